Background: an optimization exercise with open tools, aiming at a short achievable clock period and few clock cycles. Do not read the settings as production practice. RTL that was checked went through simulation tests only; none was proved equivalent to the original. Runs are listed by start time; runs that overlapped did not see each other's results, and the first one shown may already differ from the original design. Not every run is shown, and edits may drop behaviour that the tests do not exercise. For runs 3, 4 and 8, only the layout was checked, not whether the RTL still works. Power is estimated from default activity; no workload was simulated.

===== flow/design.v =====
`default_nettype none
package cpu_pkg;
    localparam int data_width     = 32;
    localparam int reg_addr_width = 5;
    localparam logic [reg_addr_width-1:0] exc_reg  = 5'd30;
    localparam logic [reg_addr_width-1:0] link_reg = 5'd31;
    localparam logic [4:0] op_rtype = 5'd0;
    localparam logic [4:0] op_j     = 5'd1;
    localparam logic [4:0] op_bne   = 5'd2;
    localparam logic [4:0] op_jal   = 5'd3;
    localparam logic [4:0] op_addi  = 5'd5;
    localparam logic [4:0] op_blt   = 5'd6;
    localparam logic [4:0] op_sw    = 5'd7;
    localparam logic [4:0] op_lw    = 5'd8;
    localparam logic [4:0] alu_add = 5'd0;
    localparam logic [4:0] alu_sub = 5'd1;
    localparam logic [4:0] alu_and = 5'd2;
    localparam logic [4:0] alu_or  = 5'd3;
    localparam logic [4:0] alu_sll = 5'd4;
    localparam logic [4:0] alu_sra = 5'd5;
    localparam logic [data_width-1:0] exc_add  = 32'd1;
    localparam logic [data_width-1:0] exc_addi = 32'd2;
    localparam logic [data_width-1:0] exc_sub  = 32'd3;
    typedef struct packed {
        logic [4:0]                opcode;
        logic [reg_addr_width-1:0] rd;
        logic [reg_addr_width-1:0] rs;
        logic [reg_addr_width-1:0] rt;
        logic [4:0]                shamt;
        logic [4:0]                alu_op;
        logic [1:0]                pad;      
    } r_view_t;
    typedef struct packed {
        logic [4:0]                opcode;
        logic [reg_addr_width-1:0] rd;
        logic [reg_addr_width-1:0] rs;
        logic [16:0]               imm;      
    } i_view_t;
    typedef struct packed {
        logic [4:0]  opcode;
        logic [26:0] target;
    } j_view_t;
    typedef union packed {
        r_view_t r;
        i_view_t i;
        j_view_t j;
    } instr_t;
    typedef struct packed {
        logic [4:0]                alu_op;
        logic [4:0]                shamt;
        logic                      use_imm;
        logic                      is_load;
        logic                      is_store;
        logic                      is_bne;
        logic                      is_blt;
        logic                      is_jump;
        logic                      is_link;
        logic                      reg_write;
        logic [reg_addr_width-1:0] dest;
        logic [data_width-1:0]     exc_code;   
    } ctrl_t;
    typedef struct packed {
        logic [data_width-1:0]     pc_plus1;
        ctrl_t                     ctrl;
        logic [reg_addr_width-1:0] rs;
        logic [reg_addr_width-1:0] rt;         
        logic [data_width-1:0]     a;
        logic [data_width-1:0]     b;
        logic [data_width-1:0]     imm;
    } dx_t;
    typedef struct packed {
        ctrl_t                 ctrl;
        logic [data_width-1:0] result;
        logic [data_width-1:0] store_data;
    } xm_t;
    typedef struct packed {
        ctrl_t                 ctrl;
        logic [data_width-1:0] result;
        logic [data_width-1:0] load_data;
    } mw_t;
    typedef enum logic [1:0] {
        from_reg,
        from_xm,
        from_mw
    } fwd_sel_t;
endpackage
`default_nettype wire
`timescale 1ns/100ps
`default_nettype none
module instr_decoder (
    input  cpu_pkg::instr_t instr,
    output cpu_pkg::ctrl_t  ctrl
);
    always_comb begin
        ctrl = '0;   
        case (instr.r.opcode)
            cpu_pkg::op_rtype: begin
                ctrl.alu_op = instr.r.alu_op;
                ctrl.shamt  = instr.r.shamt;
                ctrl.dest   = instr.r.rd;
                case (instr.r.alu_op)
                    cpu_pkg::alu_add: begin
                        ctrl.reg_write = 1'b1;
                        ctrl.exc_code  = cpu_pkg::exc_add;
                    end
                    cpu_pkg::alu_sub: begin
                        ctrl.reg_write = 1'b1;
                        ctrl.exc_code  = cpu_pkg::exc_sub;
                    end
                    cpu_pkg::alu_and, cpu_pkg::alu_or,
                    cpu_pkg::alu_sll, cpu_pkg::alu_sra: ctrl.reg_write = 1'b1;
                    default: ctrl.reg_write = 1'b0;
                endcase
            end
            cpu_pkg::op_addi: begin
                ctrl.use_imm   = 1'b1;
                ctrl.reg_write = 1'b1;
                ctrl.dest      = instr.i.rd;
                ctrl.exc_code  = cpu_pkg::exc_addi;
            end
            cpu_pkg::op_lw: begin
                ctrl.use_imm   = 1'b1;
                ctrl.is_load   = 1'b1;
                ctrl.reg_write = 1'b1;
                ctrl.dest      = instr.i.rd;
            end
            cpu_pkg::op_sw: begin
                ctrl.use_imm  = 1'b1;
                ctrl.is_store = 1'b1;
                ctrl.dest     = instr.i.rd;   
            end
            cpu_pkg::op_bne: begin
                ctrl.is_bne = 1'b1;
                ctrl.alu_op = cpu_pkg::alu_sub;
            end
            cpu_pkg::op_blt: begin
                ctrl.is_blt = 1'b1;
                ctrl.alu_op = cpu_pkg::alu_sub;
            end
            cpu_pkg::op_j: ctrl.is_jump = 1'b1;
            cpu_pkg::op_jal: begin
                ctrl.is_jump   = 1'b1;
                ctrl.is_link   = 1'b1;
                ctrl.reg_write = 1'b1;
                ctrl.dest      = cpu_pkg::link_reg;
            end
            default: ctrl = '0;
        endcase
    end
endmodule
`default_nettype wire
`timescale 1ns/100ps
`default_nettype none
module fetch_unit (
    input  logic                            clock,
    input  logic                            reset,
    input  logic                            stall,
    input  logic                            redirect,
    input  logic [cpu_pkg::data_width-1:0]  redirect_pc,
    output logic [cpu_pkg::data_width-1:0]  address_imem,
    input  logic [cpu_pkg::data_width-1:0]  q_imem,
    output logic [cpu_pkg::data_width-1:0]  fd_pc,
    output cpu_pkg::instr_t                 fd_instr
);
    logic [cpu_pkg::data_width-1:0] pc;
    assign address_imem = pc;   
    always_ff @(posedge clock) begin
        if (reset) begin
            pc       <= '0;
            fd_instr <= '0;
        end else if (redirect) begin
            pc       <= redirect_pc;
            fd_instr <= '0;   
        end else if (!stall) begin
            pc       <= pc + 32'd1;
            fd_instr <= q_imem;
        end
    end
    always_ff @(posedge clock) begin
        if (redirect || !stall) begin
            fd_pc <= pc;
        end
    end
endmodule
`default_nettype wire
`timescale 1ns/100ps
`default_nettype none
module hazard_unit (
    input  logic [cpu_pkg::reg_addr_width-1:0] dx_rs,
    input  logic [cpu_pkg::reg_addr_width-1:0] dx_rt,
    input  logic [cpu_pkg::reg_addr_width-1:0] fd_rs,
    input  logic [cpu_pkg::reg_addr_width-1:0] fd_rt,
    input  cpu_pkg::ctrl_t                     dx_ctrl,
    input  cpu_pkg::ctrl_t                     xm_ctrl,
    input  cpu_pkg::ctrl_t                     mw_ctrl,
    output cpu_pkg::fwd_sel_t                  fwd_a,
    output cpu_pkg::fwd_sel_t                  fwd_b,
    output logic                               fwd_store,
    output logic                               fwd_dec_a,
    output logic                               fwd_dec_b,
    output logic                               stall
);
    logic xm_writes_a, mw_writes_a, xm_writes_b, mw_writes_b;
    assign xm_writes_a = xm_ctrl.reg_write && (dx_rs != '0) && (xm_ctrl.dest == dx_rs);
    assign mw_writes_a = mw_ctrl.reg_write && (dx_rs != '0) && (mw_ctrl.dest == dx_rs);
    assign xm_writes_b = xm_ctrl.reg_write && (dx_rt != '0) && (xm_ctrl.dest == dx_rt);
    assign mw_writes_b = mw_ctrl.reg_write && (dx_rt != '0) && (mw_ctrl.dest == dx_rt);
    assign fwd_a = xm_writes_a ? cpu_pkg::from_xm : mw_writes_a ? cpu_pkg::from_mw : cpu_pkg::from_reg;
    assign fwd_b = xm_writes_b ? cpu_pkg::from_xm : mw_writes_b ? cpu_pkg::from_mw : cpu_pkg::from_reg;
    assign fwd_store = xm_ctrl.is_store && mw_ctrl.reg_write && (xm_ctrl.dest != '0)
                       && (mw_ctrl.dest == xm_ctrl.dest);
    assign fwd_dec_a = mw_ctrl.reg_write && (fd_rs != '0) && (mw_ctrl.dest == fd_rs);
    assign fwd_dec_b = mw_ctrl.reg_write && (fd_rt != '0) && (mw_ctrl.dest == fd_rt);
    assign stall = dx_ctrl.is_load && dx_ctrl.reg_write
                 && (((fd_rs != '0) && (dx_ctrl.dest == fd_rs)) || ((fd_rt != '0) && (dx_ctrl.dest == fd_rt)));
endmodule
`default_nettype wire
`timescale 1ns/100ps
`default_nettype none
module alu #(
    parameter int width = 32
) (
    input  logic [width-1:0] a,
    input  logic [width-1:0] b,
    input  logic [4:0]       op,
    input  logic [4:0]       shamt,
    output logic [width-1:0] result,
    output logic             overflow,
    output logic             not_equal,
    output logic             less_than
);
    logic [width-1:0] sum;
    logic [width-1:0] diff;
    logic             add_ovf;
    logic             sub_ovf;
    assign sum  = a + b;
    assign diff = a - b;
    assign add_ovf = (a[width-1] == b[width-1]) && (sum[width-1] != a[width-1]);
    assign sub_ovf = (a[width-1] != b[width-1]) && (diff[width-1] != a[width-1]);
    assign not_equal = |diff;
    assign less_than = diff[width-1] ^ sub_ovf;   
    always_comb begin
        overflow = 1'b0;
        case (op)
            cpu_pkg::alu_add: begin
                result   = sum;
                overflow = add_ovf;
            end
            cpu_pkg::alu_sub: begin
                result   = diff;
                overflow = sub_ovf;
            end
            cpu_pkg::alu_and: result = a & b;
            cpu_pkg::alu_or:  result = a | b;
            cpu_pkg::alu_sll: result = a << shamt;
            cpu_pkg::alu_sra: result = $signed(a) >>> shamt;
            default:          result = sum;
        endcase
    end
endmodule
`default_nettype wire
`timescale 1ns/100ps
`default_nettype none
module execute_stage #(
    parameter int width = 32
) (
    input  logic              clock,
    input  logic              reset,
    input  cpu_pkg::dx_t      dx,
    input  logic [width-1:0]  xm_fwd,
    input  logic [width-1:0]  mw_fwd,
    input  cpu_pkg::fwd_sel_t fwd_a,
    input  cpu_pkg::fwd_sel_t fwd_b,
    output logic              redirect,
    output logic [width-1:0]  redirect_pc,
    output cpu_pkg::xm_t      xm
);
    logic [width-1:0] op_a;
    logic [width-1:0] op_b;
    logic [width-1:0] alu_b;
    logic [width-1:0] alu_result;
    logic             overflow;
    logic             not_equal;
    logic             less_than;
    logic             taken;
    cpu_pkg::xm_t     xm_next;
    assign op_a  = (fwd_a == cpu_pkg::from_xm) ? xm_fwd : (fwd_a == cpu_pkg::from_mw) ? mw_fwd : dx.a;
    assign op_b  = (fwd_b == cpu_pkg::from_xm) ? xm_fwd : (fwd_b == cpu_pkg::from_mw) ? mw_fwd : dx.b;   
    assign alu_b = dx.ctrl.use_imm ? dx.imm : op_b;
    alu #(
        .width(width)
    ) u_alu (
        .a        (op_a),
        .b        (alu_b),
        .op       (dx.ctrl.alu_op),
        .shamt    (dx.ctrl.shamt),
        .result   (alu_result),
        .overflow (overflow),
        .not_equal(not_equal),
        .less_than(less_than)
    );
    assign taken = (dx.ctrl.is_bne && not_equal)
                 || (dx.ctrl.is_blt && not_equal && !less_than);
    assign redirect    = taken || dx.ctrl.is_jump;
    assign redirect_pc = dx.ctrl.is_jump ? dx.imm : dx.pc_plus1 + dx.imm;
    always_comb begin
        xm_next.ctrl       = dx.ctrl;
        xm_next.result     = dx.ctrl.is_link ? dx.pc_plus1 : alu_result;
        xm_next.store_data = op_b;
        if (overflow && (dx.ctrl.exc_code != '0)) begin
            xm_next.ctrl.dest = cpu_pkg::exc_reg;
            xm_next.result    = dx.ctrl.exc_code;
        end
    end
    always_ff @(posedge clock) begin
        xm <= xm_next;
        if (reset) begin
            xm.ctrl <= '0;
        end
    end
endmodule
`default_nettype wire
`timescale 1ns/100ps
`default_nettype none
module processor (
    input  logic                                clock,
    input  logic                                reset,
    output logic [cpu_pkg::data_width-1:0]      address_imem,
    input  logic [cpu_pkg::data_width-1:0]      q_imem,
    output logic [cpu_pkg::data_width-1:0]      address_dmem,
    output logic [cpu_pkg::data_width-1:0]      data,
    output logic                                wren,
    input  logic [cpu_pkg::data_width-1:0]      q_dmem,
    output logic                                ctrl_write_enable,
    output logic [cpu_pkg::reg_addr_width-1:0]  ctrl_write_reg,
    output logic [cpu_pkg::reg_addr_width-1:0]  ctrl_read_reg_a,
    output logic [cpu_pkg::reg_addr_width-1:0]  ctrl_read_reg_b,
    output logic [cpu_pkg::data_width-1:0]      data_write_reg,
    input  logic [cpu_pkg::data_width-1:0]      data_read_reg_a,
    input  logic [cpu_pkg::data_width-1:0]      data_read_reg_b
);
    logic [cpu_pkg::data_width-1:0] fd_pc;
    cpu_pkg::instr_t                fd_instr;
    cpu_pkg::ctrl_t                 fd_ctrl;
    cpu_pkg::dx_t                   dx_next;
    cpu_pkg::dx_t                   dx;
    cpu_pkg::xm_t                   xm;
    cpu_pkg::mw_t                   mw;
    cpu_pkg::fwd_sel_t              fwd_a;
    cpu_pkg::fwd_sel_t              fwd_b;
    logic                           fwd_store;
    logic                           fwd_dec_a;
    logic                           fwd_dec_b;
    logic                           stall;
    logic                           redirect;
    logic [cpu_pkg::data_width-1:0] redirect_pc;
    logic [cpu_pkg::data_width-1:0] wb_data;
    logic                           read_rd;
    fetch_unit u_fetch (
        .clock       (clock),
        .reset       (reset),
        .stall       (stall),
        .redirect    (redirect),
        .redirect_pc (redirect_pc),
        .address_imem(address_imem),
        .q_imem      (q_imem),
        .fd_pc       (fd_pc),
        .fd_instr    (fd_instr)
    );
    instr_decoder u_decoder (
        .instr(fd_instr),
        .ctrl (fd_ctrl)
    );
    assign read_rd         = fd_ctrl.is_store || fd_ctrl.is_bne || fd_ctrl.is_blt;
    assign ctrl_read_reg_a = fd_instr.r.rs;
    assign ctrl_read_reg_b = read_rd ? fd_instr.r.rd : fd_instr.r.rt;
    hazard_unit u_hazard (
        .dx_rs    (dx.rs),
        .dx_rt    (dx.rt),
        .fd_rs    (ctrl_read_reg_a),
        .fd_rt    (ctrl_read_reg_b),
        .dx_ctrl  (dx.ctrl),
        .xm_ctrl  (xm.ctrl),
        .mw_ctrl  (mw.ctrl),
        .fwd_a    (fwd_a),
        .fwd_b    (fwd_b),
        .fwd_store(fwd_store),
        .fwd_dec_a(fwd_dec_a),
        .fwd_dec_b(fwd_dec_b),
        .stall    (stall)
    );
    always_comb begin
        dx_next.pc_plus1 = fd_pc + 32'd1;
        dx_next.ctrl     = fd_ctrl;
        dx_next.rs       = ctrl_read_reg_a;
        dx_next.rt       = ctrl_read_reg_b;
        dx_next.a        = fwd_dec_a ? wb_data : data_read_reg_a;
        dx_next.b        = fwd_dec_b ? wb_data : data_read_reg_b;
        if (fd_ctrl.is_jump) begin
            dx_next.imm = {5'b0, fd_instr.j.target};   
        end else begin
            dx_next.imm = {{15{fd_instr.i.imm[16]}}, fd_instr.i.imm};
        end
    end
    always_ff @(posedge clock) begin
        dx <= dx_next;
        if (reset || stall || redirect) begin
            dx.ctrl <= '0;   
        end
    end
    execute_stage #(
        .width(cpu_pkg::data_width)
    ) u_execute (
        .clock      (clock),
        .reset      (reset),
        .dx         (dx),
        .xm_fwd     (xm.result),
        .mw_fwd     (wb_data),
        .fwd_a      (fwd_a),
        .fwd_b      (fwd_b),
        .redirect   (redirect),
        .redirect_pc(redirect_pc),
        .xm         (xm)
    );
    assign address_dmem = xm.result;
    assign data         = fwd_store ? wb_data : xm.store_data;
    assign wren         = xm.ctrl.is_store;
    always_ff @(posedge clock) begin
        mw.result    <= xm.result;
        mw.load_data <= q_dmem;
        if (reset) begin
            mw.ctrl <= '0;
        end else begin
            mw.ctrl <= xm.ctrl;
        end
    end
    assign wb_data           = mw.ctrl.is_load ? mw.load_data : mw.result;
    assign data_write_reg    = wb_data;
    assign ctrl_write_reg    = mw.ctrl.dest;
    assign ctrl_write_enable = mw.ctrl.reg_write && (mw.ctrl.dest != '0);   
endmodule
`default_nettype wire

===== flow/run.sh =====
#!/bin/bash
# synth_recipe.tcl (not shown) runs the flow's synth.tcl, then flattens the netlist and writes it again
# the make line also repeats each setting of config.mk as NAME=value (left out here)
make -C /OpenROAD-flow-scripts/flow DESIGN_CONFIG=/design/flow/config.mk WORK_HOME=/design/flow/orfs CLKGATE_MAP_FILE= SYNTH_SCRIPT=/design/flow/synth_recipe.tcl finish

===== flow/config.mk =====
export PLATFORM = sky130hd
export DESIGN_NAME = processor
export DESIGN_NICKNAME = processor
export VERILOG_FILES = /design/flow/design.v
export SDC_FILE = /design/flow/constraint.sdc
export NUM_CORES = 4
export LEC_CHECK = 0
export CAP_MARGIN = 20
export CORE_MARGIN = 2
export CORE_UTILIZATION = 40
export SLEW_MARGIN = 20

===== flow/constraint.sdc =====
create_clock -name core_clock -period 9.0 [get_ports {clock}]
set_input_delay 1.8000 -clock core_clock [delete_from_list [all_inputs] [get_ports {clock}]]
set_output_delay 1.8000 -clock core_clock [all_outputs]
set_load 0.01 [all_outputs]

==> impl_metrics.env, run 1 <==
export IMPL_top_level_ports=275
export IMPL_max_freq_ghz=0.1161
export IMPL_cp_max_fo=44
export IMPL_cts_clk_slew_worst_paths_ps=60
export IMPL_port_buffers=274
export IMPL_slew_violations=0
export IMPL_first_pass_iters=6
export IMPL_coreArea_sq_um=65510
export IMPL_placed_cell_area_sq_um=30020
export IMPL_critPathMaxStageDelay_ps=710
export IMPL_synth_top_cell_area_share_pct=27.78
export IMPL_finalInstanceArea_sq_um=31530
export IMPL_peakVddDrop_v=0.0001444
export IMPL_dieWidth_um=260.8
export IMPL_crit_arrival_ps=9150
export IMPL_maxCapViolations=0
export IMPL_grt_use_total_pct=34.10
export IMPL_area_growth_pct=19.55
export IMPL_worstPathRequired_ps=9540
export IMPL_p_leak_nw=12.97
export IMPL_finalHoldViolations=0
export IMPL_die_h_um=260.8
export IMPL_htree_levels=2
export IMPL_finalCritPeriodShare_pct=95.66
export IMPL_synth_edf_count=32
export IMPL_synth_ff_type="dfxtp_1"
export IMPL_grt_antenna_before_repair=11
export IMPL_yosysWarningCount=5
export IMPL_grt_pass1_vias=24360
export IMPL_drive_above_1_share_pct=10.98
export IMPL_ant_nets=0
export IMPL_crit_path_start_kind="flip-flop"
export IMPL_dieArea_sq_um=68010
export IMPL_cts_root_buf="clkbuf_16"
export IMPL_drtIter0Drc=2743
export IMPL_synth_top_area_cell="dfxtp_1"
export IMPL_cts_tree="done"
export IMPL_multi_input_comb_area_sq_um=16290
export IMPL_fin_cells=4355
export IMPL_dp_hpwl_mm=94.40
export IMPL_final_common_cell="dfxtp_1"
export IMPL_worst_path_buf_inv=4
export IMPL_cts_buffers=43
export IMPL_worst_setup_path_end_kind="flip-flop"
export IMPL_setup_viol=0
export IMPL_drt_drc_violations_left=0
export IMPL_avgSynthCellArea_sq_um=8.079
export IMPL_grt_max_degree=73
export IMPL_grt_pass1_wl_mm=169.7
export IMPL_whs_ps=354.0
export IMPL_regArea_sq_um=8302
export IMPL_crit_start="dx[96]$_DFF_P_"
export IMPL_worst_path_stages=33
export IMPL_grt_ovfl_total=0
export IMPL_clock_skew_final_ps=44.47
export IMPL_async_flop_share_pct=0
export IMPL_r2r_start="dx[96]$_DFF_P_"
export IMPL_syn_instance_count=3265
export IMPL_whs_path_depth=0
export IMPL_rsz0062_at_grt="no"
export IMPL_nets=3719
export IMPL_hold_class="reg -> reg"
export IMPL_status="complete, no violations"
export IMPL_clock_path_buffers=3
export IMPL_mostFrequentLayoutCells="dfxtp_1 (355), nand2_1 (347), clkdlybuf4s50_1 (274)"
export IMPL_timing_worst_setup_path_type="reg -> reg"
export IMPL_vias_per_cell=5.974
export IMPL_worst_pin_slew_ps=1189
export IMPL_wirelength_mm=119.1
export IMPL_cts_sinks=398
export IMPL_worst_path_max_delay_cell="o21ai_0"
export IMPL_crit_family="simple AND/OR/NAND/NOR gates"
export IMPL_synth_seq_area_share_pct=31.42
export IMPL_synth_distinct_cells=98
export IMPL_wire_per_inst_um=27.35
export IMPL_num_rows=94
export IMPL_finalSetupTns_ps=0
export IMPL_clk_latency_ps=600
export IMPL_fin_crit_ps=8610
export IMPL_fillers=6515
export IMPL_start_util_pct=40.26
export IMPL_r2r_cells=33
export IMPL_dp_cells=4273
export IMPL_cellPowerDensity_nw_per_um2=196.6
export IMPL_synth_ff_latch_count=398
export IMPL_vias=26020
export IMPL_relSlewSlack_pct=20.56
export IMPL_synth_area_leaders="dfxtp_1 (28%), ha_1 (6.1%), mux2i_1 (5.0%)"
export IMPL_hold_path_startpoint="u_fetch.fd_instr[1]$_SDFFE_PP0N_"
export IMPL_synth_area_sq_um=26380
export IMPL_gp_congestion=1.067
sequential cells by signal, summed over array words and instances (netlist names):
signal / cells
mw: 71
u_execute.xm: 72
u_fetch.fd_instr: 32
u_fetch.pc: 32
dx: 159
u_fetch.fd_pc: 32
metrics by stage:
stage / power [mW] / worst slack, ps / utilization [%]
final: 6.200 / 390.3 / 48.13
after global routing: 6.419 / 2.157 / 48.13
after CTS: 6.161 / 388.7 / 48.05
after detailed placement: 4.356 / 443.9 / 45.82
after global placement: 4.371 / 545.8 / 45.82
after floorplan: 3.333 / 321.9 / -
synth_stat cells, drive strengths merged, types with 13 or more instances:
| library cell | n |
|---|---|
| a2111oi | 18 |
| a211oi | 39 |
| a21o | 32 |
| a21oi | 241 |
| a221oi | 31 |
| a31oi | 16 |
| and2 | 21 |
| and3 | 44 |
| buf | 95 |
| clkbuf | 163 |
| dfxtp | 366 |
| edfxtp | 32 |
| ha | 128 |
| inv | 165 |
| mux2 | 44 |
| mux2i | 133 |
| mux4 | 18 |
| nand2 | 348 |
| nand2b | 19 |
| nand3 | 80 |
| nand4 | 24 |
| nor2 | 307 |
| nor2b | 28 |
| nor3 | 70 |
| nor4 | 24 |
| o211ai | 33 |
| o21a | 28 |
| o21ai | 274 |
| o21bai | 18 |
| o221ai | 15 |
| o22ai | 29 |
| o31ai | 34 |
| or2 | 13 |
| or3 | 18 |
| xnor2 | 112 |
| xor2 | 50 |
cell families after synthesis:
logic type / synth area share (%)
compound gates: 22.69
xor+xnor: 5.379
fa+ha+maj: 6.375
buf+inv: 7.087
flops: 31.42
mux: 8.463
simple gates: 18.58
metal layers:
layer	wire (um)	up-vias	global-route usage, %
li1	-	11960	-
met1	50000	12430	45.57
met3	11330	261	7.372
met4	6392	4	16.44
met2	51370	1360	52.03
met5	26	-	0
final timing paths:
path                                       end  slack, ps
max          u_fetch.fd_instr[12]$_SDFFE_PP0N_        390
max reg2reg  u_fetch.fd_instr[12]$_SDFFE_PP0N_        390
min                              dx[1]$_DFF_P_        350
min reg2reg                      dx[1]$_DFF_P_        350
power breakdown:
part	switching, mW	internal (mW)
clock	0.766	1.04
sequential	0.248	2.00
combinational	1.29	0.865
total	2.30	3.90
final cells by class:
cell class	count	share of cell area [%]
timing repair buffer	405	11.98
inverter	166	1.976
antenna	2	0.01587
tap	864	3.428
sequential	398	26.33
clock inverter	18	0.6785
multi-input combinational	2443	51.65
clock buffer	59	3.952
timing repair:
action	in CTS	in global routing
resized for setup	0	15
setup buffers	0	3
endpoints found under the setup margin	0	101
hold buffers	0	0
hold endpoints to repair	0	0
Testbench counts, summed over its fixed seeds: cycles 54,353.
==> run 2: changes to the inputs <==
==> flow/design.v (replaced) <==
`default_nettype none
package cpu_pkg;
    localparam int data_width     = 32;
    localparam int reg_addr_width = 5;
    localparam logic [4:0] op_rtype = 5'd0;
    localparam logic [4:0] op_j     = 5'd1;
    localparam logic [4:0] op_bne   = 5'd2;
    localparam logic [4:0] op_jal   = 5'd3;
    localparam logic [4:0] op_addi  = 5'd5;
    localparam logic [4:0] op_blt   = 5'd6;
    localparam logic [4:0] op_sw    = 5'd7;
    localparam logic [4:0] op_lw    = 5'd8;
endpackage
`default_nettype wire
`timescale 1ns/100ps
`default_nettype none
module processor (
    input  logic        clock,
    input  logic        reset,
    output logic [31:0] address_imem,
    input  logic [31:0] q_imem,
    output logic [31:0] address_dmem,
    output logic [31:0] data,
    output logic        wren,
    input  logic [31:0] q_dmem,
    output logic        ctrl_write_enable,
    output logic [4:0]  ctrl_write_reg,
    output logic [4:0]  ctrl_read_reg_a,
    output logic [4:0]  ctrl_read_reg_b,
    output logic [31:0] data_write_reg,
    input  logic [31:0] data_read_reg_a,
    input  logic [31:0] data_read_reg_b
);
    logic [31:0] pc;
    logic [31:0] d_ir;        
    logic [31:0] d_pc1;       
    logic [31:0] d_alt;       
    logic        d_pt;        
    logic [31:0] x_a;
    logic [31:0] x_b;
    logic [31:0] x_addr;      
    logic [4:0]  x_rd;        
    logic        x_we;        
    logic        x_trap;      
    logic [1:0]  x_exc;       
    logic        x_add, x_sub, x_and, x_or, x_sll, x_sra;
    logic [4:0]  x_sh;
    logic        x_lw, x_sw, x_bne, x_blt;
    logic        x_pt;
    logic [31:0] x_alt;
    logic        w_we;
    logic [4:0]  w_rd;
    logic [31:0] w_res;
    logic        redirect;
    logic        stall;
    logic [31:0] pc1;
    logic [4:0]  f_op;
    logic        f_jump, f_bne, f_blt;
    logic [17:0] f_lo;
    logic [14:0] f_hi, f_hi_p, f_hi_m;
    logic [31:0] f_btgt;
    assign address_imem = pc;
    assign pc1   = pc + 32'd1;
    assign f_op  = q_imem[31:27];
    assign f_jump = (f_op == cpu_pkg::op_j) || (f_op == cpu_pkg::op_jal);
    assign f_bne  = (f_op == cpu_pkg::op_bne);
    assign f_blt  = (f_op == cpu_pkg::op_blt);
    assign f_lo   = {1'b0, pc1[16:0]} + {1'b0, q_imem[16:0]};
    assign f_hi   = pc1[31:17];
    assign f_hi_p = pc1[31:17] + 15'd1;
    assign f_hi_m = pc1[31:17] - 15'd1;
    always_comb begin
        case ({q_imem[16], f_lo[17]})
            2'b01:   f_btgt[31:17] = f_hi_p;
            2'b10:   f_btgt[31:17] = f_hi_m;
            default: f_btgt[31:17] = f_hi;
        endcase
        f_btgt[16:0] = f_lo[16:0];
    end
    always_ff @(posedge clock) begin
        if (reset) begin
            pc <= '0;
        end else if (redirect) begin
            pc <= x_alt;
        end else if (!stall) begin
            if (f_jump)     pc <= {5'b0, q_imem[26:0]};
            else if (f_bne) pc <= f_btgt;    
            else            pc <= pc1;
        end
    end
    always_ff @(posedge clock) begin
        if (reset || redirect) begin
            d_ir <= '0;
        end else if (!stall) begin
            d_ir <= q_imem;
        end
        if (!stall) begin
            d_pc1 <= pc1;
            d_alt <= f_bne ? pc1 : f_btgt;
            d_pt  <= f_bne;
        end
    end
    logic [4:0]  d_op, d_rd, d_rs, d_rt, d_fn;
    logic        d_r, d_ralu, d_addi, d_lw, d_sw, d_bne, d_blt, d_jal;
    logic        d_regw, d_trap;
    logic [4:0]  d_dest, d_rb;
    logic [31:0] d_simm;
    assign d_op = d_ir[31:27];
    assign d_rd = d_ir[26:22];
    assign d_rs = d_ir[21:17];
    assign d_rt = d_ir[16:12];
    assign d_fn = d_ir[6:2];
    assign d_simm = {{15{d_ir[16]}}, d_ir[16:0]};
    assign d_r    = (d_op == cpu_pkg::op_rtype);
    assign d_ralu = d_r && (d_fn <= 5'd5);
    assign d_addi = (d_op == cpu_pkg::op_addi);
    assign d_lw   = (d_op == cpu_pkg::op_lw);
    assign d_sw   = (d_op == cpu_pkg::op_sw);
    assign d_bne  = (d_op == cpu_pkg::op_bne);
    assign d_blt  = (d_op == cpu_pkg::op_blt);
    assign d_jal  = (d_op == cpu_pkg::op_jal);
    assign d_regw = d_ralu || d_addi || d_lw || d_jal;
    assign d_trap = (d_r && (d_fn == 5'd0 || d_fn == 5'd1)) || d_addi;
    assign d_dest = d_jal ? 5'd31 : d_rd;
    assign d_rb   = (d_sw || d_bne || d_blt) ? d_rd : d_rt;
    assign ctrl_read_reg_a = d_rs;
    assign ctrl_read_reg_b = d_rb;
    logic        ma_x, ma_x30, mb_x, mb_x30, ma_w, mb_w;
    logic        sel_xa, sel_xb;
    logic [31:0] x_res;
    logic        x_ovf;
    logic [31:0] fa, fb, fa_agu;
    assign ma_x   = x_we && (x_rd == d_rs);
    assign mb_x   = x_we && (x_rd == d_rb);
    assign ma_x30 = x_trap && (d_rs == 5'd30);
    assign mb_x30 = x_trap && (d_rb == 5'd30);
    assign ma_w   = w_we && (w_rd == d_rs);
    assign mb_w   = w_we && (w_rd == d_rb);
    assign sel_xa = x_ovf ? ma_x30 : ma_x;
    assign sel_xb = x_ovf ? mb_x30 : mb_x;
    assign fa = sel_xa ? x_res : ma_w ? w_res : data_read_reg_a;
    assign fb = sel_xb ? x_res : mb_w ? w_res : data_read_reg_b;
    assign fa_agu = (ma_x && x_lw) ? q_dmem : ma_w ? w_res : data_read_reg_a;
    assign stall  = (d_lw || d_sw) && ((ma_x && !x_lw) || ma_x30);
    always_ff @(posedge clock) begin
        x_a    <= d_jal ? d_pc1 : fa;
        x_b    <= d_addi ? d_simm : (d_jal ? 32'd0 : fb);
        x_addr <= fa_agu + d_simm;
        x_rd   <= d_dest;
        x_sh   <= d_ir[11:7];
        x_exc  <= d_addi ? 2'd2 : (d_fn == 5'd1 ? 2'd3 : 2'd1);
        x_pt   <= d_pt;
        x_alt  <= d_alt;
        if (reset || redirect || stall) begin
            x_we   <= 1'b0;
            x_trap <= 1'b0;
            x_add  <= 1'b0;
            x_sub  <= 1'b0;
            x_and  <= 1'b0;
            x_or   <= 1'b0;
            x_sll  <= 1'b0;
            x_sra  <= 1'b0;
            x_lw   <= 1'b0;
            x_sw   <= 1'b0;
            x_bne  <= 1'b0;
            x_blt  <= 1'b0;
        end else begin
            x_we   <= d_regw && (d_dest != 5'd0);
            x_trap <= d_trap;
            x_add  <= (d_r && d_fn == 5'd0) || d_addi;
            x_sub  <= d_r && d_fn == 5'd1;
            x_and  <= d_r && d_fn == 5'd2;
            x_or   <= (d_r && d_fn == 5'd3) || d_jal;
            x_sll  <= d_r && d_fn == 5'd4;
            x_sra  <= d_r && d_fn == 5'd5;
            x_lw   <= d_lw;
            x_sw   <= d_sw;
            x_bne  <= d_bne;
            x_blt  <= d_blt;
        end
    end
    logic [31:0] sum, diff, alu, sra_res;
    logic        add_ovf, sub_ovf, ne, lt, taken;
    assign sum     = x_a + x_b;
    assign diff    = x_a - x_b;
    assign add_ovf = (x_a[31] == x_b[31]) && (sum[31] != x_a[31]);
    assign sub_ovf = (x_a[31] != x_b[31]) && (diff[31] != x_a[31]);
    assign x_ovf   = x_trap && (x_sub ? sub_ovf : add_ovf);
    assign sra_res = $signed(x_a) >>> x_sh;
    always_comb begin
        alu = '0;
        if (x_add) alu = alu | sum;
        if (x_sub) alu = alu | diff;
        if (x_and) alu = alu | (x_a & x_b);
        if (x_or)  alu = alu | (x_a | x_b);
        if (x_sll) alu = alu | (x_a << x_sh);
        if (x_sra) alu = alu | sra_res;
    end
    assign x_res = x_lw ? q_dmem : (x_ovf ? {30'd0, x_exc} : alu);
    assign ne       = (x_a != x_b);
    assign lt       = $signed(x_b) < $signed(x_a);
    assign taken    = (x_bne && ne) || (x_blt && lt);
    assign redirect = (x_bne || x_blt) && (taken != x_pt);
    assign address_dmem = x_addr;
    assign data         = x_b;
    assign wren         = x_sw;
    always_ff @(posedge clock) begin
        w_res <= x_res;
        w_rd  <= x_ovf ? 5'd30 : x_rd;
        if (reset) begin
            w_we <= 1'b0;
        end else begin
            w_we <= x_we || x_ovf;
        end
    end
    assign ctrl_write_enable = w_we;
    assign ctrl_write_reg    = w_rd;
    assign data_write_reg    = w_res;
endmodule
`default_nettype wire
--- a/flow/config.mk
+++ b/flow/config.mk
@@ -7,2 +7,3 @@
 export LEC_CHECK = 0
+export ABC_CLOCK_PERIOD_IN_PS = 3000
 export CAP_MARGIN = 20
@@ -10,2 +11,3 @@
 export CORE_UTILIZATION = 40
+export SETUP_SLACK_MARGIN = 5
 export SLEW_MARGIN = 20
==> impl_metrics.env, run 2 <==
export IMPL_hold_class="reg -> reg"
export IMPL_num_rows=91
export IMPL_finalSetupTns_ps=0
export IMPL_status="complete, no violations"
export IMPL_dp_hpwl_mm=77.98
export IMPL_finalInstanceArea_sq_um=35370
export IMPL_avgSynthCellArea_sq_um=8.259
export IMPL_synth_ff_type="dfxtp_1"
export IMPL_vias=26720
export IMPL_clock_path_buffers=3
export IMPL_final_util_pct=57.53
export IMPL_synth_area_leaders="dfxtp_1 (21%), ha_1 (9.2%), edfxtp_1 (7.9%)"
export IMPL_synth_edf_count=65
export IMPL_grt_use_total_pct=33.99
export IMPL_crit_arrival_ps=6200
export IMPL_timing_worst_setup_path_type="in -> reg"
export IMPL_dieArea_sq_um=63950
export IMPL_coreArea_sq_um=61480
export IMPL_start_util_pct=40.30
export IMPL_p_sw_mw=1.876
export IMPL_power_share_clock_pct=29.0
export IMPL_cp_max_fo=4
export IMPL_syn_instance_count=3000
export IMPL_finalHoldViolations=0
export IMPL_htree_levels=2
export IMPL_worstPathRequired_ps=9430
export IMPL_die_h_um=252.9
export IMPL_worst_setup_path_end_kind="flip-flop"
export IMPL_port_buffers=274
export IMPL_first_pass_iters=6
export IMPL_cts_clk_slew_worst_paths_ps=60
export IMPL_yosysWarningCount=1
export IMPL_worst_pin_slew_ps=1267
export IMPL_synth_top_cell_area_share_pct=20.60
export IMPL_synth_top_area_cell="dfxtp_1"
export IMPL_drtIter0Drc=3124
export IMPL_maxCapViolations=0
export IMPL_async_flop_share_pct=0
export IMPL_synth_ff_latch_count=320
export IMPL_grt_antenna_before_repair=10
export IMPL_synth_seq_area_share_pct=28.48
export IMPL_postCtsHoldBufs=0
export IMPL_synth_area_sq_um=24780
export IMPL_cellPowerDensity_nw_per_um2=150.6
export IMPL_nets=3763
export IMPL_wirelength_mm=115.3
export IMPL_pwr_share_comb_pct=36.4
export IMPL_slew_violations=0
export IMPL_final_common_cell="nand2_1"
export IMPL_p_leak_nw=14.26
export IMPL_finalCritPeriodShare_pct=64.18
export IMPL_placed_cell_area_sq_um=28210
export IMPL_relSlewSlack_pct=15.56
export IMPL_p_int_mw=3.451
export IMPL_synthTopCellsByCount="nor2_1 (323), nand2_1 (304), dfxtp_1 (255)"
export IMPL_drive_above_1_share_pct=27.30
export IMPL_grt_pass1_wl_mm=164.6
export IMPL_dieWidth_um=252.9
export IMPL_fin_crit_ps=5776
export IMPL_area_growth_pct=42.76
export IMPL_peakVddDrop_v=0.0001205
export IMPL_mostFrequentLayoutCells="nand2_1 (290), nor2_1 (278), clkdlybuf4s50_1 (234)"
export IMPL_vias_per_cell=6.262
export IMPL_gp_congestion=0.9994
export IMPL_cts_root_buf="clkbuf_16"
export IMPL_top_level_ports=275
export IMPL_rsz0062_at_grt="yes"
export IMPL_ant_nets=0
export IMPL_synth_distinct_cells=84
export IMPL_switching_share_pct=35.22
export IMPL_drt_drc_violations_left=0
export IMPL_cts_buffers=36
export IMPL_setup_viol=0
export IMPL_synth_most_common_cell="nor2_1"
export IMPL_crit_path_start_kind="input port"
export IMPL_grt_ovfl_total=0
export IMPL_clock_skew_final_ps=18.07
export IMPL_clk_latency_ps=530
export IMPL_cts_tree="done"
export IMPL_grt_max_degree=68
export IMPL_grt_pass1_vias=25440
export IMPL_wire_per_inst_um=27.03
export IMPL_cts_sinks=320
export IMPL_p_seq_share_pct=34.6
export IMPL_max_freq_ghz=0.1731
run 2: repair_timing:
item,in CTS,in global routing
pin swaps,167,176
setup buffers,204,69
setup endpoints to repair,222,213
gates resized for setup,499,275
cloned,14,6
run 2: through the flow:
step,hold slack (ps),total power [mW],worst slack [ps],cells
after detailed placement,326.9,3.360,1547,3905
after CTS,338.8,5.132,3263,4187
after global placement,323.8,3.350,1706,3905
after floorplan,323.3,2.732,3073,3000
after global routing,350.0,5.521,3065,4264
final,339.4,5.327,3224,4267
run 2: critical path, stage by stage:
cell and delay [ps]:
buf_8 100, ha_4 200, a21o_1 180, a21oi_4 190
o21bai_4 90, a21oi_4 170, o31ai_4 110, o41ai_4 360
o21ai_2 100, a21o_1 220, a21oi_4 190, ha_4 210
ha_4 220, a31o_4 230, nor2_4 170, nor3_4 60
or4_4 540, a311oi_2 290, nand2_1 120, nor2_2 110
xnor2_1 70, o211a_1 250, a2111oi_2 220
run 2: power by group through the flow:
| stage | Sequential [mW] | Combinational (mW) | Clock (mW) |
|---|---|---|---|
| floorplan | 1.81 | 0.924 | 0 |
| global placement | 1.85 | 1.50 | 0 |
| detailed placement | 1.86 | 1.50 | 0 |
| CTS | 1.83 | 1.75 | 1.56 |
| global route | 1.86 | 2.05 | 1.61 |
| finish | 1.85 | 1.94 | 1.54 |
run 2: logic make-up (layout without fill, tap and decap cells):
group | Yosys count | count (layout) | synth area share (%)
buf+inv | 351 | 815 | 5.630
simple gates | 946 | 953 | 17.35
mux | 194 | 195 | 10.85
other cells | 0 | 5 | 0
xor+xnor | 124 | 124 | 4.383
compound gates | 878 | 878 | 23.72
fa+ha+maj | 187 | 187 | 9.595
flops | 320 | 320 | 28.48
run 2: worst paths after layout:
check | depth (start not counted) | endpoint | slack, ps | startpoint
setup / recovery | 23 | pc[24]$_SDFFE_PP0P_ | 3220 | q_imem[1]
hold / removal | 0 | x_alt[5]$_DFF_P_ | 340 | d_alt[5]$_DFFE_PN_
setup reg to reg | 24 | pc[24]$_SDFFE_PP0P_ | 3330 | pc[0]$_SDFFE_PP0P_
hold reg to reg | 0 | x_alt[5]$_DFF_P_ | 340 | d_alt[5]$_DFFE_PN_
run 2: final cells by class:
class                   instances  area, sq um
fillers                      5266        26110
inverters                     158        616.8
well taps                     790        988.4
flip-flops and latches        320         7193
multi-input cells            2337        19330
clock inverters                17        181.4
clock buffers                  47         1035
diodes                          5        12.51
repair buffers                593         6010
run 2: layer usage:
metal / GRT usage (%) / routed length, um / vias to the layer above
met1: 43.17 / 45530 / 13110
met3: 6.157 / 9555 / 326
li1: - / - / 11860
met2: 56.60 / 54060 / 1416
met5: 0 / 52 / -
met4: 14.34 / 6121 / 8
Testbench counts for the RTL of run 2, summed over its fixed seeds: cycles 43,862.
==> run 3: changes to the inputs <==
--- a/flow/design.v
+++ b/flow/design.v
@@ -14,2 +14,76 @@
 `default_nettype wire
+`timescale 1ns/100ps
+`default_nettype none
+module pfx_op (
+    input  logic g,
+    input  logic p,
+    input  logic g_lo,
+    input  logic p_lo,
+    output logic g_o,
+    output logic p_o
+);
+    assign g_o = g | (p & g_lo);
+    assign p_o = p & p_lo;
+endmodule
+module pfx_g (
+    input  logic g,
+    input  logic p,
+    input  logic g_lo,
+    output logic g_o
+);
+    assign g_o = g | (p & g_lo);
+endmodule
+module kadd #(
+    parameter int W = 32
+) (
+    input  logic [W-1:0] a,
+    input  logic [W-1:0] b,
+    input  logic         cin,
+    output logic [W-1:0] sum,
+    output logic         cout
+);
+    localparam int L = $clog2(W + 1);
+    wire [W:0] g [0:L];
+    wire [W:0] p [0:L];
+    assign g[0] = {a & b, cin};
+    assign p[0] = {a ^ b, 1'b0};
+    genvar l, i;
+    generate
+        for (l = 0; l < L; l++) begin : lvl
+            for (i = 0; i <= W; i++) begin : bitn
+                if (i >= (2 << l)) begin : op
+                    pfx_op u (.g(g[l][i]), .p(p[l][i]), .g_lo(g[l][i-(1<<l)]), .p_lo(p[l][i-(1<<l)]),
+                              .g_o(g[l+1][i]), .p_o(p[l+1][i]));
+                end else if (i >= (1 << l)) begin : opg
+                    pfx_g u (.g(g[l][i]), .p(p[l][i]), .g_lo(g[l][i-(1<<l)]), .g_o(g[l+1][i]));
+                    assign p[l+1][i] = 1'b0;
+                end else begin : pass
+                    assign g[l+1][i] = g[l][i];
+                    assign p[l+1][i] = p[l][i];
+                end
+            end
+        end
+    endgenerate
+    assign sum  = p[0][W:1] ^ g[L][W-1:0];
+    assign cout = g[L][W];
+endmodule
+`default_nettype wire
+module hi_pick #(
+    parameter int W = 15
+) (
+    input  logic         neg,
+    input  logic         c,
+    input  logic [W-1:0] hi,
+    input  logic [W-1:0] hi_p,
+    input  logic [W-1:0] hi_m,
+    output logic [W-1:0] y
+);
+    always_comb begin
+        case ({neg, c})
+            2'b01:   y = hi_p;
+            2'b10:   y = hi_m;
+            default: y = hi;
+        endcase
+    end
+endmodule
 `timescale 1ns/100ps
@@ -58,3 +132,3 @@
     logic        f_jump, f_bne, f_blt;
-    logic [17:0] f_lo;
+    logic [16:0] f_lo;
     logic [14:0] f_hi, f_hi_p, f_hi_m;
@@ -62,3 +136,4 @@
     assign address_imem = pc;
-    assign pc1   = pc + 32'd1;
+    logic        pc1_c;
+    kadd #(.W(32)) u_pc1 (.a(pc), .b(32'd0), .cin(1'b1), .sum(pc1), .cout(pc1_c));
     assign f_op  = q_imem[31:27];
@@ -67,14 +142,11 @@
     assign f_blt  = (f_op == cpu_pkg::op_blt);
-    assign f_lo   = {1'b0, pc1[16:0]} + {1'b0, q_imem[16:0]};
-    assign f_hi   = pc1[31:17];
-    assign f_hi_p = pc1[31:17] + 15'd1;
-    assign f_hi_m = pc1[31:17] - 15'd1;
-    always_comb begin
-        case ({q_imem[16], f_lo[17]})
-            2'b01:   f_btgt[31:17] = f_hi_p;
-            2'b10:   f_btgt[31:17] = f_hi_m;
-            default: f_btgt[31:17] = f_hi;
-        endcase
-        f_btgt[16:0] = f_lo[16:0];
-    end
+    logic        f_c;
+    kadd #(.W(17)) u_btgt (.a(pc[16:0]), .b(q_imem[16:0]), .cin(1'b1), .sum(f_lo), .cout(f_c));
+    assign f_hi   = pc[31:17];
+    logic        f_hp_c, f_hm_c;
+    kadd #(.W(15)) u_hip (.a(pc[31:17]), .b(15'd0), .cin(1'b1), .sum(f_hi_p), .cout(f_hp_c));
+    kadd #(.W(15)) u_him (.a(pc[31:17]), .b(15'h7fff), .cin(1'b0), .sum(f_hi_m), .cout(f_hm_c));
+    hi_pick #(.W(15)) u_hisel (.neg(q_imem[16]), .c(f_c), .hi(f_hi), .hi_p(f_hi_p), .hi_m(f_hi_m),
+                               .y(f_btgt[31:17]));
+    assign f_btgt[16:0] = f_lo;
     always_ff @(posedge clock) begin
@@ -143,2 +215,5 @@
     assign fa_agu = (ma_x && x_lw) ? q_dmem : ma_w ? w_res : data_read_reg_a;
+    logic [31:0] d_agu;
+    logic        d_agu_c;
+    kadd #(.W(32)) u_agu (.a(fa_agu), .b(d_simm), .cin(1'b0), .sum(d_agu), .cout(d_agu_c));
     assign stall  = (d_lw || d_sw) && ((ma_x && !x_lw) || ma_x30);
@@ -147,3 +222,3 @@
         x_b    <= d_addi ? d_simm : (d_jal ? 32'd0 : fb);
-        x_addr <= fa_agu + d_simm;
+        x_addr <= d_agu;
         x_rd   <= d_dest;
@@ -183,4 +258,5 @@
     logic        add_ovf, sub_ovf, ne, lt, taken;
-    assign sum     = x_a + x_b;
-    assign diff    = x_a - x_b;
+    logic        sum_c, diff_c;
+    kadd #(.W(32)) u_add (.a(x_a), .b(x_b), .cin(1'b0), .sum(sum), .cout(sum_c));
+    kadd #(.W(32)) u_sub (.a(x_a), .b(~x_b), .cin(1'b1), .sum(diff), .cout(diff_c));
     assign add_ovf = (x_a[31] == x_b[31]) && (sum[31] != x_a[31]);
@@ -200,3 +276,3 @@
     assign ne       = (x_a != x_b);
-    assign lt       = $signed(x_b) < $signed(x_a);
+    assign lt       = ne && !(diff[31] ^ sub_ovf);   
     assign taken    = (x_bne && ne) || (x_blt && lt);
--- a/flow/config.mk
+++ b/flow/config.mk
@@ -7,3 +7,2 @@
 export LEC_CHECK = 0
-export ABC_CLOCK_PERIOD_IN_PS = 3000
 export CAP_MARGIN = 20
@@ -13 +12,3 @@
 export SLEW_MARGIN = 20
+export SYNTH_HIERARCHICAL = 1
+export SYNTH_MINIMUM_KEEP_SIZE = 0
==> impl_metrics.env, run 3 <==
export IMPL_worst_path_stages=19
export IMPL_timing_worst_setup_path_type="reg -> reg"
export IMPL_final_common_cell="a21o_1"
export IMPL_drive_above_1_share_pct=13.86
export IMPL_nets=4377
export IMPL_grt_pass1_wl_mm=202.4
export IMPL_die_h_um=279.8
export IMPL_clock_path_buffers=3
export IMPL_clock_skew_final_ps=25.32
export IMPL_grt_max_degree=71
export IMPL_num_rows=101
export IMPL_start_util_pct=40.27
export IMPL_vias_per_cell=6.033
export IMPL_crit_path_start_kind="flip-flop"
export IMPL_setup_viol=0
export IMPL_htree_levels=2
export IMPL_cp_max_fo=6
export IMPL_worst_path_max_delay_cell="dfxtp_4"
export IMPL_cpMostUsedCell="a21o_1"
export IMPL_cts_sinks=320
export IMPL_dp_hpwl_mm=111.9
export IMPL_finalHoldViolations=0
export IMPL_peakVddDrop_v=0.0001745
export IMPL_holdPathEnd="x_alt[10]$_DFF_P_"
export IMPL_r2r_end="x_b[2]$_DFF_P_"
export IMPL_drt_drc_violations_left=0
export IMPL_synth_area_sq_um=30430
export IMPL_dieWidth_um=279.8
export IMPL_rsz0062_at_grt="yes"
export IMPL_worst_pin_slew_ps=1001
export IMPL_cts_tree="done"
export IMPL_postCtsHoldBufs=0
export IMPL_r2r_cells=19
export IMPL_mostFrequentLayoutCells="a21o_1 (664), and2_1 (491), nand2_1 (360)"
export IMPL_cts_clk_slew_worst_paths_ps=60
export IMPL_total_power_mw=8.852
export IMPL_hold_class="reg -> reg"
export IMPL_fin_crit_ps=4072
export IMPL_finalSetupTns_ps=0
export IMPL_top_level_ports=275
export IMPL_area_growth_pct=25.95
export IMPL_critPathMaxStageDelay_ps=370
export IMPL_fillers=7399
export IMPL_maxCapViolations=0
export IMPL_whs_path_depth=0
export IMPL_wire_per_inst_um=28.81
export IMPL_crit_chain="buf_12 > ha_4 > and2_1 > a21o_1 > a21o_1 > a21o_1 > a21o_1 > xor2_2 > xnor2_1 > o22ai_1 > buf_6 > buf_8 > buf_4 > a31oi_4 > buf_6 > clkbuf_16 > buf_4 > a21oi_4 > a22o_1"
export IMPL_reg2reg_slack_ps=4930
export IMPL_avgSynthCellArea_sq_um=8.376
export IMPL_drtIter0Drc=3464
export IMPL_port_buffers=274
export IMPL_hold_path_startpoint="d_alt[10]$_DFFE_PN_"
export IMPL_cellPowerDensity_nw_per_um2=231.0
export IMPL_ant_nets=0
export IMPL_worst_path_buf_inv=7
export IMPL_crit_family="compound AO/OA/AOI/OAI gates"
export IMPL_gp_congestion=1.062
export IMPL_first_pass_iters=8
export IMPL_final_util_pct=50.72
export IMPL_clk_latency_ps=600
export IMPL_yosysWarningCount=11
export IMPL_coreArea_sq_um=75570
export IMPL_vias=30270
export IMPL_dieArea_sq_um=78300
export IMPL_grt_ovfl_total=0
export IMPL_status="complete, no violations"
export IMPL_slew_violations=0
export IMPL_relSlewSlack_pct=33.25
export IMPL_wirelength_mm=144.6
export IMPL_syn_instance_count=3633
export IMPL_max_freq_ghz=0.2456
export IMPL_grt_pass1_vias=28720
export IMPL_worst_setup_path_end_kind="flip-flop"
export IMPL_worstPathRequired_ps=9530
export IMPL_cts_root_buf="clkbuf_16"
export IMPL_grt_use_total_pct=35.18
export IMPL_cts_buffers=41
export IMPL_r2r_start="x_b[1]$_DFF_P_"
export IMPL_finalCritPeriodShare_pct=45.25
export IMPL_grt_antenna_before_repair=0
export IMPL_p_leak_nw=20.27
export IMPL_crit_arrival_ps=4600
-- run 3: worst register-to-register path: cells and delay by family, from the launching register on --
| family | cells | cell delay (ps) |
|---|---|---|
| AOI/OAI and AO/OA | 8 | 1710 |
| xor gates and xnor gates | 2 | 410 |
| adders and majority gates | 1 | 220 |
| buffers and inverters | 7 | 1160 |
| DFF | 1 | 370 |
| and+or+nand+nor | 1 | 150 |
-- run 3: area by class of cell --
| cell class | instances | area (sq um) | share of cell area (%) |
|---|---|---|---|
| timing repair buffer | 393 | 3929 | 10.25 |
| clock inverter | 28 | 366.6 | 0.9565 |
| inverter | 100 | 386.6 | 1.009 |
| antenna | 1 | 2.502 | 0.006529 |
| sequential | 320 | 7258 | 18.94 |
| multi-input combinational | 3150 | 24050 | 62.74 |
| tap | 978 | 1224 | 3.193 |
| clock buffer | 48 | 1114 | 2.906 |
-- run 3: routing by layer --
layer	part of all wire [%]	vias up	GRT usage [%]	wire, um
met5	0	-	0	0
met1	43	14740	47.14	62050
met2	44	1480	55.51	63500
met3	7.8	343	5.771	11320
met4	5.3	0	15.74	7697
li1	-	13720	-	-
-- run 3: through the flow --
| step | worst slack, ps | hold WS (ps) | instance area, sq um | instances |
|---|---|---|---|---|
| 2_1_floorplan | 4992 | 323.3 | 31150 | 3733 |
| 3_3_place_gp | 3842 | 324.8 | 34770 | 4869 |
| 3_5_place_dp | 3803 | 328.8 | 34770 | 4869 |
| 4_1_cts | 4985 | 340.4 | 36930 | 4963 |
| 5_1_grt | 4958 | 339.6 | 38320 | 5017 |
| 6_report | 4928 | 340.9 | 38330 | 5018 |
-- run 3: repair_timing --
action,4_1_cts,5_1_grt
setup endpoints to repair,212,113
pin swaps,5,25
gates resized for setup,198,203
cloned,2,5
endpoints found under the hold margin,0,0
setup buffers,16,48
-- run 3: power by group --
group | switching [mW] | total [mW] | internal, mW
logic | 2.65 | 4.71 | 2.06
registers | 0.414 | 2.32 | 1.91
clock network | 0.740 | 1.82 | 1.08
-- run 3: how the worst max path moves through the flow --
stage	from	to	slack, ps
floorplan	q_imem[3]	pc[24]$_SDFFE_PP0P_	4990
global placement	q_imem[16]	pc[24]$_SDFFE_PP0P_	3840
detailed placement	q_imem[16]	pc[22]$_SDFFE_PP0P_	3800
CTS	d_ir[29]$_SDFFE_PP0N_	ctrl_read_reg_b[4]	4980
global route	q_imem[6]	pc[22]$_SDFFE_PP0P_	4960
finish	x_b[1]$_DFF_P_	x_b[2]$_DFF_P_	4930
==> run 4: changes to the inputs <==
--- a/flow/design.v
+++ b/flow/design.v
@@ -16,3 +16,3 @@
 `default_nettype none
-module pfx_op (
+module pfx_n (
     input  logic g,
@@ -21,2 +21,13 @@
     input  logic p_lo,
+    output logic gn_o,
+    output logic pn_o
+);
+    assign gn_o = ~(g | (p & g_lo));
+    assign pn_o = ~(p & p_lo);
+endmodule
+module pfx_p (
+    input  logic gn,
+    input  logic pn,
+    input  logic gn_lo,
+    input  logic pn_lo,
     output logic g_o,
@@ -24,6 +35,6 @@
 );
-    assign g_o = g | (p & g_lo);
-    assign p_o = p & p_lo;
+    assign g_o = ~(gn & (pn | gn_lo));
+    assign p_o = ~(pn | pn_lo);
 endmodule
-module pfx_g (
+module pfx_gn (
     input  logic g,
@@ -31,5 +42,19 @@
     input  logic g_lo,
+    output logic gn_o
+);
+    assign gn_o = ~(g | (p & g_lo));
+endmodule
+module pfx_gp (
+    input  logic gn,
+    input  logic pn,
+    input  logic gn_lo,
     output logic g_o
 );
-    assign g_o = g | (p & g_lo);
+    assign g_o = ~(gn & (pn | gn_lo));
+endmodule
+module inv_cell (
+    input  logic a,
+    output logic y
+);
+    assign y = ~a;
 endmodule
@@ -54,10 +79,20 @@
                 if (i >= (2 << l)) begin : op
-                    pfx_op u (.g(g[l][i]), .p(p[l][i]), .g_lo(g[l][i-(1<<l)]), .p_lo(p[l][i-(1<<l)]),
-                              .g_o(g[l+1][i]), .p_o(p[l+1][i]));
+                    if (l % 2 == 0) begin : n
+                        pfx_n u (.g(g[l][i]), .p(p[l][i]), .g_lo(g[l][i-(1<<l)]), .p_lo(p[l][i-(1<<l)]),
+                                 .gn_o(g[l+1][i]), .pn_o(p[l+1][i]));
+                    end else begin : t
+                        pfx_p u (.gn(g[l][i]), .pn(p[l][i]), .gn_lo(g[l][i-(1<<l)]), .pn_lo(p[l][i-(1<<l)]),
+                                 .g_o(g[l+1][i]), .p_o(p[l+1][i]));
+                    end
                 end else if (i >= (1 << l)) begin : opg
-                    pfx_g u (.g(g[l][i]), .p(p[l][i]), .g_lo(g[l][i-(1<<l)]), .g_o(g[l+1][i]));
-                    assign p[l+1][i] = 1'b0;
+                    if (l % 2 == 0) begin : n
+                        pfx_gn u (.g(g[l][i]), .p(p[l][i]), .g_lo(g[l][i-(1<<l)]), .gn_o(g[l+1][i]));
+                        assign p[l+1][i] = 1'b1;
+                    end else begin : t
+                        pfx_gp u (.gn(g[l][i]), .pn(p[l][i]), .gn_lo(g[l][i-(1<<l)]), .g_o(g[l+1][i]));
+                        assign p[l+1][i] = 1'b0;
+                    end
                 end else begin : pass
-                    assign g[l+1][i] = g[l][i];
-                    assign p[l+1][i] = p[l][i];
+                    inv_cell ug (.a(g[l][i]), .y(g[l+1][i]));
+                    assign p[l+1][i] = ~p[l][i];
                 end
@@ -66,6 +101,10 @@
     endgenerate
-    assign sum  = p[0][W:1] ^ g[L][W-1:0];
-    assign cout = g[L][W];
+    if (L % 2 == 0) begin : fin_t
+        assign sum  = p[0][W:1] ^ g[L][W-1:0];
+        assign cout = g[L][W];
+    end else begin : fin_n
+        assign sum  = p[0][W:1] ^ ~g[L][W-1:0];
+        assign cout = ~g[L][W];
+    end
 endmodule
-`default_nettype wire
 module hi_pick #(
@@ -107,3 +146,2 @@
 );
-    logic [31:0] pc;
     logic [31:0] d_ir;        
@@ -129,35 +167,68 @@
     logic        stall;
-    logic [31:0] pc1;
+    logic [16:0] pc_lo;
+    logic [14:0] pc_hi, pc_hip, pc_him;
+    logic        pc_dn, pc_dc;
     logic [4:0]  f_op;
-    logic        f_jump, f_bne, f_blt;
-    logic [16:0] f_lo;
-    logic [14:0] f_hi, f_hi_p, f_hi_m;
-    logic [31:0] f_btgt;
-    assign address_imem = pc;
-    logic        pc1_c;
-    kadd #(.W(32)) u_pc1 (.a(pc), .b(32'd0), .cin(1'b1), .sum(pc1), .cout(pc1_c));
-    assign f_op  = q_imem[31:27];
+    logic        f_jump, f_bne;
+    logic [14:0] f_hie, f_hiep, f_hiem;
+    logic [16:0] f_lo1, f_blo;
+    logic        f_c1, f_bc, f_hiep_c, f_hiem_c;
+    logic [14:0] f_jhi, f_jhip, f_jhim;
+    logic        f_jhip_c, f_jhim_c;
+    logic [14:0] x_alt_hip, x_alt_him;
+    hi_pick #(.W(15)) u_hie (.neg(pc_dn), .c(pc_dc), .hi(pc_hi), .hi_p(pc_hip), .hi_m(pc_him),
+                             .y(f_hie));
+    assign address_imem = {f_hie, pc_lo};
+    assign f_op   = q_imem[31:27];
     assign f_jump = (f_op == cpu_pkg::op_j) || (f_op == cpu_pkg::op_jal);
     assign f_bne  = (f_op == cpu_pkg::op_bne);
-    assign f_blt  = (f_op == cpu_pkg::op_blt);
-    logic        f_c;
-    kadd #(.W(17)) u_btgt (.a(pc[16:0]), .b(q_imem[16:0]), .cin(1'b1), .sum(f_lo), .cout(f_c));
-    assign f_hi   = pc[31:17];
-    logic        f_hp_c, f_hm_c;
-    kadd #(.W(15)) u_hip (.a(pc[31:17]), .b(15'd0), .cin(1'b1), .sum(f_hi_p), .cout(f_hp_c));
-    kadd #(.W(15)) u_him (.a(pc[31:17]), .b(15'h7fff), .cin(1'b0), .sum(f_hi_m), .cout(f_hm_c));
-    hi_pick #(.W(15)) u_hisel (.neg(q_imem[16]), .c(f_c), .hi(f_hi), .hi_p(f_hi_p), .hi_m(f_hi_m),
-                               .y(f_btgt[31:17]));
-    assign f_btgt[16:0] = f_lo;
+    kadd #(.W(17)) u_lo1 (.a(pc_lo), .b(17'd0), .cin(1'b1), .sum(f_lo1), .cout(f_c1));
+    kadd #(.W(17)) u_btgt (.a(pc_lo), .b(q_imem[16:0]), .cin(1'b1), .sum(f_blo), .cout(f_bc));
+    kadd #(.W(15)) u_hiep (.a(f_hie), .b(15'd0), .cin(1'b1), .sum(f_hiep), .cout(f_hiep_c));
+    kadd #(.W(15)) u_hiem (.a(f_hie), .b(15'h7fff), .cin(1'b0), .sum(f_hiem), .cout(f_hiem_c));
+    assign f_jhi = {5'b0, q_imem[26:17]};
+    kadd #(.W(15)) u_jhp (.a(f_jhi), .b(15'd0), .cin(1'b1), .sum(f_jhip), .cout(f_jhip_c));
+    kadd #(.W(15)) u_jhm (.a(f_jhi), .b(15'h7fff), .cin(1'b0), .sum(f_jhim), .cout(f_jhim_c));
     always_ff @(posedge clock) begin
         if (reset) begin
-            pc <= '0;
+            pc_lo  <= '0;
+            pc_hi  <= '0;
+            pc_hip <= 15'd1;
+            pc_him <= 15'h7fff;
+            pc_dn  <= 1'b0;
+            pc_dc  <= 1'b0;
         end else if (redirect) begin
-            pc <= x_alt;
+            pc_lo  <= x_alt[16:0];
+            pc_hi  <= x_alt[31:17];
+            pc_hip <= x_alt_hip;
+            pc_him <= x_alt_him;
+            pc_dn  <= 1'b0;
+            pc_dc  <= 1'b0;
         end else if (!stall) begin
-            if (f_jump)     pc <= {5'b0, q_imem[26:0]};
-            else if (f_bne) pc <= f_btgt;    
-            else            pc <= pc1;
+            if (f_jump) begin
+                pc_lo  <= q_imem[16:0];
+                pc_hi  <= f_jhi;
+                pc_hip <= f_jhip;
+                pc_him <= f_jhim;
+                pc_dn  <= 1'b0;
+                pc_dc  <= 1'b0;
+            end else begin
+                pc_hi  <= f_hie;
+                pc_hip <= f_hiep;
+                pc_him <= f_hiem;
+                if (f_bne) begin   
+                    pc_lo <= f_blo;
+                    pc_dn <= q_imem[16];
+                    pc_dc <= f_bc;
+                end else begin
+                    pc_lo <= f_lo1;
+                    pc_dn <= 1'b0;
+                    pc_dc <= f_c1;
+                end
+            end
         end
     end
+    logic [31:0] d_pc;        
+    logic [16:0] d_blo;       
+    logic        d_bc;        
     always_ff @(posedge clock) begin
@@ -169,4 +240,5 @@
         if (!stall) begin
-            d_pc1 <= pc1;
-            d_alt <= f_bne ? pc1 : f_btgt;
+            d_pc  <= address_imem;
+            d_blo <= f_blo;
+            d_bc  <= f_bc;
             d_pt  <= f_bne;
@@ -174,2 +246,12 @@
     end
+    logic        d_pc1_c, d_hp_c, d_hm_c;
+    logic [14:0] d_hp, d_hm;
+    logic [31:0] d_btgt;
+    kadd #(.W(32)) u_pc1 (.a(d_pc), .b(32'd0), .cin(1'b1), .sum(d_pc1), .cout(d_pc1_c));
+    kadd #(.W(15)) u_dhp (.a(d_pc[31:17]), .b(15'd0), .cin(1'b1), .sum(d_hp), .cout(d_hp_c));
+    kadd #(.W(15)) u_dhm (.a(d_pc[31:17]), .b(15'h7fff), .cin(1'b0), .sum(d_hm), .cout(d_hm_c));
+    hi_pick #(.W(15)) u_dbt (.neg(d_ir[16]), .c(d_bc), .hi(d_pc[31:17]), .hi_p(d_hp), .hi_m(d_hm),
+                             .y(d_btgt[31:17]));
+    assign d_btgt[16:0] = d_blo;
+    assign d_alt = d_pt ? d_pc1 : d_btgt;
     logic [4:0]  d_op, d_rd, d_rs, d_rt, d_fn;
@@ -279,2 +361,5 @@
     assign redirect = (x_bne || x_blt) && (taken != x_pt);
+    logic x_ahp_c, x_ahm_c;
+    kadd #(.W(15)) u_xahp (.a(x_alt[31:17]), .b(15'd0), .cin(1'b1), .sum(x_alt_hip), .cout(x_ahp_c));
+    kadd #(.W(15)) u_xahm (.a(x_alt[31:17]), .b(15'h7fff), .cin(1'b0), .sum(x_alt_him), .cout(x_ahm_c));
     assign address_dmem = x_addr;
==> flow/flow/run.sh (new file) <==
#!/bin/bash
set -euo pipefail
bash standard.sh SETUP_SLACK_MARGIN=6 finish > standard_flow.log 2>&1
==> flow/standard.sh (new file) <==
#!/bin/bash
# synth_recipe.tcl (not shown) runs the flow's synth.tcl, then flattens the netlist and writes it again
# the make line also repeats each setting of config.mk as NAME=value (left out here)
make -C /OpenROAD-flow-scripts/flow DESIGN_CONFIG=/design/flow/config.mk WORK_HOME=/design/flow/orfs CLKGATE_MAP_FILE= SYNTH_SCRIPT=/design/flow/synth_recipe.tcl "${@:-finish}"
--- a/flow/config.mk
+++ b/flow/config.mk
@@ -10,3 +10,2 @@
 export CORE_UTILIZATION = 40
-export SETUP_SLACK_MARGIN = 5
 export SLEW_MARGIN = 20
removed: flow/run.sh
==> impl_metrics.env, run 4 <==
export IMPL_status="complete, no violations"
export IMPL_dieArea_sq_um=99690
export IMPL_postCtsHoldBufs=0
export IMPL_fin_crit_ps=3956
export IMPL_regArea_sq_um=7734
export IMPL_top_level_ports=275
export IMPL_drt_met1_wl_mm=75.51
export IMPL_cpMostUsedCell="o21ai_2"
export IMPL_die_h_um=315.7
export IMPL_grt_ovfl_total=0
export IMPL_grt_pass1_wl_mm=270.3
export IMPL_start_util_pct=40.26
export IMPL_rsz0062_at_grt="yes"
export IMPL_gp_congestion=1.043
export IMPL_vias=42910
export IMPL_grt_use_total_pct=36.51
export IMPL_crit_chain="ha_4 > a21oi_4 > o21ai_2 > a21oi_2 > o21ai_2 > a21oi_2 > inv_2 > xor2_4 > xor2_4 > a22o_4 > o21ai_2 > o41a_1 > buf_6 > nand2_8 > o211ai_1"
export IMPL_slew_violations=0
export IMPL_finalHoldViolations=0
export IMPL_clock_path_buffers=3
export IMPL_num_rows=114
export IMPL_p_sw_mw=4.618
export IMPL_p_int_mw=5.241
export IMPL_worst_path_buf_inv=2
export IMPL_worst_setup_path_end_kind="flip-flop"
export IMPL_worst_path_max_delay_cell="o211ai_1"
export IMPL_final_common_cell="nand2_1"
export IMPL_mostFrequentLayoutCells="nand2_1 (711), a21oi_2 (561), inv_1 (466)"
export IMPL_multi_input_comb_area_sq_um=35540
export IMPL_timing_worst_setup_path_type="reg -> reg"
export IMPL_critPathMaxStageDelay_ps=750
export IMPL_max_freq_ghz=0.2528
export IMPL_finalSetupTns_ps=0
export IMPL_area_growth_pct=46.60
export IMPL_wirelength_mm=195.6
export IMPL_yosysWarningCount=11
export IMPL_htree_levels=2
export IMPL_clk_latency_ps=630
export IMPL_pwr_share_comb_pct=59.1
export IMPL_grt_antenna_before_repair=5
export IMPL_syn_instance_count=5059
export IMPL_fin_cells=7235
export IMPL_p_leak_nw=23.89
export IMPL_grt_pass1_vias=40620
export IMPL_ant_nets=0
export IMPL_nets=6405
export IMPL_relSlewSlack_pct=23.83
export IMPL_avgSynthCellArea_sq_um=7.684
export IMPL_crit_family="compound AO/OA/AOI/OAI gates"
export IMPL_synth_area_sq_um=38870
export IMPL_cts_tree="done"
export IMPL_dp_cells=6646
export IMPL_met2_length_mm=87.86
export IMPL_drtIter0Drc=4879
export IMPL_drt_drc_violations_left=0
export IMPL_dr_max_layer_used="met5"
export IMPL_coreArea_sq_um=96570
export IMPL_worstPathRequired_ps=9360
export IMPL_power_share_clock_pct=18.5
export IMPL_wire_per_inst_um=27.04
export IMPL_crit_arrival_ps=4320
export IMPL_cts_clk_slew_worst_paths_ps=60
export IMPL_peakVddDrop_v=0.0001414
export IMPL_p_seq_share_pct=22.5
export IMPL_worst_pin_slew_ps=1143
export IMPL_port_buffers=274
export IMPL_vias_per_cell=5.930
export IMPL_dieWidth_um=315.7
export IMPL_clock_skew_final_ps=73.28
export IMPL_drive_above_1_share_pct=45.38
export IMPL_fillers=8481
export IMPL_hold_class="reg -> reg"
export IMPL_cts_buffers=42
export IMPL_grt_max_degree=96
export IMPL_maxCapViolations=0
export IMPL_wl_met3_mm=18.15
export IMPL_cts_root_buf="clkbuf_16"
export IMPL_cts_sinks=338
export IMPL_dp_hpwl_mm=137.6
export IMPL_crit_path_start_kind="flip-flop"
export IMPL_first_pass_iters=9
export IMPL_switching_share_pct=46.84
export IMPL_setup_viol=0
export IMPL_cp_max_fo=14
export IMPL_finalCritPeriodShare_pct=43.96
export IMPL_cellPowerDensity_nw_per_um2=173.0
==> run 4: through the flow <==
step / instance area (sq um) / util, % / hold slack (ps) / total power [mW] / setup slack (ps)
2_1_floorplan: 41290 / - / 346.2 / 5.348 / 5589
3_3_place_gp: 44940 / 46.54 / 440.3 / 6.835 / 4201
3_5_place_dp: 44940 / 46.54 / 436.7 / 6.834 / 4212
4_1_cts: 54040 / 55.96 / 433.6 / 9.355 / 5211
5_1_grt: 56980 / 59.01 / 468.9 / 10.23 / 5146
6_report: 56990 / 59.01 / 467.9 / 9.859 / 5044
==> run 4: layer usage <==
layer | vias to the layer above | track usage, %
met3 | 679 | 7.182
met2 | 2396 | 58.55
met1 | 20530 | 45.76
li1 | 19290 | -
met4 | 10 | 20.70
met5 | - | 0.2841
==> run 4: final timing paths <==
kind,from,to,slack [ps],depth (start not counted)
setup reg to reg,x_b[10]$_DFF_P_,x_b[7]$_DFF_P_,5040,15
setup / recovery,x_b[10]$_DFF_P_,x_b[7]$_DFF_P_,5040,15
hold / removal,d_ir[9]$_SDFFE_PP0N_,x_sh[2]$_DFF_P_,470,0
hold reg to reg,d_ir[9]$_SDFFE_PP0N_,x_sh[2]$_DFF_P_,470,0
==> run 4: layout make-up <==
cell class	instances	area share, %
multi-input cells	4193	62.36
diodes	1	0.004391
clock inverters	18	0.3711
flip-flops and latches	338	13.57
clock buffers	59	2.191
repair buffers	820	15.15
inverters	530	3.546
well taps	1276	2.802
==> run 4: power groups by stage <==
stage	Combinational [mW]	Clock (mW)	Sequential (mW)
finish	5.82	1.82	2.21
global route	6.13	1.88	2.22
CTS	5.36	1.81	2.19
detailed placement	4.56	0	2.28
global placement	4.56	0	2.28
floorplan	3.25	0	2.10
==> run 4: worst register-to-register path, cell delays in order, from the launching register on <==
cell      delay (ps)
dfxtp_4          460
ha_4             260
a21oi_4          150
o21ai_2           90
a21oi_2          180
o21ai_2           90
a21oi_2          240
inv_2            100
xor2_4           240
xor2_4           160
a22o_4           320
o21ai_2          110
o41a_1           230
buf_6            180
nand2_8          140
o211ai_1         750
==> run 4: repair_timing <==
action                                   CTS  global route
resized for setup                       1666           407
endpoints found under the setup margin   454           296
pin swaps                                299           209
setup buffers                            351           112
gates cloned                              40             8
==> run 5: changes to the inputs <==
--- a/flow/design.v
+++ b/flow/design.v
@@ -16,3 +16,3 @@
 `default_nettype none
-module pfx_n (
+module pfx_op (
     input  logic g,
@@ -21,13 +21,2 @@
     input  logic p_lo,
-    output logic gn_o,
-    output logic pn_o
-);
-    assign gn_o = ~(g | (p & g_lo));
-    assign pn_o = ~(p & p_lo);
-endmodule
-module pfx_p (
-    input  logic gn,
-    input  logic pn,
-    input  logic gn_lo,
-    input  logic pn_lo,
     output logic g_o,
@@ -35,6 +24,6 @@
 );
-    assign g_o = ~(gn & (pn | gn_lo));
-    assign p_o = ~(pn | pn_lo);
+    assign g_o = g | (p & g_lo);
+    assign p_o = p & p_lo;
 endmodule
-module pfx_gn (
+module pfx_g (
     input  logic g,
@@ -42,19 +31,5 @@
     input  logic g_lo,
-    output logic gn_o
-);
-    assign gn_o = ~(g | (p & g_lo));
-endmodule
-module pfx_gp (
-    input  logic gn,
-    input  logic pn,
-    input  logic gn_lo,
     output logic g_o
 );
-    assign g_o = ~(gn & (pn | gn_lo));
-endmodule
-module inv_cell (
-    input  logic a,
-    output logic y
-);
-    assign y = ~a;
+    assign g_o = g | (p & g_lo);
 endmodule
@@ -69,3 +44,3 @@
 );
-    localparam int L = $clog2(W + 1);
+    localparam int L = (W < 16) ? 4 : (W < 32) ? 5 : 6;   
     wire [W:0] g [0:L];
@@ -79,20 +54,10 @@
                 if (i >= (2 << l)) begin : op
-                    if (l % 2 == 0) begin : n
-                        pfx_n u (.g(g[l][i]), .p(p[l][i]), .g_lo(g[l][i-(1<<l)]), .p_lo(p[l][i-(1<<l)]),
-                                 .gn_o(g[l+1][i]), .pn_o(p[l+1][i]));
-                    end else begin : t
-                        pfx_p u (.gn(g[l][i]), .pn(p[l][i]), .gn_lo(g[l][i-(1<<l)]), .pn_lo(p[l][i-(1<<l)]),
-                                 .g_o(g[l+1][i]), .p_o(p[l+1][i]));
-                    end
+                    pfx_op u (.g(g[l][i]), .p(p[l][i]), .g_lo(g[l][i-(1<<l)]), .p_lo(p[l][i-(1<<l)]),
+                              .g_o(g[l+1][i]), .p_o(p[l+1][i]));
                 end else if (i >= (1 << l)) begin : opg
-                    if (l % 2 == 0) begin : n
-                        pfx_gn u (.g(g[l][i]), .p(p[l][i]), .g_lo(g[l][i-(1<<l)]), .gn_o(g[l+1][i]));
-                        assign p[l+1][i] = 1'b1;
-                    end else begin : t
-                        pfx_gp u (.gn(g[l][i]), .pn(p[l][i]), .gn_lo(g[l][i-(1<<l)]), .g_o(g[l+1][i]));
-                        assign p[l+1][i] = 1'b0;
-                    end
+                    pfx_g u (.g(g[l][i]), .p(p[l][i]), .g_lo(g[l][i-(1<<l)]), .g_o(g[l+1][i]));
+                    assign p[l+1][i] = 1'b0;
                 end else begin : pass
-                    inv_cell ug (.a(g[l][i]), .y(g[l+1][i]));
-                    assign p[l+1][i] = ~p[l][i];
+                    assign g[l+1][i] = g[l][i];
+                    assign p[l+1][i] = p[l][i];
                 end
@@ -101,10 +66,6 @@
     endgenerate
-    if (L % 2 == 0) begin : fin_t
-        assign sum  = p[0][W:1] ^ g[L][W-1:0];
-        assign cout = g[L][W];
-    end else begin : fin_n
-        assign sum  = p[0][W:1] ^ ~g[L][W-1:0];
-        assign cout = ~g[L][W];
-    end
+    assign sum  = p[0][W:1] ^ g[L][W-1:0];
+    assign cout = g[L][W];
 endmodule
+`default_nettype wire
 module hi_pick #(
==> flow/run.sh (new file) <==
#!/bin/bash
# synth_recipe.tcl (not shown) runs the flow's synth.tcl, then flattens the netlist and writes it again
# the make line also repeats each setting of config.mk as NAME=value (left out here)
make -C /OpenROAD-flow-scripts/flow DESIGN_CONFIG=/design/flow/config.mk WORK_HOME=/design/flow/orfs CLKGATE_MAP_FILE= SYNTH_SCRIPT=/design/flow/synth_recipe.tcl finish
--- a/flow/config.mk
+++ b/flow/config.mk
@@ -10,2 +10,3 @@
 export CORE_UTILIZATION = 40
+export SETUP_SLACK_MARGIN = 5
 export SLEW_MARGIN = 20
removed: flow/flow/run.sh
removed: flow/standard.sh
==> impl_metrics.env, run 5 <==
export IMPL_holdPathEnd="x_alt[15]$_DFF_P_"
export IMPL_wirelength_mm=185.7
export IMPL_clock_skew_final_ps=43.34
export IMPL_final_common_cell="a21o_1"
export IMPL_grt_use_total_pct=36.05
export IMPL_relSlewSlack_pct=21.81
export IMPL_worst_setup_path_end_kind="flip-flop"
export IMPL_maxCapViolations=0
export IMPL_crit_path_start_kind="flip-flop"
export IMPL_area_growth_pct=20.50
export IMPL_top_level_ports=275
export IMPL_grt_pass1_wl_mm=260.0
export IMPL_vias=38550
export IMPL_cts_tree="done"
export IMPL_whs_ps=472.2
export IMPL_port_buffers=274
export IMPL_worstPathRequired_ps=9490
export IMPL_coreArea_sq_um=95010
export IMPL_ant_nets=0
export IMPL_worst_path_buf_inv=3
export IMPL_whs_path_depth=1
export IMPL_p_leak_nw=26.27
export IMPL_peakVddDrop_v=0.0001342
export IMPL_reg2reg_slack_ps=4930
export IMPL_cellPowerDensity_nw_per_um2=181.2
export IMPL_timing_worst_setup_path_type="reg -> reg"
export IMPL_fin_cells=6389
export IMPL_avgSynthCellArea_sq_um=8.285
export IMPL_cts_clk_slew_worst_paths_ps=80
export IMPL_num_rows=113
export IMPL_die_h_um=313.4
export IMPL_critPathMaxStageDelay_ps=410
export IMPL_cts_sinks=338
export IMPL_status="complete, no violations"
export IMPL_wire_per_inst_um=29.06
export IMPL_dp_hpwl_mm=147.6
export IMPL_slew_violations=0
export IMPL_dieArea_sq_um=98240
export IMPL_gp_congestion=1.099
export IMPL_final_util_pct=48.58
export IMPL_nets=5571
export IMPL_r2r_start="x_a[2]$_DFF_P_"
export IMPL_cts_root_buf="clkbuf_16"
export IMPL_drive_above_1_share_pct=10.07
export IMPL_worst_path_max_delay_cell="dfxtp_4"
export IMPL_dieWidth_um=313.4
export IMPL_synth_area_sq_um=38300
export IMPL_start_util_pct=40.31
export IMPL_htree_levels=2
export IMPL_yosysWarningCount=11
export IMPL_first_pass_iters=6
export IMPL_r2r_end="x_a[18]$_DFF_P_"
export IMPL_crit_chain="ha_1 > and2_1 > a21o_1 > a21o_1 > a21o_1 > a21o_4 > xor2_4 > xor2_4 > buf_4 > a221oi_4 > buf_6 > buf_4 > a32oi_1 > nand3_2 > o21ai_0 > a21oi_2"
export IMPL_fin_crit_ps=4066
export IMPL_grt_antenna_before_repair=13
export IMPL_dp_cells=6258
export IMPL_finalCritPeriodShare_pct=45.18
export IMPL_hold_path_startpoint="d_blo[15]$_DFFE_PN_"
export IMPL_cp_max_fo=13
export IMPL_vias_per_cell=6.033
export IMPL_mostFrequentLayoutCells="a21o_1 (990), and2_1 (725), nand2_1 (416)"
export IMPL_grt_max_degree=106
export IMPL_crit_arrival_ps=4560
export IMPL_drtIter0Drc=3932
export IMPL_rsz0062_at_grt="yes"
export IMPL_grt_pass1_vias=36970
export IMPL_cpMostUsedCell="a21o_1"
export IMPL_worst_pin_slew_ps=1140
export IMPL_finalSetupTns_ps=0
export IMPL_clk_latency_ps=620
export IMPL_finalHoldViolations=0
export IMPL_crit_family="compound AO/OA/AOI/OAI gates"
export IMPL_grt_ovfl_total=0
export IMPL_cts_buffers=42
export IMPL_syn_instance_count=4623
export IMPL_clock_path_buffers=3
export IMPL_drt_drc_violations_left=0
export IMPL_setup_viol=0
export IMPL_hold_class="reg -> reg"
export IMPL_max_freq_ghz=0.2459
export IMPL_r2r_cells=16
run 5: stage by stage:
step / cell area, sq um / total power, mW / setup WS (ps)
5_1_grt: 46150 / 8.757 / 4937
4_1_cts: 45410 / 8.163 / 4901
3_3_place_gp: 43050 / 6.217 / 3839
6_report: 46150 / 8.365 / 4934
2_1_floorplan: 39250 / 4.740 / 5235
3_5_place_dp: 43050 / 6.198 / 3721
run 5: worst max path at each step:
| stage | start | endpoint | slack [ps] | cells past startpoint |
|---|---|---|---|---|
| 2_1_floorplan | q_imem[1] | pc_lo[16]$_SDFFE_PP0P_ | 5240 | 10 |
| 3_3_place_gp | x_b[18]$_DFF_P_ | x_b[1]$_DFF_P_ | 3840 | 14 |
| 3_5_place_dp | x_a[6]$_DFF_P_ | x_b[2]$_DFF_P_ | 3720 | 13 |
| 4_1_cts | pc_dc$_SDFFE_PP0N_ | address_imem[21] | 4900 | 8 |
| 5_1_grt | x_b[10]$_DFF_P_ | x_b[6]$_DFF_P_ | 4940 | 17 |
| 6_report | x_a[2]$_DFF_P_ | x_a[18]$_DFF_P_ | 4930 | 16 |
run 5: layout make-up:
class                           instances  area, sq um
Inverter                               94        364.1
Clock buffer                           54         1156
Clock inverter                         22        352.8
Timing Repair Buffer                  377         3712
Antenna cell                            1        2.502
Multi-Input combinational cell       4238        31530
Sequential cell                       338         7457
Fill cell                            9462        48860
Tap cell                             1265         1583
run 5: metal layers:
layer	share of wire (%)	wire length (um)	GRT usage, %
met2	44	81260	57.13
met3	9.3	17360	8.576
met1	41	75310	45.46
met5	0.031	57	0
met4	6.3	11700	18.85
run 5: worst register-to-register path, cell delays in order (launching register included):
cell	delay (ps)
dfxtp_4	410
ha_1	370
and2_1	190
a21o_1	250
a21o_1	230
a21o_1	210
a21o_4	240
xor2_4	170
xor2_4	190
buf_4	180
a221oi_4	360
buf_6	200
buf_4	130
a32oi_1	110
nand3_2	230
o21ai_0	150
a21oi_2	320
run 5: where the power goes:
| group | switching [mW] | total (mW) | internal, mW | leakage, nW |
|---|---|---|---|---|
| sequential | 0.374 | 2.23 | 1.85 | 2.99 |
| combinational | 2.46 | 4.27 | 1.82 | 22.5 |
| clock | 0.763 | 1.86 | 1.10 | 0.729 |
| total | 3.60 | 8.37 | 4.77 | 26.3 |
run 5: repair_timing:
action,CTS,global route
cloned,0,4
setup endpoints to repair,208,171
setup buffers,33,17
resized for setup,199,135
hold buffers,0,0
pin swaps,17,21
Testbench counts for the RTL of run 5, summed over its fixed seeds: cycles 43,862.
==> run 6: changes to the inputs <==
==> flow/design.v (replaced) <==
`default_nettype none
package cpu_pkg;
    localparam int data_width     = 32;
    localparam int reg_addr_width = 5;
    localparam logic [4:0] op_rtype = 5'd0;
    localparam logic [4:0] op_j     = 5'd1;
    localparam logic [4:0] op_bne   = 5'd2;
    localparam logic [4:0] op_jal   = 5'd3;
    localparam logic [4:0] op_addi  = 5'd5;
    localparam logic [4:0] op_blt   = 5'd6;
    localparam logic [4:0] op_sw    = 5'd7;
    localparam logic [4:0] op_lw    = 5'd8;
endpackage
`default_nettype wire
`timescale 1ns/100ps
`default_nettype none
module pfx_n (
    input  logic g,
    input  logic p,
    input  logic g_lo,
    input  logic p_lo,
    output logic gn_o,
    output logic pn_o
);
    assign gn_o = ~(g | (p & g_lo));
    assign pn_o = ~(p & p_lo);
endmodule
module pfx_p (
    input  logic gn,
    input  logic pn,
    input  logic gn_lo,
    input  logic pn_lo,
    output logic g_o,
    output logic p_o
);
    assign g_o = ~(gn & (pn | gn_lo));
    assign p_o = ~(pn | pn_lo);
endmodule
module pfx_gn (
    input  logic g,
    input  logic p,
    input  logic g_lo,
    output logic gn_o
);
    assign gn_o = ~(g | (p & g_lo));
endmodule
module pfx_gp (
    input  logic gn,
    input  logic pn,
    input  logic gn_lo,
    output logic g_o
);
    assign g_o = ~(gn & (pn | gn_lo));
endmodule
module inv_cell (
    input  logic a,
    output logic y
);
    assign y = ~a;
endmodule
module kadd #(
    parameter int W = 32
) (
    input  logic [W-1:0] a,
    input  logic [W-1:0] b,
    input  logic         cin,
    output logic [W-1:0] sum,
    output logic         cm,       
    output logic         cout
);
    localparam int L = (W < 16) ? 4 : (W < 32) ? 5 : 6;   
    wire [W:0] g [0:L];
    wire [W:0] p [0:L];
    assign g[0] = {a & b, cin};
    assign p[0] = {a ^ b, 1'b0};
    genvar l, i;
    generate
        for (l = 0; l < L; l++) begin : lvl
            for (i = 0; i <= W; i++) begin : bitn
                if (i >= (2 << l)) begin : op
                    if (l % 2 == 0) begin : n
                        pfx_n u (.g(g[l][i]), .p(p[l][i]), .g_lo(g[l][i-(1<<l)]), .p_lo(p[l][i-(1<<l)]),
                                 .gn_o(g[l+1][i]), .pn_o(p[l+1][i]));
                    end else begin : t
                        pfx_p u (.gn(g[l][i]), .pn(p[l][i]), .gn_lo(g[l][i-(1<<l)]), .pn_lo(p[l][i-(1<<l)]),
                                 .g_o(g[l+1][i]), .p_o(p[l+1][i]));
                    end
                end else if (i >= (1 << l)) begin : opg
                    if (l % 2 == 0) begin : n
                        pfx_gn u (.g(g[l][i]), .p(p[l][i]), .g_lo(g[l][i-(1<<l)]), .gn_o(g[l+1][i]));
                        assign p[l+1][i] = 1'b1;
                    end else begin : t
                        pfx_gp u (.gn(g[l][i]), .pn(p[l][i]), .gn_lo(g[l][i-(1<<l)]), .g_o(g[l+1][i]));
                        assign p[l+1][i] = 1'b0;
                    end
                end else begin : pass
                    inv_cell ug (.a(g[l][i]), .y(g[l+1][i]));
                    assign p[l+1][i] = ~p[l][i];
                end
            end
        end
    endgenerate
    if (L % 2 == 0) begin : fin_t
        assign sum  = p[0][W:1] ^ g[L][W-1:0];
        assign cm   = g[L][W-1];
        assign cout = g[L][W];
    end else begin : fin_n
        assign sum  = p[0][W:1] ^ ~g[L][W-1:0];
        assign cm   = ~g[L][W-1];
        assign cout = ~g[L][W];
    end
endmodule
module fmux #(
    parameter int W = 32
) (
    input  logic         s,
    input  logic [W-1:0] a,      
    input  logic [W-1:0] b,      
    output logic [W-1:0] y
);
    assign y = s ? a : b;
endmodule
module fmuxi #(
    parameter int W = 32
) (
    input  logic         s,
    input  logic [W-1:0] a,
    input  logic [W-1:0] b,
    output logic [W-1:0] y
);
    assign y = ~(s ? a : b);
endmodule
module hi_sel3 #(
    parameter int W = 15
) (
    input  logic         s_p,
    input  logic         s_m,
    input  logic         s_0,
    input  logic [W-1:0] hi_p,
    input  logic [W-1:0] hi_m,
    input  logic [W-1:0] hi,
    output logic [W-1:0] y
);
    assign y = ({W{s_p}} & hi_p) | ({W{s_m}} & hi_m) | ({W{s_0}} & hi);
endmodule
module hi_pick #(
    parameter int W = 15
) (
    input  logic         neg,
    input  logic         c,
    input  logic [W-1:0] hi,
    input  logic [W-1:0] hi_p,
    input  logic [W-1:0] hi_m,
    output logic [W-1:0] y
);
    always_comb begin
        case ({neg, c})
            2'b01:   y = hi_p;
            2'b10:   y = hi_m;
            default: y = hi;
        endcase
    end
endmodule
`timescale 1ns/100ps
`default_nettype none
module processor (
    input  logic        clock,
    input  logic        reset,
    output logic [31:0] address_imem,
    input  logic [31:0] q_imem,
    output logic [31:0] address_dmem,
    output logic [31:0] data,
    output logic        wren,
    input  logic [31:0] q_dmem,
    output logic        ctrl_write_enable,
    output logic [4:0]  ctrl_write_reg,
    output logic [4:0]  ctrl_read_reg_a,
    output logic [4:0]  ctrl_read_reg_b,
    output logic [31:0] data_write_reg,
    input  logic [31:0] data_read_reg_a,
    input  logic [31:0] data_read_reg_b
);
    logic [16:0] pc_lo;
    logic [14:0] pc_hi, pc_hip, pc_him;
    logic        pc_sp, pc_sm, pc_s0;
    logic [31:0] d_ir;        
    logic        d_v;         
    logic [4:0]  d_rb;        
    logic [31:0] d_pc;        
    logic [16:0] d_blo;       
    logic        d_bc;        
    logic [31:0] x_a;
    logic [31:0] x_b;
    logic [31:0] x_bn;        
    logic [31:0] x_addr;      
    logic [4:0]  x_rd;        
    logic        x_we;        
    logic        x_tadd;      
    logic        x_tsub;      
    logic [1:0]  x_exc;       
    logic        x_add, x_sub, x_and, x_or, x_sll, x_sra;
    logic [4:0]  x_sh;
    logic        x_lw, x_sw, x_bne, x_blt;
    logic [31:0] x_alt;       
    logic        w_we;
    logic [4:0]  w_rd;
    logic [31:0] w_res;
    logic        redirect;
    logic        stall;
    logic [4:0]  f_op;
    logic        f_jump, f_bne, f_rdb;
    logic [14:0] f_hie, f_hiep, f_hiem;
    logic [16:0] f_lo1, f_blo;
    logic        f_c1, f_bc, f_neg;
    logic [14:0] f_jhi, f_jhip, f_jhim;
    logic [14:0] x_alt_hip, x_alt_him;
    logic        u0, u1, u2, u3, u4, u5, u6, u7, u8, u9, u10, u11, u12, u13, u14, u15;
    hi_sel3 #(.W(15)) u_hie (.s_p(pc_sp), .s_m(pc_sm), .s_0(pc_s0), .hi_p(pc_hip), .hi_m(pc_him),
                             .hi(pc_hi), .y(f_hie));
    assign address_imem = {f_hie, pc_lo};
    assign f_op   = q_imem[31:27];
    assign f_jump = (f_op == cpu_pkg::op_j) || (f_op == cpu_pkg::op_jal);
    assign f_bne  = (f_op == cpu_pkg::op_bne);
    assign f_rdb  = (f_op == cpu_pkg::op_sw) || (f_op == cpu_pkg::op_bne) || (f_op == cpu_pkg::op_blt);
    assign f_neg  = q_imem[16];
    kadd #(.W(17)) u_lo1 (.a(pc_lo), .b(17'd0), .cin(1'b1), .sum(f_lo1), .cm(u0), .cout(f_c1));
    kadd #(.W(17)) u_btgt (.a(pc_lo), .b(q_imem[16:0]), .cin(1'b1), .sum(f_blo), .cm(u1), .cout(f_bc));
    kadd #(.W(15)) u_hiep (.a(f_hie), .b(15'd0), .cin(1'b1), .sum(f_hiep), .cm(u2), .cout(u3));
    kadd #(.W(15)) u_hiem (.a(f_hie), .b(15'h7fff), .cin(1'b0), .sum(f_hiem), .cm(u4), .cout(u5));
    assign f_jhi = {5'b0, q_imem[26:17]};
    kadd #(.W(15)) u_jhp (.a(f_jhi), .b(15'd0), .cin(1'b1), .sum(f_jhip), .cm(u6), .cout(u7));
    kadd #(.W(15)) u_jhm (.a(f_jhi), .b(15'h7fff), .cin(1'b0), .sum(f_jhim), .cm(u8), .cout(u9));
    logic [16:0] f_lo_seq, f_lo_pred, f_lo_next;
    assign f_lo_seq = stall ? pc_lo : (f_jump ? q_imem[16:0] : f_lo1);
    fmux #(.W(17)) u_lop (.s(f_bne && !stall), .a(f_blo), .b(f_lo_seq), .y(f_lo_pred));
    fmux #(.W(17)) u_lor (.s(redirect), .a(x_alt[16:0]), .b(f_lo_pred), .y(f_lo_next));
    always_ff @(posedge clock) begin
        if (reset) begin
            pc_lo  <= '0;
            pc_hi  <= '0;
            pc_hip <= 15'd1;
            pc_him <= 15'h7fff;
            pc_sp  <= 1'b0;
            pc_sm  <= 1'b0;
            pc_s0  <= 1'b1;
        end else begin
            pc_lo <= f_lo_next;
            if (redirect) begin
                pc_hi  <= x_alt[31:17];
                pc_hip <= x_alt_hip;
                pc_him <= x_alt_him;
                pc_sp  <= 1'b0;
                pc_sm  <= 1'b0;
                pc_s0  <= 1'b1;
            end else if (!stall) begin
                if (f_jump) begin
                    pc_hi  <= f_jhi;
                    pc_hip <= f_jhip;
                    pc_him <= f_jhim;
                    pc_sp  <= 1'b0;
                    pc_sm  <= 1'b0;
                    pc_s0  <= 1'b1;
                end else begin
                    pc_hi  <= f_hie;
                    pc_hip <= f_hiep;
                    pc_him <= f_hiem;
                    if (f_bne) begin   
                        pc_sp <= !f_neg && f_bc;
                        pc_sm <= f_neg && !f_bc;
                        pc_s0 <= f_neg == f_bc;
                    end else begin
                        pc_sp <= f_c1;
                        pc_sm <= 1'b0;
                        pc_s0 <= !f_c1;
                    end
                end
            end
        end
    end
    always_ff @(posedge clock) begin
        if (reset || redirect) begin
            d_v <= 1'b0;
        end else if (!stall) begin
            d_v <= 1'b1;
        end
        if (!stall) begin
            d_ir  <= q_imem;
            d_rb  <= f_rdb ? q_imem[26:22] : q_imem[16:12];
            d_pc  <= address_imem;
            d_blo <= f_blo;
            d_bc  <= f_bc;
        end
    end
    logic [4:0]  d_op, d_rd, d_rs, d_fn;
    logic        d_r, d_ralu, d_addi, d_lw, d_sw, d_bne, d_blt, d_jal;
    logic        d_regw;
    logic [4:0]  d_dest;
    logic [31:0] d_simm;
    logic [31:0] d_pc1, d_btgt, d_alt;
    logic [14:0] d_hp, d_hm;
    assign d_op = d_ir[31:27];
    assign d_rd = d_ir[26:22];
    assign d_rs = d_ir[21:17];
    assign d_fn = d_ir[6:2];
    assign d_simm = {{15{d_ir[16]}}, d_ir[16:0]};
    assign d_r    = (d_op == cpu_pkg::op_rtype);
    assign d_ralu = d_r && (d_fn <= 5'd5);
    assign d_addi = (d_op == cpu_pkg::op_addi);
    assign d_lw   = (d_op == cpu_pkg::op_lw);
    assign d_sw   = (d_op == cpu_pkg::op_sw);
    assign d_bne  = (d_op == cpu_pkg::op_bne);
    assign d_blt  = (d_op == cpu_pkg::op_blt);
    assign d_jal  = (d_op == cpu_pkg::op_jal);
    assign d_regw = d_ralu || d_addi || d_lw || d_jal;
    assign d_dest = d_jal ? 5'd31 : d_rd;
    assign ctrl_read_reg_a = d_rs;
    assign ctrl_read_reg_b = d_rb;
    kadd #(.W(32)) u_pc1 (.a(d_pc), .b(32'd0), .cin(1'b1), .sum(d_pc1), .cm(u10), .cout(u11));
    kadd #(.W(15)) u_dhp (.a(d_pc[31:17]), .b(15'd0), .cin(1'b1), .sum(d_hp), .cm(u12), .cout(u13));
    kadd #(.W(15)) u_dhm (.a(d_pc[31:17]), .b(15'h7fff), .cin(1'b0), .sum(d_hm), .cm(u14), .cout(u15));
    hi_pick #(.W(15)) u_dbt (.neg(d_ir[16]), .c(d_bc), .hi(d_pc[31:17]), .hi_p(d_hp), .hi_m(d_hm),
                             .y(d_btgt[31:17]));
    assign d_btgt[16:0] = d_blo;
    assign d_alt = d_bne ? d_pc1 : d_btgt;   
    logic        ma_x, ma_x30, mb_x, mb_x30, ma_w, mb_w, a_imm, b_imm;
    logic [31:0] x_res;       
    logic        x_ovf;
    logic [31:0] old_a, old_b, vno_a, vov_a, vno_b, vov_b;
    logic [31:0] fa, fb, fbn, fa_agu;
    logic [31:0] exc_v;
    assign a_imm  = d_jal;               
    assign b_imm  = d_jal || d_addi;     
    assign ma_x   = x_we && (x_rd == d_rs);
    assign mb_x   = x_we && (x_rd == d_rb);
    assign ma_x30 = (x_tadd || x_tsub) && (d_rs == 5'd30);
    assign mb_x30 = (x_tadd || x_tsub) && (d_rb == 5'd30);
    assign ma_w   = w_we && (w_rd == d_rs);
    assign mb_w   = w_we && (w_rd == d_rb);
    assign exc_v  = {30'd0, x_exc};
    assign old_a = a_imm ? d_pc1 : (ma_w ? w_res : data_read_reg_a);
    assign old_b = b_imm ? (d_addi ? d_simm : 32'd0) : (mb_w ? w_res : data_read_reg_b);
    assign vno_a = (ma_x && !a_imm) ? x_res : old_a;
    assign vov_a = (ma_x30 && !a_imm) ? exc_v : old_a;
    assign vno_b = (mb_x && !b_imm) ? x_res : old_b;
    assign vov_b = (mb_x30 && !b_imm) ? exc_v : old_b;
    fmux  #(.W(32)) u_fa  (.s(x_ovf), .a(vov_a), .b(vno_a), .y(fa));
    fmux  #(.W(32)) u_fb  (.s(x_ovf), .a(vov_b), .b(vno_b), .y(fb));
    fmuxi #(.W(32)) u_fbn (.s(x_ovf), .a(vov_b), .b(vno_b), .y(fbn));
    logic [31:0] d_agu;
    logic        u16, u17;
    assign fa_agu = (ma_x && x_lw) ? q_dmem : ma_w ? w_res : data_read_reg_a;
    kadd #(.W(32)) u_agu (.a(fa_agu), .b(d_simm), .cin(1'b0), .sum(d_agu), .cm(u16), .cout(u17));
    assign stall = d_v && (d_lw || d_sw) && ((ma_x && !x_lw) || ma_x30);
    always_ff @(posedge clock) begin
        x_a    <= fa;
        x_b    <= fb;
        x_bn   <= fbn;
        x_addr <= d_agu;
        x_rd   <= d_dest;
        x_sh   <= d_ir[11:7];
        x_exc  <= d_addi ? 2'd2 : (d_fn == 5'd1 ? 2'd3 : 2'd1);
        x_alt  <= d_alt;
        if (reset || redirect || stall || !d_v) begin
            x_we   <= 1'b0;
            x_tadd <= 1'b0;
            x_tsub <= 1'b0;
            x_add  <= 1'b0;
            x_sub  <= 1'b0;
            x_and  <= 1'b0;
            x_or   <= 1'b0;
            x_sll  <= 1'b0;
            x_sra  <= 1'b0;
            x_lw   <= 1'b0;
            x_sw   <= 1'b0;
            x_bne  <= 1'b0;
            x_blt  <= 1'b0;
        end else begin
            x_we   <= d_regw && (d_dest != 5'd0);
            x_tadd <= (d_r && d_fn == 5'd0) || d_addi;
            x_tsub <= d_r && d_fn == 5'd1;
            x_add  <= (d_r && d_fn == 5'd0) || d_addi;
            x_sub  <= d_r && d_fn == 5'd1;
            x_and  <= d_r && d_fn == 5'd2;
            x_or   <= (d_r && d_fn == 5'd3) || d_jal;
            x_sll  <= d_r && d_fn == 5'd4;
            x_sra  <= d_r && d_fn == 5'd5;
            x_lw   <= d_lw;
            x_sw   <= d_sw;
            x_bne  <= d_bne;
            x_blt  <= d_blt;
        end
    end
    logic [31:0] sum, diff, sra_res, sll_res, other, cmp_s;
    logic        sum_cm, diff_cm, u18, u19, cmp_cm, cmp_c;
    logic        add_ovf, sub_ovf, ne, lt;
    kadd #(.W(32)) u_add (.a(x_a), .b(x_b), .cin(1'b0), .sum(sum), .cm(sum_cm), .cout(u18));
    kadd #(.W(32)) u_sub (.a(x_a), .b(x_bn), .cin(1'b1), .sum(diff), .cm(diff_cm), .cout(u19));
    assign add_ovf = (x_a[31] == x_b[31]) && (sum_cm != x_a[31]);
    assign sub_ovf = (x_a[31] == x_bn[31]) && (diff_cm != x_a[31]);
    assign x_ovf   = (x_tadd && add_ovf) || (x_tsub && sub_ovf);
    assign sra_res = $signed(x_a) >>> x_sh;
    assign sll_res = x_a << x_sh;
    always_comb begin
        other = '0;
        if (x_and) other = other | (x_a & x_b);
        if (x_or)  other = other | (x_a | x_b);
        if (x_sll) other = other | sll_res;
        if (x_sra) other = other | sra_res;
        if (x_lw)  other = other | q_dmem;
    end
    assign x_res = ({32{x_add}} & sum) | ({32{x_sub}} & diff) | other;
    kadd #(.W(32)) u_cmp (.a({~x_b[31], x_b[30:0]}), .b({x_a[31], ~x_a[30:0]}), .cin(1'b1),
                          .sum(cmp_s), .cm(cmp_cm), .cout(cmp_c));
    assign ne = (x_a != x_b);
    assign lt = !cmp_c;
    assign redirect = (x_bne && !ne) || (x_blt && lt);
    logic        u20, u21, u22, u23;
    kadd #(.W(15)) u_xahp (.a(x_alt[31:17]), .b(15'd0), .cin(1'b1), .sum(x_alt_hip), .cm(u20), .cout(u21));
    kadd #(.W(15)) u_xahm (.a(x_alt[31:17]), .b(15'h7fff), .cin(1'b0), .sum(x_alt_him), .cm(u22), .cout(u23));
    assign address_dmem = x_addr;
    assign data         = x_b;
    assign wren         = x_sw;
    logic [31:0] w_res_next;
    fmux #(.W(32)) u_wres (.s(x_ovf), .a(exc_v), .b(x_res), .y(w_res_next));
    always_ff @(posedge clock) begin
        w_res <= w_res_next;
        w_rd  <= x_ovf ? 5'd30 : x_rd;
        if (reset) begin
            w_we <= 1'b0;
        end else begin
            w_we <= x_we || x_ovf;
        end
    end
    assign ctrl_write_enable = w_we;
    assign ctrl_write_reg    = w_rd;
    assign data_write_reg    = w_res;
endmodule
`default_nettype wire
==> impl_metrics.env, run 6 <==
export IMPL_clock_skew_final_ps=68.82
export IMPL_worst_pin_slew_ps=1269
export IMPL_finalCritPeriodShare_pct=44.81
export IMPL_fin_ws_ps=4967
export IMPL_grt_ovfl_total=0
export IMPL_port_buffers=274
export IMPL_rsz0062_at_grt="yes"
export IMPL_p_sw_mw=4.546
export IMPL_maxCapViolations=0
export IMPL_cts_root_buf="clkbuf_16"
export IMPL_switching_share_pct=46.13
export IMPL_drive_above_1_share_pct=26.91
export IMPL_htree_levels=2
export IMPL_hold_class="reg -> reg"
export IMPL_cts_sinks=374
export IMPL_wire_per_inst_um=26.04
export IMPL_grt_max_degree=96
export IMPL_start_util_pct=40.27
export IMPL_fillers=10700
export IMPL_power_share_clock_pct=20.6
export IMPL_dieWidth_um=332.3
export IMPL_worstPathRequired_ps=9500
export IMPL_area_growth_pct=17.54
export IMPL_cpMostUsedCell="nand2_1"
export IMPL_final_common_cell="nand2_1"
export IMPL_slew_violations=0
export IMPL_wirelength_mm=186.9
export IMPL_finalSetupTns_ps=0
export IMPL_nets=6248
export IMPL_cts_tree="done"
export IMPL_worst_setup_path_end_kind="flip-flop"
export IMPL_p_int_mw=5.309
export IMPL_fin_crit_ps=4033
export IMPL_drt_met1_wl_mm=76.01
export IMPL_dp_hpwl_mm=149.4
export IMPL_pwr_share_comb_pct=54.3
export IMPL_synth_area_sq_um=43110
export IMPL_timing_worst_setup_path_type="reg -> reg"
export IMPL_grt_pass1_wl_mm=266.7
export IMPL_avgSynthCellArea_sq_um=8.161
export IMPL_die_h_um=332.3
export IMPL_wl_met3_mm=15.26
export IMPL_first_pass_iters=8
export IMPL_grt_pass1_vias=39960
export IMPL_met2_length_mm=84.49
export IMPL_top_level_ports=275
export IMPL_cts_clk_slew_worst_paths_ps=60
export IMPL_vias_per_cell=5.734
export IMPL_crit_chain="buf_4 > ha_1 > nand2_1 > nor2_1 > nand2_1 > nor2_1 > a21oi_2 > inv_1 > xor2_1 > a222oi_1 > nand3_1 > a221oi_2 > nand2_1 > a21o_1 > mux2_4"
export IMPL_dp_worst_setup_slack_ps=4305
export IMPL_coreArea_sq_um=107100
export IMPL_clock_path_buffers=3
export IMPL_drtIter0Drc=3796
export IMPL_worst_path_max_delay_cell="a222oi_1"
export IMPL_dr_max_layer_used="met5"
export IMPL_ant_nets=0
export IMPL_postCtsHoldBufs=0
export IMPL_dieArea_sq_um=110400
export IMPL_p_leak_nw=21.97
export IMPL_drt_drc_violations_left=0
export IMPL_final_util_pct=47.33
export IMPL_critPathMaxStageDelay_ps=490
export IMPL_grt_use_total_pct=32.50
export IMPL_setup_viol=0
export IMPL_grt_antenna_before_repair=6
export IMPL_status="complete, no violations"
export IMPL_clk_latency_ps=670
export IMPL_cts_buffers=48
export IMPL_mostFrequentLayoutCells="nand2_1 (690), a21oi_2 (589), inv_1 (536)"
export IMPL_gp_congestion=1.088
export IMPL_whs_ps=443.7
export IMPL_syn_instance_count=5282
export IMPL_crit_path_start_kind="flip-flop"
export IMPL_vias=41160
export IMPL_yosysWarningCount=11
export IMPL_peakVddDrop_v=0.0001693
export IMPL_finalHoldViolations=0
export IMPL_crit_arrival_ps=4530
export IMPL_cellPowerDensity_nw_per_um2=194.5
export IMPL_num_rows=120
export IMPL_antenna_cells=0
export IMPL_cp_max_fo=12
export IMPL_p_seq_share_pct=25.1
export IMPL_max_freq_ghz=0.2480
export IMPL_relSlewSlack_pct=15.37
-- run 6: power groups by stage --
stage,Sequential [mW],Clock [mW],Combinational (mW)
floorplan,2.30,0,3.70
global placement,2.50,0,5.07
detailed placement,2.50,0,5.09
CTS,2.47,2.06,5.13
global route,2.50,2.12,5.77
finish,2.48,2.03,5.35
-- run 6: worst max-delay path, delay by kind of cell (launching register included) --
family | cells | cell delay (ps)
adders and majority gates | 1 | 400
muxes | 1 | 260
buffers and inverters | 2 | 400
AOI/OAI and AO/OA | 4 | 1150
and+or+nand+nor | 6 | 1270
DFF | 1 | 300
xor gates and xnor gates | 1 | 130
-- run 6: final timing paths --
kind	startpoint	to	slack [ps]	depth (start not counted)
setup / recovery	x_a[22]$_DFF_P_	x_a[24]$_DFF_P_	4970	15
hold / removal	d_ir[24]$_DFFE_PN_	x_rd[2]$_DFF_P_	440	2
setup reg to reg	x_a[22]$_DFF_P_	x_a[24]$_DFF_P_	4970	15
hold reg to reg	d_ir[24]$_DFFE_PN_	x_rd[2]$_DFF_P_	440	2
-- run 6: cell type report --
| class | count | area (sq um) | area share (%) |
|---|---|---|---|
| repair buffers | 373 | 3655 | 7.213 |
| inverters | 553 | 2081 | 4.106 |
| clock buffers | 63 | 1339 | 2.642 |
| flip-flops and latches | 374 | 8471 | 16.72 |
| well taps | 1403 | 1755 | 3.464 |
| multi-input cells | 4386 | 33070 | 65.27 |
| clock inverters | 26 | 296.5 | 0.5852 |
-- run 6: timing repair --
action,in CTS,in global routing
cloned,2,1
gates resized for setup,94,132
setup endpoints to repair,231,95
setup buffers,2,42
pin swaps,5,33
-- run 6: metrics by stage --
stage | power, mW | area (sq um) | instances
floorplan | 5.998 | 44000 | 5518
global placement | 7.568 | 47770 | 7040
detailed placement | 7.585 | 47800 | 7042
CTS | 9.655 | 49750 | 7135
global route | 10.38 | 50670 | 7178
finish | 9.856 | 50670 | 7178
-- run 6: metal layers --
metal / global-route usage, % / vias to the layer above
met1: 40.39 / 19640
li1: - / 19180
met4: 16.05 / 8
met3: 6.621 / 464
met2: 53.38 / 1868
met5: 0 / -
Testbench counts for the RTL of run 6, summed over its fixed seeds: cycles 43,862.
==> run 7: changes to the inputs <==
==> flow/flow/run.sh (new file) <==
#!/bin/bash
set -euo pipefail
bash standard.sh SETUP_SLACK_MARGIN=6 finish > standard_flow.log 2>&1
==> flow/standard.sh (new file) <==
#!/bin/bash
# synth_recipe.tcl (not shown) runs the flow's synth.tcl, then flattens the netlist and writes it again
# the make line also repeats each setting of config.mk as NAME=value (left out here)
make -C /OpenROAD-flow-scripts/flow DESIGN_CONFIG=/design/flow/config.mk WORK_HOME=/design/flow/orfs CLKGATE_MAP_FILE= SYNTH_SCRIPT=/design/flow/synth_recipe.tcl "${@:-finish}"
--- a/flow/config.mk
+++ b/flow/config.mk
@@ -10,3 +10,2 @@
 export CORE_UTILIZATION = 40
-export SETUP_SLACK_MARGIN = 5
 export SLEW_MARGIN = 20
removed: flow/run.sh
==> impl_metrics.env, run 7 <==
export IMPL_status="complete, no violations"
export IMPL_worst_path_buf_inv=2
export IMPL_cts_clk_slew_worst_paths_ps=70
export IMPL_slew_violations=0
export IMPL_regArea_sq_um=8785
export IMPL_r2r_end="x_b[27]$_DFF_P_"
export IMPL_multi_input_comb_area_sq_um=38870
export IMPL_yosysWarningCount=11
export IMPL_dieWidth_um=332.3
export IMPL_gp_congestion=1.072
export IMPL_max_freq_ghz=0.2616
export IMPL_coreArea_sq_um=107100
export IMPL_fillers=9440
export IMPL_synth_area_sq_um=43110
export IMPL_r2r_start="x_a[4]$_DFF_P_"
export IMPL_vias=44760
export IMPL_first_pass_iters=9
export IMPL_dp_worst_setup_slack_ps=4299
export IMPL_timing_worst_setup_path_type="reg -> reg"
export IMPL_drtIter0Drc=4762
export IMPL_grt_pass1_vias=43730
export IMPL_grt_use_total_pct=35.95
export IMPL_postCtsHoldBufs=0
export IMPL_clock_path_buffers=3
export IMPL_rsz0062_at_grt="yes"
export IMPL_grt_ovfl_total=0
export IMPL_drive_above_1_share_pct=46.94
export IMPL_final_util_pct=57.21
export IMPL_clk_latency_ps=660
export IMPL_finalHoldViolations=0
export IMPL_grt_pass1_wl_mm=293.8
export IMPL_wire_per_inst_um=27.51
export IMPL_grt_antenna_before_repair=9
export IMPL_ant_nets=0
export IMPL_nets=6700
export IMPL_r2r_cells=14
export IMPL_final_common_cell="nand2_1"
export IMPL_dp_cells=7042
export IMPL_top_level_ports=275
export IMPL_fin_cells=7633
export IMPL_fin_crit_ps=3823
export IMPL_cts_sinks=374
export IMPL_crit_arrival_ps=4370
export IMPL_finalSetupTns_ps=0
export IMPL_maxCapViolations=0
export IMPL_crit_path_start_kind="flip-flop"
export IMPL_hold_class="reg -> reg"
export IMPL_vias_per_cell=5.863
export IMPL_avgSynthCellArea_sq_um=8.161
export IMPL_crit_chain="buf_8 > ha_4 > a21oi_4 > o21ai_2 > a21oi_2 > o21ai_4 > a21oi_4 > inv_2 > xor2_1 > a222oi_1 > o2111ai_1 > or3_4 > mux2_4 > mux2_4"
export IMPL_drt_drc_violations_left=0
export IMPL_crit_family="compound AO/OA/AOI/OAI gates"
export IMPL_peakVddDrop_v=0.0001515
export IMPL_syn_instance_count=5282
export IMPL_cts_buffers=47
export IMPL_cts_root_buf="clkbuf_16"
export IMPL_worst_path_max_delay_cell="a222oi_1"
export IMPL_fin_ws_ps=5177
export IMPL_worst_setup_path_end_kind="flip-flop"
export IMPL_grt_max_degree=74
export IMPL_p_leak_nw=25.93
export IMPL_dieArea_sq_um=110400
export IMPL_relSlewSlack_pct=19.54
export IMPL_cellPowerDensity_nw_per_um2=183.8
export IMPL_worstPathRequired_ps=9550
export IMPL_cp_max_fo=4
export IMPL_port_buffers=274
export IMPL_start_util_pct=40.27
export IMPL_worst_pin_slew_ps=1207
export IMPL_mostFrequentLayoutCells="nand2_1 (583), a21oi_2 (502), inv_1 (449)"
export IMPL_finalCritPeriodShare_pct=42.48
export IMPL_hold_path_startpoint="d_ir[25]$_DFFE_PN_"
export IMPL_clock_skew_final_ps=30.50
export IMPL_critPathMaxStageDelay_ps=680
export IMPL_cts_tree="done"
export IMPL_area_growth_pct=42.08
export IMPL_reg2reg_slack_ps=5180
export IMPL_holdPathEnd="x_rd[3]$_DFF_P_"
export IMPL_setup_viol=0
export IMPL_total_power_mw=11.26
export IMPL_whs_path_depth=1
export IMPL_htree_levels=2
export IMPL_wirelength_mm=210.0
export IMPL_dp_hpwl_mm=149.9
export IMPL_num_rows=120
export IMPL_die_h_um=332.3
[run 7: cell types whose count changed in the layout (fill, tap and decap cells not counted), sizes merged, moves of 4 or more]
cell	change
dlymetal6s2s	-4
clkdlybuf4s15	+10
clkdlybuf4s50	-187
buf	+600
bufinv	+5
inv	+4
dlygate4sd2	+14
[run 7: cell type report]
type	instances	area share (%)
inverters	553	3.448
multi-input cells	4394	63.46
well taps	1403	2.866
flip-flops and latches	374	14.34
repair buffers	818	13.11
clock buffers	54	1.979
clock inverters	34	0.7844
diodes	3	0.01226
[run 7: how the worst max path moves through the flow]
| stage | cells past startpoint | startpoint | slack, ps | end |
|---|---|---|---|---|
| CTS | 14 | x_a[21]$_DFF_P_ | 5320 | x_b[27]$_DFF_P_ |
| floorplan | 10 | q_imem[3] | 5570 | pc_lo[13]$_SDFF_PP0_ |
| finish | 14 | x_a[4]$_DFF_P_ | 5180 | x_b[27]$_DFF_P_ |
| global route | 16 | x_a[26]$_DFF_P_ | 5190 | x_b[30]$_DFF_P_ |
| global placement | 11 | data_read_reg_a[23] | 4340 | x_addr[28]$_DFF_P_ |
| detailed placement | 11 | data_read_reg_a[23] | 4300 | x_addr[28]$_DFF_P_ |
[run 7: metrics by stage]
step           hold WS (ps)  cell area, sq um
6_report              454.6             61250
2_1_floorplan         376.3             45060
5_1_grt               481.9             61240
3_5_place_dp          441.5             48800
4_1_cts               450.1             58730
3_3_place_gp          421.5             48800
[run 7: metal layers]
layer / part of all wire (%) / vias to the layer above / GRT usage, %
met5: 0.018 / - / 0
met4: 7.0 / 6 / 21.47
met3: 9.3 / 680 / 7.491
met2: 45 / 2478 / 58.33
met1: 39 / 21500 / 43.80
li1: - / 20090 / -
[run 7: repair_timing]
item / 4_1_cts / 5_1_grt
setup buffers: 394 / 67
gates cloned: 23 / 16
endpoints found under the setup margin: 462 / 304
gates resized for setup: 1952 / 356
pin swaps: 356 / 212
[run 7: power breakdown]
group,internal [mW],total [mW],switching [mW]
clock network,1.25,2.13,0.884
logic,2.71,6.70,3.99
registers,2.09,2.43,0.340
total,6.04,11.3,5.22
==> run 8: changes to the inputs <==
--- a/flow/design.v
+++ b/flow/design.v
@@ -163,2 +163,17 @@
 endmodule
+module fwd4 #(
+    parameter int W = 32
+) (
+    input  logic         s_sum,
+    input  logic         s_diff,
+    input  logic         s_oth,
+    input  logic         s_old,
+    input  logic [W-1:0] sum,
+    input  logic [W-1:0] diff,
+    input  logic [W-1:0] oth,
+    input  logic [W-1:0] old,
+    output logic [W-1:0] y
+);
+    assign y = ({W{s_sum}} & sum) | ({W{s_diff}} & diff) | ({W{s_oth}} & oth) | ({W{s_old}} & old);
+endmodule
 `timescale 1ns/100ps
@@ -326,2 +341,4 @@
     logic [31:0] x_res;       
+    logic [31:0] other;       
+    logic [31:0] sum, diff;
     logic        x_ovf;
@@ -332,8 +349,33 @@
     assign b_imm  = d_jal || d_addi;     
-    assign ma_x   = x_we && (x_rd == d_rs);
-    assign mb_x   = x_we && (x_rd == d_rb);
-    assign ma_x30 = (x_tadd || x_tsub) && (d_rs == 5'd30);
-    assign mb_x30 = (x_tadd || x_tsub) && (d_rb == 5'd30);
-    assign ma_w   = w_we && (w_rd == d_rs);
-    assign mb_w   = w_we && (w_rd == d_rb);
+    logic        ma_x_r, mb_x_r, ma_x30_r, mb_x30_r, ma_w_r, mb_w_r;
+    logic [4:0]  q_rs, q_rb;
+    logic        d_xwe, d_xtrap, x_trap;
+    assign q_rs    = q_imem[21:17];
+    assign q_rb    = f_rdb ? q_imem[26:22] : q_imem[16:12];
+    assign d_xwe   = d_v && d_regw && (d_dest != 5'd0);
+    assign d_xtrap = d_v && ((d_r && (d_fn == 5'd0 || d_fn == 5'd1)) || d_addi);
+    assign x_trap  = x_tadd || x_tsub;
+    always_ff @(posedge clock) begin
+        if (stall) begin
+            ma_x_r   <= 1'b0;
+            mb_x_r   <= 1'b0;
+            ma_x30_r <= 1'b0;
+            mb_x30_r <= 1'b0;
+            ma_w_r   <= x_ovf ? (x_trap && d_rs == 5'd30) : (x_we && x_rd == d_rs);
+            mb_w_r   <= x_ovf ? (x_trap && d_rb == 5'd30) : (x_we && x_rd == d_rb);
+        end else begin
+            ma_x_r   <= d_xwe && (d_dest == q_rs);
+            mb_x_r   <= d_xwe && (d_dest == q_rb);
+            ma_x30_r <= d_xtrap && (q_rs == 5'd30);
+            mb_x30_r <= d_xtrap && (q_rb == 5'd30);
+            ma_w_r   <= x_ovf ? (x_trap && q_rs == 5'd30) : (x_we && x_rd == q_rs);
+            mb_w_r   <= x_ovf ? (x_trap && q_rb == 5'd30) : (x_we && x_rd == q_rb);
+        end
+    end
+    assign ma_x   = ma_x_r;
+    assign mb_x   = mb_x_r;
+    assign ma_x30 = ma_x30_r;
+    assign mb_x30 = mb_x30_r;
+    assign ma_w   = ma_w_r;
+    assign mb_w   = mb_w_r;
     assign exc_v  = {30'd0, x_exc};
@@ -341,5 +383,9 @@
     assign old_b = b_imm ? (d_addi ? d_simm : 32'd0) : (mb_w ? w_res : data_read_reg_b);
-    assign vno_a = (ma_x && !a_imm) ? x_res : old_a;
+    fwd4 #(.W(32)) u_vnoa (.s_sum(ma_x && !a_imm && x_add), .s_diff(ma_x && !a_imm && x_sub),
+                           .s_oth(ma_x && !a_imm), .s_old(!(ma_x && !a_imm)),
+                           .sum(sum), .diff(diff), .oth(other), .old(old_a), .y(vno_a));
     assign vov_a = (ma_x30 && !a_imm) ? exc_v : old_a;
-    assign vno_b = (mb_x && !b_imm) ? x_res : old_b;
+    fwd4 #(.W(32)) u_vnob (.s_sum(mb_x && !b_imm && x_add), .s_diff(mb_x && !b_imm && x_sub),
+                           .s_oth(mb_x && !b_imm), .s_old(!(mb_x && !b_imm)),
+                           .sum(sum), .diff(diff), .oth(other), .old(old_b), .y(vno_b));
     assign vov_b = (mb_x30 && !b_imm) ? exc_v : old_b;
@@ -392,3 +438,3 @@
     end
-    logic [31:0] sum, diff, sra_res, sll_res, other, cmp_s;
+    logic [31:0] sra_res, sll_res, cmp_s;
     logic        sum_cm, diff_cm, u18, u19, cmp_cm, cmp_c;
@@ -410,3 +456,4 @@
     end
-    assign x_res = ({32{x_add}} & sum) | ({32{x_sub}} & diff) | other;
+    fwd4 #(.W(32)) u_xres (.s_sum(x_add), .s_diff(x_sub), .s_oth(1'b1), .s_old(1'b0),
+                           .sum(sum), .diff(diff), .oth(other), .old(32'd0), .y(x_res));
     kadd #(.W(32)) u_cmp (.a({~x_b[31], x_b[30:0]}), .b({x_a[31], ~x_a[30:0]}), .cin(1'b1),
==> impl_metrics.env, run 8 <==
export IMPL_num_rows=121
export IMPL_ant_nets=0
export IMPL_crit_chain="buf_12 > buf_6 > a222oi_1 > inv_2 > buf_6"
export IMPL_cts_clk_slew_worst_paths_ps=60
export IMPL_whs_ps=468.9
export IMPL_hold_class="reg -> reg"
export IMPL_critPathMaxStageDelay_ps=360
export IMPL_reg2reg_slack_ps=5720
export IMPL_cts_tree="done"
export IMPL_cts_root_buf="clkbuf_16"
export IMPL_first_pass_iters=7
export IMPL_start_util_pct=40.31
export IMPL_cp_max_fo=4
export IMPL_finalSetupTns_ps=0
export IMPL_r2r_cells=14
export IMPL_grt_pass1_vias=43630
export IMPL_wirelength_mm=213.8
export IMPL_top_level_ports=275
export IMPL_clk_latency_ps=650
export IMPL_grt_use_total_pct=36.04
export IMPL_cts_sinks=380
export IMPL_dp_cells=7213
export IMPL_grt_max_degree=113
export IMPL_worst_path_stages=5
export IMPL_slew_violations=0
export IMPL_worstPathRequired_ps=7200
export IMPL_r2r_end="x_b[9]$_DFF_P_"
export IMPL_worst_pin_slew_ps=1245
export IMPL_finalInstanceArea_sq_um=59650
export IMPL_fin_cells=7712
export IMPL_drtIter0Drc=4680
export IMPL_synth_area_sq_um=43870
export IMPL_setup_viol=0
export IMPL_cpMostUsedCell="buf_6"
export IMPL_port_buffers=274
export IMPL_grt_pass1_wl_mm=298.6
export IMPL_crit_path_start_kind="flip-flop"
export IMPL_coreArea_sq_um=108900
export IMPL_dieArea_sq_um=112300
export IMPL_drt_drc_violations_left=0
export IMPL_worst_path_buf_inv=4
export IMPL_area_growth_pct=35.95
export IMPL_vias_per_cell=5.855
export IMPL_worst_path_max_delay_cell="dfxtp_4"
export IMPL_clock_skew_final_ps=36.90
export IMPL_yosysWarningCount=11
export IMPL_nets=6772
export IMPL_crit_arrival_ps=1840
export IMPL_timing_worst_setup_path_type="reg -> out"
export IMPL_critPathCapture="address_imem[18]"
export IMPL_gp_congestion=1.038
export IMPL_relSlewSlack_pct=16.68
export IMPL_finalHoldViolations=0
export IMPL_final_common_cell="nand2_1"
export IMPL_placed_cell_area_sq_um=49210
export IMPL_grt_antenna_before_repair=3
export IMPL_max_freq_ghz=0.2750
export IMPL_wire_per_inst_um=27.72
export IMPL_avgSynthCellArea_sq_um=8.099
export IMPL_maxCapViolations=0
export IMPL_cellPowerDensity_nw_per_um2=218.2
export IMPL_fin_crit_ps=3636
export IMPL_peakVddDrop_v=0.0001529
export IMPL_dieWidth_um=335.2
export IMPL_r2r_start="x_b[2]$_DFF_P_"
export IMPL_grt_ovfl_total=0
export IMPL_postCtsHoldBufs=0
export IMPL_finalCritPeriodShare_pct=40.40
export IMPL_crit_start="pc_sp$_SDFFE_PP0N_"
export IMPL_final_util_pct=54.80
export IMPL_p_leak_nw=25.46
export IMPL_worst_setup_path_end_kind="output pin"
export IMPL_die_h_um=335.2
export IMPL_syn_instance_count=5417
export IMPL_dp_hpwl_mm=155.2
export IMPL_status="complete, no violations"
export IMPL_clock_path_buffers=3
export IMPL_crit_family="buffers and inverters"
export IMPL_drive_above_1_share_pct=42.68
export IMPL_mostFrequentLayoutCells="nand2_1 (695), a21oi_2 (526), inv_1 (499)"
export IMPL_cts_buffers=49
export IMPL_rsz0062_at_grt="yes"
export IMPL_vias=45150
export IMPL_antenna_cells=0
export IMPL_htree_levels=2
## run 8: worst min path at each step
stage,start,to,depth (start not counted)
after CTS,d_blo[13]$_DFFE_PN_,x_alt[13]$_DFF_P_,1
after floorplan,d_ir[7]$_DFFE_PN_,x_sh[0]$_DFF_P_,0
after global placement,d_blo[6]$_DFFE_PN_,x_alt[6]$_DFF_P_,1
after global routing,d_blo[13]$_DFFE_PN_,x_alt[13]$_DFF_P_,1
after detailed placement,d_blo[12]$_DFFE_PN_,x_alt[12]$_DFF_P_,1
final,d_blo[13]$_DFFE_PN_,x_alt[13]$_DFF_P_,1
## run 8: final cells by class
class / count / area, sq um
Inverter: 548 / 2113
Sequential cell: 380 / 8859
Clock buffer: 72 / 1458
Timing Repair Buffer: 721 / 6925
Multi-Input combinational cell: 4557 / 38260
Fill cell: 10170 / 49210
Timing Repair inverter: 3 / 55.05
Tap cell: 1414 / 1769
Clock inverter: 17 / 203.9
## run 8: where the power goes
group / internal, mW / leakage [nW] / switching, mW / total (mW)
clock: 1.24 / 0.811 / 0.859 / 2.10
sequential: 2.20 / 3.46 / 0.482 / 2.68
combinational: 3.29 / 21.2 / 4.95 / 8.24
total: 6.72 / 25.5 / 6.29 / 13.0
## run 8: repair_timing
action	CTS	global route
setup endpoints to repair	424	270
hold endpoints to repair	0	0
gates cloned	26	11
resized for setup	1860	426
setup buffers	274	99
pin swaps	236	229
## run 8: metrics by stage
stage / total power [mW] / setup WS (ps)
2_1_floorplan: 7.199 / 5180
3_3_place_gp: 9.379 / 4067
3_5_place_dp: 9.390 / 3990
4_1_cts: 12.33 / 5309
5_1_grt: 13.57 / 5294
6_report: 13.02 / 5364
## run 8: metal layers
| metal | share of wire (%) | up-vias | wire (um) | GRT usage (%) |
|---|---|---|---|---|
| li1 | - | 20490 | - | - |
| met1 | 40 | 21630 | 85240 | 45.25 |
| met2 | 44 | 2415 | 93360 | 56.64 |
| met3 | 9.2 | 619 | 19670 | 7.606 |
| met4 | 7.2 | 2 | 15490 | 21.60 |
| met5 | 0.0070 | - | 15 | 0 |
==> run 9: changes to the inputs <==
--- a/flow/design.v
+++ b/flow/design.v
@@ -102,11 +102,17 @@
     endgenerate
-    if (L % 2 == 0) begin : fin_t
-        assign sum  = p[0][W:1] ^ g[L][W-1:0];
-        assign cm   = g[L][W-1];
-        assign cout = g[L][W];
-    end else begin : fin_n
-        assign sum  = p[0][W:1] ^ ~g[L][W-1:0];
-        assign cm   = ~g[L][W-1];
-        assign cout = ~g[L][W];
-    end
+    wire [W:0] c;
+    generate
+        for (i = 0; i <= W; i++) begin : fin
+            localparam int LV = (i < 1) ? 0 : (i < 2) ? 1 : (i < 4) ? 2 : (i < 8) ? 3 :
+                                (i < 16) ? 4 : (i < 32) ? 5 : 6;
+            if (LV % 2 == 0) begin : t
+                assign c[i] = g[LV][i];
+            end else begin : n
+                assign c[i] = ~g[LV][i];
+            end
+        end
+    endgenerate
+    assign sum  = p[0][W:1] ^ c[W-1:0];
+    assign cm   = c[W-1];
+    assign cout = c[W];
 endmodule
@@ -178,2 +184,23 @@
 endmodule
+module op_pick (
+    input  logic [4:0] op,
+    input  logic       stall,
+    input  logic       redirect,
+    input  logic       reset,
+    output logic       y
+);
+    assign y = (op == 5'd2) && !stall && !redirect && !reset;
+endmodule
+module ovf_calc (
+    input  logic a31,
+    input  logic b31,
+    input  logic bn31,
+    input  logic sum_cm,     
+    input  logic diff_cm,    
+    input  logic tadd,
+    input  logic tsub,
+    output logic ovf
+);
+    assign ovf = (tadd && (a31 == b31) && (sum_cm != a31)) || (tsub && (a31 == bn31) && (diff_cm != a31));
+endmodule
 `timescale 1ns/100ps
@@ -198,4 +225,3 @@
     logic [16:0] pc_lo;
-    logic [14:0] pc_hi, pc_hip, pc_him;
-    logic        pc_sp, pc_sm, pc_s0;
+    logic [14:0] pc_hi;
     logic [31:0] d_ir;        
@@ -226,11 +252,7 @@
     logic        f_jump, f_bne, f_rdb;
-    logic [14:0] f_hie, f_hiep, f_hiem;
+    logic [14:0] f_hiep, f_hiem;
     logic [16:0] f_lo1, f_blo;
     logic        f_c1, f_bc, f_neg;
-    logic [14:0] f_jhi, f_jhip, f_jhim;
-    logic [14:0] x_alt_hip, x_alt_him;
-    logic        u0, u1, u2, u3, u4, u5, u6, u7, u8, u9, u10, u11, u12, u13, u14, u15;
-    hi_sel3 #(.W(15)) u_hie (.s_p(pc_sp), .s_m(pc_sm), .s_0(pc_s0), .hi_p(pc_hip), .hi_m(pc_him),
-                             .hi(pc_hi), .y(f_hie));
-    assign address_imem = {f_hie, pc_lo};
+    logic        u0, u1, u2, u3, u4, u5, u10, u11, u12, u13, u14, u15;
+    assign address_imem = {pc_hi, pc_lo};
     assign f_op   = q_imem[31:27];
@@ -242,53 +264,24 @@
     kadd #(.W(17)) u_btgt (.a(pc_lo), .b(q_imem[16:0]), .cin(1'b1), .sum(f_blo), .cm(u1), .cout(f_bc));
-    kadd #(.W(15)) u_hiep (.a(f_hie), .b(15'd0), .cin(1'b1), .sum(f_hiep), .cm(u2), .cout(u3));
-    kadd #(.W(15)) u_hiem (.a(f_hie), .b(15'h7fff), .cin(1'b0), .sum(f_hiem), .cm(u4), .cout(u5));
-    assign f_jhi = {5'b0, q_imem[26:17]};
-    kadd #(.W(15)) u_jhp (.a(f_jhi), .b(15'd0), .cin(1'b1), .sum(f_jhip), .cm(u6), .cout(u7));
-    kadd #(.W(15)) u_jhm (.a(f_jhi), .b(15'h7fff), .cin(1'b0), .sum(f_jhim), .cm(u8), .cout(u9));
-    logic [16:0] f_lo_seq, f_lo_pred, f_lo_next;
-    assign f_lo_seq = stall ? pc_lo : (f_jump ? q_imem[16:0] : f_lo1);
-    fmux #(.W(17)) u_lop (.s(f_bne && !stall), .a(f_blo), .b(f_lo_seq), .y(f_lo_pred));
-    fmux #(.W(17)) u_lor (.s(redirect), .a(x_alt[16:0]), .b(f_lo_pred), .y(f_lo_next));
+    kadd #(.W(15)) u_hiep (.a(pc_hi), .b(15'd0), .cin(1'b1), .sum(f_hiep), .cm(u2), .cout(u3));
+    kadd #(.W(15)) u_hiem (.a(pc_hi), .b(15'h7fff), .cin(1'b0), .sum(f_hiem), .cm(u4), .cout(u5));
+    logic        f_sel_b;
+    logic [16:0] f_lo_e, f_lo_next;
+    logic [14:0] f_hi_next;
+    op_pick u_opp (.op(f_op), .stall(stall), .redirect(redirect), .reset(reset), .y(f_sel_b));
+    assign f_lo_e  = reset ? 17'd0 : redirect ? x_alt[16:0] : stall ? pc_lo :
+                     f_jump ? q_imem[16:0] : f_lo1;
+    logic        f_sel_hb, f_hi_rr;
+    logic [14:0] f_hi_e, f_hi_c1, f_hi_c0, f_hi_b, f_hi_rv;
+    assign f_sel_hb = f_bne && !stall;
+    assign f_hi_e   = stall ? pc_hi : f_jump ? {5'b0, q_imem[26:17]} : (f_c1 ? f_hiep : pc_hi);
+    assign f_hi_c1  = f_sel_hb ? (f_neg ? pc_hi : f_hiep) : f_hi_e;
+    assign f_hi_c0  = f_sel_hb ? (f_neg ? f_hiem : pc_hi) : f_hi_e;
+    assign f_hi_rr  = reset || redirect;
+    assign f_hi_rv  = reset ? 15'd0 : x_alt[31:17];
+    fmux #(.W(17)) u_lop (.s(f_sel_b), .a(f_blo), .b(f_lo_e), .y(f_lo_next));
+    fmux #(.W(15)) u_hip (.s(f_bc), .a(f_hi_c1), .b(f_hi_c0), .y(f_hi_b));
+    fmux #(.W(15)) u_hir (.s(f_hi_rr), .a(f_hi_rv), .b(f_hi_b), .y(f_hi_next));
     always_ff @(posedge clock) begin
-        if (reset) begin
-            pc_lo  <= '0;
-            pc_hi  <= '0;
-            pc_hip <= 15'd1;
-            pc_him <= 15'h7fff;
-            pc_sp  <= 1'b0;
-            pc_sm  <= 1'b0;
-            pc_s0  <= 1'b1;
-        end else begin
-            pc_lo <= f_lo_next;
-            if (redirect) begin
-                pc_hi  <= x_alt[31:17];
-                pc_hip <= x_alt_hip;
-                pc_him <= x_alt_him;
-                pc_sp  <= 1'b0;
-                pc_sm  <= 1'b0;
-                pc_s0  <= 1'b1;
-            end else if (!stall) begin
-                if (f_jump) begin
-                    pc_hi  <= f_jhi;
-                    pc_hip <= f_jhip;
-                    pc_him <= f_jhim;
-                    pc_sp  <= 1'b0;
-                    pc_sm  <= 1'b0;
-                    pc_s0  <= 1'b1;
-                end else begin
-                    pc_hi  <= f_hie;
-                    pc_hip <= f_hiep;
-                    pc_him <= f_hiem;
-                    if (f_bne) begin   
-                        pc_sp <= !f_neg && f_bc;
-                        pc_sm <= f_neg && !f_bc;
-                        pc_s0 <= f_neg == f_bc;
-                    end else begin
-                        pc_sp <= f_c1;
-                        pc_sm <= 1'b0;
-                        pc_s0 <= !f_c1;
-                    end
-                end
-            end
-        end
+        pc_lo <= f_lo_next;
+        pc_hi <= f_hi_next;
     end
@@ -344,4 +337,5 @@
     logic        x_ovf;
+    logic        ovf_a, ovf_b, ovf_bn, ovf_w;   
     logic [31:0] old_a, old_b, vno_a, vov_a, vno_b, vov_b;
-    logic [31:0] fa, fb, fbn, fa_agu;
+    logic [31:0] fa, fb, fbn;
     logic [31:0] exc_v;
@@ -391,10 +385,11 @@
     assign vov_b = (mb_x30 && !b_imm) ? exc_v : old_b;
-    fmux  #(.W(32)) u_fa  (.s(x_ovf), .a(vov_a), .b(vno_a), .y(fa));
-    fmux  #(.W(32)) u_fb  (.s(x_ovf), .a(vov_b), .b(vno_b), .y(fb));
-    fmuxi #(.W(32)) u_fbn (.s(x_ovf), .a(vov_b), .b(vno_b), .y(fbn));
-    logic [31:0] d_agu;
-    logic        u16, u17;
-    assign fa_agu = (ma_x && x_lw) ? q_dmem : ma_w ? w_res : data_read_reg_a;
-    kadd #(.W(32)) u_agu (.a(fa_agu), .b(d_simm), .cin(1'b0), .sum(d_agu), .cm(u16), .cout(u17));
-    assign stall = d_v && (d_lw || d_sw) && ((ma_x && !x_lw) || ma_x30);
+    fmux  #(.W(32)) u_fa  (.s(ovf_a), .a(vov_a), .b(vno_a), .y(fa));
+    fmux  #(.W(32)) u_fb  (.s(ovf_b), .a(vov_b), .b(vno_b), .y(fb));
+    fmuxi #(.W(32)) u_fbn (.s(ovf_bn), .a(vov_b), .b(vno_b), .y(fbn));
+    logic [31:0] d_agu_r, d_agu_w, d_agu;
+    logic        u16, u17, u18a, u19a;
+    kadd #(.W(32)) u_agur (.a(data_read_reg_a), .b(d_simm), .cin(1'b0), .sum(d_agu_r), .cm(u16), .cout(u17));
+    kadd #(.W(32)) u_aguw (.a(w_res), .b(d_simm), .cin(1'b0), .sum(d_agu_w), .cm(u18a), .cout(u19a));
+    fmux #(.W(32)) u_agu (.s(ma_w), .a(d_agu_w), .b(d_agu_r), .y(d_agu));
+    assign stall = d_v && (d_lw || d_sw) && (ma_x || ma_x30);
     always_ff @(posedge clock) begin
@@ -446,2 +441,10 @@
     assign x_ovf   = (x_tadd && add_ovf) || (x_tsub && sub_ovf);
+    ovf_calc u_ova  (.a31(x_a[31]), .b31(x_b[31]), .bn31(x_bn[31]), .sum_cm(sum_cm), .diff_cm(diff_cm),
+                     .tadd(x_tadd), .tsub(x_tsub), .ovf(ovf_a));
+    ovf_calc u_ovb  (.a31(x_a[31]), .b31(x_b[31]), .bn31(x_bn[31]), .sum_cm(sum_cm), .diff_cm(diff_cm),
+                     .tadd(x_tadd), .tsub(x_tsub), .ovf(ovf_b));
+    ovf_calc u_ovbn (.a31(x_a[31]), .b31(x_b[31]), .bn31(x_bn[31]), .sum_cm(sum_cm), .diff_cm(diff_cm),
+                     .tadd(x_tadd), .tsub(x_tsub), .ovf(ovf_bn));
+    ovf_calc u_ovw  (.a31(x_a[31]), .b31(x_b[31]), .bn31(x_bn[31]), .sum_cm(sum_cm), .diff_cm(diff_cm),
+                     .tadd(x_tadd), .tsub(x_tsub), .ovf(ovf_w));
     assign sra_res = $signed(x_a) >>> x_sh;
@@ -463,5 +466,2 @@
     assign redirect = (x_bne && !ne) || (x_blt && lt);
-    logic        u20, u21, u22, u23;
-    kadd #(.W(15)) u_xahp (.a(x_alt[31:17]), .b(15'd0), .cin(1'b1), .sum(x_alt_hip), .cm(u20), .cout(u21));
-    kadd #(.W(15)) u_xahm (.a(x_alt[31:17]), .b(15'h7fff), .cin(1'b0), .sum(x_alt_him), .cm(u22), .cout(u23));
     assign address_dmem = x_addr;
@@ -470,3 +470,3 @@
     logic [31:0] w_res_next;
-    fmux #(.W(32)) u_wres (.s(x_ovf), .a(exc_v), .b(x_res), .y(w_res_next));
+    fmux #(.W(32)) u_wres (.s(ovf_w), .a(exc_v), .b(x_res), .y(w_res_next));
     always_ff @(posedge clock) begin
==> flow/flow/run.sh (replaced) <==
#!/bin/bash
set -euo pipefail
bash standard.sh SETUP_SLACK_MARGIN=6 "BUFFER_PORTS_ARGS=-buffer_cell sky130_fd_sc_hd__buf_4" finish \
    > standard_flow.log 2>&1
==> impl_metrics.env, run 9 <==
export IMPL_status="complete, no violations"
export IMPL_whs_path_depth=1
export IMPL_r2r_end="pc_lo[5]$_DFF_P_"
export IMPL_top_level_ports=275
export IMPL_vias_per_cell=5.899
export IMPL_r2r_start="x_a[28]$_DFF_P_"
export IMPL_antenna_cells=0
export IMPL_cp_max_fo=7
export IMPL_drt_drc_violations_left=0
export IMPL_peakVddDrop_v=0.0001842
export IMPL_area_growth_pct=28.52
export IMPL_gp_congestion=1.044
export IMPL_grt_use_total_pct=33.40
export IMPL_finalCritPeriodShare_pct=36.05
export IMPL_syn_instance_count=4793
export IMPL_slew_violations=0
export IMPL_finalHoldViolations=0
export IMPL_port_buffers=274
export IMPL_grt_max_degree=70
export IMPL_maxCapViolations=0
export IMPL_dieWidth_um=324.4
export IMPL_cts_root_buf="clkbuf_16"
export IMPL_holdPathEnd="x_alt[12]$_DFF_P_"
export IMPL_drive_above_1_share_pct=43.51
export IMPL_synth_area_sq_um=41060
export IMPL_crit_start="q_imem[8]"
export IMPL_vias=40160
export IMPL_hold_class="reg -> reg"
export IMPL_worst_pin_slew_ps=1181
export IMPL_finalSetupTns_ps=0
export IMPL_drtIter0Drc=4280
export IMPL_fin_crit_ps=3245
export IMPL_timing_worst_setup_path_type="in -> reg"
export IMPL_relSlewSlack_pct=21.23
export IMPL_p_leak_nw=20.86
export IMPL_nets=5889
export IMPL_num_rows=117
export IMPL_rsz0062_at_grt="yes"
export IMPL_die_h_um=324.4
export IMPL_start_util_pct=40.35
export IMPL_mostFrequentLayoutCells="nand2_1 (632), a21oi_2 (502), buf_4 (445)"
export IMPL_avgSynthCellArea_sq_um=8.566
export IMPL_clock_skew_final_ps=28.50
export IMPL_htree_levels=2
export IMPL_grt_antenna_before_repair=3
export IMPL_ant_nets=0
export IMPL_setup_viol=0
export IMPL_r2r_cells=16
export IMPL_wirelength_mm=185.6
export IMPL_grt_pass1_vias=38130
export IMPL_yosysWarningCount=11
export IMPL_dp_hpwl_mm=140.5
export IMPL_cellPowerDensity_nw_per_um2=202.6
export IMPL_placed_cell_area_sq_um=45750
export IMPL_worst_setup_path_end_kind="flip-flop"
export IMPL_crit_arrival_ps=3740
export IMPL_clk_latency_ps=620
export IMPL_cts_buffers=42
export IMPL_cts_tree="done"
export IMPL_reg2reg_slack_ps=5850
export IMPL_max_freq_ghz=0.3082
export IMPL_finalInstanceArea_sq_um=52770
export IMPL_grt_pass1_wl_mm=262.3
export IMPL_hold_path_startpoint="d_blo[12]$_DFFE_PN_"
export IMPL_dieArea_sq_um=105200
export IMPL_grt_ovfl_total=0
export IMPL_first_pass_iters=6
export IMPL_coreArea_sq_um=101700
export IMPL_cts_clk_slew_worst_paths_ps=60
export IMPL_wire_per_inst_um=27.27
export IMPL_cts_sinks=347
export IMPL_worstPathRequired_ps=9500
export IMPL_clock_path_buffers=3
export IMPL_final_common_cell="nand2_1"
export IMPL_crit_path_start_kind="input port"
==> run 9: what timing repair did <==
action / in CTS / in global routing
gates cloned: 17 / 5
setup buffers: 148 / 79
hold buffers: 0 / 0
gates resized for setup: 515 / 282
setup endpoints to repair: 289 / 199
pin swaps: 43 / 83
==> run 9: worst max path at each step <==
| stage | to | slack [ps] | cells past startpoint |
|---|---|---|---|
| 3_3_place_gp | pc_hi[2]$_DFF_P_ | 4450 | 10 |
| 4_1_cts | address_imem[28] | 5780 | 1 |
| 2_1_floorplan | pc_hi[10]$_DFF_P_ | 5120 | 9 |
| 3_5_place_dp | pc_hi[11]$_DFF_P_ | 4400 | 8 |
| 6_report | pc_hi[3]$_DFF_P_ | 5760 | 11 |
| 5_1_grt | pc_hi[3]$_DFF_P_ | 5740 | 11 |
==> run 9: power by group <==
| part | total, mW | leakage, nW | internal, mW | switching [mW] |
|---|---|---|---|---|
| sequential | 2.37 | 3.19 | 1.99 | 0.389 |
| combinational | 6.46 | 17.0 | 2.67 | 3.79 |
| clock | 1.85 | 0.709 | 1.07 | 0.778 |
==> run 9: routing by layer <==
| layer | routed length [um] | global-route usage, % | vias to the layer above |
|---|---|---|---|
| met2 | 81260 | 52.04 | 2031 |
| met3 | 16090 | 7.297 | 456 |
| met4 | 12030 | 17.63 | 2 |
| met5 | 13 | 0 | - |
| li1 | - | - | 18490 |
| met1 | 76230 | 43.08 | 19180 |
==> run 9: final cells by class <==
class / instances / area (sq um)
Inverter: 220 / 860.8
Multi-Input combinational cell: 4237 / 35240
Tap cell: 1368 / 1712
Timing Repair inverter: 2 / 12.51
Timing Repair Buffer: 557 / 5235
Clock inverter: 20 / 279.0
Clock buffer: 57 / 1179
Fill cell: 9532 / 48970
Sequential cell: 347 / 8247
==> run 9: worst max-delay path, cell delays in order <==
cell and delay [ps]:
buf_8 110, ha_4 240, a21oi_4 160, o21ai_2 90, a21oi_2 140, o21ai_2 90
a21oi_4 200, clkinvlp_4 170, buf_6 170, mux2_4 300, mux2_4 270
==> run 9: stage by stage <==
step / cells / hold WS [ps] / power [mW] / utilization, % / setup WS, ps
finish: 6808 / 472.7 / 10.69 / 51.87 / 5755
global route: 6808 / 482.3 / 11.20 / 51.87 / 5741
CTS: 6724 / 472.1 / 10.21 / 49.76 / 5785
detailed placement: 6482 / 454.9 / 7.927 / 44.97 / 4403
global placement: 6482 / 451.6 / 7.905 / 44.97 / 4448
floorplan: 5006 / 443.0 / 6.291 / - / 5122
Testbench counts for the RTL of run 9, summed over its fixed seeds: cycles 43,862.
==> run 10: changes to the inputs <==
--- a/flow/design.v
+++ b/flow/design.v
@@ -102,17 +102,11 @@
     endgenerate
-    wire [W:0] c;
-    generate
-        for (i = 0; i <= W; i++) begin : fin
-            localparam int LV = (i < 1) ? 0 : (i < 2) ? 1 : (i < 4) ? 2 : (i < 8) ? 3 :
-                                (i < 16) ? 4 : (i < 32) ? 5 : 6;
-            if (LV % 2 == 0) begin : t
-                assign c[i] = g[LV][i];
-            end else begin : n
-                assign c[i] = ~g[LV][i];
-            end
-        end
-    endgenerate
-    assign sum  = p[0][W:1] ^ c[W-1:0];
-    assign cm   = c[W-1];
-    assign cout = c[W];
+    if (L % 2 == 0) begin : fin_t
+        assign sum  = p[0][W:1] ^ g[L][W-1:0];
+        assign cm   = g[L][W-1];
+        assign cout = g[L][W];
+    end else begin : fin_n
+        assign sum  = p[0][W:1] ^ ~g[L][W-1:0];
+        assign cm   = ~g[L][W-1];
+        assign cout = ~g[L][W];
+    end
 endmodule
@@ -184,23 +178,2 @@
 endmodule
-module op_pick (
-    input  logic [4:0] op,
-    input  logic       stall,
-    input  logic       redirect,
-    input  logic       reset,
-    output logic       y
-);
-    assign y = (op == 5'd2) && !stall && !redirect && !reset;
-endmodule
-module ovf_calc (
-    input  logic a31,
-    input  logic b31,
-    input  logic bn31,
-    input  logic sum_cm,     
-    input  logic diff_cm,    
-    input  logic tadd,
-    input  logic tsub,
-    output logic ovf
-);
-    assign ovf = (tadd && (a31 == b31) && (sum_cm != a31)) || (tsub && (a31 == bn31) && (diff_cm != a31));
-endmodule
 `timescale 1ns/100ps
@@ -266,22 +239,23 @@
     kadd #(.W(15)) u_hiem (.a(pc_hi), .b(15'h7fff), .cin(1'b0), .sum(f_hiem), .cm(u4), .cout(u5));
-    logic        f_sel_b;
-    logic [16:0] f_lo_e, f_lo_next;
-    logic [14:0] f_hi_next;
-    op_pick u_opp (.op(f_op), .stall(stall), .redirect(redirect), .reset(reset), .y(f_sel_b));
-    assign f_lo_e  = reset ? 17'd0 : redirect ? x_alt[16:0] : stall ? pc_lo :
-                     f_jump ? q_imem[16:0] : f_lo1;
-    logic        f_sel_hb, f_hi_rr;
-    logic [14:0] f_hi_e, f_hi_c1, f_hi_c0, f_hi_b, f_hi_rv;
-    assign f_sel_hb = f_bne && !stall;
-    assign f_hi_e   = stall ? pc_hi : f_jump ? {5'b0, q_imem[26:17]} : (f_c1 ? f_hiep : pc_hi);
-    assign f_hi_c1  = f_sel_hb ? (f_neg ? pc_hi : f_hiep) : f_hi_e;
-    assign f_hi_c0  = f_sel_hb ? (f_neg ? f_hiem : pc_hi) : f_hi_e;
-    assign f_hi_rr  = reset || redirect;
-    assign f_hi_rv  = reset ? 15'd0 : x_alt[31:17];
-    fmux #(.W(17)) u_lop (.s(f_sel_b), .a(f_blo), .b(f_lo_e), .y(f_lo_next));
-    fmux #(.W(15)) u_hip (.s(f_bc), .a(f_hi_c1), .b(f_hi_c0), .y(f_hi_b));
-    fmux #(.W(15)) u_hir (.s(f_hi_rr), .a(f_hi_rv), .b(f_hi_b), .y(f_hi_next));
+    logic [16:0] f_lo_seq, f_lo_pred, f_lo_next;
+    logic [14:0] f_hi_seq, f_hi_pred, f_hi_next;
+    logic        f_pick;
+    assign f_pick   = f_bne && !stall;
+    assign f_lo_seq = stall ? pc_lo : (f_jump ? q_imem[16:0] : f_lo1);
+    fmux #(.W(17)) u_lop (.s(f_pick), .a(f_blo), .b(f_lo_seq), .y(f_lo_pred));
+    fmux #(.W(17)) u_lor (.s(redirect), .a(x_alt[16:0]), .b(f_lo_pred), .y(f_lo_next));
+    assign f_hi_seq = stall ? pc_hi : (f_jump ? {5'b0, q_imem[26:17]} : (f_c1 ? f_hiep : pc_hi));
+    logic [14:0] f_hi_c1, f_hi_c0;
+    assign f_hi_c1 = !f_pick ? f_hi_seq : (f_neg ? pc_hi : f_hiep);
+    assign f_hi_c0 = !f_pick ? f_hi_seq : (f_neg ? f_hiem : pc_hi);
+    fmux #(.W(15)) u_hip (.s(f_bc), .a(f_hi_c1), .b(f_hi_c0), .y(f_hi_pred));
+    fmux #(.W(15)) u_hir (.s(redirect), .a(x_alt[31:17]), .b(f_hi_pred), .y(f_hi_next));
     always_ff @(posedge clock) begin
-        pc_lo <= f_lo_next;
-        pc_hi <= f_hi_next;
+        if (reset) begin
+            pc_lo <= '0;
+            pc_hi <= '0;
+        end else begin
+            pc_lo <= f_lo_next;
+            pc_hi <= f_hi_next;
+        end
     end
@@ -337,5 +311,4 @@
     logic        x_ovf;
-    logic        ovf_a, ovf_b, ovf_bn, ovf_w;   
     logic [31:0] old_a, old_b, vno_a, vov_a, vno_b, vov_b;
-    logic [31:0] fa, fb, fbn;
+    logic [31:0] fa, fb, fbn, fa_agu;
     logic [31:0] exc_v;
@@ -385,11 +358,10 @@
     assign vov_b = (mb_x30 && !b_imm) ? exc_v : old_b;
-    fmux  #(.W(32)) u_fa  (.s(ovf_a), .a(vov_a), .b(vno_a), .y(fa));
-    fmux  #(.W(32)) u_fb  (.s(ovf_b), .a(vov_b), .b(vno_b), .y(fb));
-    fmuxi #(.W(32)) u_fbn (.s(ovf_bn), .a(vov_b), .b(vno_b), .y(fbn));
-    logic [31:0] d_agu_r, d_agu_w, d_agu;
-    logic        u16, u17, u18a, u19a;
-    kadd #(.W(32)) u_agur (.a(data_read_reg_a), .b(d_simm), .cin(1'b0), .sum(d_agu_r), .cm(u16), .cout(u17));
-    kadd #(.W(32)) u_aguw (.a(w_res), .b(d_simm), .cin(1'b0), .sum(d_agu_w), .cm(u18a), .cout(u19a));
-    fmux #(.W(32)) u_agu (.s(ma_w), .a(d_agu_w), .b(d_agu_r), .y(d_agu));
-    assign stall = d_v && (d_lw || d_sw) && (ma_x || ma_x30);
+    fmux  #(.W(32)) u_fa  (.s(x_ovf), .a(vov_a), .b(vno_a), .y(fa));
+    fmux  #(.W(32)) u_fb  (.s(x_ovf), .a(vov_b), .b(vno_b), .y(fb));
+    fmuxi #(.W(32)) u_fbn (.s(x_ovf), .a(vov_b), .b(vno_b), .y(fbn));
+    logic [31:0] d_agu;
+    logic        u16, u17;
+    assign fa_agu = (ma_x && x_lw) ? q_dmem : ma_w ? w_res : data_read_reg_a;
+    kadd #(.W(32)) u_agu (.a(fa_agu), .b(d_simm), .cin(1'b0), .sum(d_agu), .cm(u16), .cout(u17));
+    assign stall = d_v && (d_lw || d_sw) && ((ma_x && !x_lw) || ma_x30);
     always_ff @(posedge clock) begin
@@ -441,10 +413,2 @@
     assign x_ovf   = (x_tadd && add_ovf) || (x_tsub && sub_ovf);
-    ovf_calc u_ova  (.a31(x_a[31]), .b31(x_b[31]), .bn31(x_bn[31]), .sum_cm(sum_cm), .diff_cm(diff_cm),
-                     .tadd(x_tadd), .tsub(x_tsub), .ovf(ovf_a));
-    ovf_calc u_ovb  (.a31(x_a[31]), .b31(x_b[31]), .bn31(x_bn[31]), .sum_cm(sum_cm), .diff_cm(diff_cm),
-                     .tadd(x_tadd), .tsub(x_tsub), .ovf(ovf_b));
-    ovf_calc u_ovbn (.a31(x_a[31]), .b31(x_b[31]), .bn31(x_bn[31]), .sum_cm(sum_cm), .diff_cm(diff_cm),
-                     .tadd(x_tadd), .tsub(x_tsub), .ovf(ovf_bn));
-    ovf_calc u_ovw  (.a31(x_a[31]), .b31(x_b[31]), .bn31(x_bn[31]), .sum_cm(sum_cm), .diff_cm(diff_cm),
-                     .tadd(x_tadd), .tsub(x_tsub), .ovf(ovf_w));
     assign sra_res = $signed(x_a) >>> x_sh;
@@ -470,3 +434,3 @@
     logic [31:0] w_res_next;
-    fmux #(.W(32)) u_wres (.s(ovf_w), .a(exc_v), .b(x_res), .y(w_res_next));
+    fmux #(.W(32)) u_wres (.s(x_ovf), .a(exc_v), .b(x_res), .y(w_res_next));
     always_ff @(posedge clock) begin
==> flow/flow/run.sh (replaced) <==
#!/bin/bash
set -euo pipefail
bash standard.sh SETUP_SLACK_MARGIN=6 finish > standard_flow.log 2>&1
==> impl_metrics.env, run 10 <==
export IMPL_status="complete, no violations"
export IMPL_hold_path_startpoint="d_blo[8]$_DFFE_PN_"
export IMPL_cts_buffers=45
export IMPL_grt_pass1_vias=38730
export IMPL_finalHoldViolations=0
export IMPL_drt_met1_wl_mm=73.67
export IMPL_p_sw_mw=6.548
export IMPL_vias=40860
export IMPL_start_util_pct=40.34
export IMPL_crit_path_start_kind="input port"
export IMPL_fin_crit_ps=3472
export IMPL_reg2reg_slack_ps=5760
export IMPL_max_freq_ghz=0.2880
export IMPL_drtIter0Drc=4384
export IMPL_relSlewSlack_pct=25.56
export IMPL_slew_violations=0
export IMPL_dp_hpwl_mm=141.9
export IMPL_coreArea_sq_um=98280
export IMPL_setup_viol=0
export IMPL_crit_chain="clkdlybuf4s50_1 > mux2i_2 > a21oi_1 > ha_1 > buf_4 > a21oi_2 > o21ai_2 > a21oi_2 > o21ai_2 > a21oi_2 > inv_1 > xor2_1"
export IMPL_top_level_ports=275
export IMPL_die_h_um=318.8
export IMPL_clock_path_buffers=3
export IMPL_grt_ovfl_total=0
export IMPL_avgSynthCellArea_sq_um=8.313
export IMPL_p_leak_nw=22.90
export IMPL_num_rows=115
export IMPL_area_growth_pct=35.00
export IMPL_power_share_clock_pct=14.4
export IMPL_wire_per_inst_um=28.80
export IMPL_grt_max_degree=81
export IMPL_p_seq_share_pct=18.6
export IMPL_final_util_pct=54.46
export IMPL_cts_tree="done"
export IMPL_p_int_mw=6.744
export IMPL_cellPowerDensity_nw_per_um2=248.4
export IMPL_fin_cells=6844
export IMPL_final_common_cell="nand2_1"
export IMPL_worstPathRequired_ps=9560
export IMPL_mostFrequentLayoutCells="nand2_1 (530), a21oi_2 (445), inv_1 (441)"
export IMPL_maxCapViolations=0
export IMPL_hold_class="reg -> reg"
export IMPL_pwr_share_comb_pct=67.0
export IMPL_wl_met3_mm=20.27
export IMPL_grt_pass1_wl_mm=270.1
export IMPL_first_pass_iters=7
export IMPL_yosysWarningCount=11
export IMPL_ant_nets=0
export IMPL_synth_area_sq_um=39640
export IMPL_fin_ws_ps=5528
export IMPL_crit_arrival_ps=4030
export IMPL_grt_antenna_before_repair=10
export IMPL_gp_congestion=1.077
export IMPL_dieArea_sq_um=101600
export IMPL_peakVddDrop_v=0.0001640
export IMPL_clk_latency_ps=670
export IMPL_finalCritPeriodShare_pct=38.58
export IMPL_r2r_start="x_a[31]$_DFF_P_"
export IMPL_grt_use_total_pct=36.34
export IMPL_crit_family="compound AO/OA/AOI/OAI gates"
export IMPL_nets=5970
export IMPL_fillers=8990
export IMPL_crit_start="data_read_reg_a[30]"
export IMPL_cts_root_buf="clkbuf_16"
export IMPL_met2_length_mm=86.78
export IMPL_dp_cells=6379
export IMPL_port_buffers=274
export IMPL_worst_setup_path_end_kind="flip-flop"
export IMPL_cts_clk_slew_worst_paths_ps=60
export IMPL_critPathMaxStageDelay_ps=420
export IMPL_switching_share_pct=49.26
export IMPL_drt_drc_violations_left=0
export IMPL_dp_worst_setup_slack_ps=3750
export IMPL_dr_max_layer_used="met5"
export IMPL_vias_per_cell=5.970
export IMPL_rsz0062_at_grt="yes"
export IMPL_clock_skew_final_ps=44.40
export IMPL_worst_path_max_delay_cell="clkdlybuf4s50_1"
export IMPL_htree_levels=2
export IMPL_finalSetupTns_ps=0
export IMPL_drive_above_1_share_pct=42.46
export IMPL_cp_max_fo=3
export IMPL_cpMostUsedCell="a21oi_2"
export IMPL_syn_instance_count=4769
export IMPL_worst_path_buf_inv=3
export IMPL_dieWidth_um=318.8
export IMPL_wirelength_mm=197.1
export IMPL_timing_worst_setup_path_type="in -> reg"
export IMPL_cts_sinks=347
export IMPL_worst_pin_slew_ps=1117
run 10: layout make-up:
cell class              count  area, sq um  share of cell area (%)
diodes                      4        10.01                 0.01870
flip-flops and latches    347         8202                   15.33
repair inverters           15        280.3                  0.5237
well taps                1287         1610                   3.009
inverters                 465         1792                   3.348
multi-input cells        3953        33600                   62.78
clock inverters            24        284.0                  0.5307
repair buffers            693         6535                   12.21
clock buffers              56         1207                   2.256
run 10: metrics by stage:
step           hold WS [ps]  cell area (sq um)  total power [mW]
4_1_cts               457.4              50730             12.49
5_1_grt               483.2              53510             13.84
3_5_place_dp          456.7              44160             9.631
3_3_place_gp          452.1              44160             9.618
6_report              459.3              53520             13.29
2_1_floorplan         376.3              40710             7.338
run 10: path summary, 6_finish.rpt:
check	end	cells after the start
worst max-delay path	x_addr[31]$_DFF_P_	12
worst min-delay path	x_alt[8]$_DFF_P_	1
worst max register to register	pc_hi[12]$_SDFF_PP0_	9
worst min register to register	x_alt[8]$_DFF_P_	1
run 10: layer usage:
metal,track usage [%],vias to the layer above
met2,57.82,2406
met1,43.49,19520
met4,23.90,10
met3,9.068,748
li1,-,18170
met5,0,-
run 10: power by group through the flow:
stage | registers [mW] | logic, mW | clock network, mW
global route | 2.49 | 9.36 | 1.99
detailed placement | 2.53 | 7.10 | 0
finish | 2.47 | 8.90 | 1.92
global placement | 2.54 | 7.08 | 0
floorplan | 2.35 | 4.99 | 0
CTS | 2.46 | 8.10 | 1.93
run 10: worst register-to-register path, delay by kind of cell (launching register included):
family          cells  cell delay [ps]
flops               1              320
fa+ha+maj           1              420
mux                 1              400
buf+inv             3              700
compound gates      1              220
simple gates        3             1040
run 10: timing repair:
item | in CTS | in global routing
setup buffers | 253 | 96
gates cloned | 15 | 16
hold buffers | 0 | 0
setup endpoints to repair | 414 | 237
gates resized for setup | 1578 | 475
pin swaps | 157 | 188
hold endpoints to repair | 0 | 0
Testbench counts for the RTL of run 10, summed over its fixed seeds: cycles 43,862.

==> separate check: timing with driven ports <==
No port has a modelled driver above. Below, the same layouts with a new extraction and two added sets of constraints.
Step 1, drivers: a clkbuf_16 drives clock and a buf_2 each remaining input, both assumed.
Step 2 times the ports against the registers' clock, not the clock port: input delays grow and output delays shrink by t, the midpoint of the rising clock arrivals with the driver on.
Slacks: ideal / step 1 / step 2; pairs: ideal / step 1.
run | shift t [ns] | setup slack, ns | clock arrival spread, ns
run 1 | 0.641 | 0.390 / 0.390 / 0.390 | 0.045 / 0.044
run 2 | 0.581 | 3.224 / 3.240 / 2.658 | 0.019 / 0.019
run 3 | 0.653 | 4.928 / 4.928 / 4.370 | 0.026 / 0.025
run 4 | 0.650 | 5.044 / 5.044 / 4.927 | 0.074 / 0.074
run 5 | 0.669 | 4.934 / 4.934 / 4.342 | 0.044 / 0.043
run 6 | 0.710 | 4.967 / 4.967 / 4.435 | 0.069 / 0.069
run 7 | 0.719 | 5.177 / 5.177 / 4.666 | 0.031 / 0.030
run 8 | 0.710 | 5.364 / 5.287 / 4.951 | 0.036 / 0.037
run 9 | 0.674 | 5.755 / 5.694 / 5.020 | 0.028 / 0.028
run 10 | 0.720 | 5.528 / 5.571 / 4.850 | 0.046 / 0.045
After both steps setup and hold are still met in every run listed. For run 9, which loses most, drivers alone change the setup slack by -0.061 ns; drivers and shift together by -0.735 ns.
